What follows belongs to an exercise in optimizing a design on an open flow for small area, a short achievable clock period and few clock cycles; a production flow would make more cautious choices. RTL that was checked went through simulation tests only; none was proved equivalent to the original. Order is by start time. A run may have started before the one above it ended, and the first run may already hold edits. The series may have gaps, and a smaller design here may also do less where the tests do not look. Only the layout flow was run in runs 4, 5, 8, 10 to 13 and 15; the RTL was not checked for function there. No activity file was given, so power comes from the tool's default toggle rates.

[design/flow/design.v]
package sao_pkg;
  localparam int N_PIX     = 4;
  localparam int N_EO_TYPE = 4;
  localparam int DIFF_LEN  = 9;
  localparam int CNT_LEN   = 13;
  localparam int SUM_LEN   = 21;
  typedef enum logic [1:0] {EO_HOR, EO_VER, EO_135, EO_45} eo_type_e;
  localparam logic [2:0] SAO_CAT_NONE = 3'd0;
  localparam logic [2:0] SAO_CAT_1    = 3'd1;
  localparam logic [2:0] SAO_CAT_2    = 3'd2;
  localparam logic [2:0] SAO_CAT_3    = 3'd3;
  localparam logic [2:0] SAO_CAT_4    = 3'd4;
  typedef logic        [CNT_LEN-1:0] stat_cnt_t;
  typedef logic signed [SUM_LEN-1:0] stat_sum_t;
  typedef enum logic [1:0] {ST_IDLE, ST_ACC, ST_FLUSH, ST_DONE} acc_state_e;
endpackage
module sao_blk_cat_sum
#(
  parameter int n_pix    = sao_pkg::N_PIX,
  parameter int diff_len = sao_pkg::DIFF_LEN
) (
  input  logic [n_pix-1:0][2:0]          cat,
  input  logic [n_pix-1:0][diff_len-1:0] diff,
  input  logic [n_pix-1:0]               pmask,
  output logic [3:0][2:0]                bcnt,
  output logic [3:0][diff_len+1:0]       bsum
);
  always_comb begin
    bcnt = '0;
    bsum = '0;
    for (int c = 0; c < 4; c++) begin
      for (int p = 0; p < n_pix; p++) begin
        if (pmask[p] && (cat[p] == sao_pkg::SAO_CAT_1 + 3'(c))) begin
          bcnt[c] = bcnt[c] + 3'd1;
          bsum[c] = bsum[c] + {{2{diff[p][diff_len-1]}}, diff[p]};
        end
      end
    end
  end
endmodule
module sao_eo_stat_acc
#(
  parameter int n_pix     = sao_pkg::N_PIX,
  parameter int n_eo_type = sao_pkg::N_EO_TYPE,
  parameter int diff_len  = sao_pkg::DIFF_LEN,
  parameter int cnt_len   = sao_pkg::CNT_LEN,
  parameter int sum_len   = sao_pkg::SUM_LEN
) (
  input  logic                                  clk,
  input  logic                                  arst_n,
  input  logic                                  start,
  input  logic                                  in_valid,
  output logic                                  in_ready,
  input  logic                                  in_last,
  input  logic [n_eo_type-1:0][n_pix-1:0][2:0]  in_cat,
  input  logic [n_pix-1:0][diff_len-1:0]        in_diff,
  input  logic [n_eo_type-1:0][n_pix-1:0]       b_use,
  output logic                                  stat_valid,
  input  logic                                  stat_ready,
  output logic [n_eo_type-1:0][3:0][cnt_len-1:0] stat_cnt,
  output logic [n_eo_type-1:0][3:0][sum_len-1:0] stat_sum
);
  localparam int bsum_len = diff_len + 2;
  sao_pkg::acc_state_e state, state_nxt;
  logic       accept;
  logic       s1_vld;
  logic [n_eo_type-1:0][3:0][2:0]          bcnt, s1_cnt;
  logic [n_eo_type-1:0][3:0][bsum_len-1:0] bsum, s1_sum;
  assign in_ready   = (state == sao_pkg::ST_ACC);
  assign stat_valid = (state == sao_pkg::ST_DONE);
  assign accept     = in_valid && in_ready && !start;
  for (genvar t = 0; t < n_eo_type; t++) begin : g_type
    sao_blk_cat_sum #(
      .n_pix    (n_pix),
      .diff_len (diff_len)
    ) u_cat_sum (
      .cat   (in_cat[t]),
      .diff  (in_diff),
      .pmask (b_use[t]),
      .bcnt  (bcnt[t]),
      .bsum  (bsum[t])
    );
  end
  always_ff @(posedge clk or negedge arst_n) begin
    if (!arst_n) state <= sao_pkg::ST_IDLE;
    else         state <= state_nxt;
  end
  always_comb begin
    state_nxt = state;
    if (start) begin
      state_nxt = sao_pkg::ST_ACC;
    end else begin
      case (state)
        sao_pkg::ST_ACC:   if (accept && in_last) state_nxt = sao_pkg::ST_FLUSH;
        sao_pkg::ST_FLUSH: state_nxt = sao_pkg::ST_DONE;
        sao_pkg::ST_DONE:  if (stat_ready) state_nxt = sao_pkg::ST_IDLE;
        default:  state_nxt = state;
      endcase
    end
  end
  always_ff @(posedge clk or negedge arst_n) begin
    if (!arst_n) begin
      s1_vld <= 1'b0;
      s1_cnt <= '0;
      s1_sum <= '0;
    end else begin
      s1_vld <= accept;
      if (accept) begin
        s1_cnt <= bcnt;
        s1_sum <= bsum;
      end
    end
  end
  always_ff @(posedge clk or negedge arst_n) begin
    if (!arst_n) begin
      stat_cnt <= '0;
      stat_sum <= '0;
    end else if (start) begin
      stat_cnt <= '0;
      stat_sum <= '0;
    end else if (s1_vld) begin
      for (int t = 0; t < n_eo_type; t++) begin
        for (int c = 0; c < 4; c++) begin
          stat_cnt[t][c] <= stat_cnt[t][c] + {{(cnt_len-3){1'b0}}, s1_cnt[t][c]};
          stat_sum[t][c] <= stat_sum[t][c] +
                            {{(sum_len-bsum_len){s1_sum[t][c][bsum_len-1]}}, s1_sum[t][c]};
        end
      end
    end
  end
endmodule
[design/flow/run.sh]
#!/bin/bash
# synth_recipe.tcl (not shown) runs the flow's synth.tcl, then flattens the netlist and writes it again
# the make line also repeats each setting of config.mk as NAME=value (left out here)
make -C /OpenROAD-flow-scripts/flow DESIGN_CONFIG=/design/flow/config.mk WORK_HOME=/design/flow/orfs CLKGATE_MAP_FILE= SYNTH_SCRIPT=/design/flow/synth_recipe.tcl finish
[design/flow/config.mk]
export PLATFORM = sky130hd
export DESIGN_NAME = sao_eo_stat_acc
export DESIGN_NICKNAME = sao_eo_stat_acc
export VERILOG_FILES = /design/flow/design.v
export SDC_FILE = /design/flow/constraint.sdc
export NUM_CORES = 4
export LEC_CHECK = 0
export CAP_MARGIN = 20
export CORE_MARGIN = 2
export CORE_UTILIZATION = 40
export SLEW_MARGIN = 20
[design/flow/constraint.sdc]
create_clock -name core_clock -period 7.5 [get_ports {clk}]
set_input_delay 1.5000 -clock core_clock [delete_from_list [all_inputs] [get_ports {clk}]]
set_output_delay 1.5000 -clock core_clock [all_outputs]
set_load 0.01 [all_outputs]
==> summary.txt, run 1 <==
* CTS tree: built
* Setup Buffers After CTS at 0
* Post-synthesis simple-gate area fraction at 18.7%
* Multi-input gate area at 52700 µm²
* Met2 GRT Util at 42.4%
* CTS Buffer Depth at 3
* Setup slack after placement at -0.0566 ns
* Fin. Hold Viols at 0
* Final Wtd Congestion at 0.941
* Ys async rst share at 100%
* Min Tclk post-route at 7.07 ns
* Final setup violation count at 0
* Root buf cell: clkbuf_16
* Antenna-violating nets left at 0
* Die height at 435 µm
* Most Crowded Layer GR: met2
* Xor-xnor portion of the synthesized cell area at 10.2%
* Starting Density at 40.2%
* First-pass GRT wire length at 419000 µm
* Library cells used by synthesis at 104
* Clock slew seen by the registers of the worst setup and hold paths at 0.06 ns
* Final worst path period share at 94.2%
* Register area share after synthesis at 26.0%
* Synthesized-area fraction occupied by adder cells at 16.2%
* Total wire length at 282000 µm
* DRC at 0
* Largest family of logic cells by synthesized area: compound AO/OA/AOI/OAI gates
* Fill cells at 17800
* Drt first pass iters at 6
* Pwr dens at 162 nW/µm²
* Share of cells above drive strength 1 at 6.79%
* Synth Net Count at 10000
* Proportion of synthesized area in mux cells at 4.57%
* Most used cell, CP: ha_1
* Crit-path slowest cell: o31ai_1
* Static leakage at 40.8 nW
* DR iter-0 viols at 5943
* Vias at 71300
* Post-DP HPWL at 219000 µm
* Top FF cell, synth: dfrtp_1
* Crit start category: primary input
* Mapped Cells at 9022
* Max-Cap Viols at 0
* Setup TNS at 0 ns
* Worst slew pin tran at 1.15 ns
* Worst-case headroom to the max-slew limit at 22.8%
* Complex-gate fraction of the synthesized area at 21.1%
* TritonCTS buffer count at 100
* Clock sinks at 771
* Unrepaired setup endpoints after global routing: false
* Clock latency on the worst-skew pair at 0.75 ns
* M1 GR Usage at 42.0%
* Critical Path Sink Type: flip-flop
* Post-Place Cells at 12100
* WS Path Type: primary input to flip-flop
* Final worst setup slack at 0.435 ns
* Drt via density at 5.81
* Tot GR Track Use at 28.7%
* CP required at 8.05 ns
* Layout Cells excl Fill at 12300
* Status: no timing/DRC/antenna violations
* Core Rows at 158
* Tot Pwr at 0.0144 W
* Antenna violations before repair at 33
* WL per Instance at 23.0 µm
* Yosys reg bits at 771
* # hold bufs at CTS at 0
* Syn. warnings at 2
* Die ar. at 189000 µm²
* Port bufs at 651
* Max VDD drop at 0.194 mV
* Crit-path max cell delay at 0.56 ns
* Vias in the first global route at 65800
* EDFF count, synth at 0
* Area grow syn2layout at 19.2%
* Core footprint at 185000 µm²
* Worst-path fanout max at 8
* Die extent in x at 435 µm
* H-Tree Depth at 3
* Largest net degree at the start of global routing at 162
* Synthesized area at 74200 µm²
* Hold Crit Class: flip-flop to flip-flop
* # IOs at 652
* Skew final at 0.0546 ns
* Seq. cell area at 19300 µm²
* Syn Area/Cell at 8.23 µm²
* Met3 usage at 3.65%
* Grt ovf at 0
* Placed instance area at 84700 µm²
* Post-cts repair resize count at 0
* Design area at 88400 µm²
* Fmax at 142 MHz
* Layout Nets at 10700
* Critical path arrival at 7.62 ns
* Fin. max-slew vios at 0
==> cells in the mapped netlist, drive strengths merged (172+ instances only) <==
cell | instances | area, µm²
a21oi | 715 | 3580
dfrtp | 771 | 19300
nand3 | 217 | 1100
inv | 250 | 938
mux2i | 252 | 2520
xnor2 | 650 | 5690
nor2 | 1067 | 4010
nand2 | 912 | 3420
xor2 | 198 | 1730
clkbuf | 265 | 995
a21o | 258 | 1940
nor3 | 172 | 861
ha | 848 | 10600
o21ai | 642 | 3210
==> cell usage in the layout (no fill, tap or decap), types with 100 or more instances in the layout <==
cell type	instances
a21o_1	258
a21oi_1	715
a31oi_1	126
and3_1	115
buf_4	264
clkbuf_16	100
clkdlybuf4s50_1	634
dfrtp_1	770
ha_1	848
inv_1	246
mux2i_1	252
nand2_1	912
nand3_1	215
nor2_1	1064
nor3_1	171
o21ai_0	627
or3_1	127
xnor2_1	650
xor2_1	198
==> final cells by class <==
cell class	count	share of cell area [%]
multi-input combinational	7629	59.6
sequential	771	21.8
timing repair buffer	929	9.85
tap	2480	3.51
clock buffer	139	3.28
inverter	257	1.10
clock inverter	48	0.869
antenna	10	0.0283
==> critical path: cells and delay by family <==
| kind | cells | cell delay (ns) |
|---|---|---|
| muxes | 1 | 0.16 |
| adders and majority gates | 4 | 1.19 |
| buffers and inverters | 4 | 0.83 |
| and+or+nand+nor | 4 | 0.57 |
| xor gates and xnor gates | 3 | 0.51 |
| AOI/OAI and AO/OA | 10 | 2.86 |
==> path summary, 6_finish.rpt <==
check | depth (start not counted) | slack [ns] | start | end
worst min-delay path | 2 | 0.49 | s1_sum[68] | s1_sum[68]
worst max register to register | 11 | 3.79 | stat_sum[231] | stat_sum[247]
min in group asynchronous | 1 | 0.74 | arst_n | s1_sum[149]
worst max-delay path | 26 | 0.43 | in_cat[38] | s1_sum[164]
worst min register to register | 2 | 0.49 | s1_sum[68] | s1_sum[68]
max in group asynchronous | 3 | 5.09 | arst_n | stat_sum[186]
==> layer usage <==
| metal | routed length, µm | share of wire [%] |
|---|---|---|
| met4 | 13200 | 4.7 |
| met5 | 68 | 0.024 |
| met3 | 19300 | 6.8 |
| met1 | 133000 | 47 |
| met2 | 117000 | 41 |
==> state kept, by name, summed over array words and instances (netlist names) <==
register,flops
stat_sum,336
s1_vld,1
state,2
s1_cnt,48
s1_sum,176
stat_cnt,208
==> through the flow <==
step,hold WS (ns),util (%)
floorplan,0.450,-
global placement,0.473,45.8
detailed placement,0.478,45.8
CTS,0.491,47.8
global route,0.517,47.8
finish,0.486,47.8
==> power breakdown <==
| group | internal [W] | switching, W | total [W] |
|---|---|---|---|
| registers | 0.00446 | 0.000476 | 0.00494 |
| logic | 0.00168 | 0.00237 | 0.00405 |
| clock network | 0.00329 | 0.00209 | 0.00538 |
==> cell families (layout without fill, tap and decap cells) <==
group                    after synthesis  after routing
AO/OA/AOI/OAI                       2478           2478
XOR/XNOR                             853            853
adder cells (fa/ha/maj)              928            928
buffers and inverters                622           1373
flip-flops                           771            771
multiplexers                         329            329
other                                  0             10
AND/OR/NAND/NOR                     3041           3041
Testbench counts, summed over its fixed seeds: cycles 19,688.
==> inputs of run 2 (changes only) <==
==> design/flow/design.v (replaced) <==
package sao_pkg;
  localparam int N_PIX     = 4;
  localparam int N_EO_TYPE = 4;
  localparam int DIFF_LEN  = 9;
  localparam int CNT_LEN   = 13;
  localparam int SUM_LEN   = 21;
  typedef enum logic [1:0] {EO_HOR, EO_VER, EO_135, EO_45} eo_type_e;
  localparam logic [2:0] SAO_CAT_NONE = 3'd0;
  localparam logic [2:0] SAO_CAT_1    = 3'd1;
  localparam logic [2:0] SAO_CAT_2    = 3'd2;
  localparam logic [2:0] SAO_CAT_3    = 3'd3;
  localparam logic [2:0] SAO_CAT_4    = 3'd4;
  typedef logic        [CNT_LEN-1:0] stat_cnt_t;
  typedef logic signed [SUM_LEN-1:0] stat_sum_t;
  typedef enum logic [1:0] {ST_IDLE, ST_ACC, ST_FLUSH, ST_DONE} acc_state_e;
endpackage
module sao_blk_cat_sum
#(
  parameter int diff_len = sao_pkg::DIFF_LEN,
  parameter int cnt_len  = sao_pkg::CNT_LEN,
  parameter int sum_len  = sao_pkg::SUM_LEN,
  parameter logic [10:0] seg = 11'b001_0001_0000   
) (
  input  logic                          clk,
  input  logic                          clr,       
  input  logic [3:0][3:0]               sel,       
  input  logic [diff_len-1:0]           d0, d1, d2, d3,
  input  logic [diff_len:0]             d01, d23,
  output logic [3:0][cnt_len-1:0]       cnt,
  output logic [3:0][sum_len-1:0]       sum
);
  localparam int PW  = diff_len + 1;        
  localparam int LW  = PW + 1;              
  localparam int HW  = sum_len - LW;        
  localparam int CLW = 3;                   
  localparam int CHW = cnt_len - CLW;       
  for (genvar c = 0; c < 4; c++) begin : g_bin
    logic [3:0]    sl;
    logic [PW-1:0] x, y;
    logic [LW-1:0] a, b;                    
    logic [LW-1:0] lo, u, s;
    logic [LW:0]   v, k;
    logic [LW-1:0] cr;                      
    logic          c11, v11;
    logic [HW-1:0] hi, hi_n;
    logic          inc, dec;
    assign sl = sel[c];
    assign x = sl[0] ? (sl[1] ? d01 : {d0[diff_len-1], d0}) :
               sl[1] ? {d1[diff_len-1], d1} : '0;
    assign y = sl[2] ? (sl[3] ? d23 : {d2[diff_len-1], d2}) :
               sl[3] ? {d3[diff_len-1], d3} : '0;
    assign a = {1'b1, ~x[PW-1], x[PW-2:0]};
    assign b = {1'b0, ~y[PW-1], y[PW-2:0]};
    assign v[0] = 1'b0;
    for (genvar i = 0; i < LW; i++) begin : g_csa
      assign u[i]   = lo[i] ^ a[i] ^ b[i];
      assign v[i+1] = (lo[i] & a[i]) | (lo[i] & b[i]) | (a[i] & b[i]);
    end
    assign k[0] = 1'b0;
    for (genvar i = 0; i < LW; i++) begin : g_cpa
      logic ki;
      if (seg[i]) begin : g_cut
        assign ki = cr[i];
      end else begin : g_chain
        assign ki = k[i];
      end
      assign s[i]   = u[i] ^ v[i] ^ ki;
      assign k[i+1] = (u[i] & v[i]) | (u[i] & ki) | (v[i] & ki);
    end
    always_ff @(posedge clk) begin
      for (int i = 0; i < LW; i++) begin
        lo[i] <= !clr && s[i];
        cr[i] <= !clr && seg[i] && k[i];
      end
      c11 <= clr || k[LW];
      v11 <= !clr && v[LW];
    end
    assign inc = c11 & v11;
    assign dec = ~c11 & ~v11;
    for (genvar i = 0; i < HW; i++) begin : g_hi
      if (i == 0) begin : g_b0
        assign hi_n[i] = hi[i] ^ (inc | dec);
      end else begin : g_bi
        assign hi_n[i] = hi[i] ^ ((inc & (&hi[i-1:0])) | (dec & ~(|hi[i-1:0])));
      end
    end
    always_ff @(posedge clk) begin
      hi <= clr ? '0 : hi_n;
    end
    assign sum[c] = {hi, lo};
    logic [CLW-1:0] clo, cs;
    logic [CHW-1:0] chi;
    logic           ce;
    logic           ps, pc, k1, k2, k3;
    assign ps = sl[0] ^ sl[1] ^ sl[2];
    assign pc = (sl[0] & sl[1]) | (sl[0] & sl[2]) | (sl[1] & sl[2]);
    assign cs[0] = clo[0] ^ ps ^ sl[3];
    assign k1    = (clo[0] & ps) | (clo[0] & sl[3]) | (ps & sl[3]);
    assign cs[1] = clo[1] ^ pc ^ k1;
    assign k2    = (clo[1] & pc) | (clo[1] & k1) | (pc & k1);
    assign cs[2] = clo[2] ^ k2;
    assign k3    = clo[2] & k2;
    always_ff @(posedge clk) begin
      clo <= clr ? '0 : cs;
      ce  <= !clr && k3;
      chi <= clr ? '0 : chi + CHW'(ce);
    end
    assign cnt[c] = {chi, clo};
  end
endmodule
module sao_eo_stat_acc
#(
  parameter int n_pix     = sao_pkg::N_PIX,
  parameter int n_eo_type = sao_pkg::N_EO_TYPE,
  parameter int diff_len  = sao_pkg::DIFF_LEN,
  parameter int cnt_len   = sao_pkg::CNT_LEN,
  parameter int sum_len   = sao_pkg::SUM_LEN
) (
  input  logic                                  clk,
  input  logic                                  arst_n,
  input  logic                                  start,
  input  logic                                  in_valid,
  output logic                                  in_ready,
  input  logic                                  in_last,
  input  logic [n_eo_type-1:0][n_pix-1:0][2:0]  in_cat,
  input  logic [n_pix-1:0][diff_len-1:0]        in_diff,
  input  logic [n_eo_type-1:0][n_pix-1:0]       b_use,
  output logic                                  stat_valid,
  input  logic                                  stat_ready,
  output logic [n_eo_type-1:0][3:0][cnt_len-1:0] stat_cnt,
  output logic [n_eo_type-1:0][3:0][sum_len-1:0] stat_sum
);
  logic accept;
  logic f1, f2, f3, f4;
  logic clr;
  logic [n_eo_type-1:0][3:0][n_pix-1:0] s1_sel;
  logic [n_pix-1:0][diff_len-1:0]       s1_d;
  logic [diff_len:0]                    s1_d01, s1_d23;
  assign accept = in_valid && in_ready && !start;
  always_ff @(posedge clk or negedge arst_n) begin
    if (!arst_n) begin
      in_ready   <= 1'b0;
      f1         <= 1'b0;
      f2         <= 1'b0;
      f3         <= 1'b0;
      f4         <= 1'b0;
      stat_valid <= 1'b0;
      clr        <= 1'b0;
    end else begin
      in_ready   <= start || (in_ready && !(accept && in_last));
      f1         <= accept && in_last;
      f2         <= f1 && !start;
      f3         <= f2 && !start;
      f4         <= f3 && !start;
      stat_valid <= !start && (f4 || (stat_valid && !stat_ready));
      clr        <= start;
    end
  end
  for (genvar t = 0; t < n_eo_type; t++) begin : g_sel_t
    for (genvar c = 0; c < 4; c++) begin : g_sel_c
      for (genvar p = 0; p < n_pix; p++) begin : g_sel_p
        always_ff @(posedge clk)
          s1_sel[t][c][p] <= accept && b_use[t][p] && (in_cat[t][p] == sao_pkg::SAO_CAT_1 + 3'(c));
      end
    end
  end
  always_ff @(posedge clk) begin
    s1_d   <= in_diff;
    s1_d01 <= {in_diff[0][diff_len-1], in_diff[0]} + {in_diff[1][diff_len-1], in_diff[1]};
    s1_d23 <= {in_diff[2][diff_len-1], in_diff[2]} + {in_diff[3][diff_len-1], in_diff[3]};
  end
  for (genvar t = 0; t < n_eo_type; t++) begin : g_type
    sao_blk_cat_sum #(
      .diff_len (diff_len),
      .cnt_len  (cnt_len),
      .sum_len  (sum_len)
    ) u_cat_sum (
      .clk  (clk),
      .clr  (clr),
      .sel  (s1_sel[t]),
      .d0   (s1_d[0]),
      .d1   (s1_d[1]),
      .d2   (s1_d[2]),
      .d3   (s1_d[3]),
      .d01  (s1_d01),
      .d23  (s1_d23),
      .cnt  (stat_cnt[t]),
      .sum  (stat_sum[t])
    );
  end
endmodule
==> summary.txt, run 2 <==
* Clock Power Share at 45.8% (+8.4 points)
* Crit start category: flip-flop
* Largest net degree at the start of global routing at 144 (-11%)
* Fin. Hold Viols at 0 (unchanged)
* Most frequent cells in the layout: dfxtp_1 (742), clkdlybuf4s50_1 (651), nor2_1 (500)
* Pint at 0.00717 W (-24%)
* EDFF count, synth at 0 (unchanged)
* Largest register FFs at 176 (-48%)
* Critical Path Sink Type: flip-flop
* CP cell instances: mux2_2 > a22o_1 > fa_1 > fa_1 > inv_1 > fa_1 > fa_1 > fa_1 > nor2_1
* Antenna-violating nets left at 0 (unchanged)
* Crit. path cell count at 9 (-65%)
* DR iter-0 viols at 2672 (-55%)
* Grt ovf at 0 (unchanged)
* Status: no timing/DRC/antenna violations
* Clock latency on the worst-skew pair at 0.67 ns (-0.08 ns)
* Tot Pwr at 0.00979 W (-32%)
* Starting Density at 40.5% (+0.33 points)
* R2R setup slack at 3.66 ns (-0.13 ns)
* Ys async rst share at 0.932% (-99 points)
* # IOs at 652 (unchanged)
* Tot GR Track Use at 26.9% (-1.8 points)
* TritonCTS buffer count at 88 (-12%)
* Max-Cap Viols at 0 (unchanged)
* Skew final at 0.0250 ns (-0.0295 ns)
* Sw frac at 26.7% (-7.6 points)
* Worst flop-to-flop path endpoint: g_type[0].u_cat_sum.g_bin[1].lo[7]
* Final setup violation count at 0 (unchanged)
* WL per Instance at 23.4 µm (+1.9%)
* Vias at 32800 (-54%)
* Total wire length at 147000 µm (-48%)
* Core footprint at 104000 µm² (-44%)
* Crit-path slowest cell: dfxtp_1
* Yosys reg bits at 751 (-2.6%)
* Worst-path fanout max at 16 (+8)
* Critical path arrival at 4.35 ns (-3.27 ns)
* Final hold slack at 0.475 ns (-0.0109 ns)
* CTS Buffer Depth at 3 (unchanged)
* Post-DP HPWL at 105000 µm (-52%)
* Largest area contributor in the netlist: dfxtp_1
* WP buf/inv at 1 (-3)
* Synth cell count leaders: dfxtp_1 (744), nor2_1 (501), inv_1 (424)
* Placed instance area at 49700 µm² (-41%)
* # hold bufs at CTS at 0 (unchanged)
* Setup TNS at 0 ns (unchanged)
* WS Path Type: flip-flop to flip-flop
* Max VDD drop at 0.171 mV (-12%)
* Die height at 328 µm (-25%)
* Syn. warnings at 2 (unchanged)
* Synth Net Count at 4868 (-52%)
* CTS tree: built
* Sequential power share at 44.0% (+9.6 points)
* Setup Buffers After CTS at 0 (unchanged)
* Worst-case headroom to the max-slew limit at 14.0% (-8.8 points)
* Root buf cell: clkbuf_16
* Mapped Cells at 4294 (-52%)
* Pwr dens at 186 nW/µm² (+14%)
* Layout Nets at 5411 (-49%)
* Port bufs at 651 (unchanged)
* FF-to-FF Start: s1_d[22]
* Die ar. at 108000 µm² (-43%)
* H-Tree Depth at 3 (unchanged)
* CP Launch Point: s1_d[22]
* Core Rows at 118 (-25%)
* Static leakage at 20.1 nW (-51%)
* Design area at 52700 µm² (-40%)
* Drt first pass iters at 5 (-1)
* Vias in the first global route at 31800 (-52%)
* Syn Area/Cell at 9.78 µm² (+19%)
* Reg2reg path depth at 9 (-2)
* Commonest non-fill, non-tap cell in the layout: dfxtp_1
* Final Wtd Congestion at 0.873 (-7.2%)
* Area grow syn2layout at 25.5%
* Synth top area share at 35.4% (+9.5 points)
* Synthesized area at 42000 µm² (-43%)
* Crit-path max cell delay at 0.72 ns (+0.16 ns)
* Die extent in x at 328 µm (-25%)
* Synth top area cells: dfxtp_1 (35%), fa_1 (17%), mux2_2 (6.9%), nor2_1 (4.5%), inv_1 (3.8%)
* Crit path max-delay family: adder cells
* Fin. max-slew vios at 0 (unchanged)
* DRC at 0 (unchanged)
* Clock sinks at 751 (-2.6%)
* Count leader, synth: dfxtp_1
* Comb power frac at 10.2% (-18 points)
* Antenna violations before repair at 16 (-52%)
* Final worst path period share at 51.2% (-43 points)
* Register area share after synthesis at 35.9% (+9.9 points)
* Fill cells at 9494 (-47%)
* Top FF cell, synth: dfxtp_1
* Post-cts repair resize count at 0 (unchanged)
* Most used cell, CP: fa_1
* Reg with most FFs: g_type.u_cat_sum.g_bin.lo
* Worst slew pin tran at 1.29 ns (+0.142 ns)
* Min Tclk post-route at 3.84 ns (-3.23 ns)
* First-pass GRT wire length at 214000 µm (-49%)
* Crit path to: g_type[0].u_cat_sum.g_bin[1].lo[7]
* Clock slew seen by the registers of the worst setup and hold paths at 0.06 ns (about the same)
* Largest regs: g_type.u_cat_sum.g_bin.lo: 176 flops, g_type.u_cat_sum.g_bin.chi: 160 flops, g_type.u_cat_sum.g_bin.hi: 160 flops
* Drt via density at 5.21 (-10%)
* Unrepaired setup endpoints after global routing: false
* P_sw at 0.00261 W (-47%)
* Hold Crit Class: flip-flop to flip-flop
* CP required at 8.01 ns (-0.04 ns)
* Library cells used by synthesis at 54 (-48%)
* Fmax at 260 MHz (+84%)
* Share of cells above drive strength 1 at 9.99% (+3.2 points)
==> run 2: area by class of cell <==
class                   count  area (µm²)  area share, %
well taps                1380        1730           3.27
clock inverters            29         430          0.816
flip-flops and latches    751       15100           28.6
multi-input cells        2868       24400           46.3
repair buffers            704        6930           13.1
clock buffers             129        2560           4.85
diodes                      7        17.5         0.0332
inverters                 424        1590           3.02
==> run 2: worst min-delay path by stage <==
stage                     startpoint    endpoint  slack, ns  depth (start not counted)
after floorplan                   f4  stat_valid       0.44                          2
after global placement            f3          f4       0.45                          1
after detailed placement          f3          f4       0.46                          1
after CTS                         f3          f4       0.48                          1
after global routing              f2          f3       0.50                          1
final                             f3          f4       0.48                          1
==> run 2: power groups by stage <==
stage | sequential, W | clock (W) | combinational (W)
2_1_floorplan | 0.00429 | 0 | 0.000485
3_3_place_gp | 0.00438 | 0 | 0.000969
3_5_place_dp | 0.00438 | 0 | 0.000975
4_1_cts | 0.00430 | 0.00459 | 0.000983
5_1_grt | 0.00431 | 0.00475 | 0.00106
6_report | 0.00431 | 0.00448 | 0.00100
==> run 2: kinds of logic (layout without fill, tap and decap cells) <==
group                      after synthesis  count (layout)  share of synthesized area (%)
AOI/OAI and AO/OA                      460             460                           8.12
xor gates and xnor gates               283             283                           5.90
adders and majority gates              468             468                           20.3
buffers and inverters                  675            1286                           6.03
DFF                                    751             751                           35.9
muxes                                  275             275                           7.31
other                                    0               7                              0
and+or+nand+nor                       1382            1382                           16.5
==> run 2: metrics by stage <==
stage	util [%]	worst slack, ns	cells
2_1_floorplan	-	3.96	4294
3_3_place_gp	47.9	3.32	6127
3_5_place_dp	47.9	3.34	6127
4_1_cts	50.8	3.68	6285
5_1_grt	50.8	3.47	6290
6_report	50.8	3.66	6292
==> run 2: worst reg2reg max path: cells and delay by family, from the launching register on <==
kind                       cells  cell delay (ns)
AOI/OAI and AO/OA              1             0.20
adders and majority gates      5             2.18
buffers and inverters          1             0.06
DFF                            1             0.72
muxes                          1             0.49
and+or+nand+nor                1             0.04
==> run 2: per-layer routing <==
layer / GRT usage [%] / up-vias / share of wire, %
met5: 0 / - / 0.037
met4: 10.9 / 8 / 4.0
met3: 6.82 / 316 / 9.1
met2: 42.7 / 1338 / 46
met1: 34.9 / 15900 / 41
li1: - / 15200 / -
Testbench counts for the RTL of run 2, summed over its fixed seeds: cycles 19,832.
==> inputs of run 3 (changes only) <==
--- a/design/flow/design.v
+++ b/design/flow/design.v
@@ -20,9 +20,9 @@
   parameter int cnt_len  = sao_pkg::CNT_LEN,
   parameter int sum_len  = sao_pkg::SUM_LEN,
-  parameter logic [10:0] seg = 11'b001_0001_0000   
+  parameter logic [10:0] seg = 11'b010_0100_1000   
 ) (
   input  logic                          clk,
   input  logic                          clr,       
-  input  logic [3:0][3:0]               sel,       
+  input  logic [3:0][5:0]               sel,       
   input  logic [diff_len-1:0]           d0, d1, d2, d3,
   input  logic [diff_len:0]             d01, d23,
@@ -36,5 +36,5 @@
   localparam int CHW = cnt_len - CLW;       
   for (genvar c = 0; c < 4; c++) begin : g_bin
-    logic [3:0]    sl;
+    logic [5:0]    sl;
     logic [PW-1:0] x, y;
     logic [LW-1:0] a, b;                    
@@ -46,8 +46,9 @@
     logic          inc, dec;
     assign sl = sel[c];
-    assign x = sl[0] ? (sl[1] ? d01 : {d0[diff_len-1], d0}) :
-               sl[1] ? {d1[diff_len-1], d1} : '0;
-    assign y = sl[2] ? (sl[3] ? d23 : {d2[diff_len-1], d2}) :
-               sl[3] ? {d3[diff_len-1], d3} : '0;
+    for (genvar i = 0; i < PW; i++) begin : g_mux
+      localparam int j = (i < diff_len) ? i : diff_len - 1;
+      assign x[i] = (sl[0] & d0[j]) | (sl[1] & d1[j]) | (sl[2] & d01[i]);
+      assign y[i] = (sl[3] & d2[j]) | (sl[4] & d3[j]) | (sl[5] & d23[i]);
+    end
     assign a = {1'b1, ~x[PW-1], x[PW-2:0]};
     assign b = {1'b0, ~y[PW-1], y[PW-2:0]};
@@ -92,11 +93,13 @@
     logic [CHW-1:0] chi;
     logic           ce;
-    logic           ps, pc, k1, k2, k3;
-    assign ps = sl[0] ^ sl[1] ^ sl[2];
-    assign pc = (sl[0] & sl[1]) | (sl[0] & sl[2]) | (sl[1] & sl[2]);
-    assign cs[0] = clo[0] ^ ps ^ sl[3];
-    assign k1    = (clo[0] & ps) | (clo[0] & sl[3]) | (ps & sl[3]);
-    assign cs[1] = clo[1] ^ pc ^ k1;
-    assign k2    = (clo[1] & pc) | (clo[1] & k1) | (pc & k1);
+    logic           oa, ob, k1, k2, k3;
+    assign oa    = sl[0] | sl[1];
+    assign ob    = sl[3] | sl[4];
+    assign cs[0] = clo[0] ^ oa ^ ob;
+    assign k1    = (clo[0] & oa) | (clo[0] & ob) | (oa & ob);
+    logic [1:0] b1;
+    assign b1    = 2'(clo[1]) + 2'(sl[2]) + 2'(sl[5]) + 2'(k1);
+    assign cs[1] = b1[0];
+    assign k2    = b1[1];
     assign cs[2] = clo[2] ^ k2;
     assign k3    = clo[2] & k2;
@@ -131,8 +134,10 @@
   output logic [n_eo_type-1:0][3:0][sum_len-1:0] stat_sum
 );
+  localparam logic [10:0] seg     = 11'b010_0100_1000;   
+  localparam int          n_flush = 5;                   
   logic accept;
-  logic f1, f2, f3, f4;
+  logic [n_flush-1:0] fl;
   logic clr;
-  logic [n_eo_type-1:0][3:0][n_pix-1:0] s1_sel;
+  logic [n_eo_type-1:0][3:0][5:0]       s1_sel;
   logic [n_pix-1:0][diff_len-1:0]       s1_d;
   logic [diff_len:0]                    s1_d01, s1_d23;
@@ -141,17 +146,11 @@
     if (!arst_n) begin
       in_ready   <= 1'b0;
-      f1         <= 1'b0;
-      f2         <= 1'b0;
-      f3         <= 1'b0;
-      f4         <= 1'b0;
+      fl         <= '0;
       stat_valid <= 1'b0;
       clr        <= 1'b0;
     end else begin
       in_ready   <= start || (in_ready && !(accept && in_last));
-      f1         <= accept && in_last;
-      f2         <= f1 && !start;
-      f3         <= f2 && !start;
-      f4         <= f3 && !start;
-      stat_valid <= !start && (f4 || (stat_valid && !stat_ready));
+      fl         <= start ? '0 : {fl[n_flush-2:0], accept && in_last};
+      stat_valid <= !start && (fl[n_flush-1] || (stat_valid && !stat_ready));
       clr        <= start;
     end
@@ -159,8 +158,11 @@
   for (genvar t = 0; t < n_eo_type; t++) begin : g_sel_t
     for (genvar c = 0; c < 4; c++) begin : g_sel_c
+      logic [n_pix-1:0] m;
       for (genvar p = 0; p < n_pix; p++) begin : g_sel_p
-        always_ff @(posedge clk)
-          s1_sel[t][c][p] <= accept && b_use[t][p] && (in_cat[t][p] == sao_pkg::SAO_CAT_1 + 3'(c));
+        assign m[p] = b_use[t][p] && (in_cat[t][p] == sao_pkg::SAO_CAT_1 + 3'(c));
       end
+      always_ff @(posedge clk)
+        s1_sel[t][c] <= accept ? {m[2] & m[3], ~m[2] & m[3], m[2] & ~m[3],
+                                  m[0] & m[1], ~m[0] & m[1], m[0] & ~m[1]} : 6'd0;
     end
   end
@@ -174,5 +176,6 @@
       .diff_len (diff_len),
       .cnt_len  (cnt_len),
-      .sum_len  (sum_len)
+      .sum_len  (sum_len),
+      .seg      (seg)
     ) u_cat_sum (
       .clk  (clk),
==> summary.txt, run 3 <==
* Synth top area share at 38.4% (+3.0 points)
* Worst slew pin tran at 1.24 ns (-0.0435 ns)
* Setup TNS at 0 ns (unchanged)
* Largest regs: g_type.u_cat_sum.g_bin.lo: 176 flops, g_type.u_cat_sum.g_bin.chi: 160 flops, g_type.u_cat_sum.g_bin.hi: 160 flops
* Grt ovf at 0 (unchanged)
* Pwr dens at 196 nW/µm² (+5.6%)
* Register area share after synthesis at 38.9% (+3.0 points)
* Complex-gate fraction of the synthesized area at 10.0% (+1.9 points)
* HP Start: fl[4]
* Total wire length at 145000 µm (-1.5%)
* Tot GR Track Use at 26.7% (-0.14 points)
* Crit start category: flip-flop
* Synth cell count leaders: dfxtp_1 (792), inv_1 (563), nor2_1 (544)
* Hold Crit Class: flip-flop to flip-flop
* WS Path Type: flip-flop to output port
* Largest net degree at the start of global routing at 213 (+48%)
* Fmax at 295 MHz (+13%)
* Design area at 52100 µm² (-1.1%)
* Core Rows at 117 (-0.85%)
* # hold bufs at CTS at 0 (unchanged)
* Fin. max-slew vios at 0 (unchanged)
* TritonCTS buffer count at 94 (+6.8%)
* Reg with most FFs: g_type.u_cat_sum.g_bin.lo
* Yosys reg bits at 800 (+6.5%)
* Worst-path fanout max at 2 (-14)
* Crit-path slowest cell: clkdlybuf4s50_1
* Drt first pass iters at 17 (+12)
* Final worst setup slack at 4.11 ns (+0.446 ns)
* Critical path arrival at 1.89 ns (-2.46 ns)
* Xor-xnor portion of the synthesized cell area at 6.36% (+0.46 points)
* Most frequent cells in the layout: dfxtp_1 (788), clkdlybuf4s50_1 (651), inv_1 (563)
* Unrepaired setup endpoints after global routing: false
* Die height at 325 µm (-0.86%)
* Reg2reg path depth at 9 (unchanged)
* CP required at 6.00 ns (-2.01 ns)
* Status: no timing/DRC/antenna violations
* Area grow syn2layout at 26.3%
* Synth Net Count at 4809 (-1.2%)
* First-pass GRT wire length at 212000 µm (-1.0%)
* Vias at 33300 (+1.6%)
* Die ar. at 106000 µm² (-1.7%)
* Largest family of logic cells by synthesized area: adder cells
* # IOs at 652 (unchanged)
* EDFF count, synth at 0 (unchanged)
* Commonest non-fill, non-tap cell in the layout: dfxtp_1
* Port bufs at 651 (unchanged)
* Layout Utilization at 51.1% (+0.29 points)
* FF-to-FF Start: s1_d[6]
* Final Wtd Congestion at 0.864 (-1.0%)
* Vias in the first global route at 31800 (+0.17%)
* Proportion of synthesized area in mux cells at 0.485% (-6.8 points)
* Setup Buffers After CTS at 0 (unchanged)
* CTS tree: built
* Drt via density at 5.37 (+3.0%)
* Count leader, synth: dfxtp_1
* Clock slew seen by the registers of the worst setup and hold paths at 0.06 ns (about the same)
* Antenna violations before repair at 12 (-4)
* Syn. warnings at 2 (unchanged)
* Hold Crit Depth at 2 (+1)
* Critical Path Sink Type: output port
* Top FF cell, synth: dfxtp_1
* H-Tree Depth at 3 (unchanged)
* Clock latency on the worst-skew pair at 0.68 ns (about the same)
* CTS Buffer Depth at 3 (unchanged)
* Clock sinks at 800 (+6.5%)
* Final hold slack at 0.470 ns (-0.00492 ns)
* Largest register FFs at 176 (unchanged)
* Layout Nets at 5332 (-1.5%)
* CP cell instances: clkdlybuf4s50_1
* Synthesized-area fraction occupied by adder cells at 20.3% (+0.065 points)
* Placed instance area at 48900 µm² (-1.6%)
* Antenna-violating nets left at 0 (unchanged)
* WL per Instance at 23.4 µm (-0.20%)
* Worst-case headroom to the max-slew limit at 17.0% (+3.0 points)
* Post-DP HPWL at 103000 µm (-1.4%)
* Hold Path End: stat_valid
* Mapped Cells at 4235 (-1.4%)
* Final setup violation count at 0 (unchanged)
* Synth top area cells: dfxtp_1 (38%), fa_1 (16%), a222oi_1 (7.8%), inv_1 (5.1%), nor2_1 (4.9%)
* Crit path max-delay family: buffers and inverters
* R2R setup slack at 4.44 ns (+0.78 ns)
* Worst flop-to-flop path endpoint: g_type[0].u_cat_sum.g_bin[1].lo[8]
* Syn Area/Cell at 9.75 µm² (-0.36%)
* Final worst path period share at 45.2% (-6.0 points)
* Library cells used by synthesis at 58 (+7.4%)
* Static leakage at 22.5 nW (+12%)
* DR iter-0 viols at 4141 (+55%)
* Post-synthesis simple-gate area fraction at 16.2% (-0.26 points)
* Synthesized area at 41300 µm² (-1.7%)
* Max VDD drop at 0.173 mV (+1.6%)
* Post-cts repair resize count at 0 (unchanged)
* Fin. Hold Viols at 0 (unchanged)
* Largest area contributor in the netlist: dfxtp_1
* Max-Cap Viols at 0 (unchanged)
* Core footprint at 102000 µm² (-1.7%)
* WP buf/inv at 1 (unchanged)
* Root buf cell: clkbuf_16
* Skew final at 0.0271 ns (+0.00212 ns)
* Die extent in x at 325 µm (-0.86%)
* DRC at 0 (unchanged)
* Setup slack after placement at 4.03 ns (+0.687 ns)
* Starting Density at 40.5% (about the same)
* Min Tclk post-route at 3.39 ns (-0.446 ns)
* Ys async rst share at 1.00% (+0.068 points)
* Share of cells above drive strength 1 at 5.50% (-4.5 points)
* Crit-path max cell delay at 0.68 ns (-0.04 ns)
run 3: final cells by class:
type | instances | area, µm²
Antenna cell | 7 | 17.5
Multi-Input combinational cell | 2593 | 22100
Sequential cell | 800 | 16100
Tap cell | 1368 | 1710
Clock buffer | 137 | 2780
Timing Repair Buffer | 706 | 6970
Clock inverter | 33 | 417
Fill cell | 9398 | 49900
Inverter | 563 | 2110
run 3: worst max-delay path by stage:
stage	from	to	slack (ns)	cells after the start
final	g_type[2].u_cat_sum.g_bin[3].clo[1]	stat_cnt[144]	4.11	1
after detailed placement	in_diff[18]	s1_d23[8]	4.03	9
after floorplan	in_diff[22]	s1_d23[7]	4.62	6
after CTS	g_type[1].u_cat_sum.g_bin[2].clo[1]	stat_cnt[79]	4.05	1
after global placement	start	s1_sel[61]	3.97	4
after global routing	g_type[1].u_cat_sum.g_bin[2].clo[1]	stat_cnt[79]	4.00	1
run 3: power breakdown:
group,switching (W),total (W),internal (W)
Sequential,0.000150,0.00450,0.00435
Combinational,0.000643,0.000989,0.000346
Clock,0.00191,0.00472,0.00281
Total,0.00270,0.0102,0.00751
run 3: routing by layer:
metal	global-route usage [%]	share of wire [%]	vias up
met2	41.8	45	1664
met1	33.2	39	16000
li1	-	-	15300
met5	0.181	0.065	-
met3	9.45	11	329
met4	11.7	4.2	14
run 3: cells by family after synthesis:
kind of cell	Yosys count
multiplexers	20
flip-flops	800
adder cells (fa/ha/maj)	468
buffers and inverters	842
AND/OR/NAND/NOR	1336
AO/OA/AOI/OAI	469
XOR/XNOR	300
run 3: stage by stage:
step                cells  total power (W)
floorplan            4235          0.00499
global placement     6029          0.00554
detailed placement   6030          0.00555
CTS                  6200           0.0103
global route         6202           0.0106
finish               6207           0.0102
Testbench counts for the RTL of run 3, summed over its fixed seeds: cycles 19,880.
==> inputs of run 4 (changes only) <==
--- a/design/flow/design.v
+++ b/design/flow/design.v
@@ -134,6 +134,6 @@
   output logic [n_eo_type-1:0][3:0][sum_len-1:0] stat_sum
 );
-  localparam logic [10:0] seg     = 11'b010_0100_1000;   
-  localparam int          n_flush = 5;                   
+  localparam logic [10:0] seg     = 11'b101_0101_0100;   
+  localparam int          n_flush = 7;                   
   logic accept;
   logic [n_flush-1:0] fl;
--- a/design/flow/config.mk
+++ b/design/flow/config.mk
@@ -9,3 +9,4 @@
 export CORE_MARGIN = 2
 export CORE_UTILIZATION = 40
+export SETUP_SLACK_MARGIN = 4.5
 export SLEW_MARGIN = 20
==> summary.txt, run 4 <==
* Largest area contributor in the netlist: dfxtp_1
* Largest net degree at the start of global routing at 196 (-8.0%)
* Register area share after synthesis at 39.7% (+0.78 points)
* Synth top area cells: dfxtp_1 (39%), fa_1 (16%), a222oi_1 (6.1%), nor2_1 (5.4%), inv_1 (5.1%)
* Comb power frac at 5.8% (-3.9 points)
* Synthesized-area fraction occupied by adder cells at 19.9% (-0.45 points)
* Layout Cells excl Fill at 6364 (+2.5%)
* Most Crowded Layer GR: met2
* Commonest non-fill, non-tap cell in the layout: dfxtp_1
* Share of cells above drive strength 1 at 7.91% (+2.4 points)
* CTS Buffer Depth at 3 (unchanged)
* Met2 GRT Util at 38.2% (-3.6 points)
* Synth Net Count at 4994 (+3.8%)
* DR iter-0 viols at 4217 (+1.8%)
* Largest family of logic cells by synthesized area: adder cells
* Largest register FFs at 176 (unchanged)
* Proportion of synthesized area in mux cells at 0.501% (+0.016 points)
* Sw frac at 25.3% (-1.2 points)
* Post-Place Cells at 6179 (+2.5%)
* Synth top area share at 39.1% (+0.67 points)
* Largest regs: g_type.u_cat_sum.g_bin.lo: 176 flops, g_type.u_cat_sum.g_bin.chi: 160 flops, g_type.u_cat_sum.g_bin.hi: 160 flops
* Antenna-violating nets left at 0 (unchanged)
* Fmax at 335 MHz (+14%)
* Skew final at 0.0277 ns (+0.000591 ns)
* Setup TNS at 0 ns (unchanged)
* Clock latency on the worst-skew pair at 0.68 ns (about the same)
* Area grow syn2layout at 24.3%
* Mapped Cells at 4420 (+4.4%)
* EDFF count, synth at 0 (unchanged)
* Core footprint at 105000 µm² (+2.9%)
* Final worst path period share at 39.8% (-5.5 points)
* Design area at 52500 µm² (+0.61%)
* Reg with most FFs: g_type.u_cat_sum.g_bin.lo
* Static leakage at 25.4 nW (+13%)
* TritonCTS buffer count at 97 (+3.2%)
* Max-Cap Viols at 0 (unchanged)
* Complex-gate fraction of the synthesized area at 8.67% (-1.3 points)
* Core Rows at 119 (+1.7%)
* Library cells used by synthesis at 60 (+3.4%)
* Post-DP HPWL at 105000 µm (+1.3%)
* Clock sinks at 834 (+4.3%)
* First-pass GRT wire length at 204000 µm (-3.5%)
* Port bufs at 651 (unchanged)
* Tot Pwr at 0.0105 W (+3.0%)
* Multi-input gate area at 22200 µm² (+0.62%)
* Top FF cell, synth: dfxtp_1
* Pwr dens at 201 nW/µm² (+2.4%)
* Starting Density at 40.2% (-0.25 points)
* WS Path Type: flip-flop to flip-flop
* Worst slew pin tran at 1.26 ns (+0.0161 ns)
* Worst-case headroom to the max-slew limit at 16.0% (-1.1 points)
* # hold bufs at CTS at 0 (unchanged)
* Pint at 0.00786 W (+4.7%)
* Seq. cell area at 17000 µm² (+5.6%)
* Crit start category: flip-flop
* Syn. warnings at 2 (unchanged)
* H-Tree Depth at 3 (unchanged)
* Syn Area/Cell at 9.55 µm² (-2.0%)
* R2R setup slack at 4.52 ns (+0.08 ns)
* Met3 usage at 6.29% (-3.2 points)
* Total wire length at 139000 µm (-4.4%)
* Die ar. at 108000 µm² (+2.2%)
* Unrepaired setup endpoints after global routing: true
* CTS tree: built
* Final setup violation count at 0 (unchanged)
* Worst-path fanout max at 16 (+14)
* Max VDD drop at 0.196 mV (+13%)
* Critical path arrival at 3.56 ns (+1.67 ns)
* Grt ovf at 0 (unchanged)
* Status: no timing/DRC/antenna violations
* Clock Power Share at 47.8% (+1.6 points)
* Post-synthesis simple-gate area fraction at 17.3% (+1.1 points)
* Ys async rst share at 1.20% (+0.20 points)
* Tot GR Track Use at 25.0% (-1.7 points)
* Most frequent cells in the layout: dfxtp_1 (660), nor2_1 (604), inv_1 (573)
* Clock slew seen by the registers of the worst setup and hold paths at 0.06 ns (about the same)
* Placed instance area at 49500 µm² (+1.1%)
* Critical Path Sink Type: flip-flop
* P_sw at 0.00266 W (-1.5%)
* Worst flop-to-flop path endpoint: g_type[2].u_cat_sum.g_bin[2].lo[5]
* FF-to-FF Start: s1_d[13]
* Setup Buffers After CTS at 0 (unchanged)
* CP required at 8.07 ns (+2.07 ns)
* Hold Path End: fl[5]
* Hold Crit Depth at 1 (-1)
* Antenna violations before repair at 5 (-7)
* Drt via density at 5.27 (-1.9%)
* Die height at 329 µm (+1.1%)
* Synth cell count leaders: dfxtp_1 (824), nor2_1 (605), inv_1 (573)
* Count leader, synth: dfxtp_1
* Min Tclk post-route at 2.98 ns (-0.411 ns)
* Fin. max-slew vios at 0 (unchanged)
* Yosys reg bits at 834 (+4.3%)
* Xor-xnor portion of the synthesized cell area at 6.18% (-0.18 points)
* Final Wtd Congestion at 0.902 (+4.3%)
* # IOs at 652 (unchanged)
* Reg2reg path depth at 7 (-2)
* Layout Nets at 5461 (+2.4%)
* WL per Instance at 21.8 µm (-6.7%)
* Vias in the first global route at 32000 (+0.61%)
* Hold Crit Class: flip-flop to flip-flop
* Vias at 33500 (+0.59%)
* HP Start: fl[4]
* Die extent in x at 329 µm (+1.1%)
* DRC at 0 (unchanged)
* M1 GR Usage at 34.5% (+1.2 points)
* Sequential power share at 46.4% (+2.3 points)
* Drt first pass iters at 14 (-3)
* Root buf cell: clkbuf_16
* Fin. Hold Viols at 0 (unchanged)
* Synthesized area at 42200 µm² (+2.2%)
* Fill cells at 10000 (+6.5%)
[run 4: cell types whose count changed after synthesis, moves of 21 or more]
cell / change
a222oi_1: -64
a22oi_1: +32
dfxtp_1: +32
nand2_1: +119
nor2_1: +61
or2_2: -24
xnor2_1: -21
[run 4: critical path: stages (launching register included)]
cell and delay [ns]:
dfxtp_1 0.94, a222oi_1 0.30, inv_1 0.15, fa_1 0.47, fa_1 0.44, inv_1 0.08
fa_1 0.40, nor2_1 0.09
[run 4: through the flow]
step,hold slack [ns],setup slack (ns),util (%)
2_1_floorplan,0.438,4.55,-
6_report,0.456,4.52,50.0
5_1_grt,0.497,4.47,50.0
3_3_place_gp,0.447,3.96,47.1
3_5_place_dp,0.447,3.95,47.1
4_1_cts,0.460,4.37,50.0
[run 4: final cells by class]
class / count / share of cell area, %
Clock buffer: 138 / 5.50
Antenna cell: 6 / 0.0286
Inverter: 573 / 4.10
Timing Repair Buffer: 662 / 11.4
Sequential cell: 834 / 32.3
Tap cell: 1391 / 3.32
Clock inverter: 41 / 0.975
Multi-Input combinational cell: 2719 / 42.3
[run 4: worst max-delay path by stage]
stage / startpoint / end / slack (ns)
floorplan: in_diff[0] / s1_d01[8] / 4.55
finish: s1_d[13] / g_type[2].u_cat_sum.g_bin[2].lo[5] / 4.52
detailed placement: in_diff[0] / s1_d01[8] / 3.95
global placement: in_diff[0] / s1_d01[8] / 3.96
global route: g_type[1].u_cat_sum.g_bin[2].hi[0] / stat_sum[137] / 4.47
CTS: g_type[1].u_cat_sum.g_bin[2].hi[0] / stat_sum[137] / 4.37
[run 4: logic make-up (layout without fill, tap and decap cells)]
| kind of cell | count (synthesis) | after routing |
|---|---|---|
| AND/OR/NAND/NOR | 1501 | 1501 |
| buffers and inverters | 867 | 1414 |
| flip-flops | 834 | 834 |
| adder cells (fa/ha/maj) | 468 | 468 |
| AO/OA/AOI/OAI | 431 | 431 |
| XOR/XNOR | 298 | 298 |
| multiplexers | 21 | 21 |
| other | 0 | 6 |
[run 4: layer usage]
layer | vias to the layer above | wire length (µm)
met3 | 250 | 14500
met4 | 2 | 4130
met1 | 16000 | 59300
met5 | - | 14
met2 | 1675 | 60900
li1 | 15500 | -
[run 4: power groups by stage]
stage / clock network (W) / logic [W] / registers, W
floorplan: 0 / 0.000449 / 0.00473
global placement: 0 / 0.000639 / 0.00496
detailed placement: 0 / 0.000643 / 0.00496
CTS: 0.00515 / 0.000612 / 0.00487
global route: 0.00533 / 0.000677 / 0.00489
finish: 0.00503 / 0.000606 / 0.00489
[run 4: what timing repair did]
action,in CTS,in global routing
endpoints found under the setup margin,546,35
resized for setup,744,30
pin swaps,0,2
gates cloned,0,0
==> inputs of run 5 (changes only) <==
==> design/flow/flow/run.sh (new file) <==
#!/bin/bash
# The standard layout, with the port buffers that placement inserts made of the
# smallest buffer cell (every port still gets its own buffer).
set -euo pipefail
export BUFFER_PORTS_ARGS="-buffer_cell sky130_fd_sc_hd__buf_1"
bash standard.sh > standard.log 2>&1
==> design/flow/standard.sh (new file) <==
#!/bin/bash
# synth_recipe.tcl (not shown) runs the flow's synth.tcl, then flattens the netlist and writes it again
# the make line also repeats each setting of config.mk as NAME=value (left out here)
make -C /OpenROAD-flow-scripts/flow DESIGN_CONFIG=/design/flow/config.mk WORK_HOME=/design/flow/orfs CLKGATE_MAP_FILE= SYNTH_SCRIPT=/design/flow/synth_recipe.tcl "${@:-finish}"
--- a/design/flow/config.mk
+++ b/design/flow/config.mk
@@ -9,4 +9,4 @@
 export CORE_MARGIN = 2
 export CORE_UTILIZATION = 40
-export SETUP_SLACK_MARGIN = 4.5
+export SETUP_SLACK_MARGIN = 5.0
 export SLEW_MARGIN = 20
removed: design/flow/run.sh
==> summary.txt, run 5 <==
* Status: no timing/DRC/antenna violations
* Antenna violations before repair at 14 (+9)
* Crit path max-delay family: flip-flops
* Hold Crit Class: flip-flop to flip-flop
* Synthesized area at 42200 µm² (unchanged)
* Fin. Hold Viols at 0 (unchanged)
* WL per Instance at 21.8 µm (+0.14%)
* Largest area contributor in the netlist: dfxtp_1
* Final worst path period share at 36.1% (-3.7 points)
* Post-DP HPWL at 103000 µm (-1.3%)
* Clock latency on the worst-skew pair at 0.68 ns (about the same)
* Drt via density at 5.28 (+0.21%)
* Fill cells at 8734 (-13%)
* Sequential power share at 44.2% (-2.2 points)
* CP cell instances: buf_6
* Fin. max-slew vios at 0 (unchanged)
* Total wire length at 153000 µm (+11%)
* Crit start category: flip-flop
* Mapped Cells at 4420 (unchanged)
* Grt ovf at 0 (unchanged)
* Critical path arrival at 1.21 ns (-2.35 ns)
* Synth Net Count at 4994 (unchanged)
* Pint at 0.00801 W (+1.9%)
* Most frequent cells in the layout: buf_4 (613), nor2_1 (603), buf_6 (556)
* DR iter-0 viols at 4581 (+8.6%)
* Crit-path max cell delay at 0.40 ns (-0.54 ns)
* Vias in the first global route at 35900 (+12%)
* CTS Buffer Depth at 3 (unchanged)
* Final setup violation count at 0 (unchanged)
* Share of cells above drive strength 1 at 39.8% (+32 points)
* TritonCTS buffer count at 95 (-2.1%)
* H-Tree Depth at 3 (unchanged)
* Register area share after synthesis at 39.7% (unchanged)
* Root buf cell: clkbuf_16
* CP required at 6.00 ns (-2.07 ns)
* Fmax at 370 MHz (+10%)
* Comb power frac at 8.5% (+2.7 points)
* Final Wtd Congestion at 0.917 (+1.7%)
* Clock Power Share at 47.3% (-0.5 points)
* Synth cell count leaders: dfxtp_1 (824), nor2_1 (605), inv_1 (573)
* WS Path Type: flip-flop to output port
* Syn. warnings at 2 (unchanged)
* Commonest non-fill, non-tap cell in the layout: buf_4
* Antenna-violating nets left at 0 (unchanged)
* Max-Cap Viols at 0 (unchanged)
* Setup TNS at 0 ns (unchanged)
* R2R setup slack at 4.95 ns (+0.43 ns)
* Synth top area share at 39.1% (unchanged)
* Largest net degree at the start of global routing at 167 (-15%)
* Max VDD drop at 0.184 mV (-6.5%)
* Count leader, synth: dfxtp_1
* Library cells used by synthesis at 60 (unchanged)
* Ys async rst share at 1.20% (unchanged)
* Area grow syn2layout at 42.8%
* Starting Density at 40.2% (unchanged)
* Top FF cell, synth: dfxtp_1
* Clock slew seen by the registers of the worst setup and hold paths at 0.06 ns (about the same)
* First-pass GRT wire length at 222000 µm (+8.5%)
* Port bufs at 651 (unchanged)
* Worst slew pin tran at 1.14 ns (-0.119 ns)
* EDFF count, synth at 0 (unchanged)
* Drt first pass iters at 17 (+3)
* Yosys reg bits at 834 (unchanged)
* # IOs at 652 (unchanged)
* Largest register FFs at 176 (unchanged)
* Syn Area/Cell at 9.55 µm² (unchanged)
* Crit-path slowest cell: dfrtp_1
* Worst-path fanout max at 2 (-14)
* Largest regs: g_type.u_cat_sum.g_bin.lo: 176 flops, g_type.u_cat_sum.g_bin.chi: 160 flops, g_type.u_cat_sum.g_bin.hi: 160 flops
* Die extent in x at 329 µm (unchanged)
* Vias at 37100 (+11%)
* Clock sinks at 834 (unchanged)
* Layout Cells excl Fill at 7023 (+10%)
* Final worst setup slack at 4.79 ns (+0.276 ns)
* Skew final at 0.0267 ns (-0.00106 ns)
* Tot GR Track Use at 27.0% (+2.0 points)
* WP buf/inv at 1 (-1)
* Setup slack after placement at 4.39 ns (+0.438 ns)
* Reg with most FFs: g_type.u_cat_sum.g_bin.lo
* Pwr dens at 179 nW/µm² (-11%)
* Die ar. at 108000 µm² (unchanged)
* Unrepaired setup endpoints after global routing: true
* Static leakage at 28.0 nW (+10%)
* Synth top area cells: dfxtp_1 (39%), fa_1 (16%), a222oi_1 (6.1%), nor2_1 (5.4%), inv_1 (5.1%)
* Sw frac at 25.9% (+0.55 points)
* Worst-case headroom to the max-slew limit at 23.8% (+7.8 points)
* Layout Nets at 6117 (+12%)
* Post-Place Cells at 6176 (-0.049%)
* P_sw at 0.00279 W (+4.9%)
* Critical Path Sink Type: output port
* Layout Utilization at 57.4% (+7.5 points)
* Die height at 329 µm (unchanged)
* Core footprint at 105000 µm² (unchanged)
* Min Tclk post-route at 2.71 ns (-0.276 ns)
* CTS tree: built
* DRC at 0 (unchanged)
* Core Rows at 119 (unchanged)
[run 5: cells by family (layout without fill, tap and decap cells)]
family	after synthesis	in the layout	share of synthesized area, %
AOI/OAI and AO/OA	431	431	8.67
and+or+nand+nor	1501	1501	17.3
muxes	21	21	0.501
other	0	11	0
xor gates and xnor gates	298	298	6.18
DFF	834	834	39.7
buffers and inverters	867	2068	7.76
adders and majority gates	468	468	19.9
[run 5: layout make-up]
cell class | count | area, µm² | share of cell area [%]
Multi-Input combinational cell | 2719 | 22600 | 37.5
Antenna cell | 11 | 27.5 | 0.0457
Inverter | 573 | 2150 | 3.57
Clock inverter | 43 | 703 | 1.17
Timing Repair Buffer | 1320 | 12100 | 20.1
Tap cell | 1391 | 1740 | 2.89
Sequential cell | 834 | 18300 | 30.3
Clock buffer | 132 | 2710 | 4.49
[run 5: path summary, 6_finish.rpt]
path | from | end | cells after the start
min in group asynchronous | arst_n | stat_valid | 1
max in group asynchronous | arst_n | clr | 1
max | in_ready | in_ready | 1
max reg2reg | s1_d[33] | g_type[2].u_cat_sum.g_bin[2].lo[7] | 8
min | fl[6] | stat_valid | 2
min reg2reg | fl[6] | stat_valid | 2
[run 5: what timing repair did]
action | CTS | global route
pin swaps | 125 | 185
hold endpoints to repair | 0 | 0
hold buffers | 0 | 0
setup endpoints to repair | 772 | 626
setup buffers | 554 | 107
resized for setup | 2242 | 157
[run 5: stage by stage]
stage | hold WS [ns] | cell area (µm²) | total power, W
final | 0.465 | 60300 | 0.0108
after global routing | 0.490 | 60300 | 0.0111
after CTS | 0.465 | 59000 | 0.0108
after detailed placement | 0.453 | 45500 | 0.00550
after global placement | 0.445 | 45500 | 0.00549
after floorplan | 0.438 | 42400 | 0.00518
[run 5: per-layer routing]
metal	vias up	GRT usage (%)	routed length, µm
li1	16800	-	-
met1	17800	34.8	60600
met2	1948	41.9	68100
met3	452	7.35	16300
met4	8	12.9	8390
met5	-	0.177	45
[run 5: power by group through the flow]
stage / sequential [W] / combinational [W] / clock [W]
6_report: 0.00477 / 0.000924 / 0.00511
5_1_grt: 0.00477 / 0.000994 / 0.00538
4_1_cts: 0.00476 / 0.000856 / 0.00519
3_5_place_dp: 0.00496 / 0.000537 / 0
3_3_place_gp: 0.00495 / 0.000532 / 0
2_1_floorplan: 0.00473 / 0.000456 / 0
==> inputs of run 6 (changes only) <==
--- a/design/flow/design.v
+++ b/design/flow/design.v
@@ -74,6 +74,6 @@
         cr[i] <= !clr && seg[i] && k[i];
       end
-      c11 <= clr || k[LW];
-      v11 <= !clr && v[LW];
+      c11 <= !clr && k[LW];
+      v11 <= clr || v[LW];
     end
     assign inc = c11 & v11;
@@ -134,6 +134,6 @@
   output logic [n_eo_type-1:0][3:0][sum_len-1:0] stat_sum
 );
-  localparam logic [10:0] seg     = 11'b101_0101_0100;   
-  localparam int          n_flush = 7;                   
+  localparam logic [10:0] seg     = 11'b010_1010_1000;   
+  localparam int          n_flush = 6;                   
   logic accept;
   logic [n_flush-1:0] fl;
==> summary.txt, run 6 <==
* Layout Nets at 6129 (+0.20%)
* Worst-case headroom to the max-slew limit at 29.8% (+6.0 points)
* Setup slack after placement at 4.35 ns (-0.0321 ns)
* Area grow syn2layout at 42.6%
* Max-Cap Viols at 0 (unchanged)
* WL per Instance at 23.0 µm (+5.1%)
* Fmax at 372 MHz (+0.54%)
* Yosys reg bits at 817 (-2.0%)
* Pwr dens at 196 nW/µm² (+9.2%)
* Largest net degree at the start of global routing at 189 (+13%)
* # IOs at 652 (unchanged)
* Commonest non-fill, non-tap cell in the layout: nor2_1
* Fin. max-slew vios at 0 (unchanged)
* Fill cells at 8641 (-1.1%)
* Proportion of synthesized area in mux cells at 0.481% (-0.020 points)
* Crit-path slowest cell: dfxtp_4
* First-pass GRT wire length at 229000 µm (+3.3%)
* Critical path arrival at 1.19 ns (-0.02 ns)
* CP required at 6.00 ns (about the same)
* Total wire length at 161000 µm (+5.0%)
* Worst-path fanout max at 2 (unchanged)
* Critical Path Sink Type: output port
* Hold Crit Class: flip-flop to flip-flop
* Status: no timing/DRC/antenna violations
* Syn Area/Cell at 9.44 µm² (-1.2%)
* Final setup violation count at 0 (unchanged)
* Skew final at 0.0333 ns (+0.00665 ns)
* CTS tree: built
* Synth Net Count at 5011 (+0.34%)
* Placed instance area at 45300 µm² (-0.32%)
* CTS Buffer Depth at 3 (unchanged)
* Crit start category: flip-flop
* Largest register FFs at 176 (unchanged)
* Most frequent cells in the layout: nor2_1 (617), buf_4 (595), inv_1 (561)
* H-Tree Depth at 3 (unchanged)
* CP cell instances: buf_6
* Fin. Hold Viols at 0 (unchanged)
* Clock latency on the worst-skew pair at 0.68 ns (about the same)
* Clock slew seen by the registers of the worst setup and hold paths at 0.06 ns (about the same)
* Tot GR Track Use at 28.5% (+1.5 points)
* Clock sinks at 817 (-2.0%)
* WP buf/inv at 1 (unchanged)
* Drt via density at 5.30 (+0.49%)
* WS Path Type: flip-flop to output port
* TritonCTS buffer count at 95 (unchanged)
* Reg with most FFs: g_type.u_cat_sum.g_bin.lo
* Drt first pass iters at 15 (-2)
* Crit-path max cell delay at 0.39 ns (about the same)
* Die ar. at 107000 µm² (-0.76%)
* Mapped Cells at 4437 (+0.38%)
* Largest regs: g_type.u_cat_sum.g_bin.lo: 176 flops, g_type.u_cat_sum.g_bin.chi: 160 flops, g_type.u_cat_sum.g_bin.hi: 160 flops
* Unrepaired setup endpoints after global routing: true
* Xor-xnor portion of the synthesized cell area at 6.15% (-0.035 points)
* Top FF cell, synth: dfxtp_1
* Max VDD drop at 0.191 mV (+3.7%)
* Final worst path period share at 35.9% (-0.20 points)
* Final hold slack at 0.464 ns (-0.000844 ns)
* Largest family of logic cells by synthesized area: adder cells
* Final worst setup slack at 4.81 ns (+0.0146 ns)
* Root buf cell: clkbuf_16
* Final Wtd Congestion at 0.877 (-4.4%)
* Post-synthesis simple-gate area fraction at 17.1% (-0.23 points)
* Static leakage at 28.0 nW (about the same)
* Crit path max-delay family: flip-flops
* Grt ovf at 0 (unchanged)
* Vias in the first global route at 36600 (+2.1%)
* Starting Density at 40.4% (+0.20 points)
* Largest area contributor in the netlist: dfxtp_1
* EDFF count, synth at 0 (unchanged)
* Ys async rst share at 1.10% (-0.097 points)
* Synthesized-area fraction occupied by adder cells at 20.0% (+0.16 points)
* Synth top area cells: dfxtp_1 (39%), fa_1 (16%), a222oi_1 (6.1%), nor2_1 (5.6%), inv_1 (5.5%)
* Vias at 37200 (+0.36%)
* Syn. warnings at 2 (unchanged)
* Die height at 328 µm (-0.38%)
* Synth top area share at 38.6% (-0.46 points)
* Port bufs at 651 (unchanged)
* Register area share after synthesis at 39.2% (-0.51 points)
* Min Tclk post-route at 2.69 ns (-0.0146 ns)
* Synth cell count leaders: dfxtp_1 (808), nor2_1 (620), inv_1 (610)
* Core Rows at 118 (-0.84%)
* Count leader, synth: dfxtp_1
* DRC at 0 (unchanged)
* # hold bufs at CTS at 0 (unchanged)
* Setup TNS at 0 ns (unchanged)
* Synthesized area at 41900 µm² (-0.78%)
* Die extent in x at 328 µm (-0.38%)
* Complex-gate fraction of the synthesized area at 9.03% (+0.36 points)
* Worst slew pin tran at 1.05 ns (-0.0878 ns)
* Core footprint at 104000 µm² (-1.3%)
* Share of cells above drive strength 1 at 39.5% (-0.30 points)
* Library cells used by synthesis at 61 (+1.7%)
* Antenna-violating nets left at 0 (unchanged)
* Design area at 59700 µm² (-0.95%)
* Post-DP HPWL at 102000 µm (-0.90%)
* DR iter-0 viols at 4230 (-7.7%)
* Antenna violations before repair at 15 (+1)
[run 6: report_power, final]
group | switching [W] | internal, W
clock network | 0.00193 | 0.00283
logic | 0.00103 | 0.000982
registers | 0.000342 | 0.00458
total | 0.00330 | 0.00839
[run 6: worst paths after layout]
path / startpoint / endpoint / slack [ns] / depth (start not counted)
worst max-delay path: g_type[0].u_cat_sum.g_bin[0].lo[6] / stat_sum[6] / 4.81 / 1
worst min-delay path: fl[1] / fl[2] / 0.46 / 1
worst max register to register: s1_d[16] / g_type[0].u_cat_sum.g_bin[3].lo[8] / 4.90 / 9
worst min register to register: fl[1] / fl[2] / 0.46 / 1
max in group asynchronous: arst_n / clr / 6.36 / 1
min in group asynchronous: arst_n / stat_valid / 0.77 / 1
[run 6: kinds of logic after synthesis]
| kind of cell | after synthesis |
|---|---|
| muxes | 20 |
| DFF | 817 |
| buffers and inverters | 894 |
| AOI/OAI and AO/OA | 452 |
| and+or+nand+nor | 1492 |
| adders and majority gates | 468 |
| xor gates and xnor gates | 294 |
[run 6: cell type report]
| type | instances | area, µm² | area share [%] |
|---|---|---|---|
| Sequential cell | 817 | 17800 | 29.8 |
| Inverter | 610 | 2290 | 3.83 |
| Antenna cell | 6 | 15.0 | 0.0251 |
| Timing Repair Buffer | 1305 | 12200 | 20.4 |
| Tap cell | 1380 | 1730 | 2.89 |
| Clock inverter | 32 | 384 | 0.643 |
| Clock buffer | 138 | 2770 | 4.64 |
| Multi-Input combinational cell | 2726 | 22500 | 37.8 |
[run 6: metrics by stage]
step           cells  utilization (%)  total power, W
2_1_floorplan   4437                -         0.00572
5_1_grt         7013             57.6          0.0121
6_report        7014             57.6          0.0117
3_3_place_gp    6217             43.7         0.00626
4_1_cts         6902             56.3          0.0116
3_5_place_dp    6217             43.7         0.00628
[run 6: timing repair]
| action | CTS | global route |
|---|---|---|
| pin swaps | 98 | 196 |
| setup buffers | 512 | 102 |
| endpoints found under the setup margin | 729 | 622 |
| cloned | 3 | 4 |
| gates resized for setup | 2216 | 173 |
[run 6: metal layers]
metal  vias to the layer above  track usage [%]  share of wire, %
met5                         -                0             0.055
met3                       462             9.03                11
met4                        12             15.6               6.4
met1                     18000             33.9                37
met2                      1852             45.8                46
li1                      16800                -                 -
Testbench counts for the RTL of run 6, summed over its fixed seeds: cycles 19,928.
==> inputs of run 7 (changes only) <==
--- a/design/flow/config.mk
+++ b/design/flow/config.mk
@@ -9,4 +9,4 @@
 export CORE_MARGIN = 2
 export CORE_UTILIZATION = 40
-export SETUP_SLACK_MARGIN = 5.0
+export SETUP_SLACK_MARGIN = 4.6
 export SLEW_MARGIN = 20
==> summary.txt, run 7 <==
* Status: no timing/DRC/antenna violations
* Port bufs at 651 (unchanged)
* Top FF cell, synth: dfxtp_1
* Total wire length at 142000 µm (-12%)
* EDFF count, synth at 0 (unchanged)
* CP Launch Point: g_type[3].u_cat_sum.g_bin[1].lo[0]
* Core Rows at 118 (unchanged)
* Register area share after synthesis at 39.2% (unchanged)
* Synth top area share at 38.6% (unchanged)
* Critical Path Sink Type: output port
* Clock sinks at 817 (unchanged)
* Worst-path fanout max at 2 (unchanged)
* Pwr dens at 229 nW/µm² (+17%)
* Tot GR Track Use at 25.9% (-2.6 points)
* Fin. max-slew vios at 0 (unchanged)
* # IOs at 652 (unchanged)
* DRC at 0 (unchanged)
* First-pass GRT wire length at 209000 µm (-8.9%)
* Commonest non-fill, non-tap cell in the layout: dfxtp_1
* Synth Net Count at 5011 (unchanged)
* Fmax at 349 MHz (-6.0%)
* Crit. path cell count at 1 (unchanged)
* Max VDD drop at 0.157 mV (-17%)
* Largest area contributor in the netlist: dfxtp_1
* Largest register FFs at 176 (unchanged)
* Yosys reg bits at 817 (unchanged)
* H-Tree Depth at 3 (unchanged)
* Die extent in x at 328 µm (unchanged)
* Starting Density at 40.4% (unchanged)
* Antenna-violating nets left at 0 (unchanged)
* CTS Buffer Depth at 3 (unchanged)
* Post-DP HPWL at 103000 µm (+0.50%)
* Synth cell count leaders: dfxtp_1 (808), nor2_1 (620), inv_1 (610)
* Seq. cell area at 16500 µm² (-7.6%)
* Tot Pwr at 0.0112 W (-4.3%)
* Max-Cap Viols at 0 (unchanged)
* Hold Crit Class: flip-flop to flip-flop
* Reg2reg path depth at 7 (-2)
* # hold bufs at CTS at 0 (unchanged)
* Ys async rst share at 1.10% (unchanged)
* Final Wtd Congestion at 0.890 (+1.5%)
* WL per Instance at 22.2 µm (-3.3%)
* Root buf cell: clkbuf_16
* Reg with most FFs: g_type.u_cat_sum.g_bin.lo
* Syn. warnings at 2 (unchanged)
* Grt ovf at 0 (unchanged)
* Largest net degree at the start of global routing at 205 (+8.5%)
* Layout Nets at 5508 (-10%)
* Area grow syn2layout at 16.5%
* Die height at 328 µm (unchanged)
* Drt first pass iters at 13 (-2)
* Vias in the first global route at 32500 (-11%)
* Hold Crit Depth at 1 (unchanged)
* Final worst path period share at 38.2% (+2.3 points)
* Die ar. at 107000 µm² (unchanged)
* CP required at 6.00 ns (about the same)
* Critical path arrival at 1.36 ns (+0.17 ns)
* Vias at 33700 (-9.3%)
* Skew final at 0.0266 ns (-0.00668 ns)
* Final worst setup slack at 4.64 ns (-0.171 ns)
* Final hold slack at 0.464 ns (+0.000386 ns)
* Crit path to: stat_sum[273]
* Mapped Cells at 4437 (unchanged)
* Fill cells at 9984 (+16%)
* WP buf/inv at 1 (unchanged)
* Most frequent cells in the layout: dfxtp_1 (754), nor2_1 (619), inv_1 (610)
* Unrepaired setup endpoints after global routing: false
* TritonCTS buffer count at 93 (-2.1%)
* Drt via density at 5.27 (-0.55%)
* Syn Area/Cell at 9.44 µm² (unchanged)
* CP cell instances: buf_1
* FF-to-FF Start: s1_d[11]
* Worst flop-to-flop path endpoint: g_type[1].u_cat_sum.g_bin[3].lo[4]
* Clock slew seen by the registers of the worst setup and hold paths at 0.06 ns (about the same)
* CTS tree: built
* Synth top area cells: dfxtp_1 (39%), fa_1 (16%), a222oi_1 (6.1%), nor2_1 (5.6%), inv_1 (5.5%)
* Clock latency on the worst-skew pair at 0.68 ns (about the same)
* Largest regs: g_type.u_cat_sum.g_bin.lo: 176 flops, g_type.u_cat_sum.g_bin.chi: 160 flops, g_type.u_cat_sum.g_bin.hi: 160 flops
* Antenna violations before repair at 13 (-2)
* Worst slew pin tran at 1.22 ns (+0.168 ns)
* Setup TNS at 0 ns (unchanged)
* Layout Utilization at 47.1% (-11 points)
* Share of cells above drive strength 1 at 7.08% (-32 points)
* Crit-path max cell delay at 0.36 ns (-0.03 ns)
* Core footprint at 104000 µm² (unchanged)
* Fin. Hold Viols at 0 (unchanged)
* R2R setup slack at 4.64 ns (-0.26 ns)
* Crit-path slowest cell: dfxtp_1
* Synthesized area at 41900 µm² (unchanged)
* DR iter-0 viols at 3888 (-8.1%)
* Library cells used by synthesis at 61 (unchanged)
* WS Path Type: flip-flop to output port
* Crit start category: flip-flop
* Worst-case headroom to the max-slew limit at 18.4% (-11 points)
* Setup slack after placement at 4.35 ns (-0.00715 ns)
* Static leakage at 21.8 nW (-22%)
* Min Tclk post-route at 2.86 ns (+0.171 ns)
* Final setup violation count at 0 (unchanged)
* Crit path max-delay family: flip-flops
* Count leader, synth: dfxtp_1
* Multi-input gate area at 22100 µm² (-1.8%)
-- run 7: changes by cell type in the layout (fill, tap and decap cells not counted), moves of 42 or more --
cell / delta
fa_1: +71
buf_2: +50
buf_6: -550
dfxtp_2: -367
fa_2: -71
inv_2: -49
dfxtp_4: -237
buf_12: -42
buf_4: -562
inv_1: +49
dfxtp_1: +604
buf_1: +483
-- run 7: how the worst min path moves through the flow --
stage          start    endpoint
3_5_place_dp   fl[1]       fl[2]
5_1_grt        fl[4]       fl[5]
3_3_place_gp   fl[0]       fl[1]
2_1_floorplan  fl[5]  stat_valid
4_1_cts        fl[1]       fl[2]
6_report       fl[1]       fl[2]
-- run 7: stage by stage --
| stage | cell area (µm²) | instances |
|---|---|---|
| after global routing | 48800 | 6394 |
| after CTS | 48700 | 6391 |
| final | 48800 | 6395 |
| after floorplan | 41900 | 4437 |
| after detailed placement | 45300 | 6219 |
| after global placement | 45300 | 6219 |
-- run 7: final cells by class --
| cell class | instances | area share [%] |
|---|---|---|
| Timing Repair Buffer | 686 | 5.76 |
| Sequential cell | 817 | 33.8 |
| Clock buffer | 141 | 5.74 |
| Multi-Input combinational cell | 2726 | 45.4 |
| Tap cell | 1380 | 3.54 |
| Inverter | 610 | 4.69 |
| Antenna cell | 4 | 0.0205 |
| Clock inverter | 31 | 1.12 |
-- run 7: cells by family (layout without fill, tap and decap cells) --
kind of cell	after synthesis	after routing	synth area share (%)
and+or+nand+nor	1492	1492	17.1
buffers and inverters	894	1468	8.05
DFF	817	817	39.2
adders and majority gates	468	468	20.0
AOI/OAI and AO/OA	452	452	9.03
xor gates and xnor gates	294	294	6.15
muxes	20	20	0.481
other	0	4	0
-- run 7: layer usage --
layer / GRT usage, % / up-vias / share of wire [%]
met3: 7.84 / 345 / 11
met2: 40.5 / 1660 / 44
li1: - / 15600 / -
met1: 32.6 / 16100 / 39
met5: 0 / - / 0.0092
met4: 12.4 / 2 / 5.1
-- run 7: power breakdown --
part | internal [W] | switching (W)
combinational | 0.000453 | 0.000750
clock | 0.00305 | 0.00192
sequential | 0.00457 | 0.000447
-- run 7: repair_timing --
item / 4_1_cts / 5_1_grt
resized for setup: 79 / 40
pin swaps: 0 / 1
setup buffers: 0 / 0
hold endpoints to repair: 0 / 0
endpoints found under the setup margin: 108 / 193
==> inputs of run 8 (changes only) <==
--- a/design/flow/design.v
+++ b/design/flow/design.v
@@ -37,8 +37,8 @@
   for (genvar c = 0; c < 4; c++) begin : g_bin
     logic [5:0]    sl;
-    logic [PW-1:0] x, y;
-    logic [LW-1:0] a, b;                    
-    logic [LW-1:0] lo, u, s;
-    logic [LW:0]   v, k;
+    logic [PW-1:0] xn, yn;                  
+    logic [LW-1:0] an, bn;                  
+    logic [LW-1:0] lo, lon, un, sn;
+    logic [LW:0]   vn, kn;
     logic [LW-1:0] cr;                      
     logic          c11, v11;
@@ -48,32 +48,33 @@
     for (genvar i = 0; i < PW; i++) begin : g_mux
       localparam int j = (i < diff_len) ? i : diff_len - 1;
-      assign x[i] = (sl[0] & d0[j]) | (sl[1] & d1[j]) | (sl[2] & d01[i]);
-      assign y[i] = (sl[3] & d2[j]) | (sl[4] & d3[j]) | (sl[5] & d23[i]);
+      assign xn[i] = ~((sl[0] & d0[j]) | (sl[1] & d1[j]) | (sl[2] & d01[i]));
+      assign yn[i] = ~((sl[3] & d2[j]) | (sl[4] & d3[j]) | (sl[5] & d23[i]));
     end
-    assign a = {1'b1, ~x[PW-1], x[PW-2:0]};
-    assign b = {1'b0, ~y[PW-1], y[PW-2:0]};
-    assign v[0] = 1'b0;
+    assign an  = {1'b0, ~xn[PW-1], xn[PW-2:0]};
+    assign bn  = {1'b1, ~yn[PW-1], yn[PW-2:0]};
+    assign lon = ~lo;
+    assign vn[0] = 1'b1;
     for (genvar i = 0; i < LW; i++) begin : g_csa
-      assign u[i]   = lo[i] ^ a[i] ^ b[i];
-      assign v[i+1] = (lo[i] & a[i]) | (lo[i] & b[i]) | (a[i] & b[i]);
+      assign un[i]   = lon[i] ^ an[i] ^ bn[i];
+      assign vn[i+1] = (lon[i] & an[i]) | (lon[i] & bn[i]) | (an[i] & bn[i]);
     end
-    assign k[0] = 1'b0;
+    assign kn[0] = 1'b1;
     for (genvar i = 0; i < LW; i++) begin : g_cpa
-      logic ki;
+      logic kin;
       if (seg[i]) begin : g_cut
-        assign ki = cr[i];
+        assign kin = ~cr[i];
       end else begin : g_chain
-        assign ki = k[i];
+        assign kin = kn[i];
       end
-      assign s[i]   = u[i] ^ v[i] ^ ki;
-      assign k[i+1] = (u[i] & v[i]) | (u[i] & ki) | (v[i] & ki);
+      assign sn[i]   = un[i] ^ vn[i] ^ kin;
+      assign kn[i+1] = (un[i] & vn[i]) | (un[i] & kin) | (vn[i] & kin);
     end
     always_ff @(posedge clk) begin
       for (int i = 0; i < LW; i++) begin
-        lo[i] <= !clr && s[i];
-        cr[i] <= !clr && seg[i] && k[i];
+        lo[i] <= !(clr || sn[i]);
+        cr[i] <= !(clr || !seg[i] || kn[i]);
       end
-      c11 <= !clr && k[LW];
-      v11 <= clr || v[LW];
+      c11 <= !(clr || kn[LW]);
+      v11 <= clr || !vn[LW];
     end
     assign inc = c11 & v11;
--- a/design/flow/config.mk
+++ b/design/flow/config.mk
@@ -9,4 +9,6 @@
 export CORE_MARGIN = 2
 export CORE_UTILIZATION = 40
-export SETUP_SLACK_MARGIN = 4.6
+export CTS_CLUSTER_DIAMETER = 120
+export CTS_CLUSTER_SIZE = 24
+export SETUP_SLACK_MARGIN = 4.7
 export SLEW_MARGIN = 20
==> summary.txt, run 8 <==
* Status: no timing/DRC/antenna violations
* Drt via density at 5.41 (+2.6%)
* Clock slew seen by the registers of the worst setup and hold paths at 0.10 ns (+0.04 ns)
* Crit-path slowest cell: dfxtp_1
* EDFF count, synth at 0 (unchanged)
* Worst-case headroom to the max-slew limit at 21.6% (+3.1 points)
* Port bufs at 651 (unchanged)
* Critical path arrival at 1.27 ns (-0.09 ns)
* CTS tree: built
* Largest regs: g_type.u_cat_sum.g_bin.lo: 176 flops, g_type.u_cat_sum.g_bin.chi: 160 flops, g_type.u_cat_sum.g_bin.hi: 160 flops
* Met3 usage at 8.21% (+0.37 points)
* Fin. max-slew vios at 0 (unchanged)
* CP cell instances: buf_1
* Antenna-violating nets left at 0 (unchanged)
* Ys async rst share at 1.10% (unchanged)
* Multi-input gate area at 22000 µm² (-0.74%)
* WP buf/inv at 1 (unchanged)
* Seq. cell area at 16800 µm² (+1.8%)
* Post-Place Cells at 6101 (-1.9%)
* Skew final at 0.0371 ns (+0.0105 ns)
* Reg with most FFs: g_type.u_cat_sum.g_bin.lo
* Drt first pass iters at 21 (+8)
* # hold bufs at CTS at 0 (unchanged)
* M1 GR Usage at 33.6% (+1.0 points)
* Fmax at 361 MHz (+3.3%)
* Pwr dens at 189 nW/µm² (-18%)
* Top FF cell, synth: dfxtp_1
* Die extent in x at 326 µm (-0.46%)
* Crit-path max cell delay at 0.39 ns (+0.03 ns)
* Syn. warnings at 2 (unchanged)
* Synth cell count leaders: dfxtp_1 (808), nor2_1 (682), inv_1 (567)
* Final setup violation count at 0 (unchanged)
* Largest register FFs at 176 (unchanged)
* Most Crowded Layer GR: met2
* Mapped Cells at 4302 (-3.0%)
* Vias in the first global route at 31900 (-2.0%)
* WS Path Type: flip-flop to output port
* Yosys reg bits at 817 (unchanged)
* Layout Cells excl Fill at 6162 (-3.6%)
* Final Wtd Congestion at 0.898 (+0.89%)
* Synthesized area at 41500 µm² (-0.92%)
* DRC at 0 (unchanged)
* Clock latency on the worst-skew pair at 0.66 ns (-0.02 ns)
* Die ar. at 106000 µm² (-0.91%)
* Register area share after synthesis at 39.5% (+0.36 points)
* Most frequent cells in the layout: nor2_1 (681), dfxtp_1 (580), inv_1 (566)
* Die height at 326 µm (-0.46%)
* # IOs at 652 (unchanged)
* Antenna fix cells at 0 (-4)
* First-pass GRT wire length at 205000 µm (-1.7%)
* Vias at 33300 (-1.1%)
* Fill cells at 10100 (+0.95%)
* Synth top area share at 39.0% (+0.36 points)
* CP required at 6.00 ns (about the same)
* Total wire length at 140000 µm (-1.3%)
* DR iter-0 viols at 4880 (+26%)
* Largest net degree at the start of global routing at 213 (+3.9%)
* CTS Buffer Depth at 3 (unchanged)
* TritonCTS buffer count at 41 (-56%)
* Critical Path Sink Type: output port
* Post-DP HPWL at 102000 µm (-0.89%)
* Count leader, synth: dfxtp_1
* Setup TNS at 0 ns (unchanged)
* Tot Pwr at 0.00886 W (-21%)
* Core footprint at 103000 µm² (-0.43%)
* Unrepaired setup endpoints after global routing: true
* Layout Nets at 5348 (-2.9%)
* Core Rows at 118 (unchanged)
* Largest area contributor in the netlist: dfxtp_1
* Worst slew pin tran at 1.18 ns (-0.0455 ns)
* WL per Instance at 22.8 µm (+2.4%)
* Crit start category: flip-flop
* Fin. Hold Viols at 0 (unchanged)
* Worst-path fanout max at 2 (unchanged)
* Starting Density at 40.2% (-0.20 points)
* Share of cells above drive strength 1 at 11.9% (+4.8 points)
* Final worst path period share at 36.9% (-1.2 points)
* Root buf cell: clkbuf_16
* Library cells used by synthesis at 52 (-15%)
* Hold Crit Class: flip-flop to flip-flop
* Grt ovf at 0 (unchanged)
* Max-Cap Viols at 0 (unchanged)
* Antenna violations before repair at 3 (-10)
* Max VDD drop at 0.135 mV (-15%)
* Synth Net Count at 4876 (-2.7%)
* Met2 GRT Util at 38.1% (-2.3 points)
* Syn Area/Cell at 9.65 µm² (+2.2%)
* Crit path max-delay family: flip-flops
* Clock sinks at 817 (unchanged)
* Min Tclk post-route at 2.77 ns (-0.0923 ns)
* Static leakage at 18.7 nW (-14%)
* Commonest non-fill, non-tap cell in the layout: nor2_1
* Tot GR Track Use at 25.5% (-0.38 points)
* H-Tree Depth at 2 (-1)
* Area grow syn2layout at 13.1%
* Final hold slack at 0.470 ns (+0.00565 ns)
* Synth top area cells: dfxtp_1 (39%), fa_1 (16%), a222oi_1 (7.7%), nor2_1 (6.2%), inv_1 (5.1%)
==> run 8: cell types whose count changed after synthesis, moves of 8 or more <==
cell / before / now
and3_1: 37 / 60
nor4_1: 33 / 23
a22oi_1: 32 / 0
a222oi_1: 256 / 320
xnor2_1: 113 / 100
nand3b_1: 5 / 13
a31oi_1: 23 / 13
inv_1: 610 / 567
xor2_1: 181 / 192
nand2_1: 235 / 118
nor2_1: 620 / 682
nor2b_1: 201 / 126
==> run 8: timing repair <==
item                       CTS  global route
resized for setup          335           134
setup buffers                4             6
pin swaps                   13            40
setup endpoints to repair  313           145
==> run 8: metrics by stage <==
stage	utilization, %	worst slack, ns	cell area [µm²]
floorplan	-	4.69	41500
global route	45.5	4.68	46900
detailed placement	43.6	4.34	45000
finish	45.5	4.73	46900
CTS	45.2	4.66	46700
global placement	43.6	4.37	45000
==> run 8: area by class of cell <==
class / instances / share of cell area (%)
timing repair buffer: 708 / 6.88
clock buffer: 45 / 2.26
tap: 1380 / 3.68
inverter: 567 / 4.53
multi-input combinational: 2639 / 46.8
clock inverter: 6 / 0.147
sequential: 817 / 35.7
==> run 8: kinds of logic after synthesis <==
| logic type | share of synthesized area, % |
|---|---|
| fa+ha+maj | 20.2 |
| mux | 0.606 |
| xor+xnor | 6.16 |
| flops | 39.5 |
| compound gates | 9.78 |
| buf+inv | 7.67 |
| simple gates | 16.0 |
==> run 8: metal layers <==
| layer | vias to the layer above | share of wire (%) |
|---|---|---|
| li1 | 15300 | - |
| met1 | 16000 | 40 |
| met2 | 1748 | 43 |
| met3 | 318 | 12 |
| met4 | 6 | 5.0 |
| met5 | - | 0.024 |
==> run 8: worst paths after layout <==
check / slack [ns] / endpoint / start / cells past startpoint
worst max-delay path: 4.73 / stat_sum[276] / g_type[3].u_cat_sum.g_bin[1].lo[3] / 1
worst min-delay path: 0.47 / fl[5] / fl[4] / 1
worst max register to register: 4.74 / g_type[0].u_cat_sum.g_bin[1].lo[6] / s1_sel[10] / 5
worst min register to register: 0.47 / fl[5] / fl[4] / 1
max in group asynchronous: 6.34 / clr / arst_n / 1
min in group asynchronous: 0.78 / fl[0] / arst_n / 1
==> run 8: power by group <==
group | internal (W) | switching, W | total (W)
Combinational | 0.000493 | 0.000821 | 0.00131
Clock | 0.00103 | 0.00154 | 0.00257
Sequential | 0.00458 | 0.000387 | 0.00497
Total | 0.00611 | 0.00275 | 0.00886
==> inputs of run 9 (changes only) <==
--- a/design/flow/design.v
+++ b/design/flow/design.v
@@ -37,8 +37,8 @@
   for (genvar c = 0; c < 4; c++) begin : g_bin
     logic [5:0]    sl;
-    logic [PW-1:0] xn, yn;                  
-    logic [LW-1:0] an, bn;                  
-    logic [LW-1:0] lo, lon, un, sn;
-    logic [LW:0]   vn, kn;
+    logic [PW-1:0] x, y;
+    logic [LW-1:0] a, b;                    
+    logic [LW-1:0] lo, u, s;
+    logic [LW:0]   v, k;
     logic [LW-1:0] cr;                      
     logic          c11, v11;
@@ -48,33 +48,32 @@
     for (genvar i = 0; i < PW; i++) begin : g_mux
       localparam int j = (i < diff_len) ? i : diff_len - 1;
-      assign xn[i] = ~((sl[0] & d0[j]) | (sl[1] & d1[j]) | (sl[2] & d01[i]));
-      assign yn[i] = ~((sl[3] & d2[j]) | (sl[4] & d3[j]) | (sl[5] & d23[i]));
+      assign x[i] = (sl[0] & d0[j]) | (sl[1] & d1[j]) | (sl[2] & d01[i]);
+      assign y[i] = (sl[3] & d2[j]) | (sl[4] & d3[j]) | (sl[5] & d23[i]);
     end
-    assign an  = {1'b0, ~xn[PW-1], xn[PW-2:0]};
-    assign bn  = {1'b1, ~yn[PW-1], yn[PW-2:0]};
-    assign lon = ~lo;
-    assign vn[0] = 1'b1;
+    assign a = {1'b1, ~x[PW-1], x[PW-2:0]};
+    assign b = {1'b0, ~y[PW-1], y[PW-2:0]};
+    assign v[0] = 1'b0;
     for (genvar i = 0; i < LW; i++) begin : g_csa
-      assign un[i]   = lon[i] ^ an[i] ^ bn[i];
-      assign vn[i+1] = (lon[i] & an[i]) | (lon[i] & bn[i]) | (an[i] & bn[i]);
+      assign u[i]   = lo[i] ^ a[i] ^ b[i];
+      assign v[i+1] = (lo[i] & a[i]) | (lo[i] & b[i]) | (a[i] & b[i]);
     end
-    assign kn[0] = 1'b1;
+    assign k[0] = 1'b0;
     for (genvar i = 0; i < LW; i++) begin : g_cpa
-      logic kin;
+      logic ki;
       if (seg[i]) begin : g_cut
-        assign kin = ~cr[i];
+        assign ki = cr[i];
       end else begin : g_chain
-        assign kin = kn[i];
+        assign ki = k[i];
       end
-      assign sn[i]   = un[i] ^ vn[i] ^ kin;
-      assign kn[i+1] = (un[i] & vn[i]) | (un[i] & kin) | (vn[i] & kin);
+      assign s[i]   = u[i] ^ v[i] ^ ki;
+      assign k[i+1] = (u[i] & v[i]) | (u[i] & ki) | (v[i] & ki);
     end
     always_ff @(posedge clk) begin
       for (int i = 0; i < LW; i++) begin
-        lo[i] <= !(clr || sn[i]);
-        cr[i] <= !(clr || !seg[i] || kn[i]);
+        lo[i] <= !clr && s[i];
+        cr[i] <= !clr && seg[i] && k[i];
       end
-      c11 <= !(clr || kn[LW]);
-      v11 <= clr || !vn[LW];
+      c11 <= !clr && k[LW];
+      v11 <= clr || v[LW];
     end
     assign inc = c11 & v11;
==> summary.txt, run 9 <==
* Final worst path period share at 36.8% (-0.10 points)
* Pwr dens at 189 nW/µm² (+0.11%)
* Final hold slack at 0.469 ns (-0.00117 ns)
* WP buf/inv at 1 (unchanged)
* Root buf cell: clkbuf_16
* Die extent in x at 328 µm (+0.46%)
* Antenna violations before repair at 13 (+10)
* Starting Density at 40.4% (+0.20 points)
* Post-DP HPWL at 103000 µm (+1.0%)
* Largest net degree at the start of global routing at 205 (-3.8%)
* Reg2reg path depth at 7 (+2)
* R2R setup slack at 4.74 ns (about the same)
* Synth cell count leaders: dfxtp_1 (808), nor2_1 (620), inv_1 (610)
* CTS Buffer Depth at 3 (unchanged)
* Clock latency on the worst-skew pair at 0.64 ns (-0.02 ns)
* CP required at 6.00 ns (about the same)
* Crit-path slowest cell: dfxtp_1
* H-Tree Depth at 2 (unchanged)
* Static leakage at 21.3 nW (+14%)
* CP cell instances: buf_2
* Die ar. at 107000 µm² (+0.92%)
* Largest area contributor in the netlist: dfxtp_1
* Synth top area share at 38.6% (-0.36 points)
* Layout Nets at 5462 (+2.1%)
* Drt via density at 5.33 (-1.6%)
* Syn Area/Cell at 9.44 µm² (-2.1%)
* EDFF count, synth at 0 (unchanged)
* HP Start: fl[0]
* Total wire length at 145000 µm (+3.5%)
* Die height at 328 µm (+0.46%)
* Yosys reg bits at 817 (unchanged)
* Library cells used by synthesis at 61 (+17%)
* Fmax at 362 MHz (+0.28%)
* Register area share after synthesis at 39.2% (-0.36 points)
* Port bufs at 651 (unchanged)
* Antenna-violating nets left at 0 (unchanged)
* Seq. cell area at 16800 µm² (unchanged)
* Max-Cap Viols at 0 (unchanged)
* Placed instance area at 45300 µm² (+0.68%)
* Layout Cells excl Fill at 6289 (+2.1%)
* Worst-case headroom to the max-slew limit at 16.3% (-5.3 points)
* Share of cells above drive strength 1 at 11.2% (-0.69 points)
* Commonest non-fill, non-tap cell in the layout: nor2_1
* Hold Path End: fl[1]
* TritonCTS buffer count at 41 (unchanged)
* # hold bufs at CTS at 0 (unchanged)
* First-pass GRT wire length at 211000 µm (+2.6%)
* Drt first pass iters at 14 (-33%)
* Fin. max-slew vios at 0 (unchanged)
* Core footprint at 104000 µm² (+0.43%)
* Synthesized area at 41900 µm² (+0.93%)
* Setup TNS at 0 ns (unchanged)
* Min Tclk post-route at 2.76 ns (-0.00763 ns)
* Clock slew seen by the registers of the worst setup and hold paths at 0.10 ns (about the same)
* Crit start category: flip-flop
* Syn. warnings at 2 (unchanged)
* Worst flop-to-flop path endpoint: g_type[2].u_cat_sum.g_bin[2].lo[2]
* Multi-input gate area at 22200 µm² (+0.85%)
* Grt ovf at 0 (unchanged)
* Post-Place Cells at 6224 (+2.0%)
* Final setup violation count at 0 (unchanged)
* WS Path Type: flip-flop to output port
* Count leader, synth: dfxtp_1
* Critical Path Sink Type: output port
* Fill cells at 10200 (+1.4%)
* Max VDD drop at 0.167 mV (+24%)
* Core Rows at 118 (unchanged)
* Reg with most FFs: g_type.u_cat_sum.g_bin.lo
* Critical path arrival at 1.26 ns (about the same)
* Vias at 33500 (+0.44%)
* Status: no timing/DRC/antenna violations
* WL per Instance at 23.1 µm (+1.4%)
* Most frequent cells in the layout: nor2_1 (619), inv_1 (609), dfxtp_1 (572)
* Clock sinks at 817 (unchanged)
* Worst slew pin tran at 1.25 ns (+0.0783 ns)
* Ys async rst share at 1.10% (unchanged)
* Area grow syn2layout at 12.7%
* Design area at 47200 µm² (+0.56%)
* Largest register FFs at 176 (unchanged)
* Synth Net Count at 5011 (+2.8%)
* Crit path max-delay family: flip-flops
* Unrepaired setup endpoints after global routing: true
* FF-to-FF Start: s1_d01[0]
* Hold Crit Depth at 1 (unchanged)
* DRC at 0 (unchanged)
* Synth top area cells: dfxtp_1 (39%), fa_1 (16%), a222oi_1 (6.1%), nor2_1 (5.6%), inv_1 (5.5%)
* CTS tree: built
* Tot GR Track Use at 26.3% (+0.83 points)
* Vias in the first global route at 31700 (-0.55%)
* Crit-path max cell delay at 0.38 ns (about the same)
* Top FF cell, synth: dfxtp_1
* # IOs at 652 (unchanged)
* Mapped Cells at 4437 (+3.1%)
* Hold Crit Class: flip-flop to flip-flop
* DR iter-0 viols at 4144 (-15%)
* Worst-path fanout max at 2 (unchanged)
* Largest regs: g_type.u_cat_sum.g_bin.lo: 176 flops, g_type.u_cat_sum.g_bin.chi: 160 flops, g_type.u_cat_sum.g_bin.hi: 160 flops
* Skew final at 0.0264 ns (-0.0108 ns)
* Fin. Hold Viols at 0 (unchanged)
* Final Wtd Congestion at 0.875 (-2.6%)
## run 9: power breakdown
part	internal, W	leakage (nW)	total [W]	switching [W]
Combinational	0.000475	13.9	0.00128	0.000800
Clock	0.00108	0.561	0.00264	0.00156
Sequential	0.00458	6.79	0.00500	0.000423
## run 9: worst max-delay path by stage
stage,startpoint,to,slack [ns],depth (start not counted)
3_3_place_gp,s1_d01[7],g_type[2].u_cat_sum.g_bin[2].lo[8],4.41,7
6_report,g_type[0].u_cat_sum.g_bin[3].lo[1],stat_sum[64],4.74,1
2_1_floorplan,in_diff[18],s1_d23[8],4.72,8
4_1_cts,g_type[3].u_cat_sum.g_bin[3].lo[2],stat_sum[317],4.70,1
3_5_place_dp,start,s1_sel[57],4.37,3
5_1_grt,g_type[2].u_cat_sum.g_bin[3].lo[1],stat_sum[232],4.70,1
## run 9: cell type report
| class | count | area share (%) |
|---|---|---|
| Antenna cell | 11 | 0.0583 |
| Sequential cell | 817 | 35.5 |
| Timing Repair Buffer | 692 | 6.53 |
| Tap cell | 1380 | 3.66 |
| Clock inverter | 9 | 0.273 |
| Clock buffer | 44 | 2.20 |
| Inverter | 610 | 4.85 |
| Multi-Input combinational cell | 2726 | 46.9 |
## run 9: cells by family after synthesis
kind of cell    count (synthesis)  synth area share (%)
compound gates                452                  9.03
simple gates                 1492                  17.1
buf+inv                       894                  8.05
flops                         817                  39.2
fa+ha+maj                     468                  20.0
xor+xnor                      294                  6.15
mux                            20                 0.481
## run 9: repair_timing
action / in CTS / in global routing
endpoints found under the hold margin: 0 / 0
endpoints found under the setup margin: 325 / 158
setup buffers: 1 / 0
resized for setup: 344 / 121
pin swaps: 0 / 2
## run 9: routing by layer
layer	wire (µm)	share of wire, %	vias up	global-route usage [%]
li1	-	-	15400	-
met5	23	0.016	-	0
met4	7420	5.1	4	12.5
met1	56000	39	16100	32.8
met2	65600	45	1590	41.5
met3	16100	11	306	8.27
## run 9: through the flow
step	utilization, %	total power [W]	setup slack (ns)
6_report	45.5	0.00892	4.74
5_1_grt	45.5	0.00930	4.70
4_1_cts	45.3	0.00898	4.70
3_5_place_dp	43.7	0.00631	4.37
3_3_place_gp	43.7	0.00628	4.41
2_1_floorplan	-	0.00572	4.72
## run 9: worst register-to-register path, stage by stage (launching register included)
cell and delay [ns]:
dfxtp_1 0.74, a222oi_1 0.67, inv_1 0.13, fa_1 0.41, ha_1 0.18, inv_1 0.06, fa_1 0.41, nor2_1 0.09
Testbench counts for the RTL of run 9, summed over its fixed seeds: cycles 19,928.
==> inputs of run 10 (changes only) <==
--- a/design/flow/design.v
+++ b/design/flow/design.v
@@ -92,5 +92,4 @@
     logic [CLW-1:0] clo, cs;
     logic [CHW-1:0] chi;
-    logic           ce;
     logic           oa, ob, k1, k2, k3;
     assign oa    = sl[0] | sl[1];
@@ -104,8 +103,15 @@
     assign cs[2] = clo[2] ^ k2;
     assign k3    = clo[2] & k2;
+    logic [CHW-1:0] chi_n;
+    for (genvar i = 0; i < CHW; i++) begin : g_chi
+      if (i == 0) begin : g_b0
+        assign chi_n[i] = chi[i] ^ k3;
+      end else begin : g_bi
+        assign chi_n[i] = chi[i] ^ (k3 & (&chi[i-1:0]));
+      end
+    end
     always_ff @(posedge clk) begin
       clo <= clr ? '0 : cs;
-      ce  <= !clr && k3;
-      chi <= clr ? '0 : chi + CHW'(ce);
+      chi <= clr ? '0 : chi_n;
     end
     assign cnt[c] = {chi, clo};
==> summary.txt, run 10 <==
* Max-Cap Viols at 0 (unchanged)
* Largest register FFs at 176 (unchanged)
* Pwr dens at 185 nW/µm² (-2.2%)
* Mapped Cells at 4356 (-1.8%)
* Yosys reg bits at 801 (-2.0%)
* Multi-input gate area at 22300 µm² (+0.47%)
* Max VDD drop at 0.151 mV (-9.9%)
* Drt first pass iters at 19 (+5)
* Syn. warnings at 2 (unchanged)
* Final hold slack at 0.468 ns (-0.000537 ns)
* Unrepaired setup endpoints after global routing: true
* WS Path Type: primary input to flip-flop
* Die height at 325 µm (-0.80%)
* Fin. Hold Viols at 0 (unchanged)
* Synth top area share at 38.5% (-0.14 points)
* Drt via density at 5.41 (+1.6%)
* Worst slew pin tran at 0.957 ns (-0.297 ns)
* Sequential power share at 55.9% (-0.2 points)
* Critical path arrival at 3.24 ns (+1.98 ns)
* Count leader, synth: dfxtp_1
* Largest area contributor in the netlist: dfxtp_1
* Clock sinks at 801 (-2.0%)
* Post-DP HPWL at 108000 µm (+4.5%)
* Core footprint at 102000 µm² (-1.6%)
* Min Tclk post-route at 2.78 ns (+0.0172 ns)
* Starting Density at 40.4% (about the same)
* Tot GR Track Use at 26.5% (+0.17 points)
* Port bufs at 651 (unchanged)
* Root buf cell: clkbuf_16
* First-pass GRT wire length at 210000 µm (-0.16%)
* Vias in the first global route at 31700 (+0.14%)
* Sw frac at 31.2% (about the same)
* HP Start: fl[2]
* Hold Crit Class: flip-flop to flip-flop
* DRC at 0 (unchanged)
* M1 GR Usage at 35.2% (+2.4 points)
* Die ar. at 106000 µm² (-1.6%)
* Hold Crit Depth at 1 (unchanged)
* Clock Power Share at 28.9% (-0.7 points)
* Static leakage at 21.4 nW (+0.54%)
* Setup TNS at 0 ns (unchanged)
* Most Crowded Layer GR: met2
* Share of cells above drive strength 1 at 15.3% (+4.1 points)
* R2R setup slack at 4.78 ns (+0.04 ns)
* Fill cells at 9955 (-2.6%)
* Skew final at 0.0433 ns (+0.0169 ns)
* CP required at 7.96 ns (+1.96 ns)
* Total wire length at 145000 µm (-0.39%)
* Final worst path period share at 37.1% (+0.23 points)
* Commonest non-fill, non-tap cell in the layout: nor2_1
* Library cells used by synthesis at 58 (-4.9%)
* FF-to-FF Start: s1_d[11]
* Antenna violations before repair at 16 (+3)
* Grt ovf at 0 (unchanged)
* Register area share after synthesis at 39.0% (-0.13 points)
* Reg2reg path depth at 8 (+1)
* Top FF cell, synth: dfxtp_1
* Worst-case headroom to the max-slew limit at 36.2% (+20 points)
* WL per Instance at 23.3 µm (+0.94%)
* Crit start category: primary input
* Synth cell count leaders: dfxtp_1 (792), nor2_1 (634), inv_1 (601)
* CTS Buffer Depth at 3 (unchanged)
* Synth Net Count at 4914 (-1.9%)
* Pint at 0.00600 W (-2.3%)
* Layout Utilization at 46.2% (+0.70 points)
* Hold Path End: fl[3]
* Antenna-violating nets left at 0 (unchanged)
* Met3 usage at 9.31% (+1.0 points)
* # hold bufs at CTS at 0 (unchanged)
* Final Wtd Congestion at 0.922 (+5.4%)
* Synthesized area at 41200 µm² (-1.6%)
* # IOs at 652 (unchanged)
* Comb power frac at 15.2% (+0.9 points)
* Fmax at 360 MHz (-0.62%)
* Critical Path Sink Type: flip-flop
* EDFF count, synth at 0 (unchanged)
* Reg with most FFs: g_type.u_cat_sum.g_bin.lo
* Core Rows at 117 (-0.85%)
* DR iter-0 viols at 5262 (+27%)
* Seq. cell area at 16600 µm² (-0.70%)
* Synth top area cells: dfxtp_1 (38%), fa_1 (16%), a222oi_1 (6.2%), nor2_1 (5.8%), inv_1 (5.5%)
* Worst-path fanout max at 38 (+36)
* H-Tree Depth at 2 (unchanged)
* Clock latency on the worst-skew pair at 0.66 ns (+0.02 ns)
* Vias at 33600 (+0.26%)
* Most frequent cells in the layout: nor2_1 (617), inv_1 (600), buf_1 (456)
* Fin. max-slew vios at 0 (unchanged)
* Largest regs: g_type.u_cat_sum.g_bin.lo: 176 flops, g_type.u_cat_sum.g_bin.chi: 160 flops, g_type.u_cat_sum.g_bin.hi: 160 flops
* Layout Nets at 5383 (-1.4%)
* Final setup violation count at 0 (unchanged)
* TritonCTS buffer count at 41 (unchanged)
* Status: no timing/DRC/antenna violations
* Largest net degree at the start of global routing at 189 (-7.8%)
* Worst flop-to-flop path endpoint: g_type[2].u_cat_sum.g_bin[1].lo[4]
* Die extent in x at 325 µm (-0.80%)
* Met2 GRT Util at 39.3% (-2.1 points)
* Syn Area/Cell at 9.46 µm² (+0.21%)
* Ys async rst share at 1.12% (+0.022 points)
* Clock slew seen by the registers of the worst setup and hold paths at 0.11 ns (about the same)
* P_sw at 0.00272 W (-2.2%)
* CTS tree: built
* Area grow syn2layout at 14.5%
==> run 10: per-layer routing <==
metal,vias up,wire [µm]
li1,15200,-
met1,16100,59500
met2,1880,60600
met3,434,17200
met4,6,7180
met5,-,36
==> run 10: timing repair <==
item	in CTS	in global routing
endpoints found under the setup margin	417	232
setup buffers	2	2
pin swaps	1	10
gates resized for setup	480	216
==> run 10: cell families after synthesis <==
kind of cell	Yosys count	share of synthesized area (%)
buf+inv	874	7.97
compound gates	422	8.86
fa+ha+maj	452	19.9
simple gates	1469	17.0
mux	21	0.510
xor+xnor	317	6.74
flops	801	39.0
==> run 10: layout make-up <==
cell class              count  share of cell area, %
diodes                      8                 0.0424
clock buffers              44                   2.22
clock inverters             4                  0.146
inverters                 601                   4.78
multi-input cells        2681                   47.2
flip-flops and latches    801                   35.3
well taps                1368                   3.63
repair buffers            699                   6.73
==> run 10: power by group through the flow <==
| stage | Combinational, W | Clock [W] | Sequential, W |
|---|---|---|---|
| 2_1_floorplan | 0.000774 | 0 | 0.00486 |
| 3_5_place_dp | 0.00126 | 0 | 0.00495 |
| 4_1_cts | 0.00129 | 0.00260 | 0.00487 |
| 5_1_grt | 0.00143 | 0.00275 | 0.00491 |
| 3_3_place_gp | 0.00125 | 0 | 0.00494 |
| 6_report | 0.00132 | 0.00252 | 0.00488 |
==> run 10: worst max path at each step <==
stage,startpoint,endpoint,slack (ns),cells past startpoint
floorplan,in_diff[18],s1_d23[8],4.62,8
global placement,start,s1_sel[78],3.86,4
detailed placement,start,s1_sel[78],3.97,4
CTS,g_type[2].u_cat_sum.g_bin[1].chi[9],stat_cnt[129],4.70,1
global route,s1_sel[31],g_type[1].u_cat_sum.g_bin[1].chi[9],4.63,11
finish,start,s1_sel[78],4.72,4
==> run 10: critical path: stages <==
cell and delay [ns]:
buf_1 0.22, or2_2 0.35, buf_4 0.28, a2111oi_1 0.82
==> run 10: per-stage QoR <==
step                cell area [µm²]  std cells  worst slack, ns  power (W)
finish                        47200       6206             4.72    0.00872
global route                  47200       6201             4.63    0.00908
CTS                           46600       6196             4.70    0.00876
detailed placement            44700       6146             3.97    0.00621
global placement              44700       6146             3.86    0.00619
floorplan                     41200       4356             4.62    0.00563
==> inputs of run 11 (changes only) <==
--- a/design/flow/config.mk
+++ b/design/flow/config.mk
@@ -8,5 +8,5 @@
 export CAP_MARGIN = 20
 export CORE_MARGIN = 2
-export CORE_UTILIZATION = 40
+export CORE_UTILIZATION = 65
 export CTS_CLUSTER_DIAMETER = 120
 export CTS_CLUSTER_SIZE = 24
==> summary.txt, run 11 <==
* WL per Instance at 23.2 µm (-0.48%)
* Top FF cell, synth: dfxtp_1
* Min Tclk post-route at 2.88 ns (+0.0999 ns)
* Share of cells above drive strength 1 at 10.7% (-4.6 points)
* CTS tree: built
* Static leakage at 20.6 nW (-3.6%)
* Worst-case headroom to the max-slew limit at 23.1% (-13 points)
* Syn. warnings at 2 (unchanged)
* Core Rows at 92 (-21%)
* Die height at 256 µm (-21%)
* EDFF count, synth at 0 (unchanged)
* H-Tree Depth at 2 (unchanged)
* Yosys reg bits at 801 (unchanged)
* Drt via density at 5.99 (+11%)
* Post-synthesis simple-gate area fraction at 17.0% (unchanged)
* Most frequent cells in the layout: nor2_1 (619), inv_1 (600), buf_1 (555)
* Register area share after synthesis at 39.0% (unchanged)
* FF-to-FF Start: s1_d[19]
* Core footprint at 62900 µm² (-38%)
* Synth cell count leaders: dfxtp_1 (792), nor2_1 (634), inv_1 (601)
* Post-DP HPWL at 97700 µm (-9.3%)
* Unrepaired setup endpoints after global routing: true
* Largest net degree at the start of global routing at 184 (-2.6%)
* Final setup violation count at 0 (unchanged)
* Reg2reg path depth at 7 (-1)
* Final worst path period share at 38.4% (+1.3 points)
* Commonest non-fill, non-tap cell in the layout: nor2_1
* Reg with most FFs: g_type.u_cat_sum.g_bin.lo
* Count leader, synth: dfxtp_1
* # IOs at 652 (unchanged)
* Antenna violations before repair at 7 (-9)
* Drt first pass iters at 22 (+3)
* R2R setup slack at 4.62 ns (-0.16 ns)
* Fmax at 347 MHz (-3.5%)
* CTS Buffer Depth at 3 (unchanged)
* Clock latency on the worst-skew pair at 0.63 ns (-0.03 ns)
* Synthesized area at 41200 µm² (unchanged)
* Syn Area/Cell at 9.46 µm² (unchanged)
* Synth top area cells: dfxtp_1 (38%), fa_1 (16%), a222oi_1 (6.2%), nor2_1 (5.8%), inv_1 (5.5%)
* Proportion of synthesized area in mux cells at 0.510% (unchanged)
* Largest area contributor in the netlist: dfxtp_1
* Hold Crit Depth at 1 (unchanged)
* Crit-path slowest cell: dfxtp_1
* Critical Path Sink Type: flip-flop
* Synthesized-area fraction occupied by adder cells at 19.9% (unchanged)
* Die extent in x at 256 µm (-21%)
* Synth top area share at 38.5% (unchanged)
* Setup TNS at 0 ns (unchanged)
* Ys async rst share at 1.12% (unchanged)
* Library cells used by synthesis at 58 (unchanged)
* Xor-xnor portion of the synthesized cell area at 6.74% (unchanged)
* DR iter-0 viols at 5594 (+6.3%)
* # hold bufs at CTS at 0 (unchanged)
* Mapped Cells at 4356 (unchanged)
* Synth Net Count at 4914 (unchanged)
* DRC at 0 (unchanged)
* CP cell instances: a222oi_1 > inv_1 > fa_1 > ha_1 > inv_1 > fa_1 > nor2_1
* Tot GR Track Use at 39.0% (+13 points)
* First-pass GRT wire length at 194000 µm (-7.5%)
* Antenna-violating nets left at 0 (unchanged)
* HP Start: fl[4]
* Setup Buffers After CTS at 0 (-2)
* Critical path arrival at 3.41 ns (+0.17 ns)
* Largest regs: g_type.u_cat_sum.g_bin.lo: 176 flops, g_type.u_cat_sum.g_bin.chi: 160 flops, g_type.u_cat_sum.g_bin.hi: 160 flops
* Worst slew pin tran at 1.15 ns (+0.196 ns)
* Tot Pwr at 0.00851 W (-2.4%)
* Largest register FFs at 176 (unchanged)
* WS Path Type: flip-flop to flip-flop
* Worst flop-to-flop path endpoint: g_type[1].u_cat_sum.g_bin[2].lo[2]
* Clock sinks at 801 (unchanged)
* Clock slew seen by the registers of the worst setup and hold paths at 0.09 ns (-0.02 ns)
* Vias in the first global route at 32200 (+1.5%)
* Hold Path End: fl[5]
* Pwr dens at 186 nW/µm² (+0.93%)
* Crit start category: flip-flop
* Complex-gate fraction of the synthesized area at 8.86% (unchanged)
* Root buf cell: clkbuf_16
* Vias at 33800 (+0.70%)
* Hold Crit Class: flip-flop to flip-flop
* Largest family of logic cells by synthesized area: adder cells
* Max VDD drop at 0.196 mV (+30%)
* Skew final at 0.0384 ns (-0.00485 ns)
* Crit-path max cell delay at 1.08 ns (+0.26 ns)
* Status: no timing/DRC/antenna violations
* Worst-path fanout max at 16 (-58%)
* Fin. Hold Viols at 0 (unchanged)
* Starting Density at 65.6% (+25 points)
* Final Wtd Congestion at 0.991 (+7.5%)
* TritonCTS buffer count at 39 (-4.9%)
* Layout Nets at 5347 (-0.67%)
* CP required at 8.03 ns (+0.07 ns)
* Area grow syn2layout at 10.7%
* Max-Cap Viols at 0 (unchanged)
* Fin. max-slew vios at 0 (unchanged)
* Die ar. at 65400 µm² (-38%)
* Total wire length at 131000 µm (-9.5%)
* Grt ovf at 0 (unchanged)
* Port bufs at 651 (unchanged)
[run 11: layout make-up]
class | count | area, µm²
antenna | 5 | 12.5
inverter | 601 | 2260
clock buffer | 41 | 1000
tap | 846 | 1060
fill | 4935 | 17200
timing repair buffer | 665 | 2700
multi-input combinational | 2681 | 22100
sequential | 801 | 16500
clock inverter | 3 | 41.3
[run 11: stage by stage]
| stage | setup WS [ns] | instance area, µm² | util, % | instances | hold WS [ns] |
|---|---|---|---|---|---|
| after floorplan | 4.62 | 41200 | - | 4356 | 0.438 |
| final | 4.62 | 45600 | 72.6 | 5643 | 0.471 |
| after global placement | 4.43 | 43800 | 69.8 | 5594 | 0.448 |
| after CTS | 4.65 | 45200 | 72.0 | 5638 | 0.479 |
| after global routing | 4.60 | 45600 | 72.6 | 5642 | 0.491 |
| after detailed placement | 4.40 | 43800 | 69.8 | 5594 | 0.461 |
[run 11: cells by family (layout without fill, tap and decap cells)]
logic type | count (synthesis) | in the layout
and+or+nand+nor | 1469 | 1469
buffers and inverters | 874 | 1310
DFF | 801 | 801
adders and majority gates | 452 | 452
AOI/OAI and AO/OA | 422 | 422
xor gates and xnor gates | 317 | 317
muxes | 21 | 21
other | 0 | 5
[run 11: worst max path at each step]
stage / from / end / slack, ns
finish: s1_d[19] / g_type[1].u_cat_sum.g_bin[2].lo[2] / 4.62
global route: s1_d[10] / g_type[2].u_cat_sum.g_bin[0].lo[2] / 4.60
CTS: s1_sel[65] / g_type[2].u_cat_sum.g_bin[2].chi[9] / 4.65
detailed placement: in_diff[18] / s1_d23[8] / 4.40
global placement: in_diff[18] / s1_d23[8] / 4.43
floorplan: in_diff[18] / s1_d23[8] / 4.62
[run 11: report_power, final]
| part | total [W] | leakage (nW) | internal, W | switching, W |
|---|---|---|---|---|
| registers | 0.00501 | 6.67 | 0.00449 | 0.000525 |
| clock network | 0.00238 | 0.513 | 0.000973 | 0.00141 |
| logic | 0.00112 | 13.5 | 0.000462 | 0.000656 |
[run 11: worst max-delay path, delay by kind of cell (launching register included)]
| family | cells | cell delay [ns] |
|---|---|---|
| compound gates | 1 | 0.36 |
| simple gates | 1 | 0.09 |
| buf+inv | 2 | 0.21 |
| fa+ha+maj | 3 | 1.06 |
| flops | 1 | 1.08 |
[run 11: what timing repair did]
| item | 4_1_cts | 5_1_grt |
|---|---|---|
| pin swaps | 0 | 7 |
| gates resized for setup | 253 | 179 |
| cloned | 0 | 0 |
| setup endpoints to repair | 241 | 212 |
[run 11: per-layer routing]
metal | global-route usage, % | vias to the layer above | share of wire [%]
li1 | - | 15100 | -
met1 | 50.2 | 16100 | 37
met2 | 59.2 | 2152 | 44
met3 | 12.0 | 473 | 13
met4 | 21.2 | 2 | 6.3
met5 | 0.219 | - | 0.0099
==> inputs of run 12 (changes only) <==
--- a/design/flow/design.v
+++ b/design/flow/design.v
@@ -37,8 +37,8 @@
   for (genvar c = 0; c < 4; c++) begin : g_bin
     logic [5:0]    sl;
-    logic [PW-1:0] x, y;
-    logic [LW-1:0] a, b;                    
-    logic [LW-1:0] lo, u, s;
-    logic [LW:0]   v, k;
+    logic [PW-1:0] xn, yn;                  
+    logic [LW-1:0] an, bn;                  
+    logic [LW-1:0] lo, lon, un, sn;
+    logic [LW:0]   vn, kn;
     logic [LW-1:0] cr;                      
     logic          c11, v11;
@@ -48,32 +48,33 @@
     for (genvar i = 0; i < PW; i++) begin : g_mux
       localparam int j = (i < diff_len) ? i : diff_len - 1;
-      assign x[i] = (sl[0] & d0[j]) | (sl[1] & d1[j]) | (sl[2] & d01[i]);
-      assign y[i] = (sl[3] & d2[j]) | (sl[4] & d3[j]) | (sl[5] & d23[i]);
-    end
-    assign a = {1'b1, ~x[PW-1], x[PW-2:0]};
-    assign b = {1'b0, ~y[PW-1], y[PW-2:0]};
-    assign v[0] = 1'b0;
+      assign xn[i] = ~((sl[0] & d0[j]) | (sl[1] & d1[j]) | (sl[2] & d01[i]));
+      assign yn[i] = ~((sl[3] & d2[j]) | (sl[4] & d3[j]) | (sl[5] & d23[i]));
+    end
+    assign an  = {1'b0, ~xn[PW-1], xn[PW-2:0]};
+    assign bn  = {1'b1, ~yn[PW-1], yn[PW-2:0]};
+    assign lon = ~lo;
+    assign vn[0] = 1'b1;
     for (genvar i = 0; i < LW; i++) begin : g_csa
-      assign u[i]   = lo[i] ^ a[i] ^ b[i];
-      assign v[i+1] = (lo[i] & a[i]) | (lo[i] & b[i]) | (a[i] & b[i]);
-    end
-    assign k[0] = 1'b0;
+      assign un[i]   = lon[i] ^ an[i] ^ bn[i];
+      assign vn[i+1] = (lon[i] & an[i]) | (lon[i] & bn[i]) | (an[i] & bn[i]);
+    end
+    assign kn[0] = 1'b1;
     for (genvar i = 0; i < LW; i++) begin : g_cpa
-      logic ki;
+      logic kin;
       if (seg[i]) begin : g_cut
-        assign ki = cr[i];
+        assign kin = ~cr[i];
       end else begin : g_chain
-        assign ki = k[i];
-      end
-      assign s[i]   = u[i] ^ v[i] ^ ki;
-      assign k[i+1] = (u[i] & v[i]) | (u[i] & ki) | (v[i] & ki);
+        assign kin = kn[i];
+      end
+      assign sn[i]   = un[i] ^ vn[i] ^ kin;
+      assign kn[i+1] = (un[i] & vn[i]) | (un[i] & kin) | (vn[i] & kin);
     end
     always_ff @(posedge clk) begin
       for (int i = 0; i < LW; i++) begin
-        lo[i] <= !clr && s[i];
-        cr[i] <= !clr && seg[i] && k[i];
-      end
-      c11 <= !clr && k[LW];
-      v11 <= clr || v[LW];
+        lo[i] <= !(clr || sn[i]);
+        cr[i] <= !(clr || !seg[i] || kn[i]);
+      end
+      c11 <= !(clr || kn[LW]);
+      v11 <= clr || !vn[LW];
     end
     assign inc = c11 & v11;
--- a/design/flow/config.mk
+++ b/design/flow/config.mk
@@ -8,5 +8,5 @@
 export CAP_MARGIN = 20
 export CORE_MARGIN = 2
-export CORE_UTILIZATION = 65
+export CORE_UTILIZATION = 55
 export CTS_CLUSTER_DIAMETER = 120
 export CTS_CLUSTER_SIZE = 24
==> summary.txt, run 12 <==
* Proportion of synthesized area in mux cells at 0.440% (-0.070 points)
* Xor-xnor portion of the synthesized cell area at 6.70% (-0.035 points)
* DRC at 0 (unchanged)
* Post-synthesis simple-gate area fraction at 15.6% (-1.4 points)
* Antenna violations before repair at 10 (+3)
* Drt first pass iters at 14 (-36%)
* WL per Instance at 22.4 µm (-3.3%)
* Worst-path fanout max at 16 (unchanged)
* Design area at 45500 µm² (-0.31%)
* Ys async rst share at 1.12% (unchanged)
* Setup TNS at 0 ns (unchanged)
* Syn. warnings at 2 (unchanged)
* Skew final at 0.0306 ns (-0.00788 ns)
* Min Tclk post-route at 2.81 ns (-0.0693 ns)
* Comb power frac at 12.9% (-0.2 points)
* Status: no timing/DRC/antenna violations
* Starting Density at 55.2% (-10 points)
* Vias at 32600 (-3.6%)
* Worst slew pin tran at 1.08 ns (-0.0763 ns)
* Count leader, synth: dfxtp_1
* Sequential power share at 58.7% (-0.2 points)
* Antenna-violating nets left at 0 (unchanged)
* Synth top area share at 38.8% (+0.29 points)
* Unrepaired setup endpoints after global routing: true
* Critical Path Sink Type: flip-flop
* Fin. Hold Viols at 0 (unchanged)
* Crit-path slowest cell: a222oi_1
* Syn Area/Cell at 9.62 µm² (+1.6%)
* Port bufs at 651 (unchanged)
* Synth cell count leaders: dfxtp_1 (792), nor2_1 (715), inv_1 (582)
* CP cell instances: a222oi_1 > fa_1 > inv_1 > ha_1 > inv_1 > fa_1 > nor2_1
* Fill cells at 6712 (+36%)
* Largest register FFs at 176 (unchanged)
* Hold Crit Class: flip-flop to flip-flop
* Die extent in x at 277 µm (+8.2%)
* Die height at 277 µm (+8.2%)
* Layout Nets at 5253 (-1.8%)
* Commonest non-fill, non-tap cell in the layout: nor2_1
* # hold bufs at CTS at 0 (unchanged)
* Complex-gate fraction of the synthesized area at 10.2% (+1.3 points)
* Area grow syn2layout at 11.2%
* Drt via density at 5.75 (-4.1%)
* Synth top area cells: dfxtp_1 (39%), fa_1 (17%), a222oi_1 (7.8%), nor2_1 (6.6%), inv_1 (5.3%)
* TritonCTS buffer count at 39 (unchanged)
* Final hold slack at 0.476 ns (+0.00529 ns)
* Critical path arrival at 3.28 ns (-0.13 ns)
* Clock latency on the worst-skew pair at 0.61 ns (-0.02 ns)
* Mapped Cells at 4254 (-2.3%)
* Tot GR Track Use at 32.5% (-6.5 points)
* CP required at 7.97 ns (-0.06 ns)
* Final worst path period share at 37.5% (-0.92 points)
* Crit start category: flip-flop
* Most frequent cells in the layout: nor2_1 (704), inv_1 (581), dfxtp_1 (554)
* WS Path Type: flip-flop to flip-flop
* Pint at 0.00593 W (about the same)
* Library cells used by synthesis at 58 (unchanged)
* Synthesized area at 40900 µm² (-0.74%)
* Post-DP HPWL at 97400 µm (-0.24%)
* Grt ovf at 0 (unchanged)
* Largest net degree at the start of global routing at 191 (+3.8%)
* Sw frac at 30.3% (-0.099 points)
* Root buf cell: clkbuf_16
* Clock Power Share at 28.4% (+0.4 points)
* Max-Cap Viols at 0 (unchanged)
* First-pass GRT wire length at 192000 µm (-1.4%)
* Core Rows at 100 (+8.7%)
* Reg with most FFs: g_type.u_cat_sum.g_bin.lo
* Largest area contributor in the netlist: dfxtp_1
* Largest family of logic cells by synthesized area: adder cells
* Worst-case headroom to the max-slew limit at 28.1% (+5.1 points)
* Vias in the first global route at 30500 (-5.2%)
* Register area share after synthesis at 39.3% (+0.29 points)
* # IOs at 652 (unchanged)
* Core footprint at 74100 µm² (+18%)
* CTS tree: built
* Max VDD drop at 0.184 mV (-6.1%)
* Static leakage at 17.7 nW (-14%)
* Clock sinks at 801 (unchanged)
* EDFF count, synth at 0 (unchanged)
* Die ar. at 76600 µm² (+17%)
* Synthesized-area fraction occupied by adder cells at 20.0% (+0.15 points)
* P_sw at 0.00258 W (-0.37%)
* DR iter-0 viols at 4713 (-16%)
* Crit-path max cell delay at 0.73 ns (-0.35 ns)
* Pwr dens at 187 nW/µm² (+0.27%)
* Final Wtd Congestion at 0.942 (-5.0%)
* CTS Buffer Depth at 3 (unchanged)
* Placed instance area at 43700 µm² (-0.32%)
* Share of cells above drive strength 1 at 10.0% (-0.70 points)
* Top FF cell, synth: dfxtp_1
* Final setup violation count at 0 (unchanged)
* Total wire length at 127000 µm (-2.8%)
* H-Tree Depth at 2 (unchanged)
* Clock slew seen by the registers of the worst setup and hold paths at 0.09 ns (about the same)
* Fin. max-slew vios at 0 (unchanged)
* Synth Net Count at 4812 (-2.1%)
* Layout Utilization at 61.4% (-11 points)
* Fmax at 356 MHz (+2.5%)
* Yosys reg bits at 801 (unchanged)
* Largest regs: g_type.u_cat_sum.g_bin.lo: 176 flops, g_type.u_cat_sum.g_bin.chi: 160 flops, g_type.u_cat_sum.g_bin.hi: 160 flops
-- run 12: changes by cell type after synthesis, sizes merged, moves of 14 or more --
cell    before  now
a222oi     256  320
o21ai       16   30
inv        601  582
nor2b      173   91
nor2       634  715
a31oi       23    8
nand2      243  127
a22oi       32    0
-- run 12: kinds of logic after synthesis --
family	after synthesis
simple gates	1358
buf+inv	845
flops	801
compound gates	467
fa+ha+maj	452
xor+xnor	313
mux	18
-- run 12: layout make-up --
type                       count  area, µm²  area share [%]
clock buffer                  44       1050            2.30
tap                          969       1210            2.66
antenna                        4       10.0          0.0220
multi-input combinational   2608      21900            48.1
sequential                   801      16500            36.2
timing repair buffer         663       2680            5.88
clock inverter                 1       16.3          0.0357
inverter                     582       2180            4.80
-- run 12: repair_timing --
item / CTS / global route
resized for setup: 238 / 182
pin swaps: 5 / 5
endpoints found under the setup margin: 242 / 208
setup buffers: 0 / 0
-- run 12: metrics by stage --
step	instances	worst slack (ns)	total power, W
finish	5672	4.69	0.00850
global route	5670	4.60	0.00885
CTS	5668	4.70	0.00854
detailed placement	5623	4.25	0.00614
global placement	5623	4.24	0.00613
floorplan	4254	4.62	0.00562
-- run 12: critical path, delay by kind of cell, from the launching register on --
| family | cells | cell delay, ns |
|---|---|---|
| compound gates | 1 | 0.73 |
| fa+ha+maj | 3 | 1.14 |
| buf+inv | 2 | 0.11 |
| flops | 1 | 0.65 |
| simple gates | 1 | 0.04 |
-- run 12: power groups by stage --
stage          sequential, W  combinational, W  clock, W
4_1_cts              0.00497           0.00110   0.00247
3_5_place_dp         0.00506           0.00108         0
6_report             0.00499           0.00110   0.00241
2_1_floorplan        0.00487          0.000746         0
5_1_grt              0.00502           0.00122   0.00261
3_3_place_gp         0.00505           0.00108         0
-- run 12: worst paths after layout --
kind / start / to / slack, ns / cells past startpoint
min: fl[5] / stat_valid / 0.48 / 2
min reg2reg: fl[5] / stat_valid / 0.48 / 2
max in group asynchronous: arst_n / clr / 6.28 / 1
max: s1_d[19] / g_type[3].u_cat_sum.g_bin[3].lo[2] / 4.69 / 7
max reg2reg: s1_d[19] / g_type[3].u_cat_sum.g_bin[3].lo[2] / 4.69 / 7
min in group asynchronous: arst_n / fl[3] / 0.84 / 1
-- run 12: metal layers --
metal,GRT usage [%],vias up,routed length [µm]
li1,-,15000,-
met1,44.8,15600,52700
met2,49.5,1741,55500
met3,8.32,265,13900
met4,11.7,10,4960
met5,1.19,-,67
==> inputs of run 13 (changes only) <==
--- a/design/flow/config.mk
+++ b/design/flow/config.mk
@@ -11,4 +11,4 @@
 export CTS_CLUSTER_DIAMETER = 120
 export CTS_CLUSTER_SIZE = 24
-export SETUP_SLACK_MARGIN = 4.7
+export SETUP_SLACK_MARGIN = 4.8
 export SLEW_MARGIN = 20
==> summary.txt, run 13 <==
* WP buf/inv at 0 (-2)
* H-Tree Depth at 2 (unchanged)
* Critical path arrival at 3.18 ns (-0.10 ns)
* Antenna-violating nets left at 0 (unchanged)
* Proportion of synthesized area in mux cells at 0.440% (unchanged)
* Count leader, synth: dfxtp_1
* Static leakage at 19.6 nW (+10%)
* Grt ovf at 0 (unchanged)
* Setup slack after placement at 4.21 ns (-0.0473 ns)
* Core Rows at 100 (unchanged)
* Worst-path fanout max at 9 (-7)
* CTS Buffer Depth at 3 (unchanged)
* Ys async rst share at 1.12% (unchanged)
* Top FF cell, synth: dfxtp_1
* Hold Crit Class: flip-flop to flip-flop
* Syn. warnings at 2 (unchanged)
* Final Wtd Congestion at 0.906 (-3.9%)
* Largest area contributor in the netlist: dfxtp_1
* Drt first pass iters at 14 (unchanged)
* Final worst path period share at 36.0% (-1.5 points)
* WS Path Type: flip-flop to flip-flop
* Crit-path max cell delay at 0.62 ns (-0.11 ns)
* Largest regs: g_type.u_cat_sum.g_bin.lo: 176 flops, g_type.u_cat_sum.g_bin.chi: 160 flops, g_type.u_cat_sum.g_bin.hi: 160 flops
* Critical Path Sink Type: flip-flop
* Pwr dens at 180 nW/µm² (-3.4%)
* Synth top area share at 38.8% (unchanged)
* Yosys reg bits at 801 (unchanged)
* Die ar. at 76600 µm² (unchanged)
* Fmax at 370 MHz (+4.1%)
* Library cells used by synthesis at 58 (unchanged)
* Synthesized-area fraction occupied by adder cells at 20.0% (unchanged)
* Final hold slack at 0.464 ns (-0.0114 ns)
* # hold bufs at CTS at 0 (unchanged)
* CTS tree: built
* Fin. Hold Viols at 0 (unchanged)
* Max-Cap Viols at 0 (unchanged)
* DR iter-0 viols at 5068 (+7.5%)
* R2R setup slack at 4.80 ns (+0.11 ns)
* Largest family of logic cells by synthesized area: adder cells
* Synthesized area at 40900 µm² (unchanged)
* Synth cell count leaders: dfxtp_1 (792), nor2_1 (715), inv_1 (582)
* Antenna violations before repair at 7 (-3)
* Clock slew seen by the registers of the worst setup and hold paths at 0.10 ns (about the same)
* Vias in the first global route at 31200 (+2.0%)
* Root buf cell: clkbuf_16
* WL per Instance at 22.7 µm (+1.1%)
* Port bufs at 651 (unchanged)
* Synth top area cells: dfxtp_1 (39%), fa_1 (17%), a222oi_1 (7.8%), nor2_1 (6.6%), inv_1 (5.3%)
* Largest net degree at the start of global routing at 203 (+6.3%)
* Register area share after synthesis at 39.3% (unchanged)
* Fin. max-slew vios at 0 (unchanged)
* Final worst setup slack at 4.80 ns (+0.110 ns)
* Xor-xnor portion of the synthesized cell area at 6.70% (unchanged)
* Area grow syn2layout at 16.5%
* Crit path max-delay family: adder cells
* Crit start category: flip-flop
* HP Start: fl[4]
* Core footprint at 74100 µm² (unchanged)
* Setup TNS at 0 ns (unchanged)
* Worst slew pin tran at 1.09 ns (+0.00977 ns)
* Commonest non-fill, non-tap cell in the layout: nor2_1
* EDFF count, synth at 0 (unchanged)
* Worst-case headroom to the max-slew limit at 27.6% (-0.55 points)
* Post-synthesis simple-gate area fraction at 15.6% (unchanged)
* FF-to-FF Start: s1_d[12]
* DRC at 0 (unchanged)
* Reg with most FFs: g_type.u_cat_sum.g_bin.lo
* Total wire length at 130000 µm (+2.3%)
* Status: no timing/DRC/antenna violations
* Most used cell, CP: fa_1
* Max VDD drop at 0.173 mV (-5.9%)
* CP Launch Point: s1_d[12]
* CP required at 7.98 ns (about the same)
* Complex-gate fraction of the synthesized area at 10.2% (unchanged)
* Die extent in x at 277 µm (unchanged)
* TritonCTS buffer count at 39 (unchanged)
* Tot GR Track Use at 32.9% (+0.37 points)
* Tot Pwr at 0.00860 W (+1.1%)
* Drt via density at 5.76 (+0.18%)
* Crit-path slowest cell: a222oi_1
* Syn Area/Cell at 9.62 µm² (unchanged)
* Skew final at 0.0230 ns (-0.00756 ns)
* Vias at 33100 (+1.4%)
* Clock latency on the worst-skew pair at 0.61 ns (about the same)
* CP cell instances: a222oi_1 > fa_1 > fa_1 > fa_1 > nor2_1
* Largest register FFs at 176 (unchanged)
* First-pass GRT wire length at 194000 µm (+1.2%)
* # IOs at 652 (unchanged)
* Clock sinks at 801 (unchanged)
* Min Tclk post-route at 2.70 ns (-0.110 ns)
* Unrepaired setup endpoints after global routing: true
* Final setup violation count at 0 (unchanged)
* Die height at 277 µm (unchanged)
* Layout Nets at 5321 (+1.3%)
* Mapped Cells at 4254 (unchanged)
* Synth Net Count at 4812 (unchanged)
* Starting Density at 55.2% (unchanged)
* Post-DP HPWL at 96700 µm (-0.76%)
* Share of cells above drive strength 1 at 23.0% (+13 points)
* Most frequent cells in the layout: nor2_1 (698), inv_1 (581), fa_1 (331)
[run 13: final timing paths]
| check | to | cells after the start |
|---|---|---|
| worst max-delay path | g_type[3].u_cat_sum.g_bin[1].lo[4] | 5 |
| worst min-delay path | fl[5] | 1 |
| worst max register to register | g_type[3].u_cat_sum.g_bin[1].lo[4] | 5 |
| worst min register to register | fl[5] | 1 |
| max in group asynchronous | clr | 1 |
| min in group asynchronous | stat_valid | 1 |
[run 13: layout make-up]
class / count / area, µm²
Timing Repair Buffer: 731 / 3880
Multi-Input combinational cell: 2608 / 22000
Fill cell: 6394 / 26400
Antenna cell: 3 / 7.51
Clock inverter: 3 / 41.3
Sequential cell: 801 / 17300
Inverter: 582 / 2180
Clock buffer: 42 / 1010
Tap cell: 969 / 1210
[run 13: routing by layer]
layer / track usage [%] / part of all wire [%] / vias up
met5: 0 / 0.039 / -
met4: 11.4 / 4.0 / 8
met3: 8.06 / 11 / 246
met2: 50.9 / 45 / 1740
met1: 45.1 / 40 / 15900
li1: - / - / 15200
[run 13: cells by family (layout without fill, tap and decap cells)]
| kind of cell | count (synthesis) | in the layout |
|---|---|---|
| compound gates | 467 | 467 |
| xor+xnor | 313 | 313 |
| mux | 18 | 18 |
| flops | 801 | 801 |
| fa+ha+maj | 452 | 452 |
| other cells | 0 | 3 |
| simple gates | 1358 | 1358 |
| buf+inv | 845 | 1358 |
[run 13: stage by stage]
step | util [%] | cell area, µm² | instances
after floorplan | - | 40900 | 4254
after global placement | 59.1 | 43700 | 5623
after detailed placement | 59.1 | 43700 | 5623
after CTS | 62.9 | 46600 | 5699
after global routing | 64.3 | 47600 | 5736
final | 64.3 | 47600 | 5739
[run 13: worst register-to-register path, delay by kind of cell, from the launching register on]
kind / cells / cell delay, ns
flops: 1 / 0.43
fa+ha+maj: 3 / 1.47
compound gates: 1 / 0.62
simple gates: 1 / 0.04
[run 13: timing repair]
item	in CTS	in global routing
setup buffers	31	37
gates resized for setup	1004	285
endpoints found under the setup margin	625	347
pin swaps	8	28
[run 13: power breakdown]
| part | internal, W | switching [W] |
|---|---|---|
| Clock | 0.000976 | 0.00142 |
| Combinational | 0.000551 | 0.000719 |
| Sequential | 0.00448 | 0.000456 |
==> inputs of run 14 (changes only) <==
==> design/flow/design.v: back to that of run 6 <==
--- a/design/flow/config.mk
+++ b/design/flow/config.mk
@@ -11,4 +11,4 @@
 export CTS_CLUSTER_DIAMETER = 120
 export CTS_CLUSTER_SIZE = 24
-export SETUP_SLACK_MARGIN = 4.8
+export SETUP_SLACK_MARGIN = 4.7
 export SLEW_MARGIN = 20
==> summary.txt, run 14 <==
* Critical Path Sink Type: output port
* Register area share after synthesis at 39.2% (-0.16 points)
* Fin. Hold Viols at 0 (unchanged)
* Crit-path max cell delay at 0.44 ns (-0.18 ns)
* Drt first pass iters at 12 (-2)
* Syn Area/Cell at 9.44 µm² (-1.8%)
* Static leakage at 20.8 nW (+6.2%)
* Crit. path cell count at 1 (-4)
* Starting Density at 55.3% (+0.11 points)
* Post-DP HPWL at 92700 µm (-4.1%)
* Yosys reg bits at 817 (+2.0%)
* Clock Power Share at 28.2% (+0.3 points)
* Largest register FFs at 176 (unchanged)
* # IOs at 652 (unchanged)
* Worst-case headroom to the max-slew limit at 13.5% (-14 points)
* Vias in the first global route at 31400 (+0.91%)
* Ys async rst share at 1.10% (-0.022 points)
* Fin. max-slew vios at 0 (unchanged)
* EDFF count, synth at 0 (unchanged)
* Worst slew pin tran at 1.30 ns (+0.210 ns)
* Total wire length at 133000 µm (+1.8%)
* WL per Instance at 22.5 µm (-0.64%)
* Synth top area cells: dfxtp_1 (39%), fa_1 (16%), a222oi_1 (6.1%), nor2_1 (5.6%), inv_1 (5.5%)
* Crit path to: stat_sum[216]
* Clock slew seen by the registers of the worst setup and hold paths at 0.10 ns (about the same)
* Final setup violation count at 0 (unchanged)
* Antenna violations before repair at 14 (+7)
* Critical path arrival at 1.27 ns (-1.91 ns)
* CTS tree: built
* Pint at 0.00604 W (+0.63%)
* TritonCTS buffer count at 40 (+2.6%)
* Comb power frac at 14.9% (about the same)
* Largest regs: g_type.u_cat_sum.g_bin.lo: 176 flops, g_type.u_cat_sum.g_bin.chi: 160 flops, g_type.u_cat_sum.g_bin.hi: 160 flops
* Reg with most FFs: g_type.u_cat_sum.g_bin.lo
* Root buf cell: clkbuf_16
* Port bufs at 651 (unchanged)
* Antenna-violating nets left at 0 (unchanged)
* Grt ovf at 0 (unchanged)
* Layout Nets at 5464 (+2.7%)
* Share of cells above drive strength 1 at 6.86% (-16 points)
* Die ar. at 78400 µm² (+2.4%)
* Count leader, synth: dfxtp_1
* R2R setup slack at 4.75 ns (-0.05 ns)
* Reg2reg path depth at 7 (+2)
* Area grow syn2layout at 10.4%
* Sequential power share at 56.9% (-0.4 points)
* H-Tree Depth at 2 (unchanged)
* Library cells used by synthesis at 61 (+5.2%)
* Core footprint at 75700 µm² (+2.2%)
* Status: no timing/DRC/antenna violations
* # hold bufs at CTS at 0 (unchanged)
* Skew final at 0.0346 ns (+0.0116 ns)
* Setup Buffers After CTS at 0 (-100%)
* CP cell instances: buf_1
* CP Launch Point: g_type[2].u_cat_sum.g_bin[2].lo[6]
* WP buf/inv at 1 (+1)
* Final worst path period share at 37.0% (+0.96 points)
* Final Wtd Congestion at 0.903 (-0.30%)
* Die height at 280 µm (+1.2%)
* P_sw at 0.00267 W (+3.0%)
* Clock latency on the worst-skew pair at 0.63 ns (+0.02 ns)
* Setup TNS at 0 ns (unchanged)
* Synthesized area at 41900 µm² (+2.4%)
* DR iter-0 viols at 4585 (-9.5%)
* Commonest non-fill, non-tap cell in the layout: dfxtp_1
* Core Rows at 101 (+1.0%)
* CP required at 6.00 ns (-1.98 ns)
* Design area at 46300 µm² (-2.9%)
* Die extent in x at 280 µm (+1.2%)
* Fill cells at 6806 (+6.4%)
* Crit start category: flip-flop
* Clock sinks at 817 (+2.0%)
* Worst flop-to-flop path endpoint: g_type[3].u_cat_sum.g_bin[3].lo[8]
* Tot GR Track Use at 33.2% (+0.35 points)
* Vias at 33500 (+1.3%)
* FF-to-FF Start: s1_sel[92]
* Synth cell count leaders: dfxtp_1 (808), nor2_1 (620), inv_1 (610)
* Drt via density at 5.69 (-1.2%)
* Unrepaired setup endpoints after global routing: true
* Placed instance area at 44800 µm² (+2.5%)
* Syn. warnings at 2 (unchanged)
* Mapped Cells at 4437 (+4.3%)
* Max-Cap Viols at 0 (unchanged)
* Largest net degree at the start of global routing at 197 (-3.0%)
* Sw frac at 30.7% (+0.49 points)
* Most frequent cells in the layout: dfxtp_1 (678), nor2_1 (619), inv_1 (609)
* First-pass GRT wire length at 197000 µm (+1.3%)
* Pwr dens at 188 nW/µm² (+4.4%)
* WS Path Type: flip-flop to output port
* CTS Buffer Depth at 3 (unchanged)
* Crit-path slowest cell: dfxtp_1
* Worst-path fanout max at 2 (-7)
* Top FF cell, synth: dfxtp_1
* Synth Net Count at 5011 (+4.1%)
* Min Tclk post-route at 2.77 ns (+0.0720 ns)
* Crit path max-delay family: flip-flops
* DRC at 0 (unchanged)
* Synth top area share at 38.6% (-0.15 points)
* Fmax at 361 MHz (-2.6%)
* Max VDD drop at 0.198 mV (+14%)
* Hold Crit Class: flip-flop to flip-flop
* Largest area contributor in the netlist: dfxtp_1
[run 14: changes by cell type in the layout (fill, tap and decap cells not counted), sizes merged, moves of 19 or more]
| cell | delta |
|---|---|
| clkbuf | -19 |
| nor2 | -95 |
| a222oi | -64 |
| a22oi | +32 |
| nand4 | -29 |
| nand2 | +108 |
| nor2b | +110 |
| inv | +29 |
[run 14: worst min-delay path by stage]
stage	cells after the start	from	slack, ns	to
after CTS	1	fl[2]	0.48	fl[3]
after detailed placement	1	fl[2]	0.46	fl[3]
final	1	fl[4]	0.48	fl[5]
after global placement	1	fl[2]	0.45	fl[3]
after floorplan	2	fl[5]	0.44	stat_valid
after global routing	1	fl[2]	0.51	fl[3]
[run 14: final cells by class]
type                       instances  area, µm²  area share, %
clock inverter                     4       42.5         0.0920
multi-input combinational       2726      22200           47.9
antenna                            8       20.0         0.0433
tap                              978       1220           2.65
timing repair buffer             695       2910           6.28
clock buffer                      44       1040           2.24
inverter                         610       2290           4.95
sequential                       817      16600           35.8
[run 14: cell families (layout without fill, tap and decap cells)]
family | Yosys count | after routing | share of synthesized area [%]
buf+inv | 894 | 1353 | 8.05
fa+ha+maj | 468 | 468 | 20.0
compound gates | 452 | 452 | 9.03
flops | 817 | 817 | 39.2
mux | 20 | 20 | 0.481
other cells | 0 | 8 | 0
simple gates | 1492 | 1492 | 17.1
xor+xnor | 294 | 294 | 6.15
[run 14: power by group through the flow]
stage / sequential, W / clock [W] / combinational [W]
floorplan: 0.00493 / 0 / 0.000781
global placement: 0.00502 / 0 / 0.00125
finish: 0.00496 / 0.00246 / 0.00130
global route: 0.00499 / 0.00266 / 0.00141
CTS: 0.00493 / 0.00252 / 0.00127
detailed placement: 0.00502 / 0 / 0.00126
[run 14: per-stage QoR]
stage | total power [W] | setup WS (ns) | hold WS, ns | util (%) | instances
detailed placement | 0.00628 | 4.40 | 0.455 | 59.2 | 5825
finish | 0.00872 | 4.73 | 0.483 | 61.1 | 5882
floorplan | 0.00572 | 4.72 | 0.438 | - | 4437
CTS | 0.00872 | 4.70 | 0.478 | 60.9 | 5873
global placement | 0.00627 | 4.50 | 0.450 | 59.2 | 5825
global route | 0.00906 | 4.67 | 0.510 | 61.1 | 5881
[run 14: what timing repair did]
action	CTS	global route
resized for setup	113	87
endpoints found under the setup margin	129	134
pin swaps	1	7
[run 14: routing by layer]
metal | up-vias | share of wire [%] | GRT usage (%)
li1 | 15400 | - | -
met1 | 15900 | 39 | 44.2
met2 | 1777 | 44 | 50.7
met3 | 339 | 12 | 9.48
met4 | 10 | 4.8 | 14.1
met5 | - | 0.043 | 0.188
Testbench counts for the RTL of run 14, summed over its fixed seeds: cycles 19,928.
==> inputs of run 15 (changes only) <==
==> design/flow/design.v: back to that of run 12 <==
--- a/design/flow/config.mk
+++ b/design/flow/config.mk
@@ -7,4 +7,5 @@
 export LEC_CHECK = 0
 export CAP_MARGIN = 20
+export CELL_PAD_IN_SITES_DETAIL_PLACEMENT = 1
 export CORE_MARGIN = 2
 export CORE_UTILIZATION = 55
==> summary.txt, run 15 <==
* Status: no timing/DRC/antenna violations
* Post-DP HPWL at 107000 µm (+16%)
* Critical path arrival at 3.31 ns (+2.04 ns)
* Fin. Hold Viols at 0 (unchanged)
* Max-Cap Viols at 0 (unchanged)
* Synth cell count leaders: dfxtp_1 (792), nor2_1 (715), inv_1 (582)
* Synth Net Count at 4812 (-4.0%)
* # hold bufs at CTS at 0 (unchanged)
* Setup TNS at 0 ns (unchanged)
* Max VDD drop at 0.179 mV (-9.3%)
* Comb power frac at 13.5% (-1.4 points)
* Most frequent cells in the layout: nor2_1 (701), inv_1 (581), buf_1 (540)
* Synth top area share at 38.8% (+0.15 points)
* Synth top area cells: dfxtp_1 (39%), fa_1 (17%), a222oi_1 (7.8%), nor2_1 (6.6%), inv_1 (5.3%)
* R2R setup slack at 4.68 ns (-0.07 ns)
* WL per Instance at 25.0 µm (+11%)
* Fmax at 355 MHz (-1.6%)
* Mapped Cells at 4254 (-4.1%)
* Grt ovf at 0 (unchanged)
* Top FF cell, synth: dfxtp_1
* Pwr dens at 188 nW/µm² (-0.45%)
* Syn Area/Cell at 9.62 µm² (+1.9%)
* Antenna-violating nets left at 0 (unchanged)
* Hold Crit Class: flip-flop to flip-flop
* Largest register FFs at 176 (unchanged)
* Largest area contributor in the netlist: dfxtp_1
* Largest net degree at the start of global routing at 191 (-3.0%)
* CTS tree: built
* Most Crowded Layer GR: met2
* Critical Path Sink Type: flip-flop
* Worst-path fanout max at 16 (+14)
* Synthesized area at 40900 µm² (-2.3%)
* Sequential power share at 58.2% (+1.3 points)
* Die extent in x at 277 µm (-1.2%)
* Pint at 0.00592 W (-2.0%)
* Antenna violations before repair at 8 (-6)
* Area grow syn2layout at 11.8%
* Final hold slack at 0.490 ns (+0.00617 ns)
* Share of cells above drive strength 1 at 10.9% (+4.0 points)
* Layout Nets at 5258 (-3.8%)
* Core Rows at 100 (-0.99%)
* FF-to-FF Start: s1_d[20]
* EDFF count, synth at 0 (unchanged)
* Commonest non-fill, non-tap cell in the layout: nor2_1
* M1 GR Usage at 46.6% (+2.3 points)
* Die ar. at 76600 µm² (-2.3%)
* Yosys reg bits at 801 (-2.0%)
* Skew final at 0.0294 ns (-0.00522 ns)
* WP buf/inv at 2 (+1)
* Crit path max-delay family: adder cells
* Most used cell, CP: fa_1
* Reg2reg path depth at 7 (unchanged)
* Fill cells at 8436 (+24%)
* Count leader, synth: dfxtp_1
* # IOs at 652 (unchanged)
* Hold Path End: fl[5]
* TritonCTS buffer count at 39 (-2.5%)
* Final Wtd Congestion at 0.942 (+4.3%)
* Unrepaired setup endpoints after global routing: true
* Min Tclk post-route at 2.82 ns (+0.0437 ns)
* WS Path Type: flip-flop to flip-flop
* Library cells used by synthesis at 58 (-4.9%)
* Vias in the first global route at 34800 (+11%)
* Core footprint at 74100 µm² (-2.1%)
* DR iter-0 viols at 4839 (+5.5%)
* Sw frac at 31.0% (+0.27 points)
* Setup slack after placement at 4.21 ns (-0.197 ns)
* Port bufs at 651 (unchanged)
* Clock Power Share at 28.3% (about the same)
* Crit-path max cell delay at 1.03 ns (+0.59 ns)
* Hold Crit Depth at 1 (unchanged)
* CP cell instances: a222oi_1 > inv_1 > fa_1 > inv_1 > fa_1 > fa_1 > nor2_1
* Fin. max-slew vios at 0 (unchanged)
* Met3 usage at 8.56% (-0.92 points)
* Register area share after synthesis at 39.3% (+0.16 points)
* Final setup violation count at 0 (unchanged)
* Total wire length at 142000 µm (+7.0%)
* Largest regs: g_type.u_cat_sum.g_bin.lo: 176 flops, g_type.u_cat_sum.g_bin.chi: 160 flops, g_type.u_cat_sum.g_bin.hi: 160 flops
* Die height at 277 µm (-1.2%)
* Worst-case headroom to the max-slew limit at 29.6% (+16 points)
* Crit start category: flip-flop
* P_sw at 0.00266 W (-0.73%)
* Drt first pass iters at 14 (+2)
* Drt via density at 6.01 (+5.6%)
* Final worst setup slack at 4.68 ns (-0.0437 ns)
* Worst slew pin tran at 1.05 ns (-0.241 ns)
* Clock sinks at 801 (-2.0%)
* Clock latency on the worst-skew pair at 0.62 ns (about the same)
* Tot GR Track Use at 36.1% (+2.9 points)
* Static leakage at 17.8 nW (-14%)
* Met2 GRT Util at 57.8% (+7.0 points)
* Clock slew seen by the registers of the worst setup and hold paths at 0.10 ns (about the same)
* CTS Buffer Depth at 3 (unchanged)
* Crit-path slowest cell: dfxtp_1
* HP Start: fl[4]
* CP required at 7.99 ns (+1.99 ns)
* Vias at 34100 (+1.9%)
* Root buf cell: clkbuf_16
* Ys async rst share at 1.12% (+0.022 points)
* Layout Utilization at 61.7% (+0.62 points)
* Final worst path period share at 37.5% (+0.58 points)
* First-pass GRT wire length at 214000 µm (+8.7%)
* DRC at 0 (unchanged)
* Reg with most FFs: g_type.u_cat_sum.g_bin.lo
* Starting Density at 55.2% (-0.11 points)
* Tot Pwr at 0.00858 W (-1.6%)
* Syn. warnings at 2 (unchanged)
* H-Tree Depth at 2 (unchanged)
* Worst flop-to-flop path endpoint: g_type[1].u_cat_sum.g_bin[2].lo[4]
## run 15: cell count changes after synthesis, moves of 17 or more
cell      previous run  this run
nand4_1             46        75
a222oi_1           256       320
a22oi_1             32         0
inv_1              610       582
nor2_1             620       715
nor2b_1            201        91
clkbuf_1           279       257
nand2_1            235       127
a21oi_1             58        41
## run 15: logic make-up (layout without fill, tap and decap cells)
group	count (synthesis)	after routing	share of synthesized area, %
AOI/OAI and AO/OA	467	467	10.2
xor gates and xnor gates	313	313	6.70
adders and majority gates	452	452	20.0
buffers and inverters	845	1295	7.76
DFF	801	801	39.3
muxes	18	18	0.440
other	0	6	0
and+or+nand+nor	1358	1358	15.6
## run 15: metal layers
layer / vias to the layer above / wire length (µm) / share of wire (%)
met3: 383 / 15000 / 11
li1: 15000 / - / -
met2: 1865 / 64600 / 46
met1: 16800 / 54400 / 38
met5: - / 131 / 0.092
met4: 8 / 7720 / 5.4
## run 15: area by class of cell
cell class              count  area, µm²  share of cell area [%]
repair buffers            668       2740                    5.98
multi-input cells        2608      21900                    48.0
clock inverters             1       16.3                  0.0356
well taps                 969       1210                    2.65
clock buffers              44       1040                    2.27
flip-flops and latches    801      16600                    36.3
inverters                 582       2180                    4.78
diodes                      6       15.0                  0.0328
## run 15: timing repair
action / in CTS / in global routing
resized for setup: 304 / 197
setup buffers: 1 / 4
pin swaps: 6 / 13
setup endpoints to repair: 310 / 198
endpoints found under the hold margin: 0 / 0
## run 15: worst max path at each step
stage / start / to / slack (ns) / cells after the start
2_1_floorplan: in_diff[18] / s1_d23[8] / 4.62 / 8
3_3_place_gp: start / s1_sel[37] / 4.24 / 4
3_5_place_dp: start / s1_sel[37] / 4.21 / 4
4_1_cts: s1_sel[48] / g_type[2].u_cat_sum.g_bin[0].chi[8] / 4.66 / 11
5_1_grt: s1_sel[64] / g_type[2].u_cat_sum.g_bin[2].chi[9] / 4.63 / 11
6_report: s1_d[20] / g_type[1].u_cat_sum.g_bin[2].lo[4] / 4.68 / 7
## run 15: through the flow
stage               cells  cell area, µm²
finish               5679           45700
global route         5676           45700
CTS                  5669           45200
detailed placement   5623           43700
global placement     5623           43700
floorplan            4254           40900
## run 15: power groups by stage
stage	logic (W)	clock network, W	registers (W)
6_report	0.00116	0.00242	0.00499
5_1_grt	0.00127	0.00262	0.00502
4_1_cts	0.00115	0.00248	0.00498
3_5_place_dp	0.00111	0	0.00507
3_3_place_gp	0.00108	0	0.00505
2_1_floorplan	0.000746	0	0.00487
==> inputs of run 16 (changes only) <==
--- a/design/flow/design.v
+++ b/design/flow/design.v
@@ -28,6 +28,9 @@
   input  logic [diff_len:0]             d01, d23,
   output logic [3:0][cnt_len-1:0]       cnt,
-  output logic [3:0][sum_len-1:0]       sum
+  output logic [3:0][sum_len-1:0]       sum,
+  output logic                          settled    
 );
+  logic [3:0] bin_settled;
+  assign settled = &bin_settled;
   localparam int PW  = diff_len + 1;        
   localparam int LW  = PW + 1;              
@@ -91,4 +94,5 @@
     end
     assign sum[c] = {hi, lo};
+    assign bin_settled[c] = ~|(cr & seg) & (c11 ^ v11);
     logic [CLW-1:0] clo, cs;
     logic [CHW-1:0] chi;
@@ -142,8 +146,9 @@
 );
   localparam logic [10:0] seg     = 11'b010_1010_1000;   
-  localparam int          n_flush = 6;                   
   logic accept;
-  logic [n_flush-1:0] fl;
+  logic last_q;                   
   logic clr;
+  logic wait_set;                 
+  logic [n_eo_type-1:0] settled;
   logic [n_eo_type-1:0][3:0][5:0]       s1_sel;
   logic [n_pix-1:0][diff_len-1:0]       s1_d;
@@ -153,11 +158,13 @@
     if (!arst_n) begin
       in_ready   <= 1'b0;
-      fl         <= '0;
+      last_q     <= 1'b0;
       stat_valid <= 1'b0;
+      wait_set   <= 1'b0;
       clr        <= 1'b0;
     end else begin
       in_ready   <= start || (in_ready && !(accept && in_last));
-      fl         <= start ? '0 : {fl[n_flush-2:0], accept && in_last};
-      stat_valid <= !start && (fl[n_flush-1] || (stat_valid && !stat_ready));
+      last_q     <= accept && in_last;
+      wait_set   <= !start && (last_q || (wait_set && !(&settled)));
+      stat_valid <= !start && ((wait_set && (&settled)) || (stat_valid && !stat_ready));
       clr        <= start;
     end
@@ -196,5 +203,6 @@
       .d23  (s1_d23),
       .cnt  (stat_cnt[t]),
-      .sum  (stat_sum[t])
+      .sum  (stat_sum[t]),
+      .settled (settled[t])
     );
   end
--- a/design/flow/config.mk
+++ b/design/flow/config.mk
@@ -7,5 +7,4 @@
 export LEC_CHECK = 0
 export CAP_MARGIN = 20
-export CELL_PAD_IN_SITES_DETAIL_PLACEMENT = 1
 export CORE_MARGIN = 2
 export CORE_UTILIZATION = 55
==> summary.txt, run 16 <==
* EDFF count, synth at 0 (unchanged)
* Ys async rst share at 0.627% (-0.50 points)
* Layout Cells excl Fill at 5671 (-0.14%)
* Largest regs: g_type.u_cat_sum.g_bin.lo: 176 flops, g_type.u_cat_sum.g_bin.chi: 160 flops, g_type.u_cat_sum.g_bin.hi: 160 flops
* Library cells used by synthesis at 59 (+1.7%)
* H-Tree Depth at 2 (unchanged)
* Sequential power share at 58.5% (+0.3 points)
* Drt first pass iters at 17 (+3)
* # IOs at 652 (unchanged)
* Root buf cell: clkbuf_16
* Min Tclk post-route at 2.83 ns (+0.0111 ns)
* Layout Nets at 5249 (-0.17%)
* WL per Instance at 24.2 µm (-3.3%)
* Critical Path Sink Type: flip-flop
* Sw frac at 30.9% (-0.062 points)
* Die height at 277 µm (about the same)
* Hold Crit Class: flip-flop to flip-flop
* Die ar. at 76600 µm² (about the same)
* Total wire length at 137000 µm (-3.4%)
* DRC at 0 (unchanged)
* Clock slew seen by the registers of the worst setup and hold paths at 0.10 ns (about the same)
* Most frequent cells in the layout: nor2_1 (706), inv_1 (587), buf_1 (572)
* First-pass GRT wire length at 202000 µm (-5.7%)
* Largest family of logic cells by synthesized area: adder cells
* Worst slew pin tran at 1.14 ns (+0.0814 ns)
* Tot Pwr at 0.00855 W (-0.34%)
* Vias at 33300 (-2.3%)
* Xor-xnor portion of the synthesized cell area at 7.10% (+0.40 points)
* Synth top area share at 38.7% (about the same)
* Pwr dens at 187 nW/µm² (-0.16%)
* Static leakage at 17.6 nW (-1.4%)
* Worst-case headroom to the max-slew limit at 24.1% (-5.4 points)
* TritonCTS buffer count at 39 (unchanged)
* Clock sinks at 797 (-0.50%)
* Reg with most FFs: g_type.u_cat_sum.g_bin.lo
* Synth top area cells: dfxtp_1 (39%), fa_1 (17%), a222oi_1 (7.8%), nor2_1 (6.6%), inv_1 (5.4%)
* Max VDD drop at 0.162 mV (-9.7%)
* Largest register FFs at 176 (unchanged)
* Mapped Cells at 4237 (-0.40%)
* Fin. max-slew vios at 0 (unchanged)
* Skew final at 0.0246 ns (-0.00478 ns)
* Yosys reg bits at 797 (-0.50%)
* CP required at 7.98 ns (about the same)
* CTS Buffer Depth at 3 (unchanged)
* Critical path arrival at 3.31 ns (about the same)
* Starting Density at 55.3% (about the same)
* Max-Cap Viols at 0 (unchanged)
* Syn. warnings at 2 (unchanged)
* Synth Net Count at 4795 (-0.35%)
* Proportion of synthesized area in mux cells at 0.513% (+0.073 points)
* Final setup violation count at 0 (unchanged)
* Synthesized-area fraction occupied by adder cells at 20.0% (about the same)
* Drt via density at 5.88 (-2.1%)
* Core footprint at 74100 µm² (unchanged)
* Fill cells at 6602 (-22%)
* P_sw at 0.00264 W (-0.54%)
* Final worst path period share at 37.7% (+0.15 points)
* Grt ovf at 0 (unchanged)
* Register area share after synthesis at 39.0% (-0.27 points)
* Synth cell count leaders: dfxtp_1 (792), nor2_1 (719), inv_1 (587)
* Core Rows at 100 (unchanged)
* Setup TNS at 0 ns (unchanged)
* Comb power frac at 13.3% (-0.2 points)
* Worst-path fanout max at 16 (unchanged)
* Syn Area/Cell at 9.66 µm² (+0.47%)
* Antenna violations before repair at 9 (+1)
* Die extent in x at 277 µm (about the same)
* Vias in the first global route at 31000 (-11%)
* Complex-gate fraction of the synthesized area at 9.58% (-0.60 points)
* Fmax at 354 MHz (-0.39%)
* Fin. Hold Viols at 0 (unchanged)
* CTS tree: built
* Clock latency on the worst-skew pair at 0.62 ns (about the same)
* Port bufs at 651 (unchanged)
* Post-DP HPWL at 105000 µm (-2.0%)
* Commonest non-fill, non-tap cell in the layout: nor2_1
* # hold bufs at CTS at 0 (unchanged)
* Tot GR Track Use at 34.7% (-1.4 points)
* Largest area contributor in the netlist: dfxtp_1
* Antenna-violating nets left at 0 (unchanged)
* Synthesized area at 40900 µm² (about the same)
* WS Path Type: flip-flop to flip-flop
* Status: no timing/DRC/antenna violations
* Final Wtd Congestion at 0.952 (+1.0%)
* Crit start category: flip-flop
* Post-Place Cells at 5616 (-0.12%)
* Top FF cell, synth: dfxtp_1
* DR iter-0 viols at 5538 (+14%)
* Post-synthesis simple-gate area fraction at 16.0% (+0.45 points)
* Area grow syn2layout at 11.5%
* Count leader, synth: dfxtp_1
* Share of cells above drive strength 1 at 10.3% (-0.60 points)
* Clock Power Share at 28.2% (about the same)
* Pint at 0.00591 W (-0.25%)
* Unrepaired setup endpoints after global routing: true
* Largest net degree at the start of global routing at 196 (+2.6%)
-- run 16: area by class of cell --
class | instances | area [µm²] | area share (%)
multi-input cells | 2600 | 22100 | 48.3
flip-flops and latches | 797 | 16400 | 36.0
repair buffers | 666 | 2680 | 5.87
inverters | 587 | 2200 | 4.83
well taps | 969 | 1210 | 2.66
clock buffers | 44 | 1020 | 2.23
clock inverters | 3 | 45.0 | 0.0987
diodes | 5 | 12.5 | 0.0274
-- run 16: power groups by stage --
stage               Combinational, W  Clock (W)  Sequential, W
floorplan                   0.000768          0        0.00486
global placement             0.00110          0        0.00506
detailed placement           0.00111          0        0.00506
CTS                          0.00113    0.00248        0.00498
global route                 0.00126    0.00260        0.00502
finish                       0.00113    0.00241        0.00500
-- run 16: routing by layer --
layer | vias up | global-route usage [%] | share of wire [%] | wire, µm
met5 | - | 0 | 0.039 | 54
met4 | 8 | 14.9 | 5.1 | 6940
met3 | 319 | 8.98 | 12 | 16300
met2 | 2014 | 51.6 | 43 | 58400
met1 | 16000 | 48.1 | 40 | 55300
li1 | 15000 | - | - | -
-- run 16: logic make-up (layout without fill, tap and decap cells) --
family	Yosys count	count (layout)
AND/OR/NAND/NOR	1363	1363
buffers and inverters	840	1300
flip-flops	797	797
adder cells (fa/ha/maj)	452	452
AO/OA/AOI/OAI	432	432
XOR/XNOR	332	332
multiplexers	21	21
other	0	5
-- run 16: per-stage QoR --
stage	hold WS [ns]	util (%)	area, µm²	setup slack, ns
after global placement	0.472	59.1	43800	4.46
after CTS	0.494	61.1	45200	4.70
final	0.485	61.6	45600	4.67
after floorplan	0.495	-	41000	4.70
after global routing	0.524	61.6	45600	4.67
after detailed placement	0.481	59.1	43800	4.43
-- run 16: timing repair --
item	in CTS	in global routing
endpoints found under the hold margin	0	0
gates resized for setup	272	152
pin swaps	4	5
setup buffers	0	3
setup endpoints to repair	280	185
-- run 16: worst paths after layout --
kind	from	endpoint	slack, ns	cells after the start
max reg2reg	s1_d[18]	g_type[1].u_cat_sum.g_bin[0].lo[2]	4.67	7
min in group asynchronous	arst_n	in_ready	0.75	1
max in group asynchronous	arst_n	clr	6.45	1
min reg2reg	g_type[3].u_cat_sum.g_bin[0].hi[9]	g_type[3].u_cat_sum.g_bin[0].hi[9]	0.49	2
min	g_type[3].u_cat_sum.g_bin[0].hi[9]	g_type[3].u_cat_sum.g_bin[0].hi[9]	0.49	2
max	s1_d[18]	g_type[1].u_cat_sum.g_bin[0].lo[2]	4.67	7
-- run 16: critical path, stage by stage (launching register included) --
cell and delay [ns]:
dfxtp_1 1.08, a222oi_1 0.39, fa_1 0.47, inv_1 0.06
ha_1 0.13, inv_1 0.04, fa_1 0.47, nor2_1 0.04
Testbench counts for the RTL of run 16, summed over its fixed seeds: cycles 19,843.
==> inputs of run 17 (changes only) <==
--- a/design/flow/config.mk
+++ b/design/flow/config.mk
@@ -8,5 +8,5 @@
 export CAP_MARGIN = 20
 export CORE_MARGIN = 2
-export CORE_UTILIZATION = 55
+export CORE_UTILIZATION = 50
 export CTS_CLUSTER_DIAMETER = 120
 export CTS_CLUSTER_SIZE = 24
==> summary.txt, run 17 <==
* Status: no timing/DRC/antenna violations
* Min Tclk post-route at 2.80 ns (-0.0230 ns)
* Synth cell count leaders: dfxtp_1 (792), nor2_1 (719), inv_1 (587)
* Synth top area share at 38.7% (unchanged)
* Setup TNS at 0 ns (unchanged)
* Syn Area/Cell at 9.66 µm² (unchanged)
* Commonest non-fill, non-tap cell in the layout: nor2_1
* Core footprint at 80800 µm² (+9.1%)
* Worst-case headroom to the max-slew limit at 21.8% (-2.3 points)
* Clock latency on the worst-skew pair at 0.62 ns (about the same)
* Fill cells at 7416 (+12%)
* Die extent in x at 290 µm (+4.8%)
* Top FF cell, synth: dfxtp_1
* H-Tree Depth at 2 (unchanged)
* Xor-xnor portion of the synthesized cell area at 7.10% (unchanged)
* Drt via density at 5.76 (-2.1%)
* Worst slew pin tran at 1.17 ns (+0.0366 ns)
* Static leakage at 17.7 nW (+0.95%)
* R2R setup slack at 4.70 ns (+0.02 ns)
* Vias at 33200 (-0.38%)
* Largest family of logic cells by synthesized area: adder cells
* Worst flop-to-flop path endpoint: g_type[3].u_cat_sum.g_bin[0].lo[2]
* Post-DP HPWL at 106000 µm (+0.75%)
* Fin. Hold Viols at 0 (unchanged)
* Worst-path fanout max at 16 (unchanged)
* Final Wtd Congestion at 0.932 (-2.1%)
* Die ar. at 84200 µm² (+9.9%)
* FF-to-FF Start: s1_d[19]
* Final worst path period share at 37.4% (-0.31 points)
* Final setup violation count at 0 (unchanged)
* Layout Utilization at 56.8% (-4.8 points)
* Reg2reg path depth at 7 (unchanged)
* Most Crowded Layer GR: met2
* Synth top area cells: dfxtp_1 (39%), fa_1 (17%), a222oi_1 (7.8%), nor2_1 (6.6%), inv_1 (5.4%)
* Synthesized area at 40900 µm² (unchanged)
* # IOs at 652 (unchanged)
* Max-Cap Viols at 0 (unchanged)
* HP Start: g_type[3].u_cat_sum.g_bin[0].hi[9]
* Critical path arrival at 3.36 ns (+0.05 ns)
* # hold bufs at CTS at 0 (unchanged)
* Largest net degree at the start of global routing at 216 (+10%)
* EDFF count, synth at 0 (unchanged)
* P_sw at 0.00266 W (+0.62%)
* Pwr dens at 186 nW/µm² (-0.40%)
* Largest register FFs at 176 (unchanged)
* Post-synthesis simple-gate area fraction at 16.0% (unchanged)
* Fin. max-slew vios at 0 (unchanged)
* Grt ovf at 0 (unchanged)
* Ys async rst share at 0.627% (unchanged)
* Port bufs at 651 (unchanged)
* Clock sinks at 797 (unchanged)
* Hold Crit Class: flip-flop to flip-flop
* Pint at 0.00591 W (about the same)
* Clock Power Share at 28.4% (+0.2 points)
* CP required at 8.05 ns (+0.07 ns)
* Comb power frac at 13.3% (about the same)
* Starting Density at 50.7% (-4.6 points)
* Antenna-violating nets left at 0 (unchanged)
* Register area share after synthesis at 39.0% (unchanged)
* WL per Instance at 23.8 µm (-1.3%)
* Core Rows at 104 (+4.0%)
* Multi-input gate area at 22100 µm² (+0.14%)
* Hold Path End: g_type[3].u_cat_sum.g_bin[0].hi[9]
* Die height at 290 µm (+4.8%)
* DRC at 0 (unchanged)
* CTS Buffer Depth at 3 (unchanged)
* Yosys reg bits at 797 (unchanged)
* DR iter-0 viols at 5576 (+0.69%)
* Complex-gate fraction of the synthesized area at 9.58% (unchanged)
* Fmax at 357 MHz (+0.82%)
* Seq. cell area at 16500 µm² (+0.41%)
* Count leader, synth: dfxtp_1
* M1 GR Usage at 43.5% (-4.6 points)
* Layout Nets at 5251 (+0.038%)
* TritonCTS buffer count at 39 (unchanged)
* Mapped Cells at 4237 (unchanged)
* Crit start category: flip-flop
* Antenna violations before repair at 16 (+7)
* Drt first pass iters at 15 (-2)
* Total wire length at 137000 µm (+0.39%)
* Most frequent cells in the layout: nor2_1 (707), inv_1 (587), buf_1 (549)
* Syn. warnings at 2 (unchanged)
* Share of cells above drive strength 1 at 11.4% (+1.1 points)
* Proportion of synthesized area in mux cells at 0.513% (unchanged)
* Reg with most FFs: g_type.u_cat_sum.g_bin.lo
* Tot GR Track Use at 31.7% (-3.1 points)
* Met3 usage at 8.88% (-0.092 points)
* Met2 GRT Util at 47.8% (-3.8 points)
* Largest regs: g_type.u_cat_sum.g_bin.lo: 176 flops, g_type.u_cat_sum.g_bin.chi: 160 flops, g_type.u_cat_sum.g_bin.hi: 160 flops
* Max VDD drop at 0.137 mV (-16%)
* Sw frac at 31.0% (+0.13 points)
* First-pass GRT wire length at 203000 µm (+0.52%)
* WS Path Type: flip-flop to flip-flop
* Area grow syn2layout at 12.2%
* Clock slew seen by the registers of the worst setup and hold paths at 0.10 ns (about the same)
* Largest area contributor in the netlist: dfxtp_1
* Critical Path Sink Type: flip-flop
* CTS tree: built
* Unrepaired setup endpoints after global routing: true
* Hold Crit Depth at 2 (unchanged)
* Root buf cell: clkbuf_16
* Vias in the first global route at 30800 (-0.48%)
* Sequential power share at 58.3% (-0.2 points)
* Synthesized-area fraction occupied by adder cells at 20.0% (unchanged)
* Skew final at 0.0325 ns (+0.00796 ns)
* Library cells used by synthesis at 59 (unchanged)
* Synth Net Count at 4795 (unchanged)
## run 17: layout make-up
type / count / area share, %
Antenna cell: 11 / 0.0599
Clock buffer: 42 / 2.20
Clock inverter: 3 / 0.0981
Inverter: 587 / 4.80
Multi-Input combinational cell: 2600 / 48.1
Sequential cell: 797 / 35.9
Tap cell: 1060 / 2.89
Timing Repair Buffer: 668 / 5.96
## run 17: timing repair
item	CTS	global route
gates cloned	0	0
pin swaps	5	8
setup endpoints to repair	282	241
setup buffers	0	5
resized for setup	301	191
## run 17: metal layers
metal / up-vias / part of all wire, %
met5: - / 0.063
met2: 1927 / 44
met3: 289 / 12
met1: 16000 / 40
li1: 15000 / -
met4: 12 / 4.1
## run 17: power groups by stage
stage	combinational, W	sequential, W	clock, W
after floorplan	0.000768	0.00486	0
after global routing	0.00126	0.00502	0.00262
after detailed placement	0.00112	0.00506	0
final	0.00114	0.00499	0.00243
after global placement	0.00111	0.00505	0
after CTS	0.00114	0.00497	0.00249
## run 17: worst max path at each step
stage	from	end	slack, ns	cells past startpoint
after detailed placement	s1_sel[50]	g_type[2].u_cat_sum.g_bin[0].chi[9]	4.26	9
after CTS	s1_sel[48]	g_type[2].u_cat_sum.g_bin[0].chi[9]	4.69	11
final	s1_d[19]	g_type[3].u_cat_sum.g_bin[0].lo[2]	4.70	7
after floorplan	in_diff[18]	s1_d23[8]	4.70	8
after global placement	s1_sel[48]	g_type[2].u_cat_sum.g_bin[0].chi[9]	4.34	11
after global routing	s1_sel[57]	g_type[2].u_cat_sum.g_bin[1].chi[9]	4.61	11
## run 17: per-stage QoR
| step | cells | total power [W] | hold slack (ns) | instance area [µm²] | setup slack [ns] |
|---|---|---|---|---|---|
| after floorplan | 4237 | 0.00563 | 0.495 | 41000 | 4.70 |
| after global placement | 5706 | 0.00616 | 0.470 | 43900 | 4.34 |
| after detailed placement | 5706 | 0.00618 | 0.481 | 43900 | 4.26 |
| after CTS | 5751 | 0.00860 | 0.495 | 45400 | 4.69 |
| after global routing | 5760 | 0.00890 | 0.505 | 45900 | 4.61 |
| final | 5768 | 0.00856 | 0.493 | 45900 | 4.70 |
## run 17: critical path, stage by stage (launching register included)
cell and delay [ns]:
dfxtp_1 1.02, a222oi_1 0.34, fa_1 0.58, inv_1 0.04, ha_1 0.17, inv_1 0.07
fa_1 0.43, nor2_1 0.10
## run 17: cells by family (layout without fill, tap and decap cells)
kind of cell / Yosys count / in the layout
and+or+nand+nor: 1363 / 1363
muxes: 21 / 21
AOI/OAI and AO/OA: 432 / 432
adders and majority gates: 452 / 452
DFF: 797 / 797
buffers and inverters: 840 / 1300
xor gates and xnor gates: 332 / 332
other: 0 / 11
==> inputs of run 18 (changes only) <==
--- a/design/flow/design.v
+++ b/design/flow/design.v
@@ -40,8 +40,8 @@
   for (genvar c = 0; c < 4; c++) begin : g_bin
     logic [5:0]    sl;
-    logic [PW-1:0] xn, yn;                  
-    logic [LW-1:0] an, bn;                  
-    logic [LW-1:0] lo, lon, un, sn;
-    logic [LW:0]   vn, kn;
+    logic [PW-1:0] x, y;
+    logic [LW-1:0] a, b;                    
+    logic [LW-1:0] lo, u, s;
+    logic [LW:0]   v, k;
     logic [LW-1:0] cr;                      
     logic          c11, v11;
@@ -51,33 +51,32 @@
     for (genvar i = 0; i < PW; i++) begin : g_mux
       localparam int j = (i < diff_len) ? i : diff_len - 1;
-      assign xn[i] = ~((sl[0] & d0[j]) | (sl[1] & d1[j]) | (sl[2] & d01[i]));
-      assign yn[i] = ~((sl[3] & d2[j]) | (sl[4] & d3[j]) | (sl[5] & d23[i]));
-    end
-    assign an  = {1'b0, ~xn[PW-1], xn[PW-2:0]};
-    assign bn  = {1'b1, ~yn[PW-1], yn[PW-2:0]};
-    assign lon = ~lo;
-    assign vn[0] = 1'b1;
+      assign x[i] = (sl[0] & d0[j]) | (sl[1] & d1[j]) | (sl[2] & d01[i]);
+      assign y[i] = (sl[3] & d2[j]) | (sl[4] & d3[j]) | (sl[5] & d23[i]);
+    end
+    assign a = {1'b1, ~x[PW-1], x[PW-2:0]};
+    assign b = {1'b0, ~y[PW-1], y[PW-2:0]};
+    assign v[0] = 1'b0;
     for (genvar i = 0; i < LW; i++) begin : g_csa
-      assign un[i]   = lon[i] ^ an[i] ^ bn[i];
-      assign vn[i+1] = (lon[i] & an[i]) | (lon[i] & bn[i]) | (an[i] & bn[i]);
-    end
-    assign kn[0] = 1'b1;
+      assign u[i]   = lo[i] ^ a[i] ^ b[i];
+      assign v[i+1] = (lo[i] & a[i]) | (lo[i] & b[i]) | (a[i] & b[i]);
+    end
+    assign k[0] = 1'b0;
     for (genvar i = 0; i < LW; i++) begin : g_cpa
-      logic kin;
+      logic ki;
       if (seg[i]) begin : g_cut
-        assign kin = ~cr[i];
+        assign ki = cr[i];
       end else begin : g_chain
-        assign kin = kn[i];
-      end
-      assign sn[i]   = un[i] ^ vn[i] ^ kin;
-      assign kn[i+1] = (un[i] & vn[i]) | (un[i] & kin) | (vn[i] & kin);
+        assign ki = k[i];
+      end
+      assign s[i]   = u[i] ^ v[i] ^ ki;
+      assign k[i+1] = (u[i] & v[i]) | (u[i] & ki) | (v[i] & ki);
     end
     always_ff @(posedge clk) begin
       for (int i = 0; i < LW; i++) begin
-        lo[i] <= !(clr || sn[i]);
-        cr[i] <= !(clr || !seg[i] || kn[i]);
-      end
-      c11 <= !(clr || kn[LW]);
-      v11 <= clr || !vn[LW];
+        lo[i] <= !clr && s[i];
+        cr[i] <= !clr && seg[i] && k[i];
+      end
+      c11 <= !clr && k[LW];
+      v11 <= clr || v[LW];
     end
     assign inc = c11 & v11;
@@ -94,7 +93,7 @@
     end
     assign sum[c] = {hi, lo};
-    assign bin_settled[c] = ~|(cr & seg) & (c11 ^ v11);
     logic [CLW-1:0] clo, cs;
     logic [CHW-1:0] chi;
+    logic           ce;
     logic           oa, ob, k1, k2, k3;
     assign oa    = sl[0] | sl[1];
@@ -108,17 +107,11 @@
     assign cs[2] = clo[2] ^ k2;
     assign k3    = clo[2] & k2;
-    logic [CHW-1:0] chi_n;
-    for (genvar i = 0; i < CHW; i++) begin : g_chi
-      if (i == 0) begin : g_b0
-        assign chi_n[i] = chi[i] ^ k3;
-      end else begin : g_bi
-        assign chi_n[i] = chi[i] ^ (k3 & (&chi[i-1:0]));
-      end
-    end
     always_ff @(posedge clk) begin
       clo <= clr ? '0 : cs;
-      chi <= clr ? '0 : chi_n;
+      ce  <= !clr && k3;
+      chi <= clr ? '0 : chi + CHW'(ce);
     end
     assign cnt[c] = {chi, clo};
+    assign bin_settled[c] = ~|(cr & seg) & (c11 ^ v11) & ~ce;
   end
 endmodule
--- a/design/flow/config.mk
+++ b/design/flow/config.mk
@@ -8,5 +8,5 @@
 export CAP_MARGIN = 20
 export CORE_MARGIN = 2
-export CORE_UTILIZATION = 50
+export CORE_UTILIZATION = 55
 export CTS_CLUSTER_DIAMETER = 120
 export CTS_CLUSTER_SIZE = 24
==> summary.txt, run 18 <==
* Clock latency on the worst-skew pair at 0.62 ns (about the same)
* Worst slew pin tran at 1.08 ns (-0.0891 ns)
* Root buf cell: clkbuf_16
* Core footprint at 75700 µm² (-6.3%)
* Antenna-violating nets left at 0 (unchanged)
* Die ar. at 78300 µm² (-6.9%)
* Crit start category: flip-flop
* First-pass GRT wire length at 189000 µm (-6.8%)
* Starting Density at 55.3% (+4.6 points)
* Largest register FFs at 176 (unchanged)
* Synth Net Count at 4975 (+3.8%)
* Register area share after synthesis at 38.9% (-0.096 points)
* Crit-path max cell delay at 0.49 ns (-0.53 ns)
* Reg with most FFs: g_type.u_cat_sum.g_bin.lo
* Synth cell count leaders: dfxtp_1 (808), nor2_1 (609), inv_1 (589)
* EDFF count, synth at 0 (unchanged)
* Port bufs at 651 (unchanged)
* Largest regs: g_type.u_cat_sum.g_bin.lo: 176 flops, g_type.u_cat_sum.g_bin.chi: 160 flops, g_type.u_cat_sum.g_bin.hi: 160 flops
* Fin. max-slew vios at 0 (unchanged)
* Post-DP HPWL at 101000 µm (-4.9%)
* Antenna fix cells at 0 (-11)
* WS Path Type: flip-flop to output port
* Vias in the first global route at 30400 (-1.4%)
* Skew final at 0.0290 ns (-0.00358 ns)
* Static leakage at 21.1 nW (+19%)
* Syn Area/Cell at 9.51 µm² (-1.6%)
* DR iter-0 viols at 4208 (-25%)
* Final setup violation count at 0 (unchanged)
* CTS Buffer Depth at 3 (unchanged)
* Synth top area cells: dfxtp_1 (39%), fa_1 (16%), a222oi_1 (6.1%), nor2_1 (5.5%), inv_1 (5.3%)
* Critical Path Sink Type: output port
* Drt via density at 5.62 (-2.4%)
* TritonCTS buffer count at 39 (unchanged)
* Final worst path period share at 37.2% (-0.15 points)
* Max VDD drop at 0.194 mV (+42%)
* Fin. Hold Viols at 0 (unchanged)
* # IOs at 652 (unchanged)
* Most frequent cells in the layout: dfxtp_1 (658), nor2_1 (608), inv_1 (588)
* Tot GR Track Use at 31.5% (-0.16 points)
* Layout Nets at 5390 (+2.6%)
* DRC at 0 (unchanged)
* WP buf/inv at 1 (-1)
* CP cell instances: buf_1
* Die height at 280 µm (-3.5%)
* Ys async rst share at 0.615% (-0.012 points)
* CTS tree: built
* Count leader, synth: dfxtp_1
* Library cells used by synthesis at 66 (+12%)
* Syn. warnings at 2 (unchanged)
* Mapped Cells at 4401 (+3.9%)
* Total wire length at 126000 µm (-8.1%)
* Max-Cap Viols at 0 (unchanged)
* Critical path arrival at 1.29 ns (-2.07 ns)
* Largest area contributor in the netlist: dfxtp_1
* Placed instance area at 44600 µm² (+1.6%)
* Clock sinks at 813 (+2.0%)
* Worst-case headroom to the max-slew limit at 27.7% (+5.9 points)
* Synth top area share at 38.6% (-0.089 points)
* Commonest non-fill, non-tap cell in the layout: dfxtp_1
* Yosys reg bits at 813 (+2.0%)
* Grt ovf at 0 (unchanged)
* WL per Instance at 21.8 µm (-8.6%)
* Share of cells above drive strength 1 at 7.63% (-3.8 points)
* Core Rows at 101 (-2.9%)
* H-Tree Depth at 2 (unchanged)
* Synthesized area at 41900 µm² (+2.3%)
* Min Tclk post-route at 2.79 ns (-0.0115 ns)
* Hold Crit Class: flip-flop to flip-flop
* Unrepaired setup endpoints after global routing: true
* Crit-path slowest cell: dfxtp_1
* Area grow syn2layout at 9.85%
* CP required at 6.00 ns (-2.05 ns)
* Worst-path fanout max at 2 (-14)
* Setup TNS at 0 ns (unchanged)
* # hold bufs at CTS at 0 (unchanged)
* Antenna violations before repair at 1 (-15)
* Design area at 46000 µm² (+0.14%)
* Clock slew seen by the registers of the worst setup and hold paths at 0.10 ns (about the same)
* Drt first pass iters at 17 (+2)
* Status: no timing/DRC/antenna violations
* Crit path max-delay family: flip-flops
* Pwr dens at 186 nW/µm² (-0.41%)
* Top FF cell, synth: dfxtp_1
* Final Wtd Congestion at 0.924 (-0.89%)
* Vias at 32600 (-1.9%)
* Die extent in x at 280 µm (-3.5%)
* Largest net degree at the start of global routing at 195 (-9.7%)
* Fmax at 358 MHz (+0.41%)
==> run 18: final cells by class <==
cell class                      instances  area (µm²)
Clock buffer                           42        1010
Multi-Input combinational cell       2715       22400
Fill cell                            6806       29700
Tap cell                              978        1220
Inverter                              589        2210
Clock inverter                          3        30.0
Timing Repair Buffer                  658        2660
Sequential cell                       813       16500
==> run 18: per-stage QoR <==
stage	instances	hold slack, ns	util, %	worst slack [ns]	total power (W)
after floorplan	4401	0.484	-	4.70	0.00571
after global placement	5753	0.448	58.9	4.41	0.00618
after detailed placement	5753	0.469	58.9	4.41	0.00620
after CTS	5798	0.483	60.6	4.59	0.00859
after global routing	5798	0.507	60.7	4.68	0.00892
final	5798	0.484	60.7	4.71	0.00854
==> run 18: tightest hold or removal path, cell delays in order, from the launching register on <==
cell,delay (ns)
dfxtp_1,0.33
nand2_1,0.06
a21oi_1,0.05
==> run 18: what timing repair did <==
item                                   4_1_cts  5_1_grt
setup buffers                                0        0
endpoints found under the hold margin        0        0
setup endpoints to repair                  148      213
resized for setup                          171       98
==> run 18: cell families (layout without fill, tap and decap cells) <==
logic type	after synthesis	after routing	synth area share, %
AO/OA/AOI/OAI	412	412	8.62
XOR/XNOR	310	310	6.49
adder cells (fa/ha/maj)	468	468	20.1
buffers and inverters	873	1292	7.87
flip-flops	813	813	38.9
multiplexers	20	20	0.478
AND/OR/NAND/NOR	1505	1505	17.6
==> run 18: path summary, 6_finish.rpt <==
check | from | endpoint | slack (ns) | cells after the start
worst max-delay path | g_type[1].u_cat_sum.g_bin[0].lo[4] | stat_sum[88] | 4.71 | 1
worst min-delay path | g_type[3].u_cat_sum.g_bin[0].hi[9] | g_type[3].u_cat_sum.g_bin[0].hi[9] | 0.48 | 2
worst max register to register | s1_d[6] | g_type[0].u_cat_sum.g_bin[1].lo[8] | 4.77 | 7
worst min register to register | g_type[3].u_cat_sum.g_bin[0].hi[9] | g_type[3].u_cat_sum.g_bin[0].hi[9] | 0.48 | 2
max in group asynchronous | arst_n | clr | 6.14 | 1
min in group asynchronous | arst_n | in_ready | 0.89 | 1
==> run 18: where the power goes <==
group | total (W) | switching, W | leakage, nW | internal, W
clock | 0.00240 | 0.00143 | 0.511 | 0.000971
combinational | 0.00110 | 0.000645 | 13.9 | 0.000455
sequential | 0.00504 | 0.000488 | 6.68 | 0.00456
total | 0.00854 | 0.00256 | 21.1 | 0.00598
==> run 18: per-layer routing <==
layer | track usage [%] | wire length [µm] | vias up
met5 | 0 | 0 | -
met4 | 11.8 | 5010 | 0
met3 | 6.26 | 11700 | 177
met2 | 49.0 | 56400 | 1461
met1 | 43.7 | 53300 | 15700
li1 | - | - | 15300
Testbench counts for the RTL of run 18, summed over its fixed seeds: cycles 19,843.
==> inputs of run 19 (changes only) <==
--- a/design/flow/config.mk
+++ b/design/flow/config.mk
@@ -11,4 +11,4 @@
 export CTS_CLUSTER_DIAMETER = 120
 export CTS_CLUSTER_SIZE = 24
-export SETUP_SLACK_MARGIN = 4.7
+export SETUP_SLACK_MARGIN = 4.75
 export SLEW_MARGIN = 20
==> summary.txt, run 19 <==
* Worst-case headroom to the max-slew limit at 34.7% (+6.9 points)
* Antenna violations before repair at 3 (+2)
* FF-to-FF Start: s1_sel[68]
* Most Crowded Layer GR: met2
* Die ar. at 78300 µm² (unchanged)
* Final hold slack at 0.481 ns (-0.00229 ns)
* Met3 usage at 7.16% (+0.90 points)
* Library cells used by synthesis at 66 (unchanged)
* Synth cell count leaders: dfxtp_1 (808), nor2_1 (609), inv_1 (589)
* Largest regs: g_type.u_cat_sum.g_bin.lo: 176 flops, g_type.u_cat_sum.g_bin.chi: 160 flops, g_type.u_cat_sum.g_bin.hi: 160 flops
* Total wire length at 127000 µm (about the same)
* Design area at 46600 µm² (+1.3%)
* Max VDD drop at 0.159 mV (-18%)
* Share of cells above drive strength 1 at 13.4% (+5.7 points)
* WP buf/inv at 1 (unchanged)
* Placed instance area at 44600 µm² (about the same)
* Crit path max-delay family: flip-flops
* DR iter-0 viols at 4090 (-2.8%)
* Crit-path max cell delay at 0.42 ns (-0.07 ns)
* Largest area contributor in the netlist: dfxtp_1
* DRC at 0 (unchanged)
* Skew final at 0.0290 ns (+0.0000372 ns)
* CP Launch Point: g_type[1].u_cat_sum.g_bin[1].hi[0]
* Synth top area share at 38.6% (unchanged)
* Port bufs at 651 (unchanged)
* Critical path arrival at 1.24 ns (-0.05 ns)
* Pwr dens at 184 nW/µm² (-0.83%)
* Most frequent cells in the layout: nor2_1 (608), inv_1 (587), dfxtp_1 (511)
* Layout Nets at 5398 (+0.15%)
* Yosys reg bits at 813 (unchanged)
* Met2 GRT Util at 48.8% (-0.18 points)
* Post-DP HPWL at 101000 µm (-0.15%)
* # IOs at 652 (unchanged)
* Antenna fix cells at 0 (unchanged)
* M1 GR Usage at 43.4% (-0.28 points)
* Vias at 32800 (+0.67%)
* Commonest non-fill, non-tap cell in the layout: nor2_1
* Critical Path Sink Type: output port
* Setup slack after placement at 4.33 ns (-0.0766 ns)
* Clock slew seen by the registers of the worst setup and hold paths at 0.10 ns (about the same)
* Final worst path period share at 36.6% (-0.66 points)
* H-Tree Depth at 2 (unchanged)
* Starting Density at 55.3% (unchanged)
* Min Tclk post-route at 2.74 ns (-0.0496 ns)
* Worst slew pin tran at 0.980 ns (-0.104 ns)
* WS Path Type: flip-flop to output port
* Fmax at 365 MHz (+1.8%)
* Mapped Cells at 4401 (unchanged)
* Unrepaired setup endpoints after global routing: true
* Hold Crit Class: flip-flop to flip-flop
* Ys async rst share at 0.615% (unchanged)
* CTS tree: built
* Fin. max-slew vios at 0 (unchanged)
* Vias in the first global route at 30500 (+0.37%)
* Largest register FFs at 176 (unchanged)
* Antenna-violating nets left at 0 (unchanged)
* EDFF count, synth at 0 (unchanged)
* Reg with most FFs: g_type.u_cat_sum.g_bin.lo
* Clock sinks at 813 (unchanged)
* Area grow syn2layout at 11.3%
* CTS Buffer Depth at 3 (unchanged)
* Static leakage at 21.7 nW (+2.9%)
* Fin. Hold Viols at 0 (unchanged)
* Largest net degree at the start of global routing at 96 (-51%)
* TritonCTS buffer count at 39 (unchanged)
* # hold bufs at CTS at 0 (unchanged)
* Synth top area cells: dfxtp_1 (39%), fa_1 (16%), a222oi_1 (6.1%), nor2_1 (5.5%), inv_1 (5.3%)
* Final worst setup slack at 4.76 ns (+0.0496 ns)
* Syn. warnings at 2 (unchanged)
* CP required at 6.00 ns (about the same)
* Max-Cap Viols at 0 (unchanged)
* Grt ovf at 0 (unchanged)
* Count leader, synth: dfxtp_1
* Die height at 280 µm (unchanged)
* Register area share after synthesis at 38.9% (unchanged)
* Status: no timing/DRC/antenna violations
* Top FF cell, synth: dfxtp_1
* Syn Area/Cell at 9.51 µm² (unchanged)
* Crit start category: flip-flop
* Final Wtd Congestion at 0.903 (-2.2%)
* WL per Instance at 21.8 µm (about the same)
* Crit-path slowest cell: dfxtp_2
* Tot GR Track Use at 31.8% (+0.27 points)
* HP Start: g_type[0].u_cat_sum.g_bin[2].lo[10]
* Core Rows at 101 (unchanged)
* Synthesized area at 41900 µm² (unchanged)
* Root buf cell: clkbuf_16
* Worst-path fanout max at 8 (+6)
* First-pass GRT wire length at 190000 µm (+0.62%)
* Synth Net Count at 4975 (unchanged)
* Clock latency on the worst-skew pair at 0.62 ns (about the same)
* Drt first pass iters at 14 (-3)
* Core footprint at 75700 µm² (unchanged)
* Setup TNS at 0 ns (unchanged)
* Final setup violation count at 0 (unchanged)
* CP cell instances: buf_2
* Die extent in x at 280 µm (unchanged)
* Drt via density at 5.65 (+0.53%)
## run 19: cell type report
type / instances / area (µm²)
fillers: 6764 / 29100
multi-input cells: 2715 / 22400
flip-flops and latches: 813 / 16800
repair buffers: 666 / 2950
inverters: 589 / 2210
well taps: 978 / 1220
clock buffers: 42 / 1010
clock inverters: 3 / 30.0
## run 19: timing repair
item / in CTS / in global routing
setup buffers: 2 / 4
resized for setup: 429 / 183
setup endpoints to repair: 316 / 210
pin swaps: 2 / 1
## run 19: kinds of logic (layout without fill, tap and decap cells)
| kind of cell | count (synthesis) | after routing | synth area share (%) |
|---|---|---|---|
| multiplexers | 20 | 20 | 0.478 |
| AND/OR/NAND/NOR | 1505 | 1505 | 17.6 |
| XOR/XNOR | 310 | 310 | 6.49 |
| buffers and inverters | 873 | 1300 | 7.87 |
| AO/OA/AOI/OAI | 412 | 412 | 8.62 |
| flip-flops | 813 | 813 | 38.9 |
| adder cells (fa/ha/maj) | 468 | 468 | 20.1 |
## run 19: worst register-to-register path: cells and delay by family (launching register included)
kind / cells / cell delay (ns)
buffers and inverters: 2 / 0.20
DFF: 1 / 0.53
and+or+nand+nor: 1 / 0.08
adders and majority gates: 3 / 1.38
AOI/OAI and AO/OA: 1 / 0.41
## run 19: routing by layer
layer	share of wire, %	vias up
met1	41	15800
met3	9.9	227
li1	-	15300
met2	44	1515
met4	4.7	4
met5	0.021	-
## run 19: final timing paths
check	endpoint	slack, ns	cells past startpoint
setup reg to reg	g_type[2].u_cat_sum.g_bin[3].lo[8]	4.85	7
max in group asynchronous	clr	6.31	1
hold reg to reg	g_type[0].u_cat_sum.g_bin[2].v11	0.48	1
min in group asynchronous	clr	0.81	1
hold / removal	g_type[0].u_cat_sum.g_bin[2].v11	0.48	1
setup / recovery	stat_sum[116]	4.76	1
## run 19: report_power, final
group | switching [W] | leakage (nW) | internal, W
Combinational | 0.000652 | 14.4 | 0.000481
Clock | 0.00143 | 0.511 | 0.000971
Sequential | 0.000483 | 6.76 | 0.00457
Total | 0.00256 | 21.7 | 0.00602
## run 19: through the flow
step | power, W | std cells | util (%)
3_5_place_dp | 0.00620 | 5755 | 58.9
5_1_grt | 0.00898 | 5806 | 61.6
3_3_place_gp | 0.00618 | 5755 | 58.9
2_1_floorplan | 0.00571 | 4401 | -
4_1_cts | 0.00864 | 5802 | 61.1
6_report | 0.00858 | 5806 | 61.6
==> inputs of run 20 (changes only) <==
--- a/design/flow/config.mk
+++ b/design/flow/config.mk
@@ -11,4 +11,4 @@
 export CTS_CLUSTER_DIAMETER = 120
 export CTS_CLUSTER_SIZE = 24
-export SETUP_SLACK_MARGIN = 4.75
+export SETUP_SLACK_MARGIN = 4.8
 export SLEW_MARGIN = 20
==> summary.txt, run 20 <==
* Status: no timing/DRC/antenna violations
* Core Rows at 101 (unchanged)
* Most frequent cells in the layout: nor2_1 (608), inv_1 (587), dfxtp_1 (341)
* Static leakage at 23.0 nW (+6.0%)
* # IOs at 652 (unchanged)
* Met2 GRT Util at 49.4% (+0.61 points)
* DRC at 0 (unchanged)
* CP cell instances: buf_6
* Final Wtd Congestion at 0.903 (unchanged)
* Total wire length at 128000 µm (+1.1%)
* Clock sinks at 813 (unchanged)
* Most Crowded Layer GR: met2
* Pwr dens at 181 nW/µm² (-1.9%)
* Syn. warnings at 2 (unchanged)
* Clock latency on the worst-skew pair at 0.62 ns (about the same)
* Synth top area share at 38.6% (unchanged)
* Setup slack after placement at 4.33 ns (unchanged)
* Drt first pass iters at 12 (-2)
* Clock slew seen by the registers of the worst setup and hold paths at 0.09 ns (about the same)
* Antenna-violating nets left at 0 (unchanged)
* Crit-path max cell delay at 0.47 ns (+0.05 ns)
* Largest net degree at the start of global routing at 96 (unchanged)
* Fmax at 366 MHz (+0.45%)
* WP buf/inv at 1 (unchanged)
* CP required at 6.00 ns (about the same)
* Critical Path Sink Type: output port
* Tot GR Track Use at 32.0% (+0.25 points)
* Largest register FFs at 176 (unchanged)
* Tot Pwr at 0.00870 W (+1.3%)
* Die extent in x at 280 µm (unchanged)
* Synth cell count leaders: dfxtp_1 (808), nor2_1 (609), inv_1 (589)
* Synth Net Count at 4975 (unchanged)
* Fin. max-slew vios at 0 (unchanged)
* Root buf cell: clkbuf_16
* WS Path Type: flip-flop to output port
* Commonest non-fill, non-tap cell in the layout: nor2_1
* Port bufs at 651 (unchanged)
* First-pass GRT wire length at 192000 µm (+0.84%)
* Met3 usage at 7.35% (+0.19 points)
* Synth top area cells: dfxtp_1 (39%), fa_1 (16%), a222oi_1 (6.1%), nor2_1 (5.5%), inv_1 (5.3%)
* Skew final at 0.0236 ns (-0.00542 ns)
* Max VDD drop at 0.158 mV (-0.27%)
* Die height at 280 µm (unchanged)
* Library cells used by synthesis at 66 (unchanged)
* Worst-path fanout max at 2 (-6)
* Antenna violations before repair at 2 (-1)
* CTS Buffer Depth at 3 (unchanged)
* Worst slew pin tran at 0.973 ns (-0.00678 ns)
* Count leader, synth: dfxtp_1
* Design area at 48100 µm² (+3.2%)
* Reg with most FFs: g_type.u_cat_sum.g_bin.lo
* EDFF count, synth at 0 (unchanged)
* Largest regs: g_type.u_cat_sum.g_bin.lo: 176 flops, g_type.u_cat_sum.g_bin.chi: 160 flops, g_type.u_cat_sum.g_bin.hi: 160 flops
* Post-DP HPWL at 101000 µm (unchanged)
* Core footprint at 75700 µm² (unchanged)
* Drt via density at 5.63 (-0.45%)
* Worst-case headroom to the max-slew limit at 35.1% (+0.45 points)
* CTS tree: built
* WL per Instance at 21.8 µm (about the same)
* Area grow syn2layout at 14.9%
* Ys async rst share at 0.615% (unchanged)
* Final hold slack at 0.482 ns (+0.00115 ns)
* Share of cells above drive strength 1 at 22.2% (+8.8 points)
* Vias at 33000 (+0.66%)
* Final worst path period share at 36.4% (-0.16 points)
* Final setup violation count at 0 (unchanged)
* Crit path max-delay family: flip-flops
* Antenna fix cells at 0 (unchanged)
* Die ar. at 78300 µm² (unchanged)
* Grt ovf at 0 (unchanged)
* Hold Crit Class: flip-flop to flip-flop
* M1 GR Usage at 43.4% (about the same)
* Largest area contributor in the netlist: dfxtp_1
* Mapped Cells at 4401 (unchanged)
* Unrepaired setup endpoints after global routing: true
* DR iter-0 viols at 3822 (-6.6%)
* Syn Area/Cell at 9.51 µm² (unchanged)
* TritonCTS buffer count at 39 (unchanged)
* Yosys reg bits at 813 (unchanged)
* Final worst setup slack at 4.77 ns (+0.0122 ns)
* Vias in the first global route at 30900 (+1.1%)
* Fin. Hold Viols at 0 (unchanged)
* Layout Nets at 5463 (+1.2%)
* Crit start category: flip-flop
* H-Tree Depth at 2 (unchanged)
* Top FF cell, synth: dfxtp_1
* Crit-path slowest cell: dfrtp_2
* Placed instance area at 44600 µm² (unchanged)
* Max-Cap Viols at 0 (unchanged)
* Min Tclk post-route at 2.73 ns (-0.0122 ns)
* Register area share after synthesis at 38.9% (unchanged)
* Critical path arrival at 1.23 ns (about the same)
* Synthesized area at 41900 µm² (unchanged)
* Setup TNS at 0 ns (unchanged)
* R2R setup slack at 4.87 ns (+0.02 ns)
* Starting Density at 55.3% (unchanged)
## run 20: report_power, final
group,leakage (nW),internal [W],total (W),switching (W)
Sequential,6.88,0.00456,0.00501,0.000445
Combinational,15.6,0.000578,0.00129,0.000716
Clock,0.511,0.000970,0.00239,0.00142
## run 20: metal layers
| layer | share of wire [%] | routed length, µm |
|---|---|---|
| met1 | 41 | 52800 |
| met2 | 44 | 56700 |
| met3 | 9.6 | 12300 |
| met4 | 4.8 | 6150 |
| met5 | 0.017 | 22 |
## run 20: cell families (layout without fill, tap and decap cells)
logic type	Yosys count	count (layout)	share of synthesized area, %
and+or+nand+nor	1505	1505	17.6
buffers and inverters	873	1365	7.87
DFF	813	813	38.9
adders and majority gates	468	468	20.1
AOI/OAI and AO/OA	412	412	8.62
xor gates and xnor gates	310	310	6.49
muxes	20	20	0.478
## run 20: final cells by class
cell class                 count  area (µm²)
tap                          978        1220
sequential                   813       17300
multi-input combinational   2715       22400
clock buffer                  42        1010
fill                        6645       27600
timing repair buffer         731        3920
inverter                     589        2210
clock inverter                 3        30.0
## run 20: stage by stage
| stage | util [%] | std cells |
|---|---|---|
| after global placement | 58.9 | 5755 |
| final | 63.6 | 5871 |
| after detailed placement | 58.9 | 5755 |
| after CTS | 62.5 | 5826 |
| after floorplan | - | 4401 |
| after global routing | 63.6 | 5871 |
## run 20: path summary, 6_finish.rpt
path	to	from	depth (start not counted)
worst max-delay path	stat_valid	stat_valid	1
worst min-delay path	g_type[3].u_cat_sum.g_bin[2].v11	g_type[3].u_cat_sum.g_bin[2].lo[10]	1
worst max register to register	g_type[0].u_cat_sum.g_bin[1].lo[6]	s1_d[5]	7
worst min register to register	g_type[3].u_cat_sum.g_bin[2].v11	g_type[3].u_cat_sum.g_bin[2].lo[10]	1
max in group asynchronous	stat_valid	arst_n	1
min in group asynchronous	clr	arst_n	1
## run 20: timing repair
| item | CTS | global route |
|---|---|---|
| gates resized for setup | 914 | 278 |
| pin swaps | 2 | 6 |
| setup buffers | 26 | 45 |
| setup endpoints to repair | 533 | 291 |
| hold buffers | 0 | 0 |
| endpoints found under the hold margin | 0 | 0 |

[port drivers added, routing unchanged]
How much do the figures lean on ideal ports? The routed layouts below were timed once more, with nothing changed but the port constraints.
Step 1: set_driving_cell puts a clkbuf_16 on clk and a buf_2 on each other input, an assumption about the parent block.
Step 2, shift: input delay + t, output delay - t, t = (earliest + latest rising clock arrival at the registers) / 2. This alone moves slack from input paths to output paths.
Slacks: ideal / step 1 / step 2; pairs: ideal / step 1.
run | t, ns | slack for setup (ns) | worst setup path after step 2 | cell pins on the clock port's net
run 1 | 0.817 | 0.435 / 0.492 / -0.324 | input to register | 1
run 2 | 0.732 | 3.661 / 3.661 / 3.392 | input to register | 1
run 3 | 0.728 | 4.107 / 4.039 / 3.948 | input to register | 1
run 4 | 0.732 | 4.518 / 4.472 / 3.938 | input to register | 1
run 5 | 0.737 | 4.794 / 4.728 / 4.377 | input to register | 1
run 6 | 0.740 | 4.809 / 4.732 / 4.438 | input to register | 1
run 7 | 0.740 | 4.638 / 4.562 / 4.325 | input to register | 1
run 8 | 0.709 | 4.730 / 4.664 / 4.330 | input to register | 1
run 9 | 0.709 | 4.738 / 4.659 / 4.363 | input to register | 1
run 10 | 0.708 | 4.720 / 4.661 / 4.049 | input to register | 1
run 11 | 0.681 | 4.621 / 4.621 / 4.396 | input to register | 1
run 12 | 0.669 | 4.690 / 4.648 / 4.233 | input to register | 1
run 13 | 0.675 | 4.800 / 4.738 / 4.377 | input to register | 1
run 14 | 0.683 | 4.728 / 4.655 / 4.340 | input to register | 1
run 15 | 0.676 | 4.684 / 4.646 / 4.182 | input to register | 1
run 16 | 0.677 | 4.673 / 4.641 / 4.417 | input to register | 1
run 17 | 0.676 | 4.696 / 4.651 / 4.406 | input to register | 1
run 18 | 0.676 | 4.707 / 4.634 / 4.389 | input to register | 1
run 19 | 0.677 | 4.757 / 4.688 / 4.315 | input to register | 1
run 20 | 0.680 | 4.769 / 4.699 / 4.321 | input to register | 1
Met with ideal ports but missed after step 2: setup timing in run 1. The setup slack of run 1, which loses most, moves by +0.057 ns with the drivers and by -0.759 ns with both steps.
